Context: an optimization exercise on an open-source flow, tuned for small area, a short achievable clock period and few clock cycles. The choices shown serve that exercise and are no tape-out recipe. Where RTL was checked, it was by simulation tests only, not by an equivalence proof against the original. Order is by start time. A run may have started before the one above it ended, and the first run may already hold edits. Some runs may be left out. An edit can pass the tests and still lose a function that they never use. Function not checked in runs 5 to 9, 11 and 12: the RTL went through the layout flow alone. Power figures rest on the tool's default switching activity, not on a simulated workload.

<file path="flow/design.v">
package edt_pkg;
  localparam int MAX_LEN_DEF = 16;
  localparam logic REG_BASE_LEN   = 1'b0;
  localparam logic REG_TARGET_LEN = 1'b1;
  localparam int MARK_INSERT_BIT = 0;
  localparam int MARK_REMOVE_BIT = 1;
  localparam int MARK_MATCH_BIT  = 2;
  localparam logic [1:0] KIND_MATCH  = 2'd0;
  localparam logic [1:0] KIND_INSERT = 2'd1;
  localparam logic [1:0] KIND_REMOVE = 2'd2;
  typedef enum logic [1:0] {
    ST_IDLE,
    ST_FILL,
    ST_READ,
    ST_EMIT
  } state_t;
  typedef struct packed {
    logic init;
    logic base_we;
  } cell_ctl_t;
endpackage
module edt_cell #(
  parameter int MAX_LEN  = edt_pkg::MAX_LEN_DEF,
  parameter int CELL_IDX = 0,
  localparam int LW = $clog2(MAX_LEN + 1),
  localparam int CW = $clog2(2 * MAX_LEN + 2)
) (
  input  logic                clk,
  input  logic                rst,
  input  edt_pkg::cell_ctl_t  ctl,
  input  logic [7:0]          load_sym,
  input  logic                i_valid,
  input  logic [LW-1:0]       i_x,
  input  logic [CW-1:0]       i_cost,
  input  logic [CW-1:0]       i_diag,
  input  logic [7:0]          i_sym,
  input  logic [LW-1:0]       rd_x,
  output logic                o_valid,
  output logic [LW-1:0]       o_x,
  output logic [CW-1:0]       o_cost,
  output logic [CW-1:0]       o_diag,
  output logic [7:0]          o_sym,
  output logic [7:0]          base_sym,
  output logic [CW-1:0]       cost,
  output logic [2:0]          rd_marks
);
  logic [2:0]    marks_mem [MAX_LEN+1];
  logic [CW-1:0] ins, rem, best_ir, best;
  logic          can_match;
  logic [2:0]    marks;
  always_comb begin
    ins       = i_cost + CW'(1);
    rem       = cost + CW'(1);
    can_match = (base_sym == i_sym);
    best_ir   = (ins < rem) ? ins : rem;
    best      = (can_match && (i_diag < best_ir)) ? i_diag : best_ir;
    marks                  = '0;
    marks[edt_pkg::MARK_INSERT_BIT] = (ins == best);
    marks[edt_pkg::MARK_REMOVE_BIT] = (rem == best);
    marks[edt_pkg::MARK_MATCH_BIT]  = can_match && (i_diag == best);
  end
  always_ff @(posedge clk) begin
    if (rst || ctl.init) begin
      o_valid <= 1'b0;
    end else begin
      o_valid <= i_valid;
    end
  end
  always_ff @(posedge clk) begin
    if (ctl.base_we) begin
      base_sym <= load_sym;
    end
    if (ctl.init) begin
      cost <= CW'(CELL_IDX + 1);
    end else if (i_valid) begin
      cost <= best;
    end
    o_x    <= i_x;
    o_cost <= best;
    o_diag <= cost;
    o_sym  <= i_sym;
  end
  always_ff @(posedge clk) begin
    if (i_valid) begin
      marks_mem[i_x] <= marks;
    end
    rd_marks <= marks_mem[rd_x];
  end
endmodule
module indel_edit_distance_traceback #(
  parameter int MAX_LEN = edt_pkg::MAX_LEN_DEF
) (
  input  logic         clk,
  input  logic         rst,
  input  logic         cfg_we,
  input  logic         cfg_index,
  input  logic [4:0]   cfg_data,
  input  logic         load_valid,
  output logic         load_ready,
  input  logic [3:0]   load_position,
  input  logic [7:0]   load_base_symbol,
  input  logic [7:0]   load_target_symbol,
  input  logic         load_last_load,
  output logic         result_valid,
  input  logic         result_ready,
  output logic [1:0]   result_op_kind,
  output logic [7:0]   result_op_symbol,
  output logic signed [4:0] result_base_index,
  output logic [5:0]   result_distance,
  output logic         result_last_op
);
  localparam int LW  = $clog2(MAX_LEN + 1);
  localparam int CW  = $clog2(2 * MAX_LEN + 2);
  localparam int AW  = (MAX_LEN > 1) ? $clog2(MAX_LEN) : 1;
  localparam int CNW = $clog2(2 * MAX_LEN + 4);
  edt_pkg::state_t state, state_next;
  logic [4:0]    base_length, target_length;
  logic [LW-1:0] blen_eff, tlen_eff, blen_q, tlen_q;
  logic [CNW-1:0] cnt, fill_end;
  logic [LW-1:0] tx, ty, nx, ny;
  logic [5:0]    dist_q;
  logic [7:0]    target_store [MAX_LEN];
  logic [AW-1:0] t_rd_addr;
  logic [7:0]    tsym_q;
  logic          f_valid;
  logic [LW-1:0] f_x;
  logic [CW-1:0] f_cost, f_diag;
  logic          c_valid [MAX_LEN];
  logic [LW-1:0] c_x     [MAX_LEN];
  logic [CW-1:0] c_cost  [MAX_LEN];
  logic [CW-1:0] c_diag  [MAX_LEN];
  logic [7:0]    c_sym   [MAX_LEN];
  logic [7:0]    c_bsym  [MAX_LEN];
  logic [CW-1:0] c_own   [MAX_LEN];
  logic [2:0]    c_marks [MAX_LEN];
  logic          load_fire, start, feed, fill_done, emit_fire;
  logic [AW-1:0] ysel, bsel;
  logic [2:0]    m_sel;
  logic [1:0]    kind;
  logic [7:0]    sym;
  logic [LW+5:0] tw;
  logic [CW+5:0] dw;
  assign blen_eff  = ({1'b0, base_length} > 6'(MAX_LEN)) ? LW'(MAX_LEN) : LW'(base_length);
  assign tlen_eff  = ({1'b0, target_length} > 6'(MAX_LEN)) ? LW'(MAX_LEN) : LW'(target_length);
  assign load_ready = (state == edt_pkg::ST_IDLE);
  assign load_fire = load_valid && load_ready;
  assign start     = load_fire && load_last_load;
  assign fill_end  = CNW'(tlen_q) + CNW'(MAX_LEN + 2);
  assign feed      = (state == edt_pkg::ST_FILL) && (cnt != '0) && (cnt <= CNW'(tlen_q));
  assign fill_done = (state == edt_pkg::ST_FILL) && (cnt == fill_end);
  assign emit_fire = (state == edt_pkg::ST_EMIT) && (!result_valid || result_ready);
  always_ff @(posedge clk) begin
    if (rst) begin
      base_length   <= 5'd15;
      target_length <= 5'd15;
    end else if (cfg_we) begin
      case (cfg_index)
        edt_pkg::REG_BASE_LEN:   base_length   <= cfg_data;
        edt_pkg::REG_TARGET_LEN: target_length <= cfg_data;
        default: ;
      endcase
    end
  end
  assign t_rd_addr = (state == edt_pkg::ST_FILL) ? AW'(cnt - CNW'(1)) : AW'(tx - LW'(1));
  always_ff @(posedge clk) begin
    if (load_fire && (load_position < tlen_eff)) begin
      target_store[AW'(load_position)] <= load_target_symbol;
    end
    tsym_q <= target_store[t_rd_addr];
  end
  always_ff @(posedge clk) begin
    if (rst || start) begin
      f_valid <= 1'b0;
    end else begin
      f_valid <= feed;
    end
    f_x <= LW'(cnt);
  end
  assign f_cost = CW'(f_x);
  assign f_diag = CW'(f_x) - CW'(1);
  for (genvar k = 0; k < MAX_LEN; k++) begin : g_cell
    edt_pkg::cell_ctl_t ctl;
    logic          li_valid;
    logic [LW-1:0] li_x;
    logic [CW-1:0] li_cost, li_diag;
    logic [7:0]    li_sym;
    assign ctl.init    = start;
    assign ctl.base_we = load_fire && (load_position < blen_eff) && (32'(load_position) == k);
    if (k == 0) begin : g_head
      assign li_valid = f_valid;
      assign li_x     = f_x;
      assign li_cost  = f_cost;
      assign li_diag  = f_diag;
      assign li_sym   = tsym_q;
    end else begin : g_link
      assign li_valid = c_valid[k-1];
      assign li_x     = c_x[k-1];
      assign li_cost  = c_cost[k-1];
      assign li_diag  = c_diag[k-1];
      assign li_sym   = c_sym[k-1];
    end
    edt_cell #(.MAX_LEN(MAX_LEN), .CELL_IDX(k)) u_cell (
      .clk      (clk),
      .rst      (rst),
      .ctl      (ctl),
      .load_sym (load_base_symbol),
      .i_valid  (li_valid),
      .i_x      (li_x),
      .i_cost   (li_cost),
      .i_diag   (li_diag),
      .i_sym    (li_sym),
      .rd_x     (tx),
      .o_valid  (c_valid[k]),
      .o_x      (c_x[k]),
      .o_cost   (c_cost[k]),
      .o_diag   (c_diag[k]),
      .o_sym    (c_sym[k]),
      .base_sym (c_bsym[k]),
      .cost     (c_own[k]),
      .rd_marks (c_marks[k])
    );
  end
  assign ysel = AW'(ty - LW'(1));
  assign bsel = AW'(blen_q - LW'(1));
  assign m_sel = c_marks[ysel];
  always_comb begin
    nx   = tx;
    ny   = ty;
    kind = edt_pkg::KIND_REMOVE;
    sym  = tsym_q;
    if (ty == '0) begin
      nx = tx - LW'(1);
    end else if (tx == '0) begin
      kind = edt_pkg::KIND_INSERT;
      sym  = c_bsym[ysel];
      ny   = ty - LW'(1);
    end else if (m_sel[edt_pkg::MARK_MATCH_BIT]) begin
      kind = edt_pkg::KIND_MATCH;
      nx   = tx - LW'(1);
      ny   = ty - LW'(1);
    end else if (m_sel[edt_pkg::MARK_INSERT_BIT]) begin
      kind = edt_pkg::KIND_INSERT;
      sym  = c_bsym[ysel];
      ny   = ty - LW'(1);
    end else begin
      nx = tx - LW'(1);
    end
  end
  assign tw = {6'd0, ty} - (LW+6)'(1);
  assign dw = (blen_q == '0) ? {6'd0, CW'(tlen_q)} : {6'd0, c_own[bsel]};
  always_ff @(posedge clk) begin
    if (rst) begin
      state <= edt_pkg::ST_IDLE;
    end else begin
      state <= state_next;
    end
  end
  always_comb begin
    state_next = state;
    case (state)
      edt_pkg::ST_IDLE: if (start) state_next = edt_pkg::ST_FILL;
      edt_pkg::ST_FILL: begin
        if (fill_done) begin
          state_next = ((blen_q == '0) && (tlen_q == '0)) ? edt_pkg::ST_IDLE : edt_pkg::ST_READ;
        end
      end
      edt_pkg::ST_READ: state_next = edt_pkg::ST_EMIT;
      edt_pkg::ST_EMIT: begin
        if (emit_fire) begin
          state_next = ((nx == '0) && (ny == '0)) ? edt_pkg::ST_IDLE : edt_pkg::ST_READ;
        end
      end
      default: state_next = edt_pkg::ST_IDLE;
    endcase
  end
  always_ff @(posedge clk) begin
    if (start) begin
      blen_q <= blen_eff;
      tlen_q <= tlen_eff;
      cnt    <= '0;
    end else if (state == edt_pkg::ST_FILL) begin
      cnt <= cnt + CNW'(1);
    end
    if (fill_done) begin
      tx     <= tlen_q;
      ty     <= blen_q;
      dist_q <= dw[5:0];
    end else if (emit_fire) begin
      tx <= nx;
      ty <= ny;
    end
  end
  always_ff @(posedge clk) begin
    if (rst) begin
      result_valid <= 1'b0;
    end else if (emit_fire) begin
      result_valid <= 1'b1;
    end else if (result_ready) begin
      result_valid <= 1'b0;
    end
  end
  always_ff @(posedge clk) begin
    if (emit_fire) begin
      result_op_kind    <= kind;
      result_op_symbol  <= sym;
      result_base_index <= tw[4:0];
      result_distance   <= dist_q;
      result_last_op    <= (nx == '0) && (ny == '0);
    end
  end
endmodule
</file>
<file path="flow/run.sh">
#!/bin/bash
# synth_recipe.tcl (not shown) runs the flow's synth.tcl, then flattens the netlist and writes it again
# the make line also repeats each setting of config.mk as NAME=value (left out here)
make -C /OpenROAD-flow-scripts/flow DESIGN_CONFIG=/design/flow/config.mk WORK_HOME=/design/flow/orfs CLKGATE_MAP_FILE= SYNTH_SCRIPT=/design/flow/synth_recipe.tcl finish
</file>
<file path="flow/config.mk">
export PLATFORM = sky130hd
export DESIGN_NAME = indel_edit_distance_traceback
export DESIGN_NICKNAME = indel_edit_distance_traceback
export VERILOG_FILES = /design/flow/design.v
export SDC_FILE = /design/flow/constraint.sdc
export NUM_CORES = 4
export LEC_CHECK = 0
export CAP_MARGIN = 20
export CORE_MARGIN = 2
export CORE_UTILIZATION = 40
export SLEW_MARGIN = 20
</file>
<file path="flow/constraint.sdc">
create_clock -name core_clock -period 7.0 [get_ports {clk}]
set_input_delay 1.4000 -clock core_clock [delete_from_list [all_inputs] [get_ports {clk}]]
set_output_delay 1.4000 -clock core_clock [all_outputs]
set_load 0.01 [all_outputs]
</file>
==> results.toml, run 1 <==
[worst_setup_path]
startpoint = "g_cell[12].u_cell.o_cost[0]"
r2r_cells = 21
critPathRequiredTime_ps = 7630
worstSetupStartpointType = "register"
critical_path_class = "register to register"
r2r_start = "g_cell[12].u_cell.o_cost[0]"
r2r-end = "g_cell[13].u_cell.marks_mem[12][0]"
rrSetupSlack_ps = 900
worstPathArrival_ps = 6730
critPathCapture = "g_cell[13].u_cell.marks_mem[12][0]"
path_max_fanout = 17
endpoint_kind = "register"

[sta]
rsz0062_at_grt = "false"
worst_pin_slew_ps = 1073
maxSlewHeadroom_pct = 27.82
hold_viol_final = 0
period_share_pct = 87.12
hold_slack_ps = 358.3
fin_crit_ps = 6099
setup_viol = 0
setup_tns_ps = 0
maxSlewViolCount = 0
setup_slack_ps = 901.5
timing.fmax_ghz = 0.1640
skew_ps = 62.98

[logic_synthesis]
synth_edf_count = 848
yosys.area.top_type = "edfxtp_1"
syn_nets = 5200
synthFlopType = "edfxtp_1"
synth_warnings = 25
synth_area_leaders = "edfxtp_1 41%, dfxtp_1 18%, mux4_2 7.0%"
avgSynthCellArea_um2 = 12.66
ys_ff_latch = 1399
netlist_instances = 4951
synthDistinctLibCells = 86
yosysSeqAreaShare_pct = 58.25
yosysTopAreaCellShare_pct = 40.64
syn_area_um2 = 62660
postSynth.asyncResetShare_pct = 0

[finish]
syn2layout_area_growth_pct = 13.17
nets = 5294
final_cell_mix = "848 x edfxtp_1, 551 x dfxtp_1, 457 x nor2_1"
final_common_cell = "edfxtp_1"
drive_gt1_share_pct = 11.66

[grt]
grtUsageTotal_pct = 20.27
antenna_found_initial = 4
grt_pass1_wl_mm = 244.3
grt-ovfl-total = 0
grt_max_degree = 91
grt_pass1_vias = 38714

[clocking]
cts_root_buf = "clkbuf_16"
cts_tree = "built"
clk_pin_slew_worst_paths_ps = 60
h-tree-depth = 4
cts_buffer_depth = 3
cts_buffers = 150
ctsHoldBuffers = 0
clock_sinks = 1399
postCtsSetupRepairBufs = 0
cts_resized = 0
clkLatencyLatePin_ps = 820

[floorplan]
fp.dieW_um = 399.8
fp.dieH_um = 399.8
rows = 145
dieArea_um2 = 159800
io_pins = 56
start_util_pct = 40.21
core_area_um2 = 155800

[min_path]
hold_path_class = "register to register"

[drt]
drt_iter0_drc = 3375
wl_mm = 162.2
drc = 0
route.vias.total = 39088
dr.pass1.iters = 6
avgViaCountPerCell = 5.405
drtAntennaViolNets = 0
routedWlPerCell_um = 22.43

[placed_design]
gp_congestion = 0.8783
dp_hpwl_mm = 118.0
dpl_worst_slack_ps = 981.7
port_buffers = 55

[pwr]
ir_worst_vdd_mv = 0.2449
leakagePower_nw = 25.98
p_per_area_nw_per_um2 = 378.6

[run]
maxCapViolations = 0

[outcome]
status = "timing/DRC/antenna clean"
-- Yosys cell counts (all sizes together) (51+ instances only) --
cell,count
a211oi,77
a21oi,124
a22oi,51
clkbuf,124
dfxtp,551
edfxtp,848
ha,217
inv,297
mux2,54
mux2i,192
mux4,196
nand2,243
nand2b,69
nand3,180
nand4,57
nor2,460
nor2b,73
o21ai,151
xnor2,178
xor2,270
-- metrics by stage --
stage               instances  utilization, %  cell area, um^2  total power [mW]
finish                   7232           45.50            70910             26.84
global route             7229           45.50            70900             28.24
CTS                      7229           45.48            70880             26.92
detailed placement       6951           42.13            65650             18.67
global placement         6951           42.13            65650             18.59
floorplan                4951               -            62660             16.38
-- registers in the layout, summed over array words and instances (netlist names), 75 cells and up --
| register | count |
|---|---|
| g_cell.u_cell.cost | 96 |
| g_cell.u_cell.base_sym | 128 |
| g_cell.u_cell.marks_mem | 544 |
| target_store | 128 |
| g_cell.u_cell.o_x | 75 |
| g_cell.u_cell.o_sym | 120 |
| g_cell.u_cell.o_diag | 90 |
| g_cell.u_cell.o_cost | 90 |
-- power by group --
part / internal, mW / leakage, nW / switching (mW)
Combinational: 3.11 / 11.3 / 4.91
Clock: 4.79 / 2.52 / 3.44
Sequential: 10.0 / 12.1 / 0.591
Total: 17.9 / 26.0 / 8.94
-- cell type report --
cell class                 count  area, um^2
fill                       13904       84930
clock inverter                73       948.4
multi-input combinational   3092       24550
clock buffer                 205        4277
sequential                  1399       36500
tap                         2058        2575
inverter                     297        1116
timing repair buffer         105       938.4
antenna                        3       7.507
-- metal layers --
metal,track usage (%),vias up,wire (um)
li1,-,18335,-
met1,29.22,19469,74990
met2,31.99,1077,74830
met3,3.242,207,9254
met4,4.874,0,3157
met5,0,-,0
-- critical path, cell delays in order (launching register included) --
cell and delay [ps]:
dfxtp_1 460, ha_1 230, nand3_1 100, xor2_1 220
inv_1 110, ha_1 280, o21ai_0 100, o21ai_1 720
nor2_1 110, a21oi_1 360, inv_1 80, ha_1 300
a21o_1 180, a21o_1 170, a211o_1 320, or3_1 330
a211o_1 330, nand2_1 400, mux2i_1 380, xnor2_1 120
nor4_2 340, buf_4 280
-- how the worst min path moves through the flow --
stage                                    from                         end  slack, ps  depth (start not counted)
floorplan                              f_x[2]     g_cell[0].u_cell.o_x[2]        330                          0
global placement    g_cell[3].u_cell.o_sym[5]   g_cell[4].u_cell.o_sym[5]        350                          0
detailed placement  g_cell[9].u_cell.o_sym[4]  g_cell[10].u_cell.o_sym[4]        350                          0
CTS                 g_cell[3].u_cell.o_sym[3]   g_cell[4].u_cell.o_sym[3]        350                          0
global route        g_cell[3].u_cell.o_sym[3]   g_cell[4].u_cell.o_sym[3]        360                          0
finish              g_cell[3].u_cell.o_sym[3]   g_cell[4].u_cell.o_sym[3]        360                          0
-- cells by family (layout without fill, tap and decap cells) --
family / count (synthesis) / in the layout / share of synthesized area, %
buffers and inverters: 460 / 680 / 2.814
AOI/OAI and AO/OA: 632 / 632 / 6.787
other: 0 / 3 / 0
adders and majority gates: 217 / 217 / 4.333
DFF: 1399 / 1399 / 58.25
muxes: 442 / 442 / 11.08
xor gates and xnor gates: 448 / 448 / 6.262
and+or+nand+nor: 1353 / 1353 / 10.48
Testbench counts, summed over its fixed seeds: cycles 99,580.
==> run 2, diff against run 1 <==
==> flow/design.v (replaced) <==
package edt_pkg;
  localparam int MAX_LEN_DEF = 16;
  localparam logic REG_BASE_LEN   = 1'b0;
  localparam logic REG_TARGET_LEN = 1'b1;
  localparam logic [1:0] KIND_MATCH  = 2'd0;
  localparam logic [1:0] KIND_INSERT = 2'd1;
  localparam logic [1:0] KIND_REMOVE = 2'd2;
  typedef enum logic [1:0] {
    FS_IDLE,
    FS_RUN,
    FS_DONE
  } fstate_t;
endpackage
module edt_cell #(
  parameter int MAX_LEN = edt_pkg::MAX_LEN_DEF
) (
  input  logic [MAX_LEN-1:0]     v_in,
  input  logic [MAX_LEN-1:0][7:0] base,
  input  logic [MAX_LEN-1:0]     base_on,
  input  logic [7:0]             sym,
  output logic [MAX_LEN-1:0]     v_out
);
  logic [MAX_LEN-1:0] m, u;
  always_comb begin
    for (int i = 0; i < MAX_LEN; i++) begin
      m[i] = base_on[i] && (base[i] == sym);
    end
    u     = v_in & m;
    v_out = (v_in + u) | (v_in & ~m);
  end
endmodule
module indel_edit_distance_traceback #(
  parameter int MAX_LEN = edt_pkg::MAX_LEN_DEF
) (
  input  logic         clk,
  input  logic         rst,
  input  logic         cfg_we,
  input  logic         cfg_index,
  input  logic [4:0]   cfg_data,
  input  logic         load_valid,
  output logic         load_ready,
  input  logic [3:0]   load_position,
  input  logic [7:0]   load_base_symbol,
  input  logic [7:0]   load_target_symbol,
  input  logic         load_last_load,
  output logic         result_valid,
  input  logic         result_ready,
  output logic [1:0]   result_op_kind,
  output logic [7:0]   result_op_symbol,
  output logic signed [4:0] result_base_index,
  output logic [5:0]   result_distance,
  output logic         result_last_op
);
  logic [4:0] base_length, target_length;
  logic [4:0] blen_eff, tlen_eff;
  assign blen_eff = (base_length > 5'd16) ? 5'd16 : base_length;
  assign tlen_eff = (target_length > 5'd16) ? 5'd16 : target_length;
  always_ff @(posedge clk) begin
    if (rst) begin
      base_length   <= 5'd15;
      target_length <= 5'd15;
    end else if (cfg_we) begin
      if (cfg_index == edt_pkg::REG_TARGET_LEN) target_length <= cfg_data;
      else base_length <= cfg_data;
    end
  end
  logic             ready_q;
  logic [15:0][7:0] bstore, tstore;
  logic             ps_v;            
  logic [4:0]       ps_b, ps_t;
  logic             wb_v;            
  logic [3:0]       wb_p;
  logic [7:0]       wb_t;
  logic             f_busy;
  logic [4:0]       f_b, f_t, f_r;
  logic [15:0]      f_v;
  logic             f_par;
  logic [15:0][7:0] f_base;
  logic [15:0][15:0] ring_v;
  logic [15:0][7:0]  ring_t;
  logic             t_act;
  logic [4:0]       t_x, t_y;
  logic             t_par;
  logic [5:0]       t_dist;
  logic [15:0][7:0] t_base;
  logic       load_fire, start, ld_tw, ld_unsafe, wb_unsafe, tw_en;
  logic [3:0] tw_p;
  logic [7:0] tw_d;
  assign load_ready = ready_q;
  assign load_fire  = load_valid && ready_q;
  assign start      = load_fire && load_last_load;
  assign ld_tw      = {1'b0, load_position} < tlen_eff;
  assign ld_unsafe  = f_busy && ({1'b0, load_position} < f_t) && ({1'b0, load_position} >= f_r);
  assign wb_unsafe  = f_busy && ({1'b0, wb_p} < f_t) && ({1'b0, wb_p} >= f_r);
  assign tw_en = wb_v ? !wb_unsafe : (load_fire && ld_tw && !ld_unsafe);
  assign tw_p  = wb_v ? wb_p : load_position;
  assign tw_d  = wb_v ? wb_t : load_target_symbol;
  always_ff @(posedge clk) begin
    if (load_fire && ({1'b0, load_position} < blen_eff)) begin
      bstore[load_position] <= load_base_symbol;
    end
    if (tw_en) begin
      tstore[tw_p] <= tw_d;
    end
    if (load_fire) begin
      wb_p <= load_position;
      wb_t <= load_target_symbol;
    end
    if (start) begin
      ps_b <= blen_eff;
      ps_t <= tlen_eff;
    end
  end
  logic [15:0] f_on, f_vn, f_zero;
  logic [7:0]  f_sym;
  logic        f_more, ring_ok, f_step, f_start, xfer, tr_free;
  logic [3:0]  f_slot;
  logic [4:0]  f_lcs;
  logic [5:0]  f_dist;
  assign f_sym  = tstore[f_r[3:0]];
  always_comb begin
    for (int i = 0; i < 16; i++) f_on[i] = (5'(i) < f_b);
  end
  edt_cell #(.MAX_LEN(16)) u_row (
    .v_in   (f_v),
    .base   (f_base),
    .base_on(f_on),
    .sym    (f_sym),
    .v_out  (f_vn)
  );
  assign f_more  = (f_r != f_t);
  assign ring_ok = !t_act || ((6'(f_r) + 6'(t_x)) <= 6'd15);
  assign f_step  = f_busy && f_more && ring_ok;
  assign f_slot  = f_r[3:0] ^ {4{f_par}};
  assign f_zero = ~f_v & f_on;
  always_comb begin
    f_lcs = '0;
    for (int i = 0; i < 16; i++) f_lcs = f_lcs + 5'(f_zero[i]);
  end
  assign f_dist = 6'(f_b) + 6'(f_t) - {f_lcs, 1'b0};
  assign xfer    = f_busy && !f_more && tr_free;
  assign f_start = ps_v && (!f_busy || xfer);
  always_ff @(posedge clk) begin
    if (rst) begin
      f_busy <= 1'b0;
      ps_v   <= 1'b0;
      wb_v   <= 1'b0;
    end else begin
      if (f_start) f_busy <= 1'b1;
      else if (xfer) f_busy <= 1'b0;
      if (start) ps_v <= 1'b1;
      else if (f_start) ps_v <= 1'b0;
      if (wb_v) begin
        if (!wb_unsafe) wb_v <= 1'b0;
      end else if (load_fire && ld_tw && ld_unsafe) begin
        wb_v <= 1'b1;
      end
    end
  end
  always_ff @(posedge clk) begin
    if (rst) begin
      ready_q <= 1'b1;
    end else begin
      ready_q <= !((wb_v && wb_unsafe) || (!wb_v && load_fire && ld_tw && ld_unsafe) ||
                   start || (ps_v && !f_start));
    end
  end
  always_ff @(posedge clk) begin
    if (f_start) begin
      f_b    <= ps_b;
      f_t    <= ps_t;
      f_r    <= '0;
      f_v    <= '1;
      f_par  <= ~f_par;
      f_base <= bstore;
    end else if (f_step) begin
      f_r <= f_r + 5'd1;
      f_v <= f_vn;
    end
    if (f_step) begin
      ring_v[f_slot] <= f_vn;
      ring_t[f_slot] <= f_sym;
    end
  end
  logic [3:0] t_slot, ysel;
  logic [15:0] t_row;
  logic [7:0] t_tsym, t_bsym, sym;
  logic       eq, emit_fire, t_last;
  logic [1:0] kind;
  logic [4:0] nx, ny;
  assign t_slot = (t_x[3:0] - 4'd1) ^ {4{t_par}};
  assign ysel   = t_y[3:0] - 4'd1;
  assign t_row  = ring_v[t_slot];
  assign t_tsym = ring_t[t_slot];
  assign t_bsym = t_base[ysel];
  assign eq     = (t_tsym == t_bsym);
  always_comb begin
    nx   = t_x;
    ny   = t_y;
    kind = edt_pkg::KIND_REMOVE;
    sym  = t_tsym;
    if (t_y == '0) begin
      nx = t_x - 5'd1;
    end else if (t_x == '0) begin
      kind = edt_pkg::KIND_INSERT;
      sym  = t_bsym;
      ny   = t_y - 5'd1;
    end else if (eq) begin
      kind = edt_pkg::KIND_MATCH;
      nx   = t_x - 5'd1;
      ny   = t_y - 5'd1;
    end else if (t_row[ysel]) begin
      kind = edt_pkg::KIND_INSERT;
      sym  = t_bsym;
      ny   = t_y - 5'd1;
    end else begin
      nx = t_x - 5'd1;
    end
  end
  assign t_last    = (nx == '0) && (ny == '0);
  assign emit_fire = t_act && (!result_valid || result_ready);
  assign tr_free   = !t_act || (emit_fire && t_last);
  always_ff @(posedge clk) begin
    if (rst) begin
      t_act <= 1'b0;
    end else if (xfer) begin
      t_act <= (f_b != '0) || (f_t != '0);
    end else if (emit_fire && t_last) begin
      t_act <= 1'b0;
    end
  end
  always_ff @(posedge clk) begin
    if (xfer) begin
      t_x    <= f_t;
      t_y    <= f_b;
      t_par  <= f_par;
      t_dist <= f_dist;
      t_base <= f_base;
    end else if (emit_fire) begin
      t_x <= nx;
      t_y <= ny;
    end
  end
  always_ff @(posedge clk) begin
    if (rst) begin
      result_valid <= 1'b0;
    end else if (emit_fire) begin
      result_valid <= 1'b1;
    end else if (result_ready) begin
      result_valid <= 1'b0;
    end
  end
  always_ff @(posedge clk) begin
    if (emit_fire) begin
      result_op_kind    <= kind;
      result_op_symbol  <= sym;
      result_base_index <= t_y - 5'd1;
      result_distance   <= t_dist;
      result_last_op    <= t_last;
    end
  end
endmodule
==> results.toml, run 2 <==
[outcome]
status = "timing/DRC/antenna clean"

[worst_setup_path]
critPathRequiredTime_ps = 7450
rrSetupSlack_ps = 510
path_max_fanout = 37
critical_path_class = "register to register"
worstPathArrival_ps = 6940
r2r_start = "t_x[1]"
worstSetupStartpointType = "register"
r2r-end = "t_base[126]"
endpoint_kind = "register"
r2r_cells = 16

[finish]
seq_area_um2 = 29810
nets = 4046
design_area_um2 = 57280
drive_gt1_share_pct = 17.18
final_cell_mix = "968 x edfxtp_1, 574 x nand2_1, 435 x o21ai_0"
final_common_cell = "edfxtp_1"
syn2layout_area_growth_pct = 12.50
multiInputGateArea_um2 = 19790
final_util_pct = 45.50
layoutNonFillerInstCount = 5683
largest_reg_flops = 256
fill_cells = 11443
diodes = 0
largest-register = "ring_v"

[sta]
rsz0062_at_grt = "false"
setup_slack_ps = 509.7
period_share_pct = 92.72
worst_pin_slew_ps = 1132
timing.fmax_ghz = 0.1541
setup_viol = 0
hold_viol_final = 0
fin_crit_ps = 6490
maxSlewViolCount = 0
maxSlewHeadroom_pct = 24.29
skew_ps = 35.35

[drt]
wl_mm = 143.1
routedWlPerCell_um = 25.18
drt_iter0_drc = 3596
drc = 0
avgViaCountPerCell = 5.885
drtAntennaViolNets = 0
route.vias.total = 33447
dr.pass1.iters = 6

[logic_synthesis]
netlist_instances = 3902
synth.most_common_cell = "edfxtp_1"
synthDistinctLibCells = 88
synthFlopType = "edfxtp_1"
synth_compound_area_share_pct = 10.30
synth_edf_count = 968
synth_comb_area_leader = "multiplexers"
yosysSeqAreaShare_pct = 58.54
muxShareOfSynthArea_pct = 14.60
syn_area_um2 = 50920
synth-simple-area-share_pct = 9.097
avgSynthCellArea_um2 = 13.05
postSynth.asyncResetShare_pct = 0
synth_fa_ha_area_share_pct = 1.868
synth_area_leaders = "edfxtp_1 57%, mux4_2 12%, nand2_1 4.4%"
synthTopCellsByCount = "968 x edfxtp_1, 592 x nand2_1, 437 x o21ai_0, 282 x mux4_2, 214 x nor2_1"
ys_ff_latch = 1005
yosysTopAreaCellShare_pct = 57.09
syn_nets = 4001
synth_xor_area_share_pct = 2.624
synth_warnings = 2
yosys.area.top_type = "edfxtp_1"

[grt]
grt_pass1_wl_mm = 213.0
grt_max_degree = 129
grtUsageTotal_pct = 21.74
grt_pass1_vias = 31957
antenna_found_initial = 5
grt-ovfl-total = 0

[pwr]
leakagePower_nw = 20.07
ir_worst_vdd_mv = 0.2624
p_per_area_nw_per_um2 = 298.6

[clocking]
cts_tree = "built"
clk_pin_slew_worst_paths_ps = 60
cts_resized = 0
cts_buffers = 107
cts_root_buf = "clkbuf_16"
postCtsSetupRepairBufs = 0
clkLatencyLatePin_ps = 730
clock_sinks = 1005
h-tree-depth = 3
cts_buffer_depth = 3
ctsHoldBuffers = 0

[floorplan]
fp.dieW_um = 360.8
start_util_pct = 40.44
fp.dieH_um = 360.8
rows = 130
io_pins = 56
dieArea_um2 = 130200
core_area_um2 = 125900

[min_path]
hold_depth = 0
hp-start = "ps_b[1]"
min_to = "f_b[1]"
hold_path_class = "register to register"

[placed_design]
gp_congestion = 0.9114
port_buffers = 55
dpl_worst_slack_ps = 589.4
placed_cells = 5486
postPlaceCellArea_um2 = 53860
dp_hpwl_mm = 94.14

[run]
maxCapViolations = 0
-- run 2: how the worst max path moves through the flow --
stage / start / endpoint / slack, ps / cells past startpoint
2_1_floorplan: t_x[0] / t_base[0] / -430 / 25
3_3_place_gp: t_x[1] / t_base[92] / 680 / 18
3_5_place_dp: t_x[1] / t_base[69] / 590 / 17
4_1_cts: t_x[1] / t_base[126] / 560 / 17
5_1_grt: t_x[1] / t_base[85] / 230 / 17
6_report: t_x[1] / t_base[126] / 510 / 16
-- run 2: logic make-up (layout without fill, tap and decap cells) --
kind of cell	after synthesis	after routing
buffers and inverters	356	487
adders and majority gates	67	67
AOI/OAI and AO/OA	876	876
xor gates and xnor gates	151	151
DFF	1005	1005
and+or+nand+nor	1063	1063
muxes	384	384
-- run 2: stage by stage --
step / TNS, ps / power [mW] / hold WS, ps
floorplan: -58090 / 10.30 / 400.3
global placement: 0 / 11.56 / 403.9
detailed placement: 0 / 11.63 / 404.5
CTS: 0 / 17.19 / 396.9
global route: 0 / 17.82 / 415.4
finish: 0 / 17.11 / 397.4
-- run 2: power by group --
part           switching (mW)  internal, mW
sequential              0.303          7.23
clock                    2.43          3.14
combinational            2.49          1.51
-- run 2: final cells by class --
type	count	share of cell area, %
sequential	1005	52.04
clock inverter	56	0.9305
timing repair buffer	205	3.274
clock buffer	139	4.991
tap	1650	3.604
inverter	87	0.6029
multi-input combinational	2541	34.56
-- run 2: layer usage --
layer  up-vias  routed length, um  track usage [%]
met3       261               9676            2.783
li1      14998                  -                -
met4         0               4840            7.540
met2      1349              65350            33.43
met1     16839              63220            31.79
met5         -                  0                0
-- run 2: critical path, cell delays in order, from the launching register on --
cell	delay, ps
edfxtp_1	390
inv_1	160
ha_1	400
xnor3_4	760
mux4_2	490
nor3_1	60
nor4_1	500
nor2_1	110
o311a_1	340
or3b_1	500
nand2_4	110
a21oi_4	460
mux2_4	380
a41oi_4	280
or2_4	300
clkinvlp_4	540
buf_12	400
Testbench counts for the RTL of run 2, summed over its fixed seeds: cycles 24,206.
==> run 3, diff against run 2 <==
--- a/flow/design.v
+++ b/flow/design.v
@@ -14,20 +14,15 @@
 module edt_cell #(
   parameter int MAX_LEN = edt_pkg::MAX_LEN_DEF
 ) (
-  input  logic [MAX_LEN-1:0]     v_in,
-  input  logic [MAX_LEN-1:0][7:0] base,
-  input  logic [MAX_LEN-1:0]     base_on,
-  input  logic [7:0]             sym,
-  output logic [MAX_LEN-1:0]     v_out
+  input  logic [MAX_LEN-1:0] v_in,
+  input  logic [MAX_LEN-1:0] m,
+  output logic [MAX_LEN-1:0] v_out,
+  output logic               lcs_inc
 );
-  logic [MAX_LEN-1:0] m, u;
-  always_comb begin
-    for (int i = 0; i < MAX_LEN; i++) begin
-      m[i] = base_on[i] && (base[i] == sym);
-    end
-    u     = v_in & m;
-    v_out = (v_in + u) | (v_in & ~m);
-  end
+  logic [MAX_LEN:0] sum;
+  assign sum     = {1'b0, v_in} + {1'b0, v_in & m};
+  assign v_out   = sum[MAX_LEN-1:0] | (v_in & ~m);
+  assign lcs_inc = sum[MAX_LEN];
 endmodule
 module indel_edit_distance_traceback #(
   parameter int MAX_LEN = edt_pkg::MAX_LEN_DEF
@@ -71,15 +66,19 @@
   logic             wb_v;            
   logic [3:0]       wb_p;
   logic [7:0]       wb_t;
-  logic             f_busy;
+  logic             f_busy, f_mv;
   logic [4:0]       f_b, f_t, f_r;
-  logic [15:0]      f_v;
+  logic [3:0]       f_rp;
+  logic [15:0]      f_v, f_mq;
+  logic [7:0]       f_sq;
+  logic [5:0]       f_d;
   logic             f_par;
   logic [15:0][7:0] f_base;
   logic [15:0][15:0] ring_v;
   logic [15:0][7:0]  ring_t;
   logic             t_act;
   logic [4:0]       t_x, t_y;
+  logic [15:0]      t_soh, t_yoh;    
   logic             t_par;
   logic [5:0]       t_dist;
   logic [15:0][7:0] t_base;
@@ -96,11 +95,13 @@
   assign tw_p  = wb_v ? wb_p : load_position;
   assign tw_d  = wb_v ? wb_t : load_target_symbol;
   always_ff @(posedge clk) begin
-    if (load_fire && ({1'b0, load_position} < blen_eff)) begin
-      bstore[load_position] <= load_base_symbol;
-    end
-    if (tw_en) begin
-      tstore[tw_p] <= tw_d;
+    for (int i = 0; i < 16; i++) begin
+      if (load_fire && ({1'b0, load_position} < blen_eff) && (load_position == 4'(i))) begin
+        bstore[i] <= load_base_symbol;
+      end
+      if (tw_en && (tw_p == 4'(i))) begin
+        tstore[i] <= tw_d;
+      end
     end
     if (load_fire) begin
       wb_p <= load_position;
@@ -111,33 +112,25 @@
       ps_t <= tlen_eff;
     end
   end
-  logic [15:0] f_on, f_vn, f_zero;
+  logic [15:0] f_m, f_vn;
   logic [7:0]  f_sym;
-  logic        f_more, ring_ok, f_step, f_start, xfer, tr_free;
+  logic        f_inc, f_more, ring_ok, f_step, m_load, f_start, xfer, tr_free;
   logic [3:0]  f_slot;
-  logic [4:0]  f_lcs;
-  logic [5:0]  f_dist;
-  assign f_sym  = tstore[f_r[3:0]];
+  assign f_sym = tstore[f_rp];
   always_comb begin
-    for (int i = 0; i < 16; i++) f_on[i] = (5'(i) < f_b);
+    for (int i = 0; i < 16; i++) f_m[i] = (5'(i) < f_b) && (f_base[i] == f_sym);
   end
   edt_cell #(.MAX_LEN(16)) u_row (
     .v_in   (f_v),
-    .base   (f_base),
-    .base_on(f_on),
-    .sym    (f_sym),
-    .v_out  (f_vn)
+    .m      (f_mq),
+    .v_out  (f_vn),
+    .lcs_inc(f_inc)
   );
   assign f_more  = (f_r != f_t);
   assign ring_ok = !t_act || ((6'(f_r) + 6'(t_x)) <= 6'd15);
-  assign f_step  = f_busy && f_more && ring_ok;
+  assign f_step  = f_busy && f_mv && f_more && ring_ok;
+  assign m_load  = f_busy && (!f_mv || f_step);
   assign f_slot  = f_r[3:0] ^ {4{f_par}};
-  assign f_zero = ~f_v & f_on;
-  always_comb begin
-    f_lcs = '0;
-    for (int i = 0; i < 16; i++) f_lcs = f_lcs + 5'(f_zero[i]);
-  end
-  assign f_dist = 6'(f_b) + 6'(f_t) - {f_lcs, 1'b0};
   assign xfer    = f_busy && !f_more && tr_free;
   assign f_start = ps_v && (!f_busy || xfer);
   always_ff @(posedge clk) begin
@@ -170,54 +163,76 @@
       f_b    <= ps_b;
       f_t    <= ps_t;
       f_r    <= '0;
+      f_rp   <= '0;
+      f_mv   <= 1'b0;
       f_v    <= '1;
+      f_d    <= 6'(ps_b);
       f_par  <= ~f_par;
       f_base <= bstore;
-    end else if (f_step) begin
-      f_r <= f_r + 5'd1;
-      f_v <= f_vn;
-    end
-    if (f_step) begin
-      ring_v[f_slot] <= f_vn;
-      ring_t[f_slot] <= f_sym;
-    end
-  end
-  logic [3:0] t_slot, ysel;
+    end else begin
+      if (m_load) begin
+        f_mq <= f_m;
+        f_sq <= f_sym;
+        f_rp <= f_rp + 4'd1;
+        f_mv <= 1'b1;
+      end
+      if (f_step) begin
+        f_r <= f_r + 5'd1;
+        f_v <= f_vn;
+        f_d <= f_inc ? (f_d - 6'd1) : (f_d + 6'd1);
+      end
+    end
+    for (int i = 0; i < 16; i++) begin
+      if (f_step && (f_slot == 4'(i))) begin
+        ring_v[i] <= f_vn;
+        ring_t[i] <= f_sq;
+      end
+    end
+  end
   logic [15:0] t_row;
-  logic [7:0] t_tsym, t_bsym, sym;
-  logic       eq, emit_fire, t_last;
-  logic [1:0] kind;
-  logic [4:0] nx, ny;
-  assign t_slot = (t_x[3:0] - 4'd1) ^ {4{t_par}};
-  assign ysel   = t_y[3:0] - 4'd1;
-  assign t_row  = ring_v[t_slot];
-  assign t_tsym = ring_t[t_slot];
-  assign t_bsym = t_base[ysel];
-  assign eq     = (t_tsym == t_bsym);
+  logic [7:0]  t_tsym, t_bsym, sym;
+  logic        t_hb, eq, xz, yz, x1, y1, dx, dy, emit_fire, t_last;
+  logic [1:0]  kind;
   always_comb begin
-    nx   = t_x;
-    ny   = t_y;
+    t_row  = '0;
+    t_tsym = '0;
+    t_bsym = '0;
+    for (int i = 0; i < 16; i++) begin
+      t_row  = t_row  | (ring_v[i] & {16{t_soh[i]}});
+      t_tsym = t_tsym | (ring_t[i] & {8{t_soh[i]}});
+      t_bsym = t_bsym | (t_base[i] & {8{t_yoh[i]}});
+    end
+  end
+  assign t_hb = |(t_row & t_yoh);
+  assign eq   = (t_tsym == t_bsym);
+  assign xz   = (t_x == 5'd0);
+  assign yz   = (t_y == 5'd0);
+  assign x1   = (t_x == 5'd1);
+  assign y1   = (t_y == 5'd1);
+  always_comb begin
+    dx   = 1'b0;
+    dy   = 1'b0;
     kind = edt_pkg::KIND_REMOVE;
     sym  = t_tsym;
-    if (t_y == '0) begin
-      nx = t_x - 5'd1;
-    end else if (t_x == '0) begin
+    if (yz) begin
+      dx = 1'b1;
+    end else if (xz) begin
       kind = edt_pkg::KIND_INSERT;
       sym  = t_bsym;
-      ny   = t_y - 5'd1;
+      dy   = 1'b1;
     end else if (eq) begin
       kind = edt_pkg::KIND_MATCH;
-      nx   = t_x - 5'd1;
-      ny   = t_y - 5'd1;
-    end else if (t_row[ysel]) begin
+      dx   = 1'b1;
+      dy   = 1'b1;
+    end else if (t_hb) begin
       kind = edt_pkg::KIND_INSERT;
       sym  = t_bsym;
-      ny   = t_y - 5'd1;
-    end else begin
-      nx = t_x - 5'd1;
-    end
-  end
-  assign t_last    = (nx == '0) && (ny == '0);
+      dy   = 1'b1;
+    end else begin
+      dx = 1'b1;
+    end
+  end
+  assign t_last    = (yz && x1) || (xz && y1) || (!xz && !yz && eq && x1 && y1);
   assign emit_fire = t_act && (!result_valid || result_ready);
   assign tr_free   = !t_act || (emit_fire && t_last);
   always_ff @(posedge clk) begin
@@ -234,11 +249,21 @@
       t_x    <= f_t;
       t_y    <= f_b;
       t_par  <= f_par;
-      t_dist <= f_dist;
+      t_dist <= f_d;
       t_base <= f_base;
+      for (int i = 0; i < 16; i++) begin
+        t_soh[i] <= (((f_t[3:0] - 4'd1) ^ {4{f_par}}) == 4'(i));
+        t_yoh[i] <= ((f_b[3:0] - 4'd1) == 4'(i));
+      end
     end else if (emit_fire) begin
-      t_x <= nx;
-      t_y <= ny;
+      if (dx) begin
+        t_x   <= t_x - 5'd1;
+        t_soh <= t_par ? {t_soh[14:0], t_soh[15]} : {t_soh[0], t_soh[15:1]};
+      end
+      if (dy) begin
+        t_y   <= t_y - 5'd1;
+        t_yoh <= {1'b0, t_yoh[15:1]};
+      end
     end
   end
   always_ff @(posedge clk) begin
==> results.toml, run 3 <==
[outcome]
status = "timing/DRC/antenna clean"

[worst_setup_path]
critical_path_class = "register to register"
path_max_fanout = 89
worstSetupStartpointType = "register"
worstPathArrival_ps = 5360
endpoint_kind = "register"
critPathRequiredTime_ps = 7320

[drt]
drtAntennaViolNets = 0
avgViaCountPerCell = 5.742
wl_mm = 110.8
drt_iter0_drc = 2762
route.vias.total = 22705
drc = 0
dr.pass1.iters = 6
routedWlPerCell_um = 28.01

[clocking]
cts_resized = 0
cts_root_buf = "clkbuf_16"
clkLatencyLatePin_ps = 680
clk_pin_slew_worst_paths_ps = 60
cts_buffer_depth = 3
h-tree-depth = 3
clock_sinks = 1072
postCtsSetupRepairBufs = 0
ctsHoldBuffers = 0
cts_buffers = 104
cts_tree = "built"

[logic_synthesis]
yosysSeqAreaShare_pct = 76.67
ys_ff_latch = 1072
avgSynthCellArea_um2 = 17.26
synth_area_leaders = "edfxtp_1 75%, mux4_2 2.2%, xnor2_1 2.2%"
yosys.area.top_type = "edfxtp_1"
synth_warnings = 1
synth.most_common_cell = "edfxtp_1"
postSynth.asyncResetShare_pct = 0
yosysTopAreaCellShare_pct = 74.59
syn_area_um2 = 41420
synthTopCellsByCount = "1029 x edfxtp_1, 102 x xnor2_1, 96 x a221oi_1, 96 x a22o_1, 92 x nor2_1"
netlist_instances = 2400
synth_edf_count = 1029
syn_nets = 2471
synthDistinctLibCells = 65
synthFlopType = "edfxtp_1"

[grt]
grt_max_degree = 90
grt_pass1_wl_mm = 159.2
antenna_found_initial = 3
grt_pass1_vias = 22313
grtUsageTotal_pct = 20.64
grt-ovfl-total = 0

[placed_design]
placed_cells = 3763
dp_hpwl_mm = 70.41
gp_congestion = 0.9274
dpl_worst_slack_ps = 1944
port_buffers = 55

[floorplan]
fp.dieH_um = 325.8
io_pins = 56
fp.dieW_um = 325.8
start_util_pct = 40.20
rows = 118
core_area_um2 = 103100
dieArea_um2 = 106200

[sta]
maxSlewHeadroom_pct = 21.88
maxSlewViolCount = 0
timing.fmax_ghz = 0.1982
setup_viol = 0
rsz0062_at_grt = "false"
period_share_pct = 72.07
worst_pin_slew_ps = 1172
setup_tns_ps = 0
skew_ps = 31.15
fin_crit_ps = 5045
setup_slack_ps = 1955
hold_viol_final = 0

[pwr]
ir_worst_vdd_mv = 0.2314
total_power_mw = 14.47
leakagePower_nw = 15.08
p_per_area_nw_per_um2 = 307.8

[finish]
final_util_pct = 45.61
final_cell_mix = "1029 x edfxtp_1, 107 x clkbuf_16, 102 x xnor2_1"
diodes = 0
largest-register = "ring_v"
layoutNonFillerInstCount = 3954
fill_cells = 8794
drive_gt1_share_pct = 11.81
final_common_cell = "edfxtp_1"
largest_reg_flops = 256
syn2layout_area_growth_pct = 13.46
nets = 2562

[run]
maxCapViolations = 0

[min_path]
hold_path_class = "register to register"
## run 3: changes by cell type after synthesis, sizes merged, moves of 39 or more
cell / previous run / this run
a21oi: 177 / 38
clkbuf: 191 / 38
edfxtp: 968 / 1029
nor2: 215 / 93
nand2: 592 / 87
inv: 85 / 46
o21ai: 439 / 64
a22oi: 7 / 85
mux4: 282 / 40
a221oi: 2 / 96
## run 3: critical path, cell delays in order, from the launching register on
cell and delay, ps:
edfxtp_1 360, buf_4 300, a22o_1 270, a221oi_1 300, and4_4 350, xnor2_1 140, nand4_1 110, or4_4 610
o21a_1 270, inv_6 430, o21ai_4 320, inv_6 630, buf_12 380
## run 3: cell families (layout without fill, tap and decap cells)
| kind of cell | count (synthesis) | in the layout | synth area share, % |
|---|---|---|---|
| flip-flops | 1072 | 1072 | 76.67 |
| adder cells (fa/ha/maj) | 39 | 39 | 1.214 |
| multiplexers | 90 | 90 | 3.437 |
| AO/OA/AOI/OAI | 462 | 462 | 8.439 |
| XOR/XNOR | 159 | 159 | 3.362 |
| buffers and inverters | 177 | 351 | 2.033 |
| AND/OR/NAND/NOR | 401 | 401 | 4.845 |
## run 3: worst paths after layout
check	startpoint	endpoint	slack, ps	cells after the start
max	t_soh[2]	f_base[92]	1960	12
min	bstore[103]	f_base[103]	400	0
max reg2reg	t_soh[2]	f_base[92]	1960	12
min reg2reg	bstore[103]	f_base[103]	400	0
## run 3: layout make-up
class                   count  area (um^2)  area share [%]
repair buffers            116         1026           2.183
clock buffers             138         2834           6.030
flip-flops and latches   1072        31760           67.58
clock inverters            51        505.5           1.075
well taps                1380         1727           3.674
inverters                  46        182.7          0.3887
multi-input cells        1151         8961           19.07
## run 3: where the power goes
group | internal, mW | switching, mW | leakage [nW]
Combinational | 0.635 | 0.968 | 3.85
Sequential | 7.21 | 0.182 | 9.63
Clock | 3.14 | 2.34 | 1.60
## run 3: stage by stage
| stage | instance area (um^2) | hold WS [ps] |
|---|---|---|
| floorplan | 41420 | 400.3 |
| global placement | 43550 | 400.0 |
| detailed placement | 43580 | 404.5 |
| CTS | 46920 | 405.9 |
| global route | 47000 | 419.1 |
| finish | 47000 | 402.5 |
## run 3: per-layer routing
layer	global-route usage, %	up-vias	wire length (um)
met5	0	-	18
met4	6.542	2	3524
met3	2.953	232	8044
met2	34.97	1101	54690
met1	27.55	11623	44480
li1	-	9747	-
Testbench counts for the RTL of run 3, summed over its fixed seeds: cycles 24,571.
==> run 4, diff against run 3 <==
--- a/flow/config.mk
+++ b/flow/config.mk
@@ -5,7 +5,9 @@
 export SDC_FILE = /design/flow/constraint.sdc
 export NUM_CORES = 4
 export LEC_CHECK = 0
+export ABC_CLOCK_PERIOD_IN_PS = 2500
 export CAP_MARGIN = 20
 export CORE_MARGIN = 2
 export CORE_UTILIZATION = 40
+export SETUP_SLACK_MARGIN = 4.0
 export SLEW_MARGIN = 20
==> results.toml, run 4 <==
[worst_setup_path]
critPathTopFamily = "simple AND/OR/NAND/NOR gates"
r2r-end = "t_base[21]"
worstPathArrival_ps = 4100
critPathMaxStageDelay_ps = 600
worstSetupStartpointType = "register"
r2r_start = "t_soh[10]"
critPathRequiredTime_ps = 7410
r2r_cells = 15
critical_path_class = "register to register"
path_buf_inv = 8
slowest_stage = "or4_4"
path_max_fanout = 17
cp_cell_sequence = "buf_4 -> a22o_1 -> a221oi_1 -> nand3_1 -> nor2_2 -> xor2_1 -> or4_4 -> o21a_4 -> inv_8 -> buf_12 -> buf_8 -> buf_12 -> buf_12 -> buf_12 -> buf_16"
rrSetupSlack_ps = 3310
cp_common_cell = "buf_12"
endpoint_kind = "register"

[logic_synthesis]
synth_area_leaders = "edfxtp_1 75%, mux4_2 2.2%, xnor2_1 2.2%"
avgSynthCellArea_um2 = 17.26
syn_area_um2 = 41420
netlist_instances = 2400
synth.most_common_cell = "edfxtp_1"
synthDistinctLibCells = 65
syn_nets = 2471
ys_ff_latch = 1072
yosys.area.top_type = "edfxtp_1"
yosysSeqAreaShare_pct = 76.67
synthTopCellsByCount = "1029 x edfxtp_1, 102 x xnor2_1, 96 x a221oi_1, 96 x a22o_1, 92 x nor2_1"
yosysTopAreaCellShare_pct = 74.59
synthFlopType = "edfxtp_1"
synth_edf_count = 1029
synth_warnings = 1
postSynth.asyncResetShare_pct = 0

[sta]
rsz0062_at_grt = "true"
worst_pin_slew_ps = 1442
setup_viol = 0
skew_ps = 34.41
timing.fmax_ghz = 0.2708
fin_crit_ps = 3692
hold_slack_ps = 397.7
period_share_pct = 52.75
maxSlewHeadroom_pct = 2.817
hold_viol_final = 0
setup_tns_ps = 0
maxSlewViolCount = 0
setup_slack_ps = 3308

[min_path]
hold_depth = 0
min_to = "f_base[110]"
hp-start = "bstore[110]"
hold_path_class = "register to register"

[drt]
wl_mm = 129.5
routedWlPerCell_um = 29.67
route.vias.total = 25624
drc = 0
drt_iter0_drc = 3071
avgViaCountPerCell = 5.870
dr.pass1.iters = 5
drtAntennaViolNets = 0

[placed_design]
port_buffers = 55
gp_congestion = 0.8871
postPlaceCellArea_um2 = 44140
placed_cells = 3758
dp_hpwl_mm = 71.00
dpl_worst_slack_ps = 1786

[run]
maxCapViolations = 0

[pwr]
power_switching_mw = 4.132
leakagePower_nw = 18.46
sequentialPowerShare_pct = 45.4
p_per_area_nw_per_um2 = 293.8
ir_worst_vdd_mv = 0.2601
internal_power_mw = 12.02
combPwrFrac_pct = 18.3
power.share.clock_pct = 36.3
total_power_mw = 16.15
switching_share_pct = 25.59

[clocking]
ctsHoldBuffers = 0
cts_buffers = 107
cts_buffer_depth = 3
clock_sinks = 1072
clk_pin_slew_worst_paths_ps = 60
clkLatencyLatePin_ps = 710
cts_tree = "built"
h-tree-depth = 3
cts_root_buf = "clkbuf_16"

[grt]
grt-ovfl-total = 0
grt_pass1_vias = 24955
grt_pass1_wl_mm = 178.4
grtUsageTotal_pct = 23.29
grt_max_degree = 42
antenna_found_initial = 4

[floorplan]
io_pins = 56
start_util_pct = 40.20
fp.dieH_um = 325.8
fp.dieW_um = 325.8
core_area_um2 = 103100
rows = 118
dieArea_um2 = 106200

[finish]
nets = 2966
drive_gt1_share_pct = 32.19
final_util_pct = 53.33
syn2layout_area_growth_pct = 32.67
design_area_um2 = 54960
largest-register = "ring_v"
layoutNonFillerInstCount = 4365
final_common_cell = "edfxtp_1"
final_cell_mix = "1029 x edfxtp_1, 197 x buf_4, 123 x clkbuf_16"
largest_reg_flops = 256
diodes = 0

[outcome]
status = "timing/DRC/antenna clean"
run 4: cell counts after synthesis:
No cell type changed its count.
run 4: cell type report:
class / instances / area [um^2]
timing repair inverter: 6 / 101.3
timing repair buffer: 490 / 6417
fill: 7927 / 48090
clock inverter: 69 / 808.3
sequential: 1072 / 31770
inverter: 46 / 226.5
clock buffer: 130 / 2785
multi-input combinational: 1172 / 11120
tap: 1380 / 1727
run 4: timing repair:
| action | 4_1_cts | 5_1_grt |
|---|---|---|
| pin swaps | 78 | 90 |
| setup buffers | 210 | 119 |
| endpoints found under the setup margin | 1136 | 791 |
| gates resized for setup | 383 | 208 |
| gates cloned | 60 | 19 |
run 4: how the worst max path moves through the flow:
stage                             end  cells past startpoint        startpoint
after CTS                  t_base[17]                     15          t_yoh[0]
after floorplan           tstore[120]                     12  load_position[0]
final                      t_base[21]                     15         t_soh[10]
after detailed placement   f_base[78]                     11          t_yoh[4]
after global placement     f_base[76]                     11          t_yoh[4]
after global routing        t_dist[1]                     16          t_yoh[0]
run 4: worst register-to-register path, stage by stage (launching register included):
cell and delay, ps:
edfxtp_1 430, buf_4 270, a22o_1 250, a221oi_1 220
nand3_1 150, nor2_2 300, xor2_1 140, or4_4 600
o21a_4 270, inv_8 70, buf_12 110, buf_8 120
buf_12 140, buf_12 130, buf_12 100, buf_16 110
run 4: metal layers:
metal	wire (um)	global-route usage (%)	share of wire (%)	vias up
met1	48670	29.80	38	13277
met4	6758	9.808	5.2	2
met5	20	0	0.015	-
li1	-	-	-	10641
met3	11290	4.646	8.7	321
met2	62780	38.79	48	1383
run 4: cell families (layout without fill, tap and decap cells):
family | after synthesis | count (layout) | synth area share [%]
DFF | 1072 | 1072 | 76.67
AOI/OAI and AO/OA | 462 | 470 | 8.439
and+or+nand+nor | 401 | 414 | 4.845
buffers and inverters | 177 | 741 | 2.033
xor gates and xnor gates | 159 | 159 | 3.362
muxes | 90 | 90 | 3.437
adders and majority gates | 39 | 39 | 1.214
run 4: power by group through the flow:
stage	logic (mW)	clock network, mW	registers (mW)
finish	2.95	5.86	7.34
global route	3.07	6.17	7.35
CTS	2.34	5.92	7.34
detailed placement	1.73	0	7.50
global placement	1.69	0	7.49
floorplan	1.25	0	7.40
==> run 5, diff against run 4 <==
--- a/flow/design.v
+++ b/flow/design.v
@@ -19,10 +19,29 @@
   output logic [MAX_LEN-1:0] v_out,
   output logic               lcs_inc
 );
-  logic [MAX_LEN:0] sum;
-  assign sum     = {1'b0, v_in} + {1'b0, v_in & m};
-  assign v_out   = sum[MAX_LEN-1:0] | (v_in & ~m);
-  assign lcs_inc = sum[MAX_LEN];
+  localparam int LV = $clog2(MAX_LEN);
+  logic [MAX_LEN-1:0] g [LV+1];
+  logic [MAX_LEN-1:0] p [LV+1];
+  logic [MAX_LEN-1:0] hs, c;
+  always_comb begin
+    g[0] = v_in & m;
+    p[0] = v_in & ~m;
+    for (int l = 0; l < LV; l++) begin
+      for (int i = 0; i < MAX_LEN; i++) begin
+        if (i >= (1 << l)) begin
+          g[l+1][i] = g[l][i] | (p[l][i] & g[l][i-(1<<l)]);
+          p[l+1][i] = p[l][i] & p[l][i-(1<<l)];
+        end else begin
+          g[l+1][i] = g[l][i];
+          p[l+1][i] = p[l][i];
+        end
+      end
+    end
+    c       = {g[LV][MAX_LEN-2:0], 1'b0};
+    hs      = p[0] ^ c;          
+    v_out   = hs | p[0];
+    lcs_inc = g[LV][MAX_LEN-1];
+  end
 endmodule
 module indel_edit_distance_traceback #(
   parameter int MAX_LEN = edt_pkg::MAX_LEN_DEF
@@ -66,44 +85,55 @@
   logic             wb_v;            
   logic [3:0]       wb_p;
   logic [7:0]       wb_t;
-  logic             f_busy, f_mv;
+  logic             f_busy, f_mv, f_wv, f_par, f_e11;
   logic [4:0]       f_b, f_t, f_r;
-  logic [3:0]       f_rp;
-  logic [15:0]      f_v, f_mq;
-  logic [7:0]       f_sq;
+  logic [3:0]       f_rp, f_ws;
+  logic [15:0]      f_v, f_mq, f_uv;
+  logic [7:0]       f_sq, f_ls, f_bl;
   logic [5:0]       f_d;
-  logic             f_par;
   logic [15:0][7:0] f_base;
   logic [15:0][15:0] ring_v;
   logic [15:0][7:0]  ring_t;
-  logic             t_act;
+  logic             t_act, t_par, t_e11;
   logic [4:0]       t_x, t_y;
   logic [15:0]      t_soh, t_yoh;    
-  logic             t_par;
   logic [5:0]       t_dist;
+  logic [15:0]      t_r0;            
+  logic [7:0]       t_t0, t_b0;      
   logic [15:0][7:0] t_base;
-  logic       load_fire, start, ld_tw, ld_unsafe, wb_unsafe, tw_en;
-  logic [3:0] tw_p;
-  logic [7:0] tw_d;
+  logic             f_start, xfer, tr_free;
+  logic        load_fire, start, ld_tw, ld_unsafe, wb_unsafe, wb_drain, wb_v_n;
+  logic [15:0] ld_dec, wb_dec, tw_en;
   assign load_ready = ready_q;
   assign load_fire  = load_valid && ready_q;
   assign start      = load_fire && load_last_load;
   assign ld_tw      = {1'b0, load_position} < tlen_eff;
-  assign ld_unsafe  = f_busy && ({1'b0, load_position} < f_t) && ({1'b0, load_position} >= f_r);
-  assign wb_unsafe  = f_busy && ({1'b0, wb_p} < f_t) && ({1'b0, wb_p} >= f_r);
-  assign tw_en = wb_v ? !wb_unsafe : (load_fire && ld_tw && !ld_unsafe);
-  assign tw_p  = wb_v ? wb_p : load_position;
-  assign tw_d  = wb_v ? wb_t : load_target_symbol;
+  always_comb begin
+    for (int i = 0; i < 16; i++) begin
+      ld_dec[i] = (load_position == 4'(i));
+      wb_dec[i] = (wb_p == 4'(i));
+    end
+  end
+  assign ld_unsafe = |(ld_dec & f_uv);
+  assign wb_unsafe = |(wb_dec & f_uv);
+  assign wb_drain  = wb_v && (!wb_unsafe || f_start);
+  assign wb_v_n    = wb_v ? !wb_drain : (load_fire && ld_tw && ld_unsafe);
+  always_comb begin
+    for (int i = 0; i < 16; i++) begin
+      tw_en[i] = wb_v ? (wb_dec[i] && wb_drain)
+                      : (load_fire && ld_tw && ld_dec[i] && !f_uv[i]);
+    end
+  end
   always_ff @(posedge clk) begin
     for (int i = 0; i < 16; i++) begin
-      if (load_fire && ({1'b0, load_position} < blen_eff) && (load_position == 4'(i))) begin
+      if (load_fire && ({1'b0, load_position} < blen_eff) && ld_dec[i]) begin
         bstore[i] <= load_base_symbol;
       end
-      if (tw_en && (tw_p == 4'(i))) begin
-        tstore[i] <= tw_d;
+      if (tw_en[i]) begin
+        tstore[i] <= wb_v ? wb_t : load_target_symbol;
       end
     end
-    if (load_fire) begin
+    if (!wb_v) begin
       wb_p <= load_position;
       wb_t <= load_target_symbol;
     end
@@ -112,10 +142,11 @@
       ps_t <= tlen_eff;
     end
   end
-  logic [15:0] f_m, f_vn;
-  logic [7:0]  f_sym;
-  logic        f_inc, f_more, ring_ok, f_step, m_load, f_start, xfer, tr_free;
+  logic [15:0] f_m, f_vn, ps_dec;
+  logic [7:0]  f_sym, ps_bl;
+  logic        f_inc, f_more, ring_ok, f_step, f_done, m_load;
   logic [3:0]  f_slot;
+  logic [5:0]  f_dn;
   assign f_sym = tstore[f_rp];
   always_comb begin
     for (int i = 0; i < 16; i++) f_m[i] = (5'(i) < f_b) && (f_base[i] == f_sym);
@@ -126,27 +157,39 @@
     .v_out  (f_vn),
     .lcs_inc(f_inc)
   );
+  assign f_dn    = f_inc ? (f_d - 6'd1) : (f_d + 6'd1);
   assign f_more  = (f_r != f_t);
   assign ring_ok = !t_act || ((6'(f_r) + 6'(t_x)) <= 6'd15);
   assign f_step  = f_busy && f_mv && f_more && ring_ok;
+  assign f_done  = f_busy && (!f_more || (f_step && ((f_r + 5'd1) == f_t)));
   assign m_load  = f_busy && (!f_mv || f_step);
   assign f_slot  = f_r[3:0] ^ {4{f_par}};
-  assign xfer    = f_busy && !f_more && tr_free;
+  assign xfer    = f_done && tr_free;
   assign f_start = ps_v && (!f_busy || xfer);
+  always_comb begin
+    ps_bl = '0;
+    for (int i = 0; i < 16; i++) begin
+      ps_dec[i] = ((ps_b[3:0] - 4'd1) == 4'(i));
+      ps_bl     = ps_bl | (bstore[i] & {8{ps_dec[i]}});
+    end
+  end
   always_ff @(posedge clk) begin
     if (rst) begin
       f_busy <= 1'b0;
       ps_v   <= 1'b0;
       wb_v   <= 1'b0;
+      f_wv   <= 1'b0;
+      f_uv   <= '0;
     end else begin
       if (f_start) f_busy <= 1'b1;
       else if (xfer) f_busy <= 1'b0;
       if (start) ps_v <= 1'b1;
       else if (f_start) ps_v <= 1'b0;
-      if (wb_v) begin
-        if (!wb_unsafe) wb_v <= 1'b0;
-      end else if (load_fire && ld_tw && ld_unsafe) begin
-        wb_v <= 1'b1;
+      wb_v <= wb_v_n;
+      f_wv <= f_step;
+      for (int i = 0; i < 16; i++) begin
+        f_uv[i] <= f_start ? (5'(i) < ps_t)
+                           : (f_busy && (5'(i) < f_t) && (5'(i) >= f_r));
       end
     end
   end
@@ -154,8 +197,7 @@
     if (rst) begin
       ready_q <= 1'b1;
     end else begin
-      ready_q <= !((wb_v && wb_unsafe) || (!wb_v && load_fire && ld_tw && ld_unsafe) ||
-                   start || (ps_v && !f_start));
+      ready_q <= !(wb_v_n || start || (ps_v && !f_start));
     end
   end
   always_ff @(posedge clk) begin
@@ -169,6 +211,7 @@
       f_d    <= 6'(ps_b);
       f_par  <= ~f_par;
       f_base <= bstore;
+      f_bl   <= ps_bl;
     end else begin
       if (m_load) begin
         f_mq <= f_m;
@@ -177,34 +220,39 @@
         f_mv <= 1'b1;
       end
       if (f_step) begin
-        f_r <= f_r + 5'd1;
-        f_v <= f_vn;
-        f_d <= f_inc ? (f_d - 6'd1) : (f_d + 6'd1);
+        f_r  <= f_r + 5'd1;
+        f_v  <= f_vn;
+        f_d  <= f_dn;
+        f_ls <= f_sq;
+        if (f_r == '0) f_e11 <= f_mq[0];
       end
     end
+    f_ws <= f_slot;
     for (int i = 0; i < 16; i++) begin
-      if (f_step && (f_slot == 4'(i))) begin
-        ring_v[i] <= f_vn;
-        ring_t[i] <= f_sq;
+      if (f_wv && (f_ws == 4'(i))) begin
+        ring_v[i] <= f_v;
+        ring_t[i] <= f_ls;
       end
     end
   end
-  logic [15:0] t_row;
-  logic [7:0]  t_tsym, t_bsym, sym;
+  logic [15:0] soh_n, yoh_n, r_n;
+  logic [7:0]  t_n, b_n, sym;
   logic        t_hb, eq, xz, yz, x1, y1, dx, dy, emit_fire, t_last;
   logic [1:0]  kind;
+  assign soh_n = t_par ? {t_soh[14:0], t_soh[15]} : {t_soh[0], t_soh[15:1]};
+  assign yoh_n = {1'b0, t_yoh[15:1]};
   always_comb begin
-    t_row  = '0;
-    t_tsym = '0;
-    t_bsym = '0;
+    r_n = '0;
+    t_n = '0;
+    b_n = '0;
     for (int i = 0; i < 16; i++) begin
-      t_row  = t_row  | (ring_v[i] & {16{t_soh[i]}});
-      t_tsym = t_tsym | (ring_t[i] & {8{t_soh[i]}});
-      t_bsym = t_bsym | (t_base[i] & {8{t_yoh[i]}});
+      r_n = r_n | (ring_v[i] & {16{soh_n[i]}});
+      t_n = t_n | (ring_t[i] & {8{soh_n[i]}});
+      b_n = b_n | (t_base[i] & {8{yoh_n[i]}});
     end
   end
-  assign t_hb = |(t_row & t_yoh);
-  assign eq   = (t_tsym == t_bsym);
+  assign t_hb = |(t_r0 & t_yoh);
+  assign eq   = (t_t0 == t_b0);
   assign xz   = (t_x == 5'd0);
   assign yz   = (t_y == 5'd0);
   assign x1   = (t_x == 5'd1);
@@ -213,12 +261,10 @@
     dx   = 1'b0;
     dy   = 1'b0;
     kind = edt_pkg::KIND_REMOVE;
-    sym  = t_tsym;
     if (yz) begin
       dx = 1'b1;
     end else if (xz) begin
       kind = edt_pkg::KIND_INSERT;
-      sym  = t_bsym;
       dy   = 1'b1;
     end else if (eq) begin
       kind = edt_pkg::KIND_MATCH;
@@ -226,13 +272,13 @@
       dy   = 1'b1;
     end else if (t_hb) begin
       kind = edt_pkg::KIND_INSERT;
-      sym  = t_bsym;
       dy   = 1'b1;
     end else begin
       dx = 1'b1;
     end
   end
-  assign t_last    = (yz && x1) || (xz && y1) || (!xz && !yz && eq && x1 && y1);
+  assign sym = (kind == edt_pkg::KIND_INSERT) ? t_b0 : t_t0;
+  assign t_last    = (yz && x1) || (xz && y1) || (x1 && y1 && t_e11);
   assign emit_fire = t_act && (!result_valid || result_ready);
   assign tr_free   = !t_act || (emit_fire && t_last);
   always_ff @(posedge clk) begin
@@ -249,8 +295,12 @@
       t_x    <= f_t;
       t_y    <= f_b;
       t_par  <= f_par;
-      t_dist <= f_d;
+      t_dist <= f_step ? f_dn : f_d;
       t_base <= f_base;
+      t_r0   <= f_step ? f_vn : f_v;
+      t_t0   <= f_step ? f_sq : f_ls;
+      t_b0   <= f_bl;
+      t_e11  <= (f_r == '0) ? f_mq[0] : f_e11;
       for (int i = 0; i < 16; i++) begin
         t_soh[i] <= (((f_t[3:0] - 4'd1) ^ {4{f_par}}) == 4'(i));
         t_yoh[i] <= ((f_b[3:0] - 4'd1) == 4'(i));
@@ -258,11 +308,14 @@
     end else if (emit_fire) begin
       if (dx) begin
         t_x   <= t_x - 5'd1;
-        t_soh <= t_par ? {t_soh[14:0], t_soh[15]} : {t_soh[0], t_soh[15:1]};
+        t_soh <= soh_n;
+        t_r0  <= r_n;
+        t_t0  <= t_n;
       end
       if (dy) begin
         t_y   <= t_y - 5'd1;
-        t_yoh <= {1'b0, t_yoh[15:1]};
+        t_yoh <= yoh_n;
+        t_b0  <= b_n;
       end
     end
   end
--- a/flow/config.mk
+++ b/flow/config.mk
@@ -5,9 +5,7 @@
 export SDC_FILE = /design/flow/constraint.sdc
 export NUM_CORES = 4
 export LEC_CHECK = 0
-export ABC_CLOCK_PERIOD_IN_PS = 2500
 export CAP_MARGIN = 20
 export CORE_MARGIN = 2
 export CORE_UTILIZATION = 40
-export SETUP_SLACK_MARGIN = 4.0
 export SLEW_MARGIN = 20
==> results.toml, run 5 <==
[outcome]
status = "timing/DRC/antenna clean"

[grt]
grt_pass1_wl_mm = 194.8
grt_max_degree = 113
grt-ovfl-total = 0
antenna_found_initial = 1
grtUsageTotal_pct = 23.15
grt_pass1_vias = 26300

[worst_setup_path]
worstSetupStartpointType = "register"
rrSetupSlack_ps = 2090
cp_common_cell = "a31oi_1"
critical_path_class = "register to register"
startpoint = "f_r[2]"
r2r_start = "f_r[2]"
critPathMaxStageDelay_ps = 830
worstPathArrival_ps = 5240
critPathCapture = "t_base[27]"
critPathRequiredTime_ps = 7320
slowest_stage = "dfxtp_1"
r2r_cells = 8
path_max_fanout = 112
critPathTopFamily = "compound AO/OA/AOI/OAI gates"
r2r-end = "t_base[27]"
path_buf_inv = 2
worst-path-stages = 8
endpoint_kind = "register"
cp_cell_sequence = "ha_1 -> a31oi_1 -> a31oi_1 -> o21ai_0 -> nand4_1 -> a211o_4 -> inv_6 -> buf_12"

[placed_design]
placed_cells = 4355
postPlaceCellArea_um2 = 47890
dpl_worst_slack_ps = 1903
gp_congestion = 0.9480
port_buffers = 55
dp_hpwl_mm = 89.04

[sta]
hold_viol_final = 0
timing.fmax_ghz = 0.2036
fin_crit_ps = 4913
skew_ps = 25.87
period_share_pct = 70.18
worst_pin_slew_ps = 1100
rsz0062_at_grt = "false"
setup_viol = 0
maxSlewViolCount = 0
maxSlewHeadroom_pct = 24.78
setup_tns_ps = 0
setup_slack_ps = 2087

[finish]
largest_reg_flops = 256
layoutNonFillerInstCount = 4566
design_area_um2 = 51550
final_cell_mix = "1058 x edfxtp_1, 174 x a22oi_1, 147 x nand2_1"
drive_gt1_share_pct = 12.18
final_common_cell = "edfxtp_1"
largest-register = "ring_v"
nets = 3028
syn2layout_area_growth_pct = 13.15

[pwr]
leakagePower_nw = 16.54
ir_worst_vdd_mv = 0.2215
p_per_area_nw_per_um2 = 306.7
total_power_mw = 15.81

[floorplan]
dieArea_um2 = 116600
rows = 123
start_util_pct = 40.39
core_area_um2 = 112800
fp.dieW_um = 341.5
fp.dieH_um = 341.5
io_pins = 56

[clocking]
cts_buffers = 112
cts_tree = "built"
clock_sinks = 1135
cts_root_buf = "clkbuf_16"
cts_resized = 0
ctsHoldBuffers = 0
clkLatencyLatePin_ps = 690
h-tree-depth = 3
cts_buffer_depth = 3
clk_pin_slew_worst_paths_ps = 60
postCtsSetupRepairBufs = 0

[logic_synthesis]
synth.most_common_cell = "edfxtp_1"
yosys.area.top_type = "edfxtp_1"
synth_area_leaders = "edfxtp_1 70%, dfxtp_1 3.4%, a22oi_1 2.9%"
yosysSeqAreaShare_pct = 73.11
synthDistinctLibCells = 81
avgSynthCellArea_um2 = 15.69
synth_warnings = 4
synthTopCellsByCount = "1058 x edfxtp_1, 174 x a22oi_1, 155 x nor2_1, 147 x nand2_1, 117 x clkbuf_1"
syn_nets = 2963
ys_ff_latch = 1135
synthFlopType = "edfxtp_1"
syn_area_um2 = 45560
synth_edf_count = 1058
yosysTopAreaCellShare_pct = 69.73
netlist_instances = 2904
postSynth.asyncResetShare_pct = 0

[drt]
drt_iter0_drc = 3930
routedWlPerCell_um = 29.91
wl_mm = 136.6
drc = 0
route.vias.total = 27541
drtAntennaViolNets = 0
avgViaCountPerCell = 6.032
dr.pass1.iters = 8

[run]
maxCapViolations = 0

[min_path]
hold_path_class = "register to register"
hp-start = "t_dist[3]"
-- run 5: changes by cell type after synthesis, moves of 35 or more --
| cell | previous run | this run |
|---|---|---|
| a22oi_1 | 85 | 174 |
| nand2_1 | 87 | 147 |
| clkbuf_1 | 38 | 117 |
| mux2_2 | 9 | 62 |
| nor2_1 | 92 | 155 |
| a21oi_1 | 38 | 86 |
| a22o_1 | 96 | 61 |
-- run 5: metal layers --
metal | part of all wire (%) | global-route usage (%) | vias up
li1 | - | - | 11707
met1 | 42 | 33.07 | 14089
met2 | 47 | 36.48 | 1531
met3 | 8.4 | 3.561 | 214
met4 | 3.1 | 7.287 | 0
met5 | 0 | 0 | -
-- run 5: cell type report --
cell class,count,area (um^2)
diodes,4,10.01
clock inverters,56,553.0
clock buffers,151,3074
fillers,9633,61260
repair buffers,121,1091
multi-input cells,1565,11500
flip-flops and latches,1135,33310
inverters,34,137.6
well taps,1500,1877
-- run 5: logic make-up (layout without fill, tap and decap cells) --
family	count (synthesis)	in the layout	share of synthesized area, %
fa+ha+maj	27	27	0.7744
mux	138	138	4.155
other cells	0	4	0
compound gates	646	646	10.60
xor+xnor	163	163	3.133
buf+inv	204	362	1.914
flops	1135	1135	73.11
simple gates	591	591	6.313
-- run 5: worst min path at each step --
stage                         endpoint  slack [ps]  depth (start not counted)
finish              result_distance[3]         440                          0
global route        result_distance[3]         450                          0
CTS                 result_distance[3]         440                          0
detailed placement  result_distance[2]         410                          0
global placement    result_distance[2]         420                          0
floorplan           result_distance[0]         400                          0
-- run 5: power by group --
part           total (mW)  leakage (nW)  internal, mW  switching, mW
sequential           8.12          10.1          7.75          0.367
combinational        1.71          4.64         0.676           1.03
clock                5.98          1.79          3.44           2.54
-- run 5: metrics by stage --
step           hold WS, ps  utilization (%)
2_1_floorplan        400.3                -
3_3_place_gp         421.2            42.43
3_5_place_dp         412.3            42.46
4_1_cts              444.7            45.67
5_1_grt              453.6            45.69
6_report             436.8            45.70
==> run 6, diff against run 5 <==
--- a/flow/config.mk
+++ b/flow/config.mk
@@ -8,4 +8,5 @@
 export CAP_MARGIN = 20
 export CORE_MARGIN = 2
 export CORE_UTILIZATION = 40
+export SETUP_SLACK_MARGIN = 4.3
 export SLEW_MARGIN = 20
==> results.toml, run 6 <==
[grt]
grt-ovfl-total = 0
grtUsageTotal_pct = 26.65
grt_max_degree = 49
grt_pass1_wl_mm = 222.0
antenna_found_initial = 2
grt_pass1_vias = 29681

[sta]
fin_crit_ps = 3383
setup_slack_ps = 3617
setup_viol = 0
setup_tns_ps = 0
hold_slack_ps = 427.9
timing.fmax_ghz = 0.2956
hold_viol_final = 0
worst_pin_slew_ps = 1203
skew_ps = 27.15
maxSlewHeadroom_pct = 19.48
period_share_pct = 48.33
rsz0062_at_grt = "true"
maxSlewViolCount = 0

[drt]
routedWlPerCell_um = 32.47
avgViaCountPerCell = 6.188
drtAntennaViolNets = 0
drc = 0
wl_mm = 159.7
drt_iter0_drc = 4155
route.vias.total = 30438
dr.pass1.iters = 7

[placed_design]
dpl_worst_slack_ps = 2278
gp_congestion = 0.9384
dp_hpwl_mm = 89.88
port_buffers = 55

[floorplan]
fp.dieW_um = 341.5
rows = 123
dieArea_um2 = 116600
start_util_pct = 40.39
fp.dieH_um = 341.5
core_area_um2 = 112800
io_pins = 56

[clocking]
cts_buffers = 115
ctsHoldBuffers = 0
h-tree-depth = 3
clock_sinks = 1135
clk_pin_slew_worst_paths_ps = 60
cts_buffer_depth = 3
cts_root_buf = "clkbuf_16"
cts_tree = "built"
clkLatencyLatePin_ps = 710

[worst_setup_path]
path_max_fanout = 5
worstSetupStartpointType = "register"
cp_cell_sequence = "a21o_1 -> a222oi_1 -> o32a_1 -> o21ai_1 -> and2_4 -> ha_4 -> a211oi_2 -> o21bai_1 -> a21oi_2 -> buf_4 -> or4b_4 -> nand3_4 -> xnor2_1"
path_buf_inv = 1
slowest_stage = "edfxtp_1"
critPathMaxStageDelay_ps = 510
critPathTopFamily = "compound AO/OA/AOI/OAI gates"
r2r_start = "f_mq[11]"
critPathRequiredTime_ps = 7460
endpoint_kind = "register"
worstPathArrival_ps = 3850
startpoint = "f_mq[11]"
critical_path_class = "register to register"

[pwr]
power.share.clock_pct = 36.5
leakagePower_nw = 19.96
sequentialPowerShare_pct = 46.5
internal_power_mw = 12.95
total_power_mw = 17.52
switching_share_pct = 26.10
combPwrFrac_pct = 17.0
p_per_area_nw_per_um2 = 290.1
ir_worst_vdd_mv = 0.1981
power_switching_mw = 4.573

[logic_synthesis]
synth.most_common_cell = "edfxtp_1"
syn_nets = 2963
yosysSeqAreaShare_pct = 73.11
synth_edf_count = 1058
avgSynthCellArea_um2 = 15.69
netlist_instances = 2904
yosys.area.top_type = "edfxtp_1"
postSynth.asyncResetShare_pct = 0
synth_area_leaders = "edfxtp_1 70%, dfxtp_1 3.4%, a22oi_1 2.9%"
synth_warnings = 4
synthFlopType = "edfxtp_1"
syn_area_um2 = 45560
synthTopCellsByCount = "1058 x edfxtp_1, 174 x a22oi_1, 155 x nor2_1, 147 x nand2_1, 117 x clkbuf_1"
yosysTopAreaCellShare_pct = 69.73
synthDistinctLibCells = 81
ys_ff_latch = 1135

[finish]
nets = 3377
largest_reg_flops = 256
multiInputGateArea_um2 = 14260
drive_gt1_share_pct = 32.65
largest-register = "ring_v"
syn2layout_area_growth_pct = 32.53
fill_cells = 8623
seq_area_um2 = 33380
final_common_cell = "edfxtp_1"
final_cell_mix = "1058 x edfxtp_1, 173 x a22oi_1, 138 x buf_4"

[outcome]
status = "timing/DRC/antenna clean"

[min_path]
hp-start = "t_dist[3]"
hold_path_class = "register to register"

[run]
maxCapViolations = 0
==> run 6: cell counts after synthesis <==
Identical to the previous run, type by type.
==> run 6: per-stage QoR <==
stage	utilization (%)	cell area (um^2)	cells
after CTS	52.06	58730	4860
after detailed placement	42.93	48430	4336
after floorplan	-	46470	2904
after global placement	42.92	48420	4335
final	53.53	60390	4919
after global routing	53.53	60380	4918
==> run 6: what timing repair did <==
action	CTS	global route
pin swaps	139	75
endpoints found under the setup margin	856	807
gates cloned	97	7
setup buffers	210	51
resized for setup	680	210
==> run 6: worst paths after layout <==
kind / endpoint / slack [ps] / cells after the start
worst max register to register: t_dist[5] / 3620 / 13
worst min register to register: result_distance[3] / 430 / 0
worst min-delay path: result_distance[3] / 430 / 0
worst max-delay path: t_dist[5] / 3620 / 13
==> run 6: cells by family after synthesis <==
group	count (synthesis)	synth area share, %
DFF	1135	73.11
and+or+nand+nor	591	6.313
xor gates and xnor gates	163	3.133
buffers and inverters	204	1.914
AOI/OAI and AO/OA	646	10.60
muxes	138	4.155
adders and majority gates	27	0.7744
==> run 6: area by class of cell <==
class,count,share of cell area (%)
inverter,34,0.2942
timing repair inverter,31,1.073
antenna,1,0.004144
timing repair buffer,428,10.10
clock inverter,72,1.351
tap,1500,3.108
multi-input combinational,1573,23.62
clock buffer,145,5.172
sequential,1135,55.28
==> run 6: metal layers <==
metal	vias up	routed length [um]	share of wire, %	GRT usage (%)
li1	12463	-	-	-
met5	-	0	0	0
met3	481	14230	8.9	4.594
met1	15491	59300	37	34.33
met2	2003	75580	47	43.27
met4	0	10630	6.7	14.12
==> run 6: power groups by stage <==
stage	sequential [mW]	combinational, mW	clock, mW
floorplan	8.06	1.35	0
global placement	8.28	1.70	0
detailed placement	8.30	1.72	0
CTS	8.13	2.57	6.43
global route	8.17	3.10	6.71
finish	8.15	2.98	6.39
==> run 7, diff against run 6 <==
--- a/flow/config.mk
+++ b/flow/config.mk
@@ -8,5 +8,5 @@
 export CAP_MARGIN = 20
 export CORE_MARGIN = 2
 export CORE_UTILIZATION = 40
-export SETUP_SLACK_MARGIN = 4.3
+export SETUP_SLACK_MARGIN = 3.8
 export SLEW_MARGIN = 20
==> results.toml, run 7 <==
[outcome]
status = "timing/DRC/antenna clean"

[clocking]
h-tree-depth = 3
clk_pin_slew_worst_paths_ps = 70
clock_sinks = 1135
clkLatencyLatePin_ps = 730
cts_buffer_depth = 3
cts_tree = "built"
cts_buffers = 115
cts_root_buf = "clkbuf_16"

[worst_setup_path]
critPathCapture = "t_dist[5]"
r2r_start = "f_v[0]"
critical_path_class = "register to register"
worstSetupStartpointType = "register"
startpoint = "f_v[0]"
r2r-end = "t_dist[5]"
cp_common_cell = "a211oi_2"
rrSetupSlack_ps = 3590
endpoint_kind = "register"
worstPathArrival_ps = 3870
critPathRequiredTime_ps = 7460
slowest_stage = "dfxtp_4"
r2r_cells = 13
critPathMaxStageDelay_ps = 500
cp_cell_sequence = "a211oi_4 -> o211a_1 -> o32a_1 -> o21ai_1 -> and2_4 -> ha_4 -> a211oi_2 -> o21bai_1 -> a21oi_2 -> nor3b_2 -> a211oi_2 -> nand3_4 -> xnor2_1"
path_max_fanout = 12

[sta]
maxSlewViolCount = 0
setup_tns_ps = 0
setup_slack_ps = 3594
worst_pin_slew_ps = 1187
hold_slack_ps = 426.5
maxSlewHeadroom_pct = 19.87
setup_viol = 0
period_share_pct = 48.66
rsz0062_at_grt = "true"
timing.fmax_ghz = 0.2936
skew_ps = 35.07
hold_viol_final = 0
fin_crit_ps = 3406

[grt]
antenna_found_initial = 3
grt-ovfl-total = 0
grt_pass1_vias = 27382
grt_max_degree = 53
grt_pass1_wl_mm = 199.1
grtUsageTotal_pct = 23.60

[placed_design]
port_buffers = 55
postPlaceCellArea_um2 = 48180
dp_hpwl_mm = 88.86
gp_congestion = 0.9400
dpl_worst_slack_ps = 2102
placed_cells = 4337

[finish]
final_util_pct = 48.02
largest_reg_flops = 256
final_cell_mix = "1058 x edfxtp_1, 174 x a22oi_1, 146 x nand2_1"
syn2layout_area_growth_pct = 18.89
design_area_um2 = 54170
largest-register = "ring_v"
layoutNonFillerInstCount = 4676
final_common_cell = "edfxtp_1"
nets = 3134
drive_gt1_share_pct = 18.68

[drt]
drtAntennaViolNets = 0
routedWlPerCell_um = 30.48
dr.pass1.iters = 8
route.vias.total = 28443
drt_iter0_drc = 4279
avgViaCountPerCell = 6.083
wl_mm = 142.5
drc = 0

[pwr]
total_power_mw = 16.62
leakagePower_nw = 17.49
ir_worst_vdd_mv = 0.2059
p_per_area_nw_per_um2 = 306.8

[floorplan]
fp.dieH_um = 341.5
fp.dieW_um = 341.5
rows = 123
dieArea_um2 = 116600
io_pins = 56
start_util_pct = 40.39
core_area_um2 = 112800

[min_path]
hold_path_class = "register to register"

[logic_synthesis]
synthFlopType = "edfxtp_1"
avgSynthCellArea_um2 = 15.69
syn_area_um2 = 45560
synth_edf_count = 1058
netlist_instances = 2904
postSynth.asyncResetShare_pct = 0
synth_area_leaders = "edfxtp_1 70%, dfxtp_1 3.4%, a22oi_1 2.9%"
yosys.area.top_type = "edfxtp_1"
synthTopCellsByCount = "1058 x edfxtp_1, 174 x a22oi_1, 155 x nor2_1, 147 x nand2_1, 117 x clkbuf_1"
synth_warnings = 4
synth.most_common_cell = "edfxtp_1"
syn_nets = 2963
yosysTopAreaCellShare_pct = 69.73
synthDistinctLibCells = 81
ys_ff_latch = 1135
yosysSeqAreaShare_pct = 73.11

[run]
maxCapViolations = 0
==> run 7: cell counts after synthesis <==
Identical to the previous run, type by type.
==> run 7: power breakdown <==
part | internal, mW | switching (mW) | total, mW
sequential | 7.76 | 0.366 | 8.13
combinational | 0.968 | 1.19 | 2.16
clock | 3.69 | 2.65 | 6.33
total | 12.4 | 4.21 | 16.6
==> run 7: cell type report <==
class	instances	area, um^2
Antenna cell	1	2.502
Clock buffer	141	3073
Clock inverter	76	848.3
Fill cell	9392	58640
Inverter	34	170.2
Multi-Input combinational cell	1567	12350
Sequential cell	1135	33360
Tap cell	1500	1877
Timing Repair Buffer	218	2444
Timing Repair inverter	4	45.04
==> run 7: worst max-delay path, delay by kind of cell (launching register included) <==
family          cells  cell delay, ps
simple gates        3             470
fa+ha+maj           1             220
xor+xnor            1             140
flops               1             500
compound gates      8            1820
==> run 7: kinds of logic after synthesis <==
logic type | Yosys count | synth area share [%]
flops | 1135 | 73.11
simple gates | 591 | 6.313
fa+ha+maj | 27 | 0.7744
xor+xnor | 163 | 3.133
mux | 138 | 4.155
compound gates | 646 | 10.60
buf+inv | 204 | 1.914
==> run 7: what timing repair did <==
action                                  4_1_cts  5_1_grt
setup buffers                                47       54
pin swaps                                    33       15
hold buffers                                  0        0
gates resized for setup                     111       64
endpoints found under the setup margin      777      460
gates cloned                                 10       10
==> run 7: how the worst min path moves through the flow <==
stage / from / endpoint / slack (ps) / cells after the start
2_1_floorplan: t_dist[0] / result_distance[0] / 400 / 0
3_3_place_gp: t_dist[4] / result_distance[4] / 420 / 0
3_5_place_dp: t_dist[4] / result_distance[4] / 420 / 0
4_1_cts: t_dist[3] / result_distance[3] / 430 / 0
5_1_grt: t_dist[4] / result_distance[4] / 440 / 0
6_report: t_dist[3] / result_distance[3] / 430 / 0
==> run 7: metal layers <==
| metal | global-route usage (%) | share of wire (%) |
|---|---|---|
| met1 | 32.77 | 40 |
| met2 | 37.47 | 47 |
| met3 | 3.939 | 9.0 |
| met4 | 8.691 | 4.3 |
| met5 | 0 | 0 |
==> run 8, diff against run 7 <==
--- a/flow/config.mk
+++ b/flow/config.mk
@@ -8,5 +8,5 @@
 export CAP_MARGIN = 20
 export CORE_MARGIN = 2
 export CORE_UTILIZATION = 40
-export SETUP_SLACK_MARGIN = 3.8
+export SETUP_SLACK_MARGIN = 3.3
 export SLEW_MARGIN = 20
==> results.toml, run 8 <==
[clocking]
clock_sinks = 1135
cts_tree = "built"
clkLatencyLatePin_ps = 710
clk_pin_slew_worst_paths_ps = 60
cts_buffer_depth = 3
h-tree-depth = 3
cts_root_buf = "clkbuf_16"
cts_buffers = 112

[grt]
antenna_found_initial = 1
grt-ovfl-total = 0
grt_max_degree = 95
grt_pass1_wl_mm = 195.4
grt_pass1_vias = 27016
grtUsageTotal_pct = 23.11

[sta]
hold_viol_final = 0
period_share_pct = 52.01
maxSlewViolCount = 0
hold_slack_ps = 415.5
maxSlewHeadroom_pct = 22.41
timing.fmax_ghz = 0.2747
worst_pin_slew_ps = 1164
setup_viol = 0
rsz0062_at_grt = "true"
setup_tns_ps = 0
skew_ps = 32.92
fin_crit_ps = 3641

[drt]
route.vias.total = 27662
avgViaCountPerCell = 6.038
routedWlPerCell_um = 29.78
drt_iter0_drc = 3608
drtAntennaViolNets = 0
dr.pass1.iters = 6
wl_mm = 136.4
drc = 0

[worst_setup_path]
slowest_stage = "or3b_2"
endpoint_kind = "register"
cp_cell_sequence = "dlygate4sd2_1 -> or3b_2 -> a21o_1 -> a21o_1 -> a21oi_1 -> o2111a_1 -> nand3b_1 -> buf_4 -> o32ai_2 -> buf_4"
r2r_start = "f_rp[0]"
worstSetupStartpointType = "primary input"
r2r-end = "f_mq[3]"
critPathRequiredTime_ps = 7400
r2r_cells = 9
critPathTopFamily = "compound AO/OA/AOI/OAI gates"
rrSetupSlack_ps = 3400
critical_path_class = "primary input to register"
path_buf_inv = 3
worstPathArrival_ps = 4040
path_max_fanout = 15
critPathMaxStageDelay_ps = 500

[pwr]
p_per_area_nw_per_um2 = 306.2
internal_power_mw = 11.98
combPwrFrac_pct = 11.4
ir_worst_vdd_mv = 0.2093
power_switching_mw = 4.041
power.share.clock_pct = 37.9
sequentialPowerShare_pct = 50.7
switching_share_pct = 25.22
leakagePower_nw = 16.74

[logic_synthesis]
avgSynthCellArea_um2 = 15.69
yosysSeqAreaShare_pct = 73.11
synth_edf_count = 1058
synthFlopType = "edfxtp_1"
synthTopCellsByCount = "1058 x edfxtp_1, 174 x a22oi_1, 155 x nor2_1, 147 x nand2_1, 117 x clkbuf_1"
syn_nets = 2963
synth_warnings = 4
ys_ff_latch = 1135
synthDistinctLibCells = 81
syn_area_um2 = 45560
yosys.area.top_type = "edfxtp_1"
synth_area_leaders = "edfxtp_1 70%, dfxtp_1 3.4%, a22oi_1 2.9%"
postSynth.asyncResetShare_pct = 0
netlist_instances = 2904
yosysTopAreaCellShare_pct = 69.73
synth.most_common_cell = "edfxtp_1"

[finish]
diodes = 0
largest-register = "ring_v"
seq_area_um2 = 33340
fill_cells = 9495
syn2layout_area_growth_pct = 14.85
final_cell_mix = "1058 x edfxtp_1, 174 x a22oi_1, 146 x nand2_1"
nets = 3040
drive_gt1_share_pct = 14.74
final_common_cell = "edfxtp_1"
multiInputGateArea_um2 = 11930
largest_reg_flops = 256

[run]
maxCapViolations = 0

[floorplan]
rows = 123
io_pins = 56
fp.dieH_um = 341.5
dieArea_um2 = 116600
core_area_um2 = 112800
fp.dieW_um = 341.5
start_util_pct = 40.39

[min_path]
hold_depth = 0
hp-start = "t_dist[5]"
hold_path_class = "register to register"
min_to = "result_distance[5]"

[outcome]
status = "timing/DRC/antenna clean"

[placed_design]
gp_congestion = 0.9151
dp_hpwl_mm = 88.52
port_buffers = 55
## run 8: per-layer routing
layer  routed length [um]  vias up  part of all wire (%)  GRT usage [%]
li1                     -    11734                     -              -
met1                55090    14087                    40          31.45
met2                63800     1582                    47          37.15
met3                11830      259                   8.7          3.822
met4                 5684        0                   4.2          9.132
met5                    0        -                     0              0
## run 8: cell families after synthesis
group                      Yosys count  synth area share [%]
xor gates and xnor gates           163                 3.133
buffers and inverters              204                 1.914
AOI/OAI and AO/OA                  646                 10.60
DFF                               1135                 73.11
and+or+nand+nor                    591                 6.313
muxes                              138                 4.155
adders and majority gates           27                0.7744
## run 8: worst reg2reg max path: cells and delay by family, from the launching register on
family	cells	cell delay, ps
muxes	3	1060
and+or+nand+nor	2	800
DFF	1	550
buffers and inverters	2	550
xor gates and xnor gates	1	250
AOI/OAI and AO/OA	1	190
## run 8: layout make-up
| cell class | instances | area share [%] |
|---|---|---|
| multi-input cells | 1566 | 22.79 |
| inverters | 34 | 0.2989 |
| repair buffers | 131 | 2.475 |
| clock buffers | 145 | 5.827 |
| repair inverters | 1 | 0.01674 |
| clock inverters | 69 | 1.284 |
| flip-flops and latches | 1135 | 63.72 |
| well taps | 1500 | 3.586 |
## run 8: power groups by stage
stage          sequential [mW]  combinational, mW  clock, mW
3_3_place_gp              8.23               1.67          0
3_5_place_dp              8.26               1.70          0
4_1_cts                   8.12               1.78       6.13
5_1_grt                   8.16               1.94       6.41
6_report                  8.13               1.82       6.07
2_1_floorplan             8.05               1.28          0
## run 8: through the flow
step	instances	area, um^2	total power, mW	utilization, %	setup WS [ps]
floorplan	2904	45650	9.329	-	3179
global placement	4342	47830	9.903	42.40	2033
global route	4581	52330	16.51	46.39	3267
finish	4581	52330	16.02	46.39	3359
CTS	4572	52080	16.04	46.17	3305
detailed placement	4342	47830	9.951	42.40	1905
## run 8: timing repair
item / 4_1_cts / 5_1_grt
pin swaps: 6 / 7
cloned: 2 / 1
setup buffers: 14 / 8
setup endpoints to repair: 698 / 500
gates resized for setup: 90 / 33
hold buffers: 0 / 0
## run 8: worst max path at each step
stage | from | to | slack, ps | depth (start not counted)
final | load_position[0] | tstore[59] | 3360 | 10
after detailed placement | load_position[0] | tstore[55] | 1910 | 8
after floorplan | load_position[0] | tstore[100] | 3180 | 7
after CTS | t_x[0] | t_y[2] | 3300 | 11
after global routing | load_position[0] | tstore[105] | 3270 | 9
after global placement | load_position[0] | tstore[37] | 2030 | 8
==> run 9, diff against run 8 <==
--- a/flow/design.v
+++ b/flow/design.v
@@ -85,9 +85,10 @@
   logic             wb_v;            
   logic [3:0]       wb_p;
   logic [7:0]       wb_t;
-  logic             f_busy, f_mv, f_wv, f_par, f_e11;
+  logic             f_busy, f_mv, f_wv, f_par, f_e11, f_more, f_lr, f_rok, f_incq, f_fv;
   logic [4:0]       f_b, f_t, f_r;
-  logic [3:0]       f_rp, f_ws;
+  logic [3:0]       f_ws;
+  logic [15:0]      f_rp;            
   logic [15:0]      f_v, f_mq, f_uv;
   logic [7:0]       f_sq, f_ls, f_bl;
   logic [5:0]       f_d;
@@ -98,16 +99,17 @@
   logic [4:0]       t_x, t_y;
   logic [15:0]      t_soh, t_yoh;    
   logic [5:0]       t_dist;
+  logic             t_fv, t_fi;      
   logic [15:0]      t_r0;            
   logic [7:0]       t_t0, t_b0;      
   logic [15:0][7:0] t_base;
-  logic             f_start, xfer, tr_free;
+  logic             f_start, xfer, tr_free, emit_fire, dx;
   logic        load_fire, start, ld_tw, ld_unsafe, wb_unsafe, wb_drain, wb_v_n;
   logic [15:0] ld_dec, wb_dec, tw_en;
   assign load_ready = ready_q;
   assign load_fire  = load_valid && ready_q;
   assign start      = load_fire && load_last_load;
-  assign ld_tw      = {1'b0, load_position} < tlen_eff;
+  assign ld_tw      = {1'b0, load_position} < target_length;    
   always_comb begin
     for (int i = 0; i < 16; i++) begin
       ld_dec[i] = (load_position == 4'(i));
@@ -126,7 +128,7 @@
   end
   always_ff @(posedge clk) begin
     for (int i = 0; i < 16; i++) begin
-      if (load_fire && ({1'b0, load_position} < blen_eff) && ld_dec[i]) begin
+      if (load_fire && ({1'b0, load_position} < base_length) && ld_dec[i]) begin
         bstore[i] <= load_base_symbol;
       end
       if (tw_en[i]) begin
@@ -144,10 +146,15 @@
   end
   logic [15:0] f_m, f_vn, ps_dec;
   logic [7:0]  f_sym, ps_bl;
-  logic        f_inc, f_more, ring_ok, f_step, f_done, m_load;
+  logic        f_inc, f_step, f_done, m_load;
   logic [3:0]  f_slot;
   logic [5:0]  f_dn;
-  assign f_sym = tstore[f_rp];
+  logic [5:0]  f_rt;
+  assign f_rt = 6'(f_r) + 6'(t_x);
+  always_comb begin
+    f_sym = '0;
+    for (int i = 0; i < 16; i++) f_sym = f_sym | (tstore[i] & {8{f_rp[i]}});
+  end
   always_comb begin
     for (int i = 0; i < 16; i++) f_m[i] = (5'(i) < f_b) && (f_base[i] == f_sym);
   end
@@ -157,11 +164,9 @@
     .v_out  (f_vn),
     .lcs_inc(f_inc)
   );
-  assign f_dn    = f_inc ? (f_d - 6'd1) : (f_d + 6'd1);
-  assign f_more  = (f_r != f_t);
-  assign ring_ok = !t_act || ((6'(f_r) + 6'(t_x)) <= 6'd15);
-  assign f_step  = f_busy && f_mv && f_more && ring_ok;
-  assign f_done  = f_busy && (!f_more || (f_step && ((f_r + 5'd1) == f_t)));
+  assign f_dn    = f_incq ? (f_d - 6'd1) : (f_d + 6'd1);    
+  assign f_step  = f_busy && f_mv && f_more && f_rok;
+  assign f_done  = f_busy && (!f_more || (f_step && f_lr));
   assign m_load  = f_busy && (!f_mv || f_step);
   assign f_slot  = f_r[3:0] ^ {4{f_par}};
   assign xfer    = f_done && tr_free;
@@ -205,10 +210,12 @@
       f_b    <= ps_b;
       f_t    <= ps_t;
       f_r    <= '0;
-      f_rp   <= '0;
+      f_rp   <= 16'd1;
       f_mv   <= 1'b0;
       f_v    <= '1;
       f_d    <= 6'(ps_b);
+      f_more <= (ps_t != '0);
+      f_lr   <= (ps_t == 5'd1);
       f_par  <= ~f_par;
       f_base <= bstore;
       f_bl   <= ps_bl;
@@ -216,17 +223,26 @@
       if (m_load) begin
         f_mq <= f_m;
         f_sq <= f_sym;
-        f_rp <= f_rp + 4'd1;
+        f_rp <= {f_rp[14:0], f_rp[15]};
         f_mv <= 1'b1;
       end
       if (f_step) begin
-        f_r  <= f_r + 5'd1;
-        f_v  <= f_vn;
-        f_d  <= f_dn;
-        f_ls <= f_sq;
+        f_r    <= f_r + 5'd1;
+        f_v    <= f_vn;
+        f_ls   <= f_sq;
+        f_more <= !f_lr;
+        f_lr   <= ((f_r + 5'd2) == f_t);
         if (f_r == '0) f_e11 <= f_mq[0];
       end
     end
+    if (!f_start && f_fv) f_d <= f_dn;
+    f_fv   <= f_step && !f_start;
+    f_incq <= f_inc;
+    case ({f_step, emit_fire && dx})
+      2'b10:   f_rok <= !t_act || (f_rt <= 6'd15);
+      2'b01:   f_rok <= !t_act || (f_rt <= 6'd17);
+      default: f_rok <= !t_act || (f_rt <= 6'd16);
+    endcase
     f_ws <= f_slot;
     for (int i = 0; i < 16; i++) begin
       if (f_wv && (f_ws == 4'(i))) begin
@@ -237,8 +253,10 @@
   end
   logic [15:0] soh_n, yoh_n, r_n;
   logic [7:0]  t_n, b_n, sym;
-  logic        t_hb, eq, xz, yz, x1, y1, dx, dy, emit_fire, t_last;
+  logic        t_hb, eq, xz, yz, x1, y1, dy, t_last;
   logic [1:0]  kind;
+  logic [5:0]  t_dc;
+  assign t_dc = t_fv ? (t_fi ? (t_dist - 6'd1) : (t_dist + 6'd1)) : t_dist;
   assign soh_n = t_par ? {t_soh[14:0], t_soh[15]} : {t_soh[0], t_soh[15:1]};
   assign yoh_n = {1'b0, t_yoh[15:1]};
   always_comb begin
@@ -295,7 +313,9 @@
       t_x    <= f_t;
       t_y    <= f_b;
       t_par  <= f_par;
-      t_dist <= f_step ? f_dn : f_d;
+      t_dist <= f_fv ? f_dn : f_d;
+      t_fv   <= f_step;
+      t_fi   <= f_inc;
       t_base <= f_base;
       t_r0   <= f_step ? f_vn : f_v;
       t_t0   <= f_step ? f_sq : f_ls;
@@ -305,7 +325,11 @@
         t_soh[i] <= (((f_t[3:0] - 4'd1) ^ {4{f_par}}) == 4'(i));
         t_yoh[i] <= ((f_b[3:0] - 4'd1) == 4'(i));
       end
-    end else if (emit_fire) begin
+    end else begin
+      t_dist <= t_dc;
+      t_fv   <= 1'b0;
+    end
+    if (!xfer && emit_fire) begin
       if (dx) begin
         t_x   <= t_x - 5'd1;
         t_soh <= soh_n;
@@ -333,7 +357,7 @@
       result_op_kind    <= kind;
       result_op_symbol  <= sym;
       result_base_index <= t_y - 5'd1;
-      result_distance   <= t_dist;
+      result_distance   <= t_dc;
       result_last_op    <= t_last;
     end
   end
--- a/flow/config.mk
+++ b/flow/config.mk
@@ -8,5 +8,5 @@
 export CAP_MARGIN = 20
 export CORE_MARGIN = 2
 export CORE_UTILIZATION = 40
-export SETUP_SLACK_MARGIN = 3.3
+export SETUP_SLACK_MARGIN = 3.9
 export SLEW_MARGIN = 20
==> results.toml, run 9 <==
[worst_setup_path]
critPathMaxStageDelay_ps = 600
cp_cell_sequence = "a22o_1 -> a221oi_1 -> and4_1 -> buf_4 -> xor2_1 -> nand4_1 -> nor4_1"
endpoint_kind = "register"
path_max_fanout = 17
slowest_stage = "nor4_1"
worstSetupStartpointType = "register"
path_buf_inv = 1
worstPathArrival_ps = 3570
worst-path-stages = 7
critPathTopFamily = "simple AND/OR/NAND/NOR gates"
r2r_cells = 7
critical_path_class = "register to register"
critPathRequiredTime_ps = 7410

[finish]
syn2layout_area_growth_pct = 16.12
nets = 3330
largest_reg_flops = 256
final_cell_mix = "987 x edfxtp_1, 205 x nand2_1, 178 x a22oi_1"
largest-register = "ring_v"
drive_gt1_share_pct = 13.91
final_common_cell = "edfxtp_1"
final_util_pct = 46.77

[pwr]
ir_worst_vdd_mv = 0.2207
switching_share_pct = 27.63
leakagePower_nw = 17.62
power.share.clock_pct = 36.4
internal_power_mw = 12.57
p_per_area_nw_per_um2 = 320.4
sequentialPowerShare_pct = 49.5
power_switching_mw = 4.799
combPwrFrac_pct = 14.1

[floorplan]
fp.dieH_um = 345.6
dieArea_um2 = 119500
rows = 125
core_area_um2 = 115900
io_pins = 56
fp.dieW_um = 345.6
start_util_pct = 40.28

[drt]
wl_mm = 143.5
avgViaCountPerCell = 6.128
drc = 0
routedWlPerCell_um = 29.39
dr.pass1.iters = 6
drt_iter0_drc = 4528
route.vias.total = 29925
drtAntennaViolNets = 0

[sta]
setup_viol = 0
rsz0062_at_grt = "true"
skew_ps = 40.18
setup_tns_ps = 0
timing.fmax_ghz = 0.3162
maxSlewHeadroom_pct = 20.92
maxSlewViolCount = 0
hold_viol_final = 0
worst_pin_slew_ps = 1183
period_share_pct = 45.18
fin_crit_ps = 3162

[outcome]
status = "timing/DRC/antenna clean"

[placed_design]
gp_congestion = 0.9986
dp_hpwl_mm = 91.03
port_buffers = 55

[min_path]
hold_path_class = "register to register"
hold_depth = 0

[logic_synthesis]
synthTopCellsByCount = "987 x edfxtp_1, 211 x nand2_1, 178 x a22oi_1, 167 x dfxtp_1, 136 x nor2_1"
synth_area_leaders = "edfxtp_1 63%, dfxtp_1 7.2%, a22oi_1 2.9%"
syn_nets = 3274
synthFlopType = "edfxtp_1"
ys_ff_latch = 1154
synth_edf_count = 987
netlist_instances = 3205
syn_area_um2 = 46680
avgSynthCellArea_um2 = 14.57
synthDistinctLibCells = 84
yosysTopAreaCellShare_pct = 63.49
synth_warnings = 4
yosysSeqAreaShare_pct = 70.65
yosys.area.top_type = "edfxtp_1"
postSynth.asyncResetShare_pct = 0
synth.most_common_cell = "edfxtp_1"

[clocking]
cts_root_buf = "clkbuf_16"
cts_buffers = 115
cts_tree = "built"
clock_sinks = 1154
h-tree-depth = 3
clkLatencyLatePin_ps = 730
cts_buffer_depth = 3
clk_pin_slew_worst_paths_ps = 60

[grt]
grt-ovfl-total = 0
grt_max_degree = 95
grt_pass1_vias = 28347
grt_pass1_wl_mm = 203.9
antenna_found_initial = 2
grtUsageTotal_pct = 23.36

[run]
maxCapViolations = 0
-- run 9: per-layer routing --
layer  vias up  track usage (%)  part of all wire (%)
li1      12809                -                     -
met1     15107            32.62                    41
met2      1690            36.41                    46
met3       317            4.002                   8.7
met4         2            9.268                   4.4
met5         -                0                0.0056
-- run 9: area by class of cell --
cell class	instances	area (um^2)
Tap cell	1524	1907
Inverter	61	274.0
Multi-Input combinational cell	1775	13440
Clock buffer	149	3119
Antenna cell	1	2.502
Timing Repair inverter	3	28.78
Sequential cell	1154	32990
Clock inverter	65	732.0
Timing Repair Buffer	151	1713
Fill cell	9916	61690
-- run 9: metrics by stage --
stage | cell area [um^2] | hold WS [ps] | power, mW | cells | setup WS (ps)
6_report | 54200 | 444.6 | 17.37 | 4883 | 3838
5_1_grt | 54200 | 471.4 | 17.89 | 4882 | 3850
4_1_cts | 53960 | 447.8 | 17.34 | 4873 | 3724
3_5_place_dp | 49100 | 433.1 | 11.01 | 4614 | 2208
3_3_place_gp | 49070 | 438.2 | 10.99 | 4613 | 2231
2_1_floorplan | 47160 | 406.8 | 10.06 | 3205 | 3612
-- run 9: worst paths after layout --
kind               from  slack [ps]         end
max             f_rp[0]        3840     f_mq[2]
min          bstore[94]         440  f_base[94]
max reg2reg     f_rp[0]        3840     f_mq[2]
min reg2reg  bstore[94]         440  f_base[94]
-- run 9: logic make-up after synthesis --
| kind of cell | after synthesis | share of synthesized area (%) |
|---|---|---|
| compound gates | 778 | 12.62 |
| xor+xnor | 165 | 3.096 |
| fa+ha+maj | 37 | 1.040 |
| buf+inv | 278 | 2.605 |
| flops | 1154 | 70.65 |
| mux | 117 | 2.951 |
| simple gates | 676 | 7.033 |
-- run 9: power by group through the flow --
| stage | Clock [mW] | Combinational (mW) | Sequential [mW] |
|---|---|---|---|
| 6_report | 6.32 | 2.45 | 8.59 |
| 5_1_grt | 6.64 | 2.63 | 8.63 |
| 4_1_cts | 6.38 | 2.40 | 8.56 |
| 3_5_place_dp | 0 | 2.31 | 8.70 |
| 3_3_place_gp | 0 | 2.29 | 8.69 |
| 2_1_floorplan | 0 | 1.76 | 8.30 |
-- run 9: what timing repair did --
| item | in CTS | in global routing |
|---|---|---|
| gates cloned | 4 | 1 |
| endpoints found under the setup margin | 599 | 358 |
| pin swaps | 32 | 5 |
| setup buffers | 41 | 7 |
| hold buffers | 0 | 0 |
| resized for setup | 78 | 37 |
-- run 9: worst register-to-register path: cells and delay by family (launching register included) --
family / cells / cell delay (ps)
buffers and inverters: 1 / 380
DFF: 1 / 490
and+or+nand+nor: 3 / 1160
xor gates and xnor gates: 1 / 220
AOI/OAI and AO/OA: 2 / 610
==> run 10, diff against run 9 <==
--- a/flow/design.v
+++ b/flow/design.v
@@ -87,8 +87,7 @@
   logic [7:0]       wb_t;
   logic             f_busy, f_mv, f_wv, f_par, f_e11, f_more, f_lr, f_rok, f_incq, f_fv;
   logic [4:0]       f_b, f_t, f_r;
-  logic [3:0]       f_ws;
-  logic [15:0]      f_rp;            
+  logic [3:0]       f_rp, f_ws;
   logic [15:0]      f_v, f_mq, f_uv;
   logic [7:0]       f_sq, f_ls, f_bl;
   logic [5:0]       f_d;
@@ -109,7 +108,7 @@
   assign load_ready = ready_q;
   assign load_fire  = load_valid && ready_q;
   assign start      = load_fire && load_last_load;
-  assign ld_tw      = {1'b0, load_position} < target_length;    
+  assign ld_tw      = {1'b0, load_position} < tlen_eff;
   always_comb begin
     for (int i = 0; i < 16; i++) begin
       ld_dec[i] = (load_position == 4'(i));
@@ -128,7 +127,7 @@
   end
   always_ff @(posedge clk) begin
     for (int i = 0; i < 16; i++) begin
-      if (load_fire && ({1'b0, load_position} < base_length) && ld_dec[i]) begin
+      if (load_fire && ({1'b0, load_position} < blen_eff) && ld_dec[i]) begin
         bstore[i] <= load_base_symbol;
       end
       if (tw_en[i]) begin
@@ -151,10 +150,7 @@
   logic [5:0]  f_dn;
   logic [5:0]  f_rt;
   assign f_rt = 6'(f_r) + 6'(t_x);
-  always_comb begin
-    f_sym = '0;
-    for (int i = 0; i < 16; i++) f_sym = f_sym | (tstore[i] & {8{f_rp[i]}});
-  end
+  assign f_sym = tstore[f_rp];
   always_comb begin
     for (int i = 0; i < 16; i++) f_m[i] = (5'(i) < f_b) && (f_base[i] == f_sym);
   end
@@ -210,7 +206,7 @@
       f_b    <= ps_b;
       f_t    <= ps_t;
       f_r    <= '0;
-      f_rp   <= 16'd1;
+      f_rp   <= '0;
       f_mv   <= 1'b0;
       f_v    <= '1;
       f_d    <= 6'(ps_b);
@@ -223,7 +219,7 @@
       if (m_load) begin
         f_mq <= f_m;
         f_sq <= f_sym;
-        f_rp <= {f_rp[14:0], f_rp[15]};
+        f_rp <= f_rp + 4'd1;
         f_mv <= 1'b1;
       end
       if (f_step) begin
--- a/flow/config.mk
+++ b/flow/config.mk
@@ -8,5 +8,5 @@
 export CAP_MARGIN = 20
 export CORE_MARGIN = 2
 export CORE_UTILIZATION = 40
-export SETUP_SLACK_MARGIN = 3.9
+export SETUP_SLACK_MARGIN = 3.6
 export SLEW_MARGIN = 20
==> results.toml, run 10 <==
[outcome]
status = "timing/DRC/antenna clean"

[worst_setup_path]
critPathRequiredTime_ps = 7420
rrSetupSlack_ps = 3720
critical_path_class = "primary input to register"
r2r-end = "f_mq[5]"
path_max_fanout = 18
worstPathArrival_ps = 3750
r2r_start = "f_rp[1]"
endpoint_kind = "register"
worstSetupStartpointType = "primary input"
r2r_cells = 9

[finish]
layoutNonFillerInstCount = 4734
final_common_cell = "edfxtp_1"
fill_cells = 9716
design_area_um2 = 53280
syn2layout_area_growth_pct = 16.02
largest_reg_flops = 256
seq_area_um2 = 32750
largest-register = "ring_v"
drive_gt1_share_pct = 13.98
multiInputGateArea_um2 = 12830
nets = 3188
final_cell_mix = "987 x edfxtp_1, 211 x nand2_1, 154 x dfxtp_1"

[sta]
setup_viol = 0
hold_viol_final = 0
hold_slack_ps = 445.4
setup_tns_ps = 0
worst_pin_slew_ps = 1102
timing.fmax_ghz = 0.3005
period_share_pct = 47.54
rsz0062_at_grt = "true"
maxSlewHeadroom_pct = 26.35
skew_ps = 74.19
setup_slack_ps = 3673
fin_crit_ps = 3327
maxSlewViolCount = 0

[floorplan]
start_util_pct = 40.27
io_pins = 56
fp.dieW_um = 342.8
fp.dieH_um = 342.8
core_area_um2 = 114000
rows = 124
dieArea_um2 = 117500

[placed_design]
postPlaceCellArea_um2 = 48370
dpl_worst_slack_ps = 1868
placed_cells = 4471
port_buffers = 55
dp_hpwl_mm = 82.44
gp_congestion = 0.9033

[drt]
route.vias.total = 27657
drc = 0
avgViaCountPerCell = 5.842
dr.pass1.iters = 6
drt_iter0_drc = 3431
drtAntennaViolNets = 0
wl_mm = 130.1
routedWlPerCell_um = 27.49

[clocking]
clk_pin_slew_worst_paths_ps = 60
clock_sinks = 1142
clkLatencyLatePin_ps = 730
cts_buffers = 115
cts_buffer_depth = 3
cts_root_buf = "clkbuf_16"
h-tree-depth = 3
cts_tree = "built"

[logic_synthesis]
syn_nets = 3083
synth_edf_count = 987
synth.most_common_cell = "edfxtp_1"
ys_ff_latch = 1142
synthFlopType = "edfxtp_1"
synth_warnings = 4
synthTopCellsByCount = "987 x edfxtp_1, 213 x nand2_1, 155 x dfxtp_1, 125 x clkbuf_1, 121 x a221oi_1"
yosysTopAreaCellShare_pct = 64.54
yosysSeqAreaShare_pct = 71.30
syn_area_um2 = 45920
synth_area_leaders = "edfxtp_1 65%, dfxtp_1 6.8%, a221oi_1 2.3%"
avgSynthCellArea_um2 = 15.24
synthDistinctLibCells = 87
yosys.area.top_type = "edfxtp_1"
postSynth.asyncResetShare_pct = 0
netlist_instances = 3013

[grt]
grtUsageTotal_pct = 21.87
grt_pass1_wl_mm = 187.2
grt_max_degree = 77
grt_pass1_vias = 26468
grt-ovfl-total = 0
antenna_found_initial = 1

[min_path]
hp-start = "bstore[68]"
hold_depth = 0
hold_path_class = "register to register"
min_to = "f_base[68]"

[pwr]
ir_worst_vdd_mv = 0.2053
leakagePower_nw = 17.37
p_per_area_nw_per_um2 = 350.9

[run]
maxCapViolations = 0
==> run 10: cell types whose count changed in the layout (fill, tap and decap cells not counted), moves of 20 or more <==
| cell | before | now |
|---|---|---|
| nand3_1 | 100 | 55 |
| a22oi_1 | 178 | 41 |
| xnor2_1 | 35 | 72 |
| xor2_1 | 130 | 102 |
| and4_1 | 23 | 3 |
| mux2i_1 | 42 | 91 |
| a22o_1 | 87 | 120 |
| mux4_2 | 10 | 33 |
==> run 10: logic make-up after synthesis <==
family | Yosys count | synth area share [%]
AOI/OAI and AO/OA | 628 | 10.20
adders and majority gates | 38 | 1.084
DFF | 1142 | 71.30
muxes | 182 | 5.272
buffers and inverters | 230 | 2.242
xor gates and xnor gates | 174 | 3.319
and+or+nand+nor | 619 | 6.580
==> run 10: cell type report <==
type                    instances  area share, %
clock inverters                75          1.487
inverters                      61         0.4885
flip-flops and latches       1142          61.46
diodes                          2       0.009394
multi-input cells            1641          24.07
well taps                    1512          3.551
clock buffers                 144          5.845
repair inverters                2        0.03288
repair buffers                155          3.048
==> run 10: metal layers <==
metal  vias to the layer above  share of wire (%)  GRT usage [%]
li1                      12122                  -              -
met1                     14008                 42          30.59
met2                      1294                 47          34.64
met3                       233                7.3          3.324
met4                         0                3.8          8.096
met5                         -                  0              0
==> run 10: worst max-delay path, cell delays in order <==
cell and delay [ps]:
clkdlybuf4s50_1 500, buf_12 190, ha_1 250, nor2_1 110
o211a_1 140, a41oi_1 110, or3_4 510, o32ai_4 360
buf_12 170
==> run 10: metrics by stage <==
stage                     utilization [%]  power [mW]
after floorplan                         -       10.96
after global placement              42.38       12.29
after detailed placement            42.42       12.33
after CTS                           46.59       18.75
after global routing                46.71       19.36
final                               46.72       18.70
==> run 10: report_power, final <==
| group | switching [mW] | internal, mW | leakage (nW) | total (mW) |
|---|---|---|---|---|
| Sequential | 0.717 | 8.02 | 10.2 | 8.74 |
| Combinational | 2.22 | 1.46 | 5.30 | 3.68 |
| Clock | 2.67 | 3.61 | 1.90 | 6.28 |
==> run 10: repair_timing <==
action | in CTS | in global routing
hold endpoints to repair | 0 | 0
hold buffers | 0 | 0
resized for setup | 56 | 14
setup buffers | 35 | 2
gates cloned | 2 | 1
pin swaps | 17 | 4
setup endpoints to repair | 521 | 347
==> run 10: worst max path at each step <==
| stage | startpoint | to | slack (ps) | cells past startpoint |
|---|---|---|---|---|
| 4_1_cts | t_yoh[6] | f_rok | 3560 | 12 |
| 6_report | load_position[3] | tstore[33] | 3670 | 9 |
| 5_1_grt | load_position[3] | tstore[106] | 3570 | 10 |
| 2_1_floorplan | load_position[1] | bstore[0] | 3400 | 7 |
| 3_5_place_dp | result_ready | tstore[22] | 1870 | 8 |
| 3_3_place_gp | result_ready | tstore[16] | 2000 | 8 |
Testbench counts for the RTL of run 10, summed over its fixed seeds: cycles 24,124.
==> run 11, diff against run 10 <==
--- a/flow/design.v
+++ b/flow/design.v
@@ -85,11 +85,12 @@
   logic             wb_v;            
   logic [3:0]       wb_p;
   logic [7:0]       wb_t;
-  logic             f_busy, f_mv, f_wv, f_par, f_e11, f_more, f_lr, f_rok, f_incq, f_fv;
+  logic             f_busy, f_av, f_mv, f_wv, f_par, f_e11, f_more, f_lr, f_rok, f_incq, f_fv;
   logic [4:0]       f_b, f_t, f_r;
-  logic [3:0]       f_rp, f_ws;
+  logic [3:0]       f_ws;
+  logic [15:0]      f_rp;            
   logic [15:0]      f_v, f_mq, f_uv;
-  logic [7:0]       f_sq, f_ls, f_bl;
+  logic [7:0]       f_ya, f_sq, f_ls, f_bl;
   logic [5:0]       f_d;
   logic [15:0][7:0] f_base;
   logic [15:0][15:0] ring_v;
@@ -108,7 +109,7 @@
   assign load_ready = ready_q;
   assign load_fire  = load_valid && ready_q;
   assign start      = load_fire && load_last_load;
-  assign ld_tw      = {1'b0, load_position} < tlen_eff;
+  assign ld_tw      = {1'b0, load_position} < target_length;    
   always_comb begin
     for (int i = 0; i < 16; i++) begin
       ld_dec[i] = (load_position == 4'(i));
@@ -127,7 +128,7 @@
   end
   always_ff @(posedge clk) begin
     for (int i = 0; i < 16; i++) begin
-      if (load_fire && ({1'b0, load_position} < blen_eff) && ld_dec[i]) begin
+      if (load_fire && ({1'b0, load_position} < base_length) && ld_dec[i]) begin
         bstore[i] <= load_base_symbol;
       end
       if (tw_en[i]) begin
@@ -143,16 +144,19 @@
       ps_t <= tlen_eff;
     end
   end
-  logic [15:0] f_m, f_vn, ps_dec;
-  logic [7:0]  f_sym, ps_bl;
-  logic        f_inc, f_step, f_done, m_load;
+  logic [15:0] f_m, f_vn, f_bdec;
+  logic [7:0]  f_sym, f_blc;
+  logic        f_inc, f_step, f_done, a_load, m_load;
   logic [3:0]  f_slot;
   logic [5:0]  f_dn;
   logic [5:0]  f_rt;
   assign f_rt = 6'(f_r) + 6'(t_x);
-  assign f_sym = tstore[f_rp];
   always_comb begin
-    for (int i = 0; i < 16; i++) f_m[i] = (5'(i) < f_b) && (f_base[i] == f_sym);
+    f_sym = '0;
+    for (int i = 0; i < 16; i++) f_sym = f_sym | (tstore[i] & {8{f_rp[i]}});
+  end
+  always_comb begin
+    for (int i = 0; i < 16; i++) f_m[i] = (5'(i) < f_b) && (f_base[i] == f_ya);
   end
   edt_cell #(.MAX_LEN(16)) u_row (
     .v_in   (f_v),
@@ -162,16 +166,17 @@
   );
   assign f_dn    = f_incq ? (f_d - 6'd1) : (f_d + 6'd1);    
   assign f_step  = f_busy && f_mv && f_more && f_rok;
-  assign f_done  = f_busy && (!f_more || (f_step && f_lr));
-  assign m_load  = f_busy && (!f_mv || f_step);
+  assign f_done  = f_busy && f_mv && (!f_more || (f_step && f_lr));
+  assign m_load  = f_busy && f_av && (!f_mv || f_step);
+  assign a_load  = f_busy && (!f_av || m_load);
   assign f_slot  = f_r[3:0] ^ {4{f_par}};
   assign xfer    = f_done && tr_free;
   assign f_start = ps_v && (!f_busy || xfer);
   always_comb begin
-    ps_bl = '0;
+    f_blc = '0;
     for (int i = 0; i < 16; i++) begin
-      ps_dec[i] = ((ps_b[3:0] - 4'd1) == 4'(i));
-      ps_bl     = ps_bl | (bstore[i] & {8{ps_dec[i]}});
+      f_bdec[i] = ((f_b[3:0] - 4'd1) == 4'(i));
+      f_blc     = f_blc | (f_base[i] & {8{f_bdec[i]}});
     end
   end
   always_ff @(posedge clk) begin
@@ -206,7 +211,9 @@
       f_b    <= ps_b;
       f_t    <= ps_t;
       f_r    <= '0;
-      f_rp   <= '0;
+      f_rp   <= 16'd2;
+      f_ya   <= (wb_v && wb_dec[0]) ? wb_t : tstore[0];
+      f_av   <= 1'b1;
       f_mv   <= 1'b0;
       f_v    <= '1;
       f_d    <= 6'(ps_b);
@@ -214,14 +221,18 @@
       f_lr   <= (ps_t == 5'd1);
       f_par  <= ~f_par;
       f_base <= bstore;
-      f_bl   <= ps_bl;
     end else begin
+      if (a_load) begin
+        f_ya <= f_sym;
+        f_rp <= {f_rp[14:0], f_rp[15]};
+        f_av <= 1'b1;
+      end
       if (m_load) begin
         f_mq <= f_m;
-        f_sq <= f_sym;
-        f_rp <= f_rp + 4'd1;
+        f_sq <= f_ya;
         f_mv <= 1'b1;
       end
+      if (!f_mv) f_bl <= f_blc;
       if (f_step) begin
         f_r    <= f_r + 5'd1;
         f_v    <= f_vn;
@@ -253,15 +264,15 @@
   logic [1:0]  kind;
   logic [5:0]  t_dc;
   assign t_dc = t_fv ? (t_fi ? (t_dist - 6'd1) : (t_dist + 6'd1)) : t_dist;
-  assign soh_n = t_par ? {t_soh[14:0], t_soh[15]} : {t_soh[0], t_soh[15:1]};
+  assign soh_n = t_par ? {t_soh[14:0], t_soh[15]} : {t_soh[0], t_soh[15:1]};    
   assign yoh_n = {1'b0, t_yoh[15:1]};
   always_comb begin
     r_n = '0;
     t_n = '0;
     b_n = '0;
     for (int i = 0; i < 16; i++) begin
-      r_n = r_n | (ring_v[i] & {16{soh_n[i]}});
-      t_n = t_n | (ring_t[i] & {8{soh_n[i]}});
+      r_n = r_n | (ring_v[i] & {16{t_soh[i]}});
+      t_n = t_n | (ring_t[i] & {8{t_soh[i]}});
       b_n = b_n | (t_base[i] & {8{yoh_n[i]}});
     end
   end
@@ -318,7 +329,7 @@
       t_b0   <= f_bl;
       t_e11  <= (f_r == '0) ? f_mq[0] : f_e11;
       for (int i = 0; i < 16; i++) begin
-        t_soh[i] <= (((f_t[3:0] - 4'd1) ^ {4{f_par}}) == 4'(i));
+        t_soh[i] <= (((f_t[3:0] - 4'd2) ^ {4{f_par}}) == 4'(i));
         t_yoh[i] <= ((f_b[3:0] - 4'd1) == 4'(i));
       end
     end else begin
--- a/flow/config.mk
+++ b/flow/config.mk
@@ -8,5 +8,5 @@
 export CAP_MARGIN = 20
 export CORE_MARGIN = 2
 export CORE_UTILIZATION = 40
-export SETUP_SLACK_MARGIN = 3.6
+export SETUP_SLACK_MARGIN = 4.0
 export SLEW_MARGIN = 20
==> results.toml, run 11 <==
[clocking]
clock_sinks = 1162
h-tree-depth = 3
cts_root_buf = "clkbuf_16"
ctsHoldBuffers = 0
cts_tree = "built"
clkLatencyLatePin_ps = 720
cts_buffer_depth = 3
clk_pin_slew_worst_paths_ps = 60
cts_buffers = 114

[logic_synthesis]
netlist_instances = 3120
synth_area_leaders = "edfxtp_1 65%, dfxtp_1 7.3%, a221oi_1 2.7%"
synthFlopType = "edfxtp_1"
synth.most_common_cell = "edfxtp_1"
synth_edf_count = 995
synthTopCellsByCount = "995 x edfxtp_1, 248 x nand2_1, 167 x dfxtp_1, 146 x clkbuf_1, 141 x a221oi_1"
synth_warnings = 4
ys_ff_latch = 1162
postSynth.asyncResetShare_pct = 0
syn_area_um2 = 45860
synthDistinctLibCells = 73
syn_nets = 3192
yosys.area.top_type = "edfxtp_1"
avgSynthCellArea_um2 = 14.70
yosysSeqAreaShare_pct = 72.44
yosysTopAreaCellShare_pct = 65.15

[finish]
drive_gt1_share_pct = 12.29
largest_reg_flops = 256
largest-register = "ring_v"
final_cell_mix = "995 x edfxtp_1, 242 x nand2_1, 165 x dfxtp_1"
nets = 3269
final_common_cell = "edfxtp_1"
final_util_pct = 46.84
syn2layout_area_growth_pct = 16.46

[drt]
route.vias.total = 28912
routedWlPerCell_um = 28.98
wl_mm = 139.3
drc = 0
dr.pass1.iters = 6
drt_iter0_drc = 3919
avgViaCountPerCell = 6.013
drtAntennaViolNets = 0

[sta]
hold_slack_ps = 410.2
timing.fmax_ghz = 0.3339
hold_viol_final = 0
setup_tns_ps = 0
setup_viol = 0
setup_slack_ps = 4005
rsz0062_at_grt = "false"
worst_pin_slew_ps = 1146
fin_crit_ps = 2995
skew_ps = 53.93
maxSlewViolCount = 0
period_share_pct = 42.79
maxSlewHeadroom_pct = 23.45

[worst_setup_path]
rrSetupSlack_ps = 4080
critPathMaxStageDelay_ps = 290
cp_cell_sequence = "buf_2 -> buf_12 -> ha_4 -> a21o_1 -> a21o_1 -> a31oi_4 -> nand3b_1 -> buf_6 -> o32ai_4 -> buf_12"
r2r_start = "wb_p[2]"
path_buf_inv = 4
slowest_stage = "o32ai_4"
startpoint = "load_position[1]"
worstPathArrival_ps = 3420
path_max_fanout = 8
worstSetupStartpointType = "primary input"
critPathTopFamily = "compound AO/OA/AOI/OAI gates"
endpoint_kind = "register"
critPathRequiredTime_ps = 7430
critical_path_class = "primary input to register"

[grt]
use_met3_pct = 3.895
antenna_found_initial = 4
use_met2_pct = 36.00
grt-ovfl-total = 0
grtUsageMet1_pct = 33.86
grt_pass1_vias = 27386
grtUsageTotal_pct = 23.40
busiest_layer = "met2"
grt_pass1_wl_mm = 198.8
grt_max_degree = 93

[run]
maxCapViolations = 0

[placed_design]
dp_hpwl_mm = 87.30
port_buffers = 55
dpl_worst_slack_ps = 2376
gp_congestion = 0.9624

[floorplan]
fp.dieW_um = 342.6
io_pins = 56
dieArea_um2 = 117400
core_area_um2 = 114000
fp.dieH_um = 342.6
start_util_pct = 40.22
rows = 124

[min_path]
hold_path_class = "register to register"
hp-start = "bstore[4]"

[pwr]
leakagePower_nw = 17.17
p_per_area_nw_per_um2 = 327.9
total_power_mw = 17.51
ir_worst_vdd_mv = 0.2154

[outcome]
status = "timing/DRC/antenna clean"
[run 11: changes by cell type after synthesis, sizes merged, moves of 28 or more]
cell	before	now
nand3	57	93
a22oi	41	92
mux2i	95	55
xnor2	72	130
xor2	102	47
nor2	108	136
mux4	38	0
nand2	213	248
[run 11: metrics by stage]
stage                     instances  instance area [um^2]
after floorplan                3120                 46440
after global placement         4538                 48490
after detailed placement       4541                 48570
after CTS                      4799                 53250
after global routing           4807                 53410
final                          4808                 53410
[run 11: cell type report]
type                    count  area [um^2]
fillers                  9780        60620
flip-flops and latches   1162        33220
multi-input cells        1717        12470
clock buffers             157         3197
well taps                1512         1892
repair buffers            155         1743
clock inverters            57        640.6
inverters                  43        203.9
repair inverters            4        37.54
diodes                      1        2.502
[run 11: where the power goes]
part           internal, mW  leakage [nW]  switching, mW
Combinational          1.01          4.96           1.58
Sequential             8.03          10.3          0.627
Clock                  3.64          1.88           2.63
[run 11: final timing paths]
kind,end,cells after the start
max,tstore[44],10
min,f_base[4],0
max reg2reg,tstore[67],9
min reg2reg,f_base[4],0
[run 11: timing repair]
item                                    4_1_cts  5_1_grt
gates cloned                                 10        0
pin swaps                                    24        5
endpoints found under the setup margin      635      316
resized for setup                            81       23
setup buffers                                34        4
[run 11: cell families (layout without fill, tap and decap cells)]
logic type | count (synthesis) | after routing | synth area share, %
mux | 87 | 87 | 1.986
buf+inv | 244 | 416 | 2.133
fa+ha+maj | 40 | 40 | 1.140
simple gates | 722 | 725 | 7.497
flops | 1162 | 1162 | 72.44
compound gates | 688 | 688 | 11.42
other cells | 0 | 1 | 0
xor+xnor | 177 | 177 | 3.380
[run 11: routing by layer]
| layer | routed length [um] | share of wire (%) |
|---|---|---|
| met5 | 46 | 0.033 |
| met3 | 12810 | 9.2 |
| met2 | 62890 | 45 |
| met1 | 59120 | 42 |
| met4 | 4460 | 3.2 |
==> run 12, diff against run 11 <==
--- a/flow/config.mk
+++ b/flow/config.mk
@@ -8,5 +8,5 @@
 export CAP_MARGIN = 20
 export CORE_MARGIN = 2
 export CORE_UTILIZATION = 40
-export SETUP_SLACK_MARGIN = 4.0
+export SETUP_SLACK_MARGIN = 4.3
 export SLEW_MARGIN = 20
==> results.toml, run 12 <==
[grt]
grt_pass1_vias = 27595
busiest_layer = "met2"
grtUsageTotal_pct = 23.06
use_met2_pct = 36.22
grt_pass1_wl_mm = 197.0
grtUsageMet1_pct = 31.66
grt_max_degree = 80
grt-ovfl-total = 0
use_met3_pct = 4.455
antenna_found_initial = 5

[sta]
setup_tns_ps = 0
hold_slack_ps = 393.2
hold_viol_final = 0
period_share_pct = 40.33
worst_pin_slew_ps = 1125
fin_crit_ps = 2823
timing.fmax_ghz = 0.3542
rsz0062_at_grt = "true"
maxSlewHeadroom_pct = 24.83
skew_ps = 30.29
setup_viol = 0
maxSlewViolCount = 0

[finish]
drive_gt1_share_pct = 14.47
final_common_cell = "edfxtp_1"
multiInputGateArea_um2 = 12630
fill_cells = 9785
largest_reg_flops = 256
syn2layout_area_growth_pct = 16.66
seq_area_um2 = 33250
final_util_pct = 46.92
final_cell_mix = "995 x edfxtp_1, 232 x nand2_1, 149 x dfxtp_1"
nets = 3275
largest-register = "ring_v"
layoutNonFillerInstCount = 4817

[drt]
avgViaCountPerCell = 5.963
drtAntennaViolNets = 0
route.vias.total = 28724
routedWlPerCell_um = 28.38
drt_iter0_drc = 3889
wl_mm = 136.7
drc = 0
dr.pass1.iters = 6

[worst_setup_path]
worstPathArrival_ps = 3250
critPathRequiredTime_ps = 7430
path_max_fanout = 8
endpoint_kind = "register"
r2r_cells = 9
critical_path_class = "primary input to register"
worstSetupStartpointType = "primary input"

[logic_synthesis]
postSynth.asyncResetShare_pct = 0
avgSynthCellArea_um2 = 14.70
synthDistinctLibCells = 73
yosys.area.top_type = "edfxtp_1"
synthFlopType = "edfxtp_1"
synth_warnings = 4
synth_area_leaders = "edfxtp_1 65%, dfxtp_1 7.3%, a221oi_1 2.7%"
syn_area_um2 = 45860
synth_edf_count = 995
yosysSeqAreaShare_pct = 72.44
ys_ff_latch = 1162
synthTopCellsByCount = "995 x edfxtp_1, 248 x nand2_1, 167 x dfxtp_1, 146 x clkbuf_1, 141 x a221oi_1"
syn_nets = 3192
synth.most_common_cell = "edfxtp_1"
netlist_instances = 3120
yosysTopAreaCellShare_pct = 65.15

[placed_design]
port_buffers = 55
gp_congestion = 0.9569
placed_cells = 4537
dp_hpwl_mm = 85.12

[min_path]
hold_path_class = "register to register"
hold_depth = 0

[clocking]
cts_buffers = 114
h-tree-depth = 3
clock_sinks = 1162
cts_buffer_depth = 3
clk_pin_slew_worst_paths_ps = 60
clkLatencyLatePin_ps = 710
cts_tree = "built"
cts_root_buf = "clkbuf_16"

[pwr]
ir_worst_vdd_mv = 0.1977
sequentialPowerShare_pct = 49.3
switching_share_pct = 27.64
power.share.clock_pct = 35.2
p_per_area_nw_per_um2 = 327.7
leakagePower_nw = 17.16
power_switching_mw = 4.846
combPwrFrac_pct = 15.6
internal_power_mw = 12.69

[floorplan]
dieArea_um2 = 117400
rows = 124
io_pins = 56
fp.dieW_um = 342.6
core_area_um2 = 114000
start_util_pct = 40.22
fp.dieH_um = 342.6

[run]
maxCapViolations = 0

[outcome]
status = "timing/DRC/antenna clean"
==> run 12: layout make-up <==
type	count	share of cell area [%]
diodes	2	0.009355
clock buffers	166	6.120
clock inverters	50	0.9121
inverters	43	0.4046
multi-input cells	1719	23.61
flip-flops and latches	1162	62.15
well taps	1512	3.536
repair buffers	161	3.223
repair inverters	2	0.03742
==> run 12: final timing paths <==
path | to | slack, ps | start
hold / removal | f_base[53] | 390 | bstore[53]
setup reg to reg | tstore[74] | 4210 | wb_p[1]
setup / recovery | tstore[94] | 4180 | load_valid
hold reg to reg | f_base[53] | 390 | bstore[53]
==> run 12: power by group through the flow <==
| stage | clock network, mW | logic, mW | registers [mW] |
|---|---|---|---|
| floorplan | 0 | 1.75 | 8.41 |
| global placement | 0 | 2.49 | 8.75 |
| detailed placement | 0 | 2.50 | 8.76 |
| CTS | 6.23 | 2.67 | 8.62 |
| global route | 6.51 | 2.93 | 8.67 |
| finish | 6.16 | 2.73 | 8.64 |
==> run 12: metal layers <==
layer	up-vias	routed length (um)
met4	4	5675
li1	12413	-
met5	-	28
met3	322	12050
met1	14455	55760
met2	1530	63200
==> run 12: stage by stage <==
stage / total power [mW] / setup slack (ps) / cell area [um^2]
floorplan: 10.16 / 3720 / 46610
global placement: 11.24 / 2122 / 48570
detailed placement: 11.26 / 2083 / 48620
CTS: 17.52 / 4185 / 53250
global route: 18.12 / 4151 / 53500
finish: 17.53 / 4177 / 53500
==> run 12: logic make-up (layout without fill, tap and decap cells) <==
group           Yosys count  count (layout)  synth area share [%]
fa+ha+maj                40              40                 1.140
compound gates          688             689                 11.42
mux                      87              87                 1.986
simple gates            722             726                 7.497
buf+inv                 244             422                 2.133
xor+xnor                177             177                 3.380
flops                  1162            1162                 72.44
other cells               0               2                     0
==> run 12: worst max-delay path, cell delays in order <==
cell           delay, ps
dlygate4sd2_1        290
nand2_2              130
a211o_1              330
a31oi_4              260
buf_4                180
nand3_4              140
o32ai_4              350
buf_12               170
==> run 12: what timing repair did <==
action,4_1_cts,5_1_grt
pin swaps,27,14
hold buffers,0,0
gates resized for setup,202,31
endpoints found under the setup margin,744,397
setup buffers,38,12
gates cloned,11,0
==> run 13, diff against run 12 <==
--- a/flow/design.v
+++ b/flow/design.v
@@ -182,6 +182,7 @@
   always_ff @(posedge clk) begin
     if (rst) begin
       f_busy <= 1'b0;
+      f_par  <= 1'b0;
       ps_v   <= 1'b0;
       wb_v   <= 1'b0;
       f_wv   <= 1'b0;
@@ -189,6 +190,7 @@
     end else begin
       if (f_start) f_busy <= 1'b1;
       else if (xfer) f_busy <= 1'b0;
+      if (f_start) f_par <= ~f_par;
       if (start) ps_v <= 1'b1;
       else if (f_start) ps_v <= 1'b0;
       wb_v <= wb_v_n;
@@ -219,7 +221,6 @@
       f_d    <= 6'(ps_b);
       f_more <= (ps_t != '0);
       f_lr   <= (ps_t == 5'd1);
-      f_par  <= ~f_par;
       f_base <= bstore;
     end else begin
       if (a_load) begin
--- a/flow/config.mk
+++ b/flow/config.mk
@@ -8,5 +8,5 @@
 export CAP_MARGIN = 20
 export CORE_MARGIN = 2
 export CORE_UTILIZATION = 40
-export SETUP_SLACK_MARGIN = 4.3
+export SETUP_SLACK_MARGIN = 4.4
 export SLEW_MARGIN = 20
==> results.toml, run 13 <==
[outcome]
status = "timing/DRC/antenna clean"

[logic_synthesis]
synth_area_leaders = "edfxtp_1 65%, dfxtp_1 7.3%, a22oi_1 2.4%"
synth_edf_count = 994
syn_area_um2 = 45970
yosysSeqAreaShare_pct = 72.24
yosysTopAreaCellShare_pct = 64.93
postSynth.asyncResetShare_pct = 0
syn_nets = 3178
netlist_instances = 3106
yosys.area.top_type = "edfxtp_1"
synth.most_common_cell = "edfxtp_1"
ys_ff_latch = 1162
synth_warnings = 4
synthDistinctLibCells = 82
avgSynthCellArea_um2 = 14.80
synthTopCellsByCount = "994 x edfxtp_1, 204 x nand2_1, 168 x dfxtp_1, 150 x clkbuf_1, 147 x a22oi_1"
synthFlopType = "edfxtp_1"

[sta]
timing.fmax_ghz = 0.3452
skew_ps = 32.81
hold_slack_ps = 396.7
maxSlewHeadroom_pct = 24.18
period_share_pct = 41.38
setup_slack_ps = 4103
setup_viol = 0
rsz0062_at_grt = "true"
hold_viol_final = 0
maxSlewViolCount = 0
setup_tns_ps = 0
worst_pin_slew_ps = 1129
fin_crit_ps = 2897

[run]
maxCapViolations = 0

[clocking]
cts_tree = "built"
ctsHoldBuffers = 0
clk_pin_slew_worst_paths_ps = 60
cts_root_buf = "clkbuf_16"
cts_buffer_depth = 3
clkLatencyLatePin_ps = 720
h-tree-depth = 3
clock_sinks = 1162
cts_buffers = 114

[pwr]
leakagePower_nw = 17.95
sequentialPowerShare_pct = 48.0
power_switching_mw = 5.333
internal_power_mw = 12.86
total_power_mw = 18.20
combPwrFrac_pct = 17.8
switching_share_pct = 29.31
p_per_area_nw_per_um2 = 328.0
power.share.clock_pct = 34.2
ir_worst_vdd_mv = 0.2067

[grt]
antenna_found_initial = 11
grt_max_degree = 92
grtUsageTotal_pct = 23.66
grt_pass1_wl_mm = 202.1
grt-ovfl-total = 0
grt_pass1_vias = 27968

[finish]
largest_reg_flops = 256
final_cell_mix = "994 x edfxtp_1, 198 x nand2_1, 146 x a22oi_1"
final_util_pct = 48.59
diodes = 0
final_common_cell = "edfxtp_1"
syn2layout_area_growth_pct = 20.69
largest-register = "ring_v"
layoutNonFillerInstCount = 4889
nets = 3351
drive_gt1_share_pct = 18.63
design_area_um2 = 55490

[drt]
wl_mm = 144.1
drt_iter0_drc = 4310
drtAntennaViolNets = 0
dr.pass1.iters = 7
route.vias.total = 29888
drc = 0
avgViaCountPerCell = 6.113
routedWlPerCell_um = 29.47

[floorplan]
core_area_um2 = 114200
fp.dieH_um = 343.0
start_util_pct = 40.26
rows = 124
io_pins = 56
dieArea_um2 = 117700
fp.dieW_um = 343.0

[min_path]
hold_path_class = "register to register"

[worst_setup_path]
path_max_fanout = 8
endpoint_kind = "register"
worstSetupStartpointType = "primary input"
critPathRequiredTime_ps = 7410
critical_path_class = "primary input to register"
worstPathArrival_ps = 3310

[placed_design]
postPlaceCellArea_um2 = 48870
dp_hpwl_mm = 88.05
dpl_worst_slack_ps = 1975
port_buffers = 55
placed_cells = 4530
gp_congestion = 0.9591
[run 13: changes by cell type in the layout (fill, tap and decap cells not counted), sizes merged, moves of 15 or more]
cell and delta:
buf +73, o211ai +16, a22oi +56, nor4 +28, nand2 -44, a221oi -15
[run 13: final timing paths]
check                             startpoint  cells past startpoint  slack (ps)           to
worst max register to register        t_y[3]                      9        4140  tstore[104]
worst min-delay path              bstore[62]                      0         400   f_base[62]
worst min register to register    bstore[62]                      0         400   f_base[62]
worst max-delay path            result_ready                     10        4100  tstore[104]
[run 13: cell families after synthesis]
group	after synthesis	share of synthesized area (%)
adder cells (fa/ha/maj)	40	1.138
AO/OA/AOI/OAI	738	12.39
flip-flops	1162	72.24
buffers and inverters	249	2.188
multiplexers	71	1.676
XOR/XNOR	170	3.239
AND/OR/NAND/NOR	676	7.125
[run 13: area by class of cell]
type | instances | area (um^2)
fillers | 9642 | 58700
clock inverters | 65 | 564.3
clock buffers | 149 | 3252
repair inverters | 8 | 90.09
inverters | 47 | 241.5
repair buffers | 249 | 3167
multi-input cells | 1697 | 13020
well taps | 1512 | 1892
flip-flops and latches | 1162 | 33260
[run 13: power groups by stage]
stage / logic (mW) / registers, mW / clock network, mW
5_1_grt: 3.43 / 8.78 / 6.56
3_3_place_gp: 2.76 / 8.84 / 0
4_1_cts: 3.04 / 8.71 / 6.26
2_1_floorplan: 1.90 / 8.45 / 0
6_report: 3.24 / 8.74 / 6.22
3_5_place_dp: 2.76 / 8.84 / 0
[run 13: repair_timing]
| item | CTS | global route |
|---|---|---|
| setup buffers | 64 | 37 |
| cloned | 12 | 30 |
| setup endpoints to repair | 791 | 593 |
| resized for setup | 245 | 112 |
| pin swaps | 49 | 34 |
[run 13: critical path, stage by stage]
cell	delay [ps]
buf_12	100
nor2b_4	50
a2111oi_4	340
buf_4	170
o211ai_1	80
buf_4	200
o211ai_1	150
or3b_4	490
o32ai_4	150
buf_12	170
[run 13: per-layer routing]
layer	track usage (%)	part of all wire (%)
met4	7.815	3.4
met3	4.266	9.9
met2	35.70	45
met5	0	0.056
met1	34.58	42
Testbench counts for the RTL of run 13, summed over its fixed seeds: cycles 24,124.
==> run 14, diff against run 13 <==
--- a/flow/config.mk
+++ b/flow/config.mk
@@ -8,5 +8,5 @@
 export CAP_MARGIN = 20
 export CORE_MARGIN = 2
 export CORE_UTILIZATION = 40
-export SETUP_SLACK_MARGIN = 4.4
+export SETUP_SLACK_MARGIN = 4.8
 export SLEW_MARGIN = 20
==> results.toml, run 14 <==
[outcome]
status = "timing/DRC/antenna clean"

[finish]
syn2layout_area_growth_pct = 30.51
drive_gt1_share_pct = 26.86
largest_reg_flops = 256
nets = 3533
final_common_cell = "edfxtp_1"
layoutNonFillerInstCount = 5078
final_cell_mix = "994 x edfxtp_1, 177 x nand2_1, 146 x a22oi_1"
largest-register = "ring_v"
fill_cells = 9202

[logic_synthesis]
netlist_instances = 3106
synth_area_leaders = "edfxtp_1 65%, dfxtp_1 7.3%, a22oi_1 2.4%"
yosysTopAreaCellShare_pct = 64.93
synth.most_common_cell = "edfxtp_1"
yosys.area.top_type = "edfxtp_1"
synthTopCellsByCount = "994 x edfxtp_1, 204 x nand2_1, 168 x dfxtp_1, 150 x clkbuf_1, 147 x a22oi_1"
synth-simple-area-share_pct = 7.125
muxShareOfSynthArea_pct = 1.677
synth_xor_area_share_pct = 3.239
postSynth.asyncResetShare_pct = 0
synth_compound_area_share_pct = 12.39
synth_fa_ha_area_share_pct = 1.138
synth_edf_count = 994
synthDistinctLibCells = 82
yosysSeqAreaShare_pct = 72.24
syn_area_um2 = 45970
avgSynthCellArea_um2 = 14.80
synthFlopType = "edfxtp_1"
ys_ff_latch = 1162
synth_comb_area_leader = "compound AO/OA/AOI/OAI gates"
synth_warnings = 4
syn_nets = 3178

[floorplan]
fp.dieH_um = 343.0
fp.dieW_um = 343.0
rows = 124
start_util_pct = 40.26
dieArea_um2 = 117700
io_pins = 56
core_area_um2 = 114200

[drt]
routedWlPerCell_um = 30.71
wl_mm = 155.9
drt_iter0_drc = 5008
dr.pass1.iters = 6
avgViaCountPerCell = 6.233
drc = 0
route.vias.total = 31651
drtAntennaViolNets = 0

[placed_design]
port_buffers = 55
placed_cells = 4529
dp_hpwl_mm = 88.63
gp_congestion = 0.9302

[pwr]
leakagePower_nw = 19.90
ir_worst_vdd_mv = 0.2816
p_per_area_nw_per_um2 = 335.6

[worst_setup_path]
slowest_stage = "or3b_4"
path_max_fanout = 8
worstPathArrival_ps = 3370
r2r_cells = 7
critical_path_class = "primary input to register"
worstSetupStartpointType = "primary input"
endpoint_kind = "register"
critPathMaxStageDelay_ps = 500
cp_cell_sequence = "buf_12 -> nor2b_4 -> a2111oi_4 -> o211ai_1 -> o211ai_1 -> or3b_4 -> o32ai_4 -> buf_12"
critPathRequiredTime_ps = 7430

[sta]
worst_pin_slew_ps = 1121
period_share_pct = 42.09
skew_ps = 39.51
fin_crit_ps = 2946
setup_viol = 0
hold_viol_final = 0
timing.fmax_ghz = 0.3394
maxSlewHeadroom_pct = 24.80
setup_tns_ps = 0
maxSlewViolCount = 0
rsz0062_at_grt = "true"

[min_path]
hold_path_class = "register to register"
hold_depth = 0

[run]
maxCapViolations = 0

[clocking]
ctsHoldBuffers = 0
cts_root_buf = "clkbuf_16"
cts_buffer_depth = 3
clock_sinks = 1162
clk_pin_slew_worst_paths_ps = 60
cts_tree = "built"
clkLatencyLatePin_ps = 730
h-tree-depth = 3
cts_buffers = 117

[grt]
grt-ovfl-total = 0
antenna_found_initial = 6
grtUsageTotal_pct = 25.78
grt_pass1_wl_mm = 219.2
grt_pass1_vias = 29831
grt_max_degree = 49
[run 14: area by class of cell]
cell class	count	area, um^2	share of cell area [%]
flip-flops and latches	1162	33320	55.53
multi-input cells	1701	14180	23.63
repair buffers	414	6246	10.41
clock buffers	151	3168	5.280
well taps	1512	1892	3.153
clock inverters	70	681.9	1.136
inverters	47	255.2	0.4254
repair inverters	18	254.0	0.4233
diodes	3	7.507	0.01251
[run 14: worst paths after layout]
check | start | to | slack, ps
max | result_ready | tstore[12] | 4050
min | bstore[64] | f_base[64] | 390
max reg2reg | t_y[3] | tstore[12] | 4090
min reg2reg | bstore[64] | f_base[64] | 390
[run 14: stage by stage]
stage	setup slack [ps]	power (mW)	utilization [%]	hold slack [ps]	area, um^2
after floorplan	3602	10.36	-	395.0	46830
after global placement	2297	11.58	42.75	400.7	48810
after detailed placement	2254	11.59	42.89	404.5	48980
after CTS	4116	19.42	51.11	400.2	58360
after global routing	4047	20.66	52.54	404.1	59990
final	4054	20.14	52.55	394.1	60000
[run 14: cells by family (layout without fill, tap and decap cells)]
kind of cell    count (synthesis)  in the layout
fa+ha+maj                      40             40
simple gates                  676            682
mux                            71             71
flops                        1162           1162
buf+inv                       249            700
other cells                     0              3
compound gates                738            738
xor+xnor                      170            170
[run 14: worst max-delay path, delay by kind of cell]
family	cells	cell delay [ps]
and+or+nand+nor	2	540
buffers and inverters	2	280
AOI/OAI and AO/OA	4	1140
[run 14: metal layers]
layer  GRT usage, %  part of all wire [%]  vias to the layer above
met4          10.21                   4.4                        6
met5              0                 0.028                        -
met1          36.27                    40                    15949
met3          5.524                    11                      430
li1               -                     -                    13104
met2          39.07                    45                     2162
[run 14: power breakdown]
group | total (mW) | switching, mW | internal, mW
clock network | 6.34 | 2.71 | 3.63
registers | 8.83 | 0.741 | 8.09
logic | 4.97 | 2.67 | 2.30
total | 20.1 | 6.11 | 14.0
[run 14: what timing repair did]
item	4_1_cts	5_1_grt
pin swaps	132	90
setup endpoints to repair	962	957
gates cloned	86	4
setup buffers	171	64
resized for setup	622	179
==> run 15, diff against run 14 <==
--- a/flow/design.v
+++ b/flow/design.v
@@ -195,9 +195,13 @@
       else if (f_start) ps_v <= 1'b0;
       wb_v <= wb_v_n;
       f_wv <= f_step;
-      for (int i = 0; i < 16; i++) begin
-        f_uv[i] <= f_start ? (5'(i) < ps_t)
-                           : (f_busy && (5'(i) < f_t) && (5'(i) >= f_r));
+      if (f_start) begin
+        for (int i = 1; i < 16; i++) f_uv[i] <= (5'(i) < ps_t);
+        f_uv[0] <= 1'b0;
+      end else if (a_load) begin
+        f_uv <= f_uv & ~f_rp;
+      end else if (!f_busy) begin
+        f_uv <= '0;
       end
     end
   end
--- a/flow/config.mk
+++ b/flow/config.mk
@@ -7,6 +7,8 @@
 export LEC_CHECK = 0
 export CAP_MARGIN = 20
 export CORE_MARGIN = 2
-export CORE_UTILIZATION = 40
-export SETUP_SLACK_MARGIN = 4.8
+export CORE_UTILIZATION = 60
+export CTS_BUF_LIST = sky130_fd_sc_hd__clkbuf_4 sky130_fd_sc_hd__clkbuf_8
+export PLACE_DENSITY = 0.7
+export SETUP_SLACK_MARGIN = 4.4
 export SLEW_MARGIN = 20
==> results.toml, run 15 <==
[worst_setup_path]
slowest_stage = "edfxtp_1"
critPathTopFamily = "flip-flops"
path_buf_inv = 1
critPathMaxStageDelay_ps = 500
critPathRequiredTime_ps = 5600
worstSetupStartpointType = "register"
worstPathArrival_ps = 1520
r2r_start = "f_b[2]"
path_max_fanout = 2
endpoint_kind = "output pin"
startpoint = "result_last_op"
critical_path_class = "register to output pin"
cp_cell_sequence = "buf_2"

[clocking]
cts_tree = "built"
clock_sinks = 1162
cts_buffer_depth = 3
h-tree-depth = 4
cts_root_buf = "clkbuf_8"
clk_pin_slew_worst_paths_ps = 60
cts_buffers = 176
ctsHoldBuffers = 0
clkLatencyLatePin_ps = 850

[finish]
syn2layout_area_growth_pct = 15.50
nets = 3365
final_cell_mix = "994 x edfxtp_1, 188 x clkbuf_8, 174 x nand2_1"
layoutNonFillerInstCount = 4485
largest_reg_flops = 256
largest-register = "ring_v"
final_common_cell = "edfxtp_1"
drive_gt1_share_pct = 20.38

[placed_design]
gp_congestion = 1.007
port_buffers = 55
dp_hpwl_mm = 82.43
dpl_worst_slack_ps = 2269
placed_cells = 4051

[sta]
hold_viol_final = 0
setup_tns_ps = 0
period_share_pct = 41.71
setup_slack_ps = 4080
fin_crit_ps = 2920
rsz0062_at_grt = "true"
worst_pin_slew_ps = 1063
setup_viol = 0
timing.fmax_ghz = 0.3425
maxSlewHeadroom_pct = 28.56
maxSlewViolCount = 0
skew_ps = 40.87

[drt]
wl_mm = 137.8
dr.pass1.iters = 10
drtAntennaViolNets = 0
route.vias.total = 30584
drc = 0
drt_iter0_drc = 4191
avgViaCountPerCell = 6.819
routedWlPerCell_um = 30.73

[logic_synthesis]
synth_warnings = 4
synthTopCellsByCount = "994 x edfxtp_1, 186 x nand2_1, 168 x dfxtp_1, 152 x clkbuf_1, 146 x a221oi_1"
postSynth.asyncResetShare_pct = 0
synthFlopType = "edfxtp_1"
synth.most_common_cell = "edfxtp_1"
ys_ff_latch = 1162
syn_nets = 3199
synth_area_leaders = "edfxtp_1 64%, dfxtp_1 7.2%, a221oi_1 2.8%"
synth_edf_count = 994
yosys.area.top_type = "edfxtp_1"
yosysTopAreaCellShare_pct = 64.33
avgSynthCellArea_um2 = 14.80
yosysSeqAreaShare_pct = 71.58
netlist_instances = 3135
synthDistinctLibCells = 89
syn_area_um2 = 46400

[run]
maxCapViolations = 0

[min_path]
hp-start = "bstore[22]"
hold_path_class = "register to register"

[pwr]
ir_worst_vdd_mv = 0.2605
p_per_area_nw_per_um2 = 339.6
leakagePower_nw = 17.66

[grt]
grtUsageTotal_pct = 34.62
antenna_found_initial = 6
grt_pass1_vias = 29093
grt_max_degree = 85
grt_pass1_wl_mm = 197.2
grt-ovfl-total = 0

[floorplan]
core_area_um2 = 76200
dieArea_um2 = 79570
io_pins = 56
rows = 101
fp.dieH_um = 282.1
fp.dieW_um = 282.1
start_util_pct = 60.89

[outcome]
status = "timing/DRC/antenna clean"
[run 15: cell count changes after synthesis, moves of 12 or more]
cell / before / now
a22o_1: 116 / 135
nand2_1: 204 / 186
mux2i_1: 41 / 66
o311ai_0: 18 / 6
o311ai_1: 0 / 15
o21ai_0: 46 / 59
a221oi_1: 126 / 146
o22ai_1: 1 / 13
a22oi_1: 147 / 70
[run 15: final cells by class]
type | instances | area [um^2]
inverter | 52 | 227.7
clock inverter | 63 | 385.4
timing repair buffer | 198 | 2182
antenna | 5 | 12.51
fill | 4930 | 22610
tap | 1030 | 1289
multi-input combinational | 1707 | 13000
clock buffer | 264 | 3158
timing repair inverter | 4 | 28.78
sequential | 1162 | 33300
[run 15: worst paths after layout]
| kind | end | slack, ps | cells past startpoint |
|---|---|---|---|
| max | result_last_op | 4080 | 1 |
| min | f_base[22] | 410 | 0 |
| max reg2reg | f_bl[5] | 4280 | 5 |
| min reg2reg | f_base[22] | 410 | 0 |
[run 15: repair_timing]
action,4_1_cts,5_1_grt
setup buffers,54,30
pin swaps,31,24
gates cloned,15,3
setup endpoints to repair,667,504
gates resized for setup,201,64
[run 15: metal layers]
metal / global-route usage, % / routed length [um] / vias up
met5: 0 / 36 / -
met3: 8.028 / 15840 / 424
met4: 15.44 / 6924 / 6
li1: - / - / 12805
met1: 46.46 / 50790 / 15147
met2: 54.46 / 64230 / 2202
[run 15: through the flow]
step / power [mW] / hold WS, ps / utilization [%] / cell area, um^2
6_report: 18.20 / 409.5 / 70.33 / 53590
5_1_grt: 18.71 / 422.6 / 70.32 / 53590
4_1_cts: 17.88 / 408.7 / 69.63 / 53060
3_5_place_dp: 11.94 / 404.5 / 63.42 / 48330
3_3_place_gp: 11.85 / 403.4 / 63.42 / 48330
2_1_floorplan: 10.67 / 400.3 / - / 47180
[run 15: cells by family after synthesis]
group | share of synthesized area, %
xor gates and xnor gates | 3.209
muxes | 2.322
adders and majority gates | 0.9115
and+or+nand+nor | 6.925
DFF | 71.58
buffers and inverters | 2.530
AOI/OAI and AO/OA | 12.52
[run 15: power breakdown]
part	switching, mW	total, mW	internal, mW
Clock	2.61	5.56	2.95
Combinational	2.06	3.64	1.58
Sequential	0.898	9.00	8.10
Testbench counts for the RTL of run 15, summed over its fixed seeds: cycles 23,307.
==> run 16, diff against run 15 <==
--- a/flow/config.mk
+++ b/flow/config.mk
@@ -8,7 +8,6 @@
 export CAP_MARGIN = 20
 export CORE_MARGIN = 2
 export CORE_UTILIZATION = 60
-export CTS_BUF_LIST = sky130_fd_sc_hd__clkbuf_4 sky130_fd_sc_hd__clkbuf_8
 export PLACE_DENSITY = 0.7
 export SETUP_SLACK_MARGIN = 4.4
 export SLEW_MARGIN = 20
==> results.toml, run 16 <==
[outcome]
status = "timing/DRC/antenna clean"

[min_path]
hold_depth = 0
hold_path_class = "register to register"
min_to = "f_base[39]"
hp-start = "bstore[39]"

[logic_synthesis]
synth_fa_ha_area_share_pct = 0.9115
synth_xor_area_share_pct = 3.209
synth-simple-area-share_pct = 6.925
synthDistinctLibCells = 89
yosysTopAreaCellShare_pct = 64.33
synth_compound_area_share_pct = 12.52
synthFlopType = "edfxtp_1"
synth.most_common_cell = "edfxtp_1"
syn_area_um2 = 46400
postSynth.asyncResetShare_pct = 0
netlist_instances = 3135
synth_area_leaders = "edfxtp_1 64%, dfxtp_1 7.2%, a221oi_1 2.8%"
synth_warnings = 4
yosys.area.top_type = "edfxtp_1"
syn_nets = 3199
synthTopCellsByCount = "994 x edfxtp_1, 186 x nand2_1, 168 x dfxtp_1, 152 x clkbuf_1, 146 x a221oi_1"
muxShareOfSynthArea_pct = 2.322
synth_edf_count = 994
synth_comb_area_leader = "compound AO/OA/AOI/OAI gates"
avgSynthCellArea_um2 = 14.80
ys_ff_latch = 1162
yosysSeqAreaShare_pct = 71.58

[placed_design]
dpl_worst_slack_ps = 2269
dp_hpwl_mm = 82.43
port_buffers = 55
placed_cells = 4051
postPlaceCellArea_um2 = 48330
gp_congestion = 1.007

[drt]
wl_met1_mm = 50.36
met2_wirelength_mm = 63.84
wl_mm = 137.1
met3_length_mm = 15.54
drtAntennaViolNets = 0
route.vias.total = 30236
dr.pass1.iters = 8
avgViaCountPerCell = 6.929
drt_iter0_drc = 4427
routedWlPerCell_um = 31.43
drc = 0
routed.top_layer = "met5"

[worst_setup_path]
critPathTopFamily = "flip-flops"
critical_path_class = "register to output pin"
path_buf_inv = 1
rrSetupSlack_ps = 4350
r2r-end = "f_mq[0]"
cp_cell_sequence = "buf_2"
critPathMaxStageDelay_ps = 480
worstPathArrival_ps = 1340
path_max_fanout = 1
r2r_start = "f_b[3]"
endpoint_kind = "output pin"
r2r_cells = 4
slowest_stage = "edfxtp_1"
critPathRequiredTime_ps = 5600
worstSetupStartpointType = "register"

[pwr]
internal_power_mw = 13.26
combPwrFrac_pct = 19.1
p_per_area_nw_per_um2 = 348.4
leakagePower_nw = 17.58
power.share.clock_pct = 33.0
ir_worst_vdd_mv = 0.2548
power_switching_mw = 5.509
sequentialPowerShare_pct = 48.0
switching_share_pct = 29.36

[finish]
final_cell_mix = "994 x edfxtp_1, 175 x nand2_1, 146 x a221oi_1"
largest_reg_flops = 256
drive_gt1_share_pct = 16.92
final_common_cell = "edfxtp_1"
nets = 3299
design_area_um2 = 53860
largest-register = "ring_v"
layoutNonFillerInstCount = 4364
fill_cells = 4887
syn2layout_area_growth_pct = 16.09

[grt]
grtUsageTotal_pct = 34.41
antenna_found_initial = 7
grt_pass1_wl_mm = 197.1
grt_max_degree = 86
grt_pass1_vias = 28823
grt-ovfl-total = 0

[clocking]
ctsHoldBuffers = 0
cts_tree = "built"
h-tree-depth = 3
clock_sinks = 1162
cts_buffer_depth = 3
clkLatencyLatePin_ps = 680
clk_pin_slew_worst_paths_ps = 70
cts_buffers = 112
cts_root_buf = "clkbuf_16"

[sta]
setup_viol = 0
worst_pin_slew_ps = 1019
maxSlewHeadroom_pct = 32.05
setup_slack_ps = 4261
rsz0062_at_grt = "true"
maxSlewViolCount = 0
skew_ps = 28.79
timing.fmax_ghz = 0.3651
fin_crit_ps = 2739
hold_viol_final = 0
setup_tns_ps = 0
period_share_pct = 39.13

[floorplan]
io_pins = 56
dieArea_um2 = 79570
core_area_um2 = 76200
rows = 101
start_util_pct = 60.89
fp.dieW_um = 282.1
fp.dieH_um = 282.1

[run]
maxCapViolations = 0
## run 16: timing repair
item | CTS | global route
setup buffers | 62 | 20
gates cloned | 17 | 1
pin swaps | 37 | 30
setup endpoints to repair | 714 | 479
resized for setup | 224 | 53
## run 16: kinds of logic (layout without fill, tap and decap cells)
kind of cell / after synthesis / in the layout
flops: 1162 / 1162
compound gates: 749 / 750
xor+xnor: 170 / 170
simple gates: 652 / 654
fa+ha+maj: 32 / 32
other cells: 0 / 1
buf+inv: 269 / 464
mux: 101 / 101
## run 16: layout make-up
class	instances	area (um^2)	area share, %
Antenna cell	1	2.502	0.004646
Clock buffer	149	3107	5.768
Clock inverter	63	690.7	1.282
Inverter	52	237.7	0.4414
Multi-Input combinational cell	1707	13020	24.18
Sequential cell	1162	33290	61.81
Tap cell	1030	1289	2.393
Timing Repair Buffer	194	2175	4.037
Timing Repair inverter	6	46.29	0.08595
## run 16: power groups by stage
stage | clock network (mW) | registers [mW] | logic [mW]
after floorplan | 0 | 8.47 | 2.21
after global placement | 0 | 9.08 | 2.78
after detailed placement | 0 | 9.10 | 2.84
after CTS | 6.21 | 8.94 | 3.42
after global routing | 6.47 | 9.01 | 3.78
final | 6.18 | 9.00 | 3.58
## run 16: worst max-delay path by stage
stage                                 from        endpoint  slack (ps)  cells past startpoint
final                       result_last_op  result_last_op        4260                      1
after global routing        result_last_op  result_last_op        4260                      1
after CTS                   result_last_op  result_last_op        4260                      1
after detailed placement  load_position[1]      tstore[73]        2270                      7
after global placement    load_position[1]      tstore[72]        2320                      7
after floorplan               result_ready           f_rok        3730                     12
## run 16: metrics by stage
step | power [mW] | utilization (%) | hold slack [ps]
global route | 19.27 | 70.68 | 422.2
detailed placement | 11.94 | 63.42 | 404.5
floorplan | 10.67 | - | 400.3
finish | 18.76 | 70.68 | 414.4
CTS | 18.57 | 70.16 | 416.5
global placement | 11.85 | 63.42 | 403.4
## run 16: routing by layer
layer,global-route usage (%),vias up
met1,46.43,14996
met5,0,-
li1,-,12641
met4,15.07,10
met2,54.97,2158
met3,6.699,431
## run 16: worst register-to-register path, delay by kind of cell, from the launching register on
| family | cells | cell delay, ps |
|---|---|---|
| AOI/OAI and AO/OA | 1 | 900 |
| and+or+nand+nor | 2 | 590 |
| DFF | 1 | 320 |
| buffers and inverters | 1 | 510 |
==> run 17, diff against run 16 <==
--- a/flow/design.v
+++ b/flow/design.v
@@ -65,19 +65,28 @@
   output logic [5:0]   result_distance,
   output logic         result_last_op
 );
-  logic [4:0] base_length, target_length;
-  logic [4:0] blen_eff, tlen_eff;
+  logic [4:0]  base_length, target_length;
+  logic [4:0]  blen_eff, tlen_eff;
+  logic [15:0] tmask, cfg_mask;    
   assign blen_eff = (base_length > 5'd16) ? 5'd16 : base_length;
   assign tlen_eff = (target_length > 5'd16) ? 5'd16 : target_length;
   always_ff @(posedge clk) begin
     if (rst) begin
       base_length   <= 5'd15;
       target_length <= 5'd15;
+      tmask         <= 16'h7fff;
     end else if (cfg_we) begin
-      if (cfg_index == edt_pkg::REG_TARGET_LEN) target_length <= cfg_data;
-      else base_length <= cfg_data;
+      if (cfg_index == edt_pkg::REG_TARGET_LEN) begin
+        target_length <= cfg_data;
+        tmask         <= cfg_mask;
+      end else begin
+        base_length <= cfg_data;
+      end
     end
   end
+  always_comb begin
+    for (int i = 0; i < 16; i++) cfg_mask[i] = (5'(i) < cfg_data);
+  end
   logic             ready_q;
   logic [15:0][7:0] bstore, tstore;
   logic             ps_v;            
@@ -104,26 +113,30 @@
   logic [7:0]       t_t0, t_b0;      
   logic [15:0][7:0] t_base;
   logic             f_start, xfer, tr_free, emit_fire, dx;
-  logic        load_fire, start, ld_tw, ld_unsafe, wb_unsafe, wb_drain, wb_v_n;
+  logic             sk_v, sk_last;
+  logic [1:0]       sk_kind;
+  logic [7:0]       sk_sym;
+  logic [4:0]       sk_idx;
+  logic [5:0]       sk_dist;
+  logic        load_fire, start, ld_unsafe, wb_unsafe, wb_drain, wb_v_n;
   logic [15:0] ld_dec, wb_dec, tw_en;
   assign load_ready = ready_q;
   assign load_fire  = load_valid && ready_q;
   assign start      = load_fire && load_last_load;
-  assign ld_tw      = {1'b0, load_position} < target_length;    
   always_comb begin
     for (int i = 0; i < 16; i++) begin
       ld_dec[i] = (load_position == 4'(i));
       wb_dec[i] = (wb_p == 4'(i));
     end
   end
-  assign ld_unsafe = |(ld_dec & f_uv);
+  assign ld_unsafe = |(ld_dec & tmask & f_uv);
   assign wb_unsafe = |(wb_dec & f_uv);
   assign wb_drain  = wb_v && (!wb_unsafe || f_start);
-  assign wb_v_n    = wb_v ? !wb_drain : (load_fire && ld_tw && ld_unsafe);
+  assign wb_v_n    = wb_v ? !wb_drain : (load_fire && ld_unsafe);
   always_comb begin
     for (int i = 0; i < 16; i++) begin
       tw_en[i] = wb_v ? (wb_dec[i] && wb_drain)
-                      : (load_fire && ld_tw && ld_dec[i] && !f_uv[i]);
+                      : (load_fire && ld_dec[i] && tmask[i] && !f_uv[i]);
     end
   end
   always_ff @(posedge clk) begin
@@ -309,7 +322,7 @@
   end
   assign sym = (kind == edt_pkg::KIND_INSERT) ? t_b0 : t_t0;
   assign t_last    = (yz && x1) || (xz && y1) || (x1 && y1 && t_e11);
-  assign emit_fire = t_act && (!result_valid || result_ready);
+  assign emit_fire = t_act && !sk_v;
   assign tr_free   = !t_act || (emit_fire && t_last);
   always_ff @(posedge clk) begin
     if (rst) begin
@@ -355,22 +368,39 @@
       end
     end
   end
+  logic out_free;
+  assign out_free = !result_valid || result_ready;
   always_ff @(posedge clk) begin
     if (rst) begin
       result_valid <= 1'b0;
-    end else if (emit_fire) begin
-      result_valid <= 1'b1;
-    end else if (result_ready) begin
-      result_valid <= 1'b0;
+      sk_v         <= 1'b0;
+    end else begin
+      if (out_free) result_valid <= sk_v || emit_fire;
+      if (out_free) sk_v <= 1'b0;
+      else if (emit_fire) sk_v <= 1'b1;
     end
   end
   always_ff @(posedge clk) begin
-    if (emit_fire) begin
-      result_op_kind    <= kind;
-      result_op_symbol  <= sym;
-      result_base_index <= t_y - 5'd1;
-      result_distance   <= t_dc;
-      result_last_op    <= t_last;
+    if (out_free) begin
+      if (sk_v) begin
+        result_op_kind    <= sk_kind;
+        result_op_symbol  <= sk_sym;
+        result_base_index <= sk_idx;
+        result_distance   <= sk_dist;
+        result_last_op    <= sk_last;
+      end else if (emit_fire) begin
+        result_op_kind    <= kind;
+        result_op_symbol  <= sym;
+        result_base_index <= t_y - 5'd1;
+        result_distance   <= t_dc;
+        result_last_op    <= t_last;
+      end
+    end else if (emit_fire) begin
+      sk_kind <= kind;
+      sk_sym  <= sym;
+      sk_idx  <= t_y - 5'd1;
+      sk_dist <= t_dc;
+      sk_last <= t_last;
     end
   end
 endmodule
==> results.toml, run 17 <==
[clocking]
clk_pin_slew_worst_paths_ps = 60
ctsHoldBuffers = 0
clkLatencyLatePin_ps = 720
cts_buffers = 114
cts_root_buf = "clkbuf_16"
cts_tree = "built"
h-tree-depth = 3
cts_buffer_depth = 3
clock_sinks = 1200

[pwr]
p_per_area_nw_per_um2 = 351.6
ir_worst_vdd_mv = 0.2930
leakagePower_nw = 17.79
total_power_mw = 19.36

[logic_synthesis]
synth.most_common_cell = "edfxtp_1"
synth_area_leaders = "edfxtp_1 64%, dfxtp_1 7.7%, a22o_1 2.5%"
avgSynthCellArea_um2 = 14.93
syn_nets = 3267
ys_ff_latch = 1200
synth_edf_count = 1016
synthDistinctLibCells = 93
syn_area_um2 = 47880
netlist_instances = 3206
synth_warnings = 4
yosysTopAreaCellShare_pct = 63.72
yosysSeqAreaShare_pct = 71.42
synthTopCellsByCount = "1016 x edfxtp_1, 197 x nand2_1, 184 x dfxtp_1, 159 x clkbuf_1, 138 x a22o_1"
postSynth.asyncResetShare_pct = 0
yosys.area.top_type = "edfxtp_1"
synthFlopType = "edfxtp_1"

[outcome]
status = "timing/DRC/antenna clean"

[floorplan]
start_util_pct = 60.60
rows = 103
fp.dieW_um = 286.5
fp.dieH_um = 286.5
core_area_um2 = 79000
io_pins = 56
dieArea_um2 = 82070

[grt]
grt_max_degree = 92
grtUsageTotal_pct = 34.70
grt-ovfl-total = 0
grt_pass1_vias = 29292
antenna_found_initial = 5
grt_pass1_wl_mm = 204.8

[drt]
drtAntennaViolNets = 0
avgViaCountPerCell = 6.929
drt_iter0_drc = 4882
route.vias.total = 30694
wl_mm = 143.7
dr.pass1.iters = 8
drc = 0
routedWlPerCell_um = 32.44

[finish]
drive_gt1_share_pct = 17.34
nets = 3345
syn2layout_area_growth_pct = 15.01
final_common_cell = "edfxtp_1"
final_cell_mix = "1016 x edfxtp_1, 189 x nand2_1, 140 x dfxtp_1"
layoutNonFillerInstCount = 4430
fill_cells = 5140
diodes = 0
largest_reg_flops = 256
largest-register = "ring_v"

[sta]
maxSlewHeadroom_pct = 30.47
period_share_pct = 39.11
hold_viol_final = 0
setup_tns_ps = 0
setup_viol = 0
worst_pin_slew_ps = 1043
hold_slack_ps = 389.7
maxSlewViolCount = 0
skew_ps = 64.21
timing.fmax_ghz = 0.3653
rsz0062_at_grt = "true"
fin_crit_ps = 2738

[placed_design]
port_buffers = 55
dp_hpwl_mm = 90.81
gp_congestion = 1.019
placed_cells = 4146

[worst_setup_path]
worstSetupStartpointType = "register"
critPathRequiredTime_ps = 7610
worstPathArrival_ps = 3350
r2r_cells = 10
critical_path_class = "register to register"
path_max_fanout = 11
endpoint_kind = "register"

[run]
maxCapViolations = 0

[min_path]
hold_path_class = "register to register"
hold_depth = 0
run 17: per-layer routing:
metal	track usage (%)	up-vias	routed length, um
li1	-	12871	-
met3	8.124	266	18680
met1	51.08	15465	56050
met5	0	-	57
met2	51.98	2088	64820
met4	10.31	4	4089
run 17: cells by family after synthesis:
kind of cell,count (synthesis),synth area share (%)
AOI/OAI and AO/OA,747,12.66
buffers and inverters,268,2.342
DFF,1200,71.42
muxes,111,2.449
and+or+nand+nor,679,7.184
xor gates and xnor gates,172,3.146
adders and majority gates,29,0.8049
run 17: worst paths after layout:
kind                   start         end  slack, ps
setup / recovery    t_yoh[8]       f_rok       4260
hold / removal    bstore[17]  f_base[17]        390
setup reg to reg    t_yoh[8]       f_rok       4260
hold reg to reg   bstore[17]  f_base[17]        390
run 17: worst max-delay path, stage by stage (launching register included):
cell and delay [ps]:
dfxtp_1 680, a221oi_2 130, and4_4 240, a211oi_4 320
buf_12 160, or2_4 170, inv_2 80, ha_1 290
a21oi_1 150, a31oi_1 120, o41ai_2 290
run 17: power breakdown:
| part | total, mW | internal [mW] | leakage [nW] | switching, mW |
|---|---|---|---|---|
| combinational | 3.46 | 1.58 | 5.19 | 1.88 |
| clock | 6.43 | 3.75 | 1.93 | 2.68 |
| sequential | 9.47 | 8.33 | 10.7 | 1.14 |
| total | 19.4 | 13.7 | 17.8 | 5.70 |
run 17: per-stage QoR:
stage	cell area (um^2)	util, %	worst slack, ps
6_report	55060	69.70	4262
5_1_grt	55060	69.70	4158
4_1_cts	54570	69.07	4118
3_5_place_dp	49700	62.91	2764
3_3_place_gp	49700	62.91	2751
2_1_floorplan	48290	-	4049
run 17: repair_timing:
action	CTS	global route
setup endpoints to repair	782	525
pin swaps	27	20
setup buffers	34	25
resized for setup	211	55
gates cloned	9	4
run 17: layout make-up:
cell class,count,area [um^2],area share (%)
clock inverters,62,773.2,1.404
repair buffers,172,1822,3.308
multi-input cells,1739,13410,24.35
clock buffers,150,3206,5.822
well taps,1050,1314,2.386
flip-flops and latches,1200,34250,62.21
repair inverters,4,38.79,0.07044
inverters,53,247.7,0.4499
Testbench counts for the RTL of run 17, summed over its fixed seeds: cycles 23,307.
==> run 18, diff against run 17 <==
==> flow/design.v: back to that of run 15 <==
--- a/flow/config.mk
+++ b/flow/config.mk
@@ -7,7 +7,7 @@
 export LEC_CHECK = 0
 export CAP_MARGIN = 20
 export CORE_MARGIN = 2
-export CORE_UTILIZATION = 60
-export PLACE_DENSITY = 0.7
+export CORE_UTILIZATION = 70
+export PLACE_DENSITY = 0.8
 export SETUP_SLACK_MARGIN = 4.4
 export SLEW_MARGIN = 20
==> results.toml, run 18 <==
[pwr]
power_switching_mw = 5.541
switching_share_pct = 30.42
power.share.clock_pct = 31.5
combPwrFrac_pct = 18.8
internal_power_mw = 12.67
p_per_area_nw_per_um2 = 342.9
ir_worst_vdd_mv = 0.4126
sequentialPowerShare_pct = 49.6
leakagePower_nw = 17.33

[finish]
final_common_cell = "edfxtp_1"
syn2layout_area_growth_pct = 14.48
final_cell_mix = "994 x edfxtp_1, 174 x nand2_1, 146 x a221oi_1"
layoutNonFillerInstCount = 4193
largest-register = "ring_v"
drive_gt1_share_pct = 16.12
nets = 3296
largest_reg_flops = 256

[clocking]
cts_buffer_depth = 3
cts_tree = "built"
cts_root_buf = "clkbuf_16"
clk_pin_slew_worst_paths_ps = 60
clock_sinks = 1162
h-tree-depth = 3
ctsHoldBuffers = 0
cts_buffers = 110
clkLatencyLatePin_ps = 700

[worst_setup_path]
worst-path-stages = 1
critical_path_class = "register to output pin"
endpoint_kind = "output pin"
critPathCapture = "result_last_op"
critPathMaxStageDelay_ps = 510
rrSetupSlack_ps = 4300
r2r_cells = 12
path_buf_inv = 1
path_max_fanout = 1
r2r_start = "t_yoh[6]"
cp_cell_sequence = "buf_2"
critPathTopFamily = "flip-flops"
worstSetupStartpointType = "register"
slowest_stage = "edfxtp_1"
r2r-end = "f_rok"
startpoint = "result_last_op"
worstPathArrival_ps = 1390
critPathRequiredTime_ps = 5600

[drt]
wl_met1_mm = 48.36
drc = 0
met2_wirelength_mm = 65.39
avgViaCountPerCell = 7.475
dr.pass1.iters = 7
met3_length_mm = 19.14
wl_mm = 142.1
routedWlPerCell_um = 33.90
route.vias.total = 31343
drt_iter0_drc = 5429
drtAntennaViolNets = 0
routed.top_layer = "met5"

[floorplan]
fp.dieH_um = 261.5
rows = 94
fp.dieW_um = 261.5
start_util_pct = 70.57
dieArea_um2 = 68360
io_pins = 56
core_area_um2 = 65750

[logic_synthesis]
synth_warnings = 4
ys_ff_latch = 1162
synth_comb_area_leader = "compound AO/OA/AOI/OAI gates"
synth_fa_ha_area_share_pct = 0.9115
synth_area_leaders = "edfxtp_1 64%, dfxtp_1 7.2%, a221oi_1 2.8%"
postSynth.asyncResetShare_pct = 0
synth_xor_area_share_pct = 3.209
yosysTopAreaCellShare_pct = 64.33
synthDistinctLibCells = 89
synth.most_common_cell = "edfxtp_1"
avgSynthCellArea_um2 = 14.80
syn_nets = 3199
synth_edf_count = 994
synth_compound_area_share_pct = 12.52
netlist_instances = 3135
synthTopCellsByCount = "994 x edfxtp_1, 186 x nand2_1, 168 x dfxtp_1, 152 x clkbuf_1, 146 x a221oi_1"
yosys.area.top_type = "edfxtp_1"
muxShareOfSynthArea_pct = 2.322
synth-simple-area-share_pct = 6.925
syn_area_um2 = 46400
yosysSeqAreaShare_pct = 71.58
synthFlopType = "edfxtp_1"

[sta]
period_share_pct = 39.79
worst_pin_slew_ps = 1187
fin_crit_ps = 2785
setup_tns_ps = 0
skew_ps = 32.45
setup_viol = 0
maxSlewHeadroom_pct = 20.64
hold_slack_ps = 413.2
timing.fmax_ghz = 0.3590
maxSlewViolCount = 0
setup_slack_ps = 4215
rsz0062_at_grt = "true"
hold_viol_final = 0

[placed_design]
placed_cells = 3878
dpl_worst_slack_ps = 1920
gp_congestion = 1.013
dp_hpwl_mm = 82.94
port_buffers = 55

[grt]
grt_pass1_wl_mm = 201.7
grt_pass1_vias = 29858
grt-ovfl-total = 0
grtUsageTotal_pct = 41.19
antenna_found_initial = 8
grt_max_degree = 75

[outcome]
status = "timing/DRC/antenna clean"

[min_path]
hold_path_class = "register to register"

[run]
maxCapViolations = 0
==> run 18: logic make-up (layout without fill, tap and decap cells) <==
kind of cell | count (synthesis) | after routing
AO/OA/AOI/OAI | 749 | 750
multiplexers | 101 | 101
adder cells (fa/ha/maj) | 32 | 32
buffers and inverters | 269 | 454
AND/OR/NAND/NOR | 652 | 657
XOR/XNOR | 170 | 170
flip-flops | 1162 | 1162
other | 0 | 3
==> run 18: layer usage <==
metal / track usage [%] / vias to the layer above
met2: 63.87 / 2795
met3: 10.27 / 628
met5: 0 / -
li1: - / 12615
met4: 21.97 / 10
met1: 54.46 / 15295
==> run 18: power by group through the flow <==
| stage | Combinational, mW | Clock [mW] | Sequential, mW |
|---|---|---|---|
| floorplan | 2.21 | 0 | 8.47 |
| global placement | 2.75 | 0 | 9.09 |
| detailed placement | 2.83 | 0 | 9.12 |
| CTS | 3.16 | 5.72 | 8.98 |
| global route | 3.57 | 5.99 | 9.04 |
| finish | 3.43 | 5.74 | 9.04 |
==> run 18: area by class of cell <==
| class | count | area, um^2 |
|---|---|---|
| diodes | 3 | 7.507 |
| clock buffers | 141 | 2939 |
| clock inverters | 65 | 516.7 |
| fillers | 3371 | 12630 |
| inverters | 52 | 252.7 |
| multi-input cells | 1710 | 13000 |
| flip-flops and latches | 1162 | 33260 |
| well taps | 864 | 1081 |
| repair buffers | 190 | 2008 |
| repair inverters | 6 | 48.80 |
==> run 18: through the flow <==
| stage | instance area, um^2 | util [%] | power [mW] |
|---|---|---|---|
| floorplan | 47180 | - | 10.67 |
| CTS | 52670 | 80.12 | 17.86 |
| global placement | 48080 | 73.13 | 11.85 |
| detailed placement | 48080 | 73.13 | 11.94 |
| finish | 53110 | 80.79 | 18.21 |
| global route | 53110 | 80.77 | 18.61 |
==> run 18: how the worst min path moves through the flow <==
stage | to | slack (ps) | depth (start not counted) | startpoint
final | f_base[108] | 410 | 0 | bstore[108]
after floorplan | f_base[0] | 400 | 0 | bstore[0]
after CTS | f_base[51] | 420 | 0 | bstore[51]
after global placement | f_base[27] | 400 | 0 | bstore[27]
after global routing | f_base[95] | 430 | 0 | bstore[95]
after detailed placement | f_base[102] | 400 | 0 | bstore[102]
==> run 18: timing repair <==
action	in CTS	in global routing
gates resized for setup	208	48
setup buffers	62	26
pin swaps	33	22
setup endpoints to repair	748	420
gates cloned	16	2
Testbench counts for the RTL of run 18, summed over its fixed seeds: cycles 23,307.
==> run 19, diff against run 18 <==
==> flow/design.v: back to that of run 17 <==
--- a/flow/config.mk
+++ b/flow/config.mk
@@ -7,7 +7,9 @@
 export LEC_CHECK = 0
 export CAP_MARGIN = 20
 export CORE_MARGIN = 2
-export CORE_UTILIZATION = 70
-export PLACE_DENSITY = 0.8
+export CORE_UTILIZATION = 60
+export CTS_CLUSTER_DIAMETER = 80
+export CTS_CLUSTER_SIZE = 30
+export PLACE_DENSITY = 0.7
 export SETUP_SLACK_MARGIN = 4.4
 export SLEW_MARGIN = 20
==> results.toml, run 19 <==
[outcome]
status = "timing/DRC/antenna clean"

[grt]
use_met2_pct = 51.23
grtUsageMet1_pct = 50.85
grt_max_degree = 92
grt_pass1_wl_mm = 200.5
use_met3_pct = 7.377
antenna_found_initial = 3
grt-ovfl-total = 0
grt_pass1_vias = 28359
busiest_layer = "met2"
grtUsageTotal_pct = 34.02

[finish]
final_cell_mix = "1016 x edfxtp_1, 189 x nand2_1, 138 x a22o_1"
largest-register = "ring_v"
nets = 3287
seq_area_um2 = 34270
final_common_cell = "edfxtp_1"
diodes = 0
multiInputGateArea_um2 = 13440
final_util_pct = 66.85
syn2layout_area_growth_pct = 10.30
drive_gt1_share_pct = 15.42
fill_cells = 5425
largest_reg_flops = 256

[drt]
dr.pass1.iters = 7
drc = 0
avgViaCountPerCell = 7.000
drt_iter0_drc = 4463
drtAntennaViolNets = 0
wl_mm = 141.0
route.vias.total = 30228
routedWlPerCell_um = 32.66

[clocking]
cts_buffer_depth = 3
cts_buffers = 51
cts_tree = "built"
clock_sinks = 1200
cts_root_buf = "clkbuf_16"
clkLatencyLatePin_ps = 680
h-tree-depth = 2
clk_pin_slew_worst_paths_ps = 110

[min_path]
hold_path_class = "register to register"
hold_depth = 0
min_to = "f_base[67]"
hp-start = "bstore[67]"

[logic_synthesis]
syn_nets = 3267
synthTopCellsByCount = "1016 x edfxtp_1, 197 x nand2_1, 184 x dfxtp_1, 159 x clkbuf_1, 138 x a22o_1"
synth_edf_count = 1016
netlist_instances = 3206
syn_area_um2 = 47880
synth_area_leaders = "edfxtp_1 64%, dfxtp_1 7.7%, a22o_1 2.5%"
yosysTopAreaCellShare_pct = 63.72
synth_warnings = 4
yosysSeqAreaShare_pct = 71.42
synth.most_common_cell = "edfxtp_1"
postSynth.asyncResetShare_pct = 0
synthFlopType = "edfxtp_1"
ys_ff_latch = 1200
yosys.area.top_type = "edfxtp_1"
synthDistinctLibCells = 93
avgSynthCellArea_um2 = 14.93

[sta]
maxSlewViolCount = 0
setup_tns_ps = 0
maxSlewHeadroom_pct = 31.03
fin_crit_ps = 2707
hold_viol_final = 0
worst_pin_slew_ps = 1035
setup_viol = 0
skew_ps = 36.69
period_share_pct = 38.67
timing.fmax_ghz = 0.3695
rsz0062_at_grt = "true"

[floorplan]
core_area_um2 = 79000
io_pins = 56
fp.dieH_um = 286.5
fp.dieW_um = 286.5
rows = 103
start_util_pct = 60.60
dieArea_um2 = 82070

[placed_design]
port_buffers = 55
dp_hpwl_mm = 90.81
gp_congestion = 1.019

[worst_setup_path]
endpoint_kind = "register"
path_buf_inv = 2
worstSetupStartpointType = "register"
path_max_fanout = 11
rrSetupSlack_ps = 4290
critPathRequiredTime_ps = 7580
critical_path_class = "register to register"
r2r_start = "t_yoh[9]"
critPathMaxStageDelay_ps = 430
cp_cell_sequence = "a22o_1 -> a221oi_2 -> and4_4 -> a211oi_4 -> buf_12 -> or2_4 -> inv_2 -> ha_4 -> a21oi_2 -> a31oi_1 -> o41ai_2"
worstPathArrival_ps = 3290
critPathTopFamily = "compound AO/OA/AOI/OAI gates"
r2r-end = "f_rok"
slowest_stage = "dfxtp_2"
r2r_cells = 11

[pwr]
ir_worst_vdd_mv = 0.2700
leakagePower_nw = 16.69
p_per_area_nw_per_um2 = 316.3

[run]
maxCapViolations = 0
-- run 19: cell types whose count changed after synthesis, moves of 19 or more --
cell,change
a221oi_2,+19
a221oi_1,-24
a22oi_1,+26
edfxtp_1,+22
a21oi_1,-25
-- run 19: cell families (layout without fill, tap and decap cells) --
| logic type | Yosys count | after routing | share of synthesized area (%) |
|---|---|---|---|
| simple gates | 679 | 679 | 7.184 |
| flops | 1200 | 1200 | 71.42 |
| compound gates | 747 | 748 | 12.66 |
| mux | 111 | 111 | 2.449 |
| buf+inv | 268 | 329 | 2.342 |
| fa+ha+maj | 29 | 29 | 0.8049 |
| xor+xnor | 172 | 172 | 3.146 |
-- run 19: how the worst max path moves through the flow --
stage                startpoint          to  slack [ps]  cells past startpoint
2_1_floorplan  load_position[1]  bstore[32]        4050                      6
3_3_place_gp   load_position[1]  bstore[64]        2750                      7
3_5_place_dp   load_position[1]  bstore[84]        2760                      7
4_1_cts                  t_x[2]       f_rok        4180                     11
5_1_grt                t_yoh[6]       f_rok        4250                     11
6_report               t_yoh[9]       f_rok        4290                     11
-- run 19: metrics by stage --
stage               hold slack (ps)  worst slack (ps)  cells  total power [mW]  instance area [um^2]
finish                        427.6              4293   4318             16.70                 52810
global route                  435.1              4252   4318             17.18                 52810
CTS                           428.9              4176   4289             16.50                 52390
detailed placement            404.5              2764   4146             12.64                 49700
global placement              401.8              2751   4146             12.53                 49700
floorplan                     400.3              4049   3206             11.21                 48290
-- run 19: timing repair --
action,in CTS,in global routing
endpoints found under the hold margin,0,0
setup endpoints to repair,781,349
cloned,12,0
resized for setup,219,63
hold buffers,0,0
setup buffers,36,29
pin swaps,29,17
-- run 19: metal layers --
metal | vias up | part of all wire, %
li1 | 12702 | -
met1 | 15325 | 40
met2 | 1964 | 45
met3 | 233 | 12
met4 | 4 | 2.8
met5 | - | 0.018
-- run 19: area by class of cell --
| class | instances | share of cell area (%) |
|---|---|---|
| Clock buffer | 74 | 2.599 |
| Clock inverter | 21 | 0.5023 |
| Inverter | 53 | 0.4502 |
| Multi-Input combinational cell | 1739 | 25.44 |
| Sequential cell | 1200 | 64.90 |
| Tap cell | 1050 | 2.488 |
| Timing Repair Buffer | 178 | 3.571 |
| Timing Repair inverter | 3 | 0.04739 |
-- run 19: power breakdown --
group	leakage [nW]	internal [mW]	total [mW]	switching, mW
combinational	5.23	1.63	3.52	1.89
clock	0.794	1.47	3.72	2.25
sequential	10.7	8.32	9.46	1.14
Testbench counts for the RTL of run 19, summed over its fixed seeds: cycles 23,307.
==> run 20, diff against run 19 <==
==> flow/design.v: back to that of run 15 <==
==> results.toml, run 20 <==
[worst_setup_path]
critPathCapture = "result_last_op"
cp_cell_sequence = "buf_2"
r2r-end = "tstore[52]"
critPathRequiredTime_ps = 5600
path_buf_inv = 1
endpoint_kind = "output pin"
rrSetupSlack_ps = 4300
critPathTopFamily = "flip-flops"
critical_path_class = "register to output pin"
worst-path-stages = 1
slowest_stage = "edfxtp_1"
critPathMaxStageDelay_ps = 490
r2r_start = "wb_p[1]"
r2r_cells = 11
worstPathArrival_ps = 1320
path_max_fanout = 1
worstSetupStartpointType = "register"
startpoint = "result_last_op"

[logic_synthesis]
yosys.area.top_type = "edfxtp_1"
synth.most_common_cell = "edfxtp_1"
yosysTopAreaCellShare_pct = 64.33
postSynth.asyncResetShare_pct = 0
avgSynthCellArea_um2 = 14.80
syn_nets = 3199
synthTopCellsByCount = "994 x edfxtp_1, 186 x nand2_1, 168 x dfxtp_1, 152 x clkbuf_1, 146 x a221oi_1"
netlist_instances = 3135
synth_edf_count = 994
synthDistinctLibCells = 89
ys_ff_latch = 1162
synth_area_leaders = "edfxtp_1 64%, dfxtp_1 7.2%, a221oi_1 2.8%"
syn_area_um2 = 46400
synth_warnings = 4
synthFlopType = "edfxtp_1"
yosysSeqAreaShare_pct = 71.58

[finish]
largest-register = "ring_v"
final_cell_mix = "994 x edfxtp_1, 175 x nand2_1, 145 x a221oi_1"
diodes = 0
syn2layout_area_growth_pct = 11.26
final_util_pct = 67.74
fill_cells = 5150
final_common_cell = "edfxtp_1"
drive_gt1_share_pct = 14.38
layoutNonFillerInstCount = 4236
largest_reg_flops = 256
nets = 3236
design_area_um2 = 51620

[sta]
worst_pin_slew_ps = 1087
skew_ps = 39.35
maxSlewViolCount = 0
setup_viol = 0
hold_slack_ps = 412.8
rsz0062_at_grt = "true"
period_share_pct = 38.88
fin_crit_ps = 2722
setup_tns_ps = 0
hold_viol_final = 0
maxSlewHeadroom_pct = 27.53
timing.fmax_ghz = 0.3674

[floorplan]
fp.dieH_um = 282.1
core_area_um2 = 76200
io_pins = 56
start_util_pct = 60.89
rows = 101
fp.dieW_um = 282.1
dieArea_um2 = 79570

[clocking]
cts_buffers = 47
h-tree-depth = 2
clkLatencyLatePin_ps = 670
cts_buffer_depth = 3
cts_tree = "built"
clk_pin_slew_worst_paths_ps = 110
ctsHoldBuffers = 0
cts_root_buf = "clkbuf_16"
clock_sinks = 1162

[placed_design]
gp_congestion = 1.007
placed_cells = 4051
port_buffers = 55
postPlaceCellArea_um2 = 48330
dp_hpwl_mm = 82.43

[drt]
dr.pass1.iters = 8
route.vias.total = 29656
drt_iter0_drc = 4137
avgViaCountPerCell = 7.001
drtAntennaViolNets = 0
routedWlPerCell_um = 32.10
drc = 0
wl_mm = 136.0

[grt]
grtUsageTotal_pct = 34.03
grt-ovfl-total = 0
grt_pass1_vias = 28163
grt_pass1_wl_mm = 194.4
antenna_found_initial = 5
grt_max_degree = 85

[pwr]
leakagePower_nw = 16.44
ir_worst_vdd_mv = 0.2600
p_per_area_nw_per_um2 = 309.3

[outcome]
status = "timing/DRC/antenna clean"

[run]
maxCapViolations = 0

[min_path]
hold_path_class = "register to register"
==> run 20: worst min path at each step <==
stage | from | to | slack [ps] | cells past startpoint
after CTS | bstore[30] | f_base[30] | 420 | 0
after global routing | bstore[30] | f_base[30] | 430 | 0
final | bstore[70] | f_base[70] | 410 | 0
after detailed placement | bstore[126] | f_base[126] | 400 | 0
after floorplan | bstore[0] | f_base[0] | 400 | 0
after global placement | bstore[33] | f_base[33] | 400 | 0
==> run 20: area by class of cell <==
| class | instances | area (um^2) | area share (%) |
|---|---|---|---|
| clock buffer | 71 | 1371 | 2.657 |
| clock inverter | 12 | 141.4 | 0.2739 |
| inverter | 52 | 247.7 | 0.4799 |
| multi-input combinational | 1707 | 13030 | 25.23 |
| sequential | 1162 | 33290 | 64.49 |
| tap | 1030 | 1289 | 2.497 |
| timing repair buffer | 196 | 2192 | 4.247 |
| timing repair inverter | 6 | 63.81 | 0.1236 |
==> run 20: per-stage QoR <==
| step | setup slack (ps) | total power [mW] |
|---|---|---|
| global route | 4215 | 16.43 |
| global placement | 2319 | 11.85 |
| floorplan | 3726 | 10.67 |
| detailed placement | 2269 | 11.94 |
| finish | 4278 | 15.97 |
| CTS | 4264 | 15.81 |
==> run 20: what timing repair did <==
action / in CTS / in global routing
cloned: 17 / 3
gates resized for setup: 224 / 58
endpoints found under the setup margin: 712 / 460
setup buffers: 62 / 20
pin swaps: 36 / 26
endpoints found under the hold margin: 0 / 0
==> run 20: kinds of logic after synthesis <==
group,Yosys count,synth area share [%]
compound gates,749,12.52
fa+ha+maj,32,0.9115
simple gates,652,6.925
buf+inv,269,2.530
mux,101,2.322
flops,1162,71.58
xor+xnor,170,3.209
==> run 20: report_power, final <==
group	internal, mW	total [mW]	switching [mW]
Clock	1.41	3.49	2.08
Sequential	8.08	8.93	0.857
Combinational	1.50	3.54	2.03
Total	11.0	16.0	4.98
==> run 20: per-layer routing <==
metal	vias to the layer above	wire length, um	GRT usage, %
met4	10	7312	15.26
met1	14750	49920	45.87
met5	-	68	0
li1	12453	-	-
met2	2063	63480	54.10
met3	380	15190	6.806
Testbench counts for the RTL of run 20, summed over its fixed seeds: cycles 23,307.
==> run 21, diff against run 20 <==
--- a/flow/config.mk
+++ b/flow/config.mk
@@ -5,6 +5,7 @@
 export SDC_FILE = /design/flow/constraint.sdc
 export NUM_CORES = 4
 export LEC_CHECK = 0
+export ABC_AREA = 1
 export CAP_MARGIN = 20
 export CORE_MARGIN = 2
 export CORE_UTILIZATION = 60
==> results.toml, run 21 <==
[clocking]
clock_sinks = 1162
clkLatencyLatePin_ps = 670
clk_pin_slew_worst_paths_ps = 110
cts_root_buf = "clkbuf_16"
cts_buffers = 48
h-tree-depth = 2
cts_tree = "built"
cts_buffer_depth = 3
ctsHoldBuffers = 0

[worst_setup_path]
slowest_stage = "edfxtp_1"
critPathRequiredTime_ps = 5600
r2r_cells = 11
critPathTopFamily = "flip-flops"
path_max_fanout = 1
path_buf_inv = 1
worstSetupStartpointType = "register"
r2r-end = "f_bl[6]"
worstPathArrival_ps = 1340
critPathMaxStageDelay_ps = 500
r2r_start = "f_b[1]"
critical_path_class = "register to output pin"
endpoint_kind = "output pin"
cp_cell_sequence = "buf_2"
rrSetupSlack_ps = 4290

[pwr]
power.share.clock_pct = 23.5
leakagePower_nw = 18.80
p_per_area_nw_per_um2 = 290.3
power_switching_mw = 4.739
combPwrFrac_pct = 18.9
internal_power_mw = 10.45
switching_share_pct = 31.20
ir_worst_vdd_mv = 0.3130
total_power_mw = 15.19
sequentialPowerShare_pct = 57.6

[finish]
largest_reg_flops = 256
fill_cells = 5743
nets = 4170
final_cell_mix = "1061 x nand2_1, 994 x edfxtp_1, 276 x inv_1"
drive_gt1_share_pct = 10.97
final_common_cell = "nand2_1"
largest-register = "ring_v"
syn2layout_area_growth_pct = 11.40

[floorplan]
fp.dieH_um = 283.8
dieArea_um2 = 80550
fp.dieW_um = 283.8
start_util_pct = 60.65
rows = 102
core_area_um2 = 77470
io_pins = 56

[grt]
grt_pass1_vias = 29049
grt_pass1_wl_mm = 192.6
grt_max_degree = 112
grtUsageMet1_pct = 46.48
grtUsageTotal_pct = 32.53
use_met2_pct = 51.05
grt-ovfl-total = 0
use_met3_pct = 5.113
busiest_layer = "met2"
antenna_found_initial = 2

[placed_design]
port_buffers = 55
dp_hpwl_mm = 86.99
gp_congestion = 1.024

[logic_synthesis]
synth_compound_area_share_pct = 6.882
synth_xor_area_share_pct = 1.827
synthFlopType = "edfxtp_1"
synth_warnings = 4
yosys.area.top_type = "edfxtp_1"
muxShareOfSynthArea_pct = 0.08522
synth_fa_ha_area_share_pct = 0.9002
ys_ff_latch = 1162
netlist_instances = 4020
syn_nets = 4084
synth_edf_count = 994
avgSynthCellArea_um2 = 11.69
synthTopCellsByCount = "1088 x nand2_1, 994 x edfxtp_1, 288 x inv_1, 253 x nor2_1, 178 x o21ai_0"
yosysSeqAreaShare_pct = 70.69
synth-simple-area-share_pct = 15.62
syn_area_um2 = 46980
postSynth.asyncResetShare_pct = 0
synthDistinctLibCells = 56
synth_area_leaders = "edfxtp_1 64%, nand2_1 8.7%, dfxtp_1 7.2%"
synth_comb_area_leader = "simple AND/OR/NAND/NOR gates"
synth.most_common_cell = "nand2_1"
yosysTopAreaCellShare_pct = 63.53

[drt]
drt_iter0_drc = 4224
avgViaCountPerCell = 6.103
route.vias.total = 31661
drc = 0
wl_mm = 133.0
dr.pass1.iters = 8
drtAntennaViolNets = 0
routedWlPerCell_um = 25.63

[outcome]
status = "timing/DRC/antenna clean"

[sta]
skew_ps = 44.12
hold_viol_final = 0
fin_crit_ps = 2739
setup_viol = 0
period_share_pct = 39.13
timing.fmax_ghz = 0.3651
worst_pin_slew_ps = 1156
maxSlewViolCount = 0
hold_slack_ps = 411.8
rsz0062_at_grt = "true"
setup_tns_ps = 0
maxSlewHeadroom_pct = 22.77

[min_path]
hold_depth = 0
hold_path_class = "register to register"
min_to = "f_base[119]"
hp-start = "bstore[119]"

[run]
maxCapViolations = 0
## run 21: kinds of logic after synthesis
group,after synthesis
AO/OA/AOI/OAI,515
XOR/XNOR,98
adder cells (fa/ha/maj),32
buffers and inverters,467
flip-flops,1162
multiplexers,4
AND/OR/NAND/NOR,1742
## run 21: power groups by stage
| stage | clock, mW | combinational (mW) | sequential [mW] |
|---|---|---|---|
| floorplan | 0 | 1.92 | 8.41 |
| global placement | 0 | 2.60 | 8.86 |
| detailed placement | 0 | 2.65 | 8.87 |
| CTS | 3.58 | 2.77 | 8.72 |
| global route | 3.82 | 3.14 | 8.80 |
| finish | 3.57 | 2.87 | 8.75 |
## run 21: worst max-delay path by stage
stage | start | to | cells after the start
finish | result_op_symbol[3] | result_op_symbol[3] | 1
floorplan | load_position[3] | tstore[10] | 9
detailed placement | result_ready | f_base[4] | 10
CTS | result_op_symbol[3] | result_op_symbol[3] | 1
global route | result_op_symbol[3] | result_op_symbol[3] | 1
global placement | result_ready | f_base[12] | 10
## run 21: metal layers
metal	wire length, um	share of wire, %
met1	53320	40
met2	61430	46
met3	12770	9.6
met4	5427	4.1
met5	10	0.0075
## run 21: layout make-up
type | count | area [um^2] | area share (%)
multi-input combinational | 2401 | 13080 | 25.00
tap | 1040 | 1301 | 2.486
clock inverter | 15 | 195.2 | 0.3730
timing repair buffer | 190 | 1873 | 3.579
antenna | 2 | 5.005 | 0.009563
sequential | 1162 | 33260 | 63.55
inverter | 299 | 1217 | 2.326
timing repair inverter | 4 | 33.78 | 0.06455
clock buffer | 75 | 1365 | 2.608
## run 21: per-stage QoR
step	instance area (um^2)	std cells	setup WS (ps)	util, %
after floorplan	47680	4020	3987	-
after global placement	49090	4989	2138	63.37
after detailed placement	49120	4990	2086	63.41
after CTS	51580	5143	4243	66.58
after global routing	52330	5186	4245	67.55
final	52330	5188	4261	67.56
## run 21: worst register-to-register path: stages, from the launching register on
cell and delay (ps):
edfxtp_1 590, buf_4 230, nor2_4 210, nand2_1 180, nand2_1 160, nor2_1 70
nand2_1 170, inv_1 180, nand2_1 120, nand2_1 60, a221oi_1 270, nand4_1 210
## run 21: repair_timing
| action | 4_1_cts | 5_1_grt |
|---|---|---|
| setup buffers | 50 | 38 |
| endpoints found under the setup margin | 766 | 478 |
| pin swaps | 20 | 23 |
| cloned | 13 | 3 |
| endpoints found under the hold margin | 0 | 0 |
| gates resized for setup | 209 | 88 |
==> run 22, diff against run 21 <==
--- a/flow/config.mk
+++ b/flow/config.mk
@@ -5,12 +5,11 @@
 export SDC_FILE = /design/flow/constraint.sdc
 export NUM_CORES = 4
 export LEC_CHECK = 0
-export ABC_AREA = 1
 export CAP_MARGIN = 20
 export CORE_MARGIN = 2
 export CORE_UTILIZATION = 60
 export CTS_CLUSTER_DIAMETER = 80
 export CTS_CLUSTER_SIZE = 30
 export PLACE_DENSITY = 0.7
-export SETUP_SLACK_MARGIN = 4.4
+export SETUP_SLACK_MARGIN = 4.2
 export SLEW_MARGIN = 20
==> results.toml, run 22 <==
[finish]
nets = 3203
largest-register = "ring_v"
largest_reg_flops = 256
syn2layout_area_growth_pct = 9.503
final_common_cell = "edfxtp_1"
drive_gt1_share_pct = 11.41
final_util_pct = 66.67
final_cell_mix = "994 x edfxtp_1, 175 x nand2_1, 147 x dfxtp_1"

[drt]
drt_iter0_drc = 4206
route.vias.total = 29339
routedWlPerCell_um = 31.57
drtAntennaViolNets = 0
drc = 0
wl_mm = 132.7
dr.pass1.iters = 6
avgViaCountPerCell = 6.979

[run]
maxCapViolations = 0

[floorplan]
rows = 101
fp.dieW_um = 282.1
core_area_um2 = 76200
io_pins = 56
fp.dieH_um = 282.1
dieArea_um2 = 79570
start_util_pct = 60.89

[grt]
antenna_found_initial = 3
grt_pass1_wl_mm = 189.9
grt_max_degree = 72
grt-ovfl-total = 0
grtUsageTotal_pct = 33.15
grt_pass1_vias = 27451

[pwr]
ir_worst_vdd_mv = 0.2860
p_per_area_nw_per_um2 = 308.3
total_power_mw = 15.66
leakagePower_nw = 16.14

[worst_setup_path]
path_max_fanout = 6
critPathRequiredTime_ps = 7380
critical_path_class = "primary input to register"
r2r-end = "f_bl[5]"
worstSetupStartpointType = "primary input"
endpoint_kind = "register"
r2r_start = "f_b[0]"
worstPathArrival_ps = 3160
rrSetupSlack_ps = 4210
r2r_cells = 7

[logic_synthesis]
avgSynthCellArea_um2 = 14.80
postSynth.asyncResetShare_pct = 0
yosys.area.top_type = "edfxtp_1"
synthTopCellsByCount = "994 x edfxtp_1, 186 x nand2_1, 168 x dfxtp_1, 152 x clkbuf_1, 146 x a221oi_1"
synth.most_common_cell = "edfxtp_1"
synth_edf_count = 994
synth_area_leaders = "edfxtp_1 64%, dfxtp_1 7.2%, a221oi_1 2.8%"
yosysSeqAreaShare_pct = 71.58
synthFlopType = "edfxtp_1"
netlist_instances = 3135
ys_ff_latch = 1162
yosysTopAreaCellShare_pct = 64.33
synth_warnings = 4
syn_area_um2 = 46400
syn_nets = 3199
synthDistinctLibCells = 89

[sta]
timing.fmax_ghz = 0.3589
period_share_pct = 39.80
rsz0062_at_grt = "false"
setup_viol = 0
maxSlewHeadroom_pct = 27.25
maxSlewViolCount = 0
hold_viol_final = 0
fin_crit_ps = 2786
skew_ps = 35.03
worst_pin_slew_ps = 1087
setup_tns_ps = 0
hold_slack_ps = 423.2

[clocking]
cts_buffers = 47
clkLatencyLatePin_ps = 660
clock_sinks = 1162
clk_pin_slew_worst_paths_ps = 100
ctsHoldBuffers = 0
cts_tree = "built"
cts_buffer_depth = 3
cts_root_buf = "clkbuf_16"
h-tree-depth = 2

[placed_design]
port_buffers = 55
dp_hpwl_mm = 82.59
gp_congestion = 0.9755

[min_path]
hp-start = "bstore[13]"
min_to = "f_base[13]"
hold_path_class = "register to register"
hold_depth = 0

[outcome]
status = "timing/DRC/antenna clean"
[run 22: area by class of cell]
cell class,count,area [um^2]
diodes,2,5.005
clock buffers,68,1297
well taps,1030,1289
multi-input cells,1708,12820
clock inverters,14,123.9
flip-flops and latches,1162,33240
repair inverters,6,48.80
fillers,5219,25400
repair buffers,162,1734
inverters,52,247.7
[run 22: cells by family after synthesis]
| group | share of synthesized area [%] |
|---|---|
| xor gates and xnor gates | 3.209 |
| AOI/OAI and AO/OA | 12.52 |
| muxes | 2.322 |
| buffers and inverters | 2.530 |
| adders and majority gates | 0.9115 |
| DFF | 71.58 |
| and+or+nand+nor | 6.925 |
[run 22: where the power goes]
part	total, mW	internal (mW)	switching [mW]
clock	3.39	1.34	2.05
combinational	3.34	1.39	1.94
sequential	8.93	8.06	0.873
[run 22: worst max path at each step]
stage               slack (ps)  cells after the start         end         start
floorplan                 3730                     12       f_rok  result_ready
global placement          2370                      8  tstore[28]  result_ready
detailed placement        2300                      8  tstore[28]  result_ready
CTS                       4200                      8  t_base[24]  result_ready
global route              4210                     10      t_x[0]        t_x[0]
finish                    4210                      7  tstore[10]    load_valid
[run 22: per-layer routing]
| metal | track usage (%) | share of wire (%) |
|---|---|---|
| met1 | 46.27 | 38 |
| met2 | 51.78 | 46 |
| met3 | 5.732 | 11 |
| met4 | 14.62 | 5.2 |
| met5 | 0 | 0.017 |
[run 22: through the flow]
stage	cells	worst slack (ps)	instance area, um^2
finish	4204	4214	50810
CTS	4184	4201	50590
global placement	4053	2366	48300
floorplan	3135	3726	47020
detailed placement	4053	2296	48300
global route	4202	4210	50800
[run 22: repair_timing]
item,in CTS,in global routing
gates cloned,13,2
setup endpoints to repair,712,397
pin swaps,25,10
setup buffers,36,16
gates resized for setup,96,21
[run 22: critical path, cell delays in order]
cell and delay (ps):
clkdlybuf4s50_1 470, and2_4 200, and3_1 180, o31a_4 230, nand2_4 120, o32ai_4 370
buf_4 180
==> run 23, diff against run 22 <==
--- a/flow/config.mk
+++ b/flow/config.mk
@@ -11,5 +11,5 @@
 export CTS_CLUSTER_DIAMETER = 80
 export CTS_CLUSTER_SIZE = 30
 export PLACE_DENSITY = 0.7
-export SETUP_SLACK_MARGIN = 4.2
+export SETUP_SLACK_MARGIN = 4.3
 export SLEW_MARGIN = 20
==> results.toml, run 23 <==
[pwr]
ir_worst_vdd_mv = 0.3007
power.share.clock_pct = 22.9
sequentialPowerShare_pct = 56.4
leakagePower_nw = 16.25
internal_power_mw = 10.96
combPwrFrac_pct = 20.7
switching_share_pct = 31.13
p_per_area_nw_per_um2 = 311.4
power_switching_mw = 4.956
total_power_mw = 15.92

[clocking]
h-tree-depth = 2
cts_buffers = 49
ctsHoldBuffers = 0
clock_sinks = 1162
cts_root_buf = "clkbuf_16"
cts_tree = "built"
cts_buffer_depth = 3
clk_pin_slew_worst_paths_ps = 110
clkLatencyLatePin_ps = 670

[drt]
wl_mm = 133.9
drt_iter0_drc = 4132
routedWlPerCell_um = 31.86
drc = 0
drtAntennaViolNets = 0
route.vias.total = 29494
dr.pass1.iters = 8
avgViaCountPerCell = 7.016

[min_path]
hold_path_class = "register to register"

[floorplan]
fp.dieW_um = 282.1
start_util_pct = 60.89
dieArea_um2 = 79570
io_pins = 56
rows = 101
fp.dieH_um = 282.1
core_area_um2 = 76200

[logic_synthesis]
synth_warnings = 4
ys_ff_latch = 1162
synth.most_common_cell = "edfxtp_1"
synthTopCellsByCount = "994 x edfxtp_1, 186 x nand2_1, 168 x dfxtp_1, 152 x clkbuf_1, 146 x a221oi_1"
netlist_instances = 3135
syn_nets = 3199
synth_area_leaders = "edfxtp_1 64%, dfxtp_1 7.2%, a221oi_1 2.8%"
syn_area_um2 = 46400
synthDistinctLibCells = 89
synth_edf_count = 994
synthFlopType = "edfxtp_1"
yosys.area.top_type = "edfxtp_1"
yosysTopAreaCellShare_pct = 64.33
postSynth.asyncResetShare_pct = 0
yosysSeqAreaShare_pct = 71.58
avgSynthCellArea_um2 = 14.80

[worst_setup_path]
path_max_fanout = 16
worstPathArrival_ps = 3360
worstSetupStartpointType = "register"
critPathRequiredTime_ps = 7570
critical_path_class = "register to register"
endpoint_kind = "register"

[placed_design]
port_buffers = 55
dp_hpwl_mm = 83.87
gp_congestion = 0.9887
placed_cells = 4051

[finish]
drive_gt1_share_pct = 12.32
fill_cells = 5194
layoutNonFillerInstCount = 4204
final_common_cell = "edfxtp_1"
largest-register = "ring_v"
nets = 3202
final_cell_mix = "994 x edfxtp_1, 175 x nand2_1, 146 x a221oi_1"
syn2layout_area_growth_pct = 10.19
largest_reg_flops = 256

[run]
maxCapViolations = 0

[sta]
timing.fmax_ghz = 0.3584
setup_viol = 0
worst_pin_slew_ps = 1015
hold_slack_ps = 416.2
maxSlewHeadroom_pct = 32.10
hold_viol_final = 0
setup_tns_ps = 0
skew_ps = 34.83
rsz0062_at_grt = "true"
period_share_pct = 39.86
maxSlewViolCount = 0
fin_crit_ps = 2790

[grt]
grtUsageTotal_pct = 33.36
grt_max_degree = 80
grt_pass1_wl_mm = 191.3
grt-ovfl-total = 0
grt_pass1_vias = 27524
antenna_found_initial = 3

[outcome]
status = "timing/DRC/antenna clean"
==> run 23: changes by cell type in the layout (fill, tap and decap cells not counted), moves of 3 or more <==
cell             before  now
a2111oi_0             4    1
buf_2                 4    9
buf_4                76   69
clkbuf_16            51   56
clkdlybuf4s15_1       0   12
clkinv_8              0    3
dlygate4sd2_1        22    0
inv_6                 5    8
inv_8                 4    0
nor3_1               33   30
==> run 23: cells by family (layout without fill, tap and decap cells) <==
| kind of cell | count (synthesis) | in the layout | share of synthesized area [%] |
|---|---|---|---|
| DFF | 1162 | 1162 | 71.58 |
| xor gates and xnor gates | 170 | 170 | 3.209 |
| muxes | 101 | 101 | 2.322 |
| adders and majority gates | 32 | 32 | 0.9115 |
| buffers and inverters | 269 | 303 | 2.530 |
| and+or+nand+nor | 652 | 655 | 6.925 |
| AOI/OAI and AO/OA | 749 | 750 | 12.52 |
| other | 0 | 1 | 0 |
==> run 23: metrics by stage <==
stage                     setup slack [ps]  instance area [um^2]  utilization, %
after floorplan                       3726                 47090               -
after global placement                2079                 48290           63.37
after detailed placement              2011                 48290           63.37
after CTS                             4046                 50850           66.73
after global routing                  4172                 51120           67.09
final                                 4210                 51120           67.09
==> run 23: final cells by class <==
class | instances | area, um^2 | share of cell area [%]
inverter | 52 | 247.7 | 0.4846
clock inverter | 16 | 249.0 | 0.4870
antenna | 1 | 2.502 | 0.004895
multi-input combinational | 1708 | 12920 | 25.27
sequential | 1162 | 33240 | 65.02
timing repair inverter | 6 | 48.80 | 0.09545
clock buffer | 70 | 1379 | 2.697
timing repair buffer | 159 | 1747 | 3.417
tap | 1030 | 1289 | 2.521
==> run 23: final timing paths <==
path / from / end / slack (ps) / cells after the start
max reg2reg: t_yoh[6] / f_rok / 4210 / 12
min: bstore[72] / f_base[72] / 420 / 0
max: t_yoh[6] / f_rok / 4210 / 12
min reg2reg: bstore[72] / f_base[72] / 420 / 0
==> run 23: repair_timing <==
item                                   4_1_cts  5_1_grt
endpoints found under the hold margin        0        0
setup buffers                               41        9
gates cloned                                12        4
setup endpoints to repair                  722      376
pin swaps                                   29       16
gates resized for setup                    150       34
==> run 23: critical path: stages (launching register included) <==
cell and delay [ps]:
dfxtp_1 780, a22oi_1 200, nand2_1 140, nor3_4 70, a21boi_4 200, buf_12 180, nand2b_4 210, inv_4 50
ha_4 240, a21oi_2 110, nand3_1 90, a221o_1 310, o21ai_1 130
==> run 23: layer usage <==
layer | share of wire [%] | global-route usage (%) | up-vias | wire length [um]
met2 | 46 | 52.15 | 1999 | 61690
met1 | 38 | 46.90 | 14758 | 50890
met5 | 0.0090 | 0 | - | 12
met3 | 11 | 5.377 | 354 | 14280
met4 | 5.3 | 14.44 | 2 | 7057
li1 | - | - | 12381 | -
==> run 23: power groups by stage <==
stage	clock network, mW	logic [mW]	registers [mW]
3_3_place_gp	0	2.79	9.06
5_1_grt	3.91	3.49	9.00
2_1_floorplan	0	2.20	8.46
4_1_cts	3.67	3.01	8.93
3_5_place_dp	0	2.85	9.09
6_report	3.65	3.29	8.97
==> run 24, diff against run 23 <==
--- a/flow/config.mk
+++ b/flow/config.mk
@@ -11,5 +11,5 @@
 export CTS_CLUSTER_DIAMETER = 80
 export CTS_CLUSTER_SIZE = 30
 export PLACE_DENSITY = 0.7
-export SETUP_SLACK_MARGIN = 4.3
+export SETUP_SLACK_MARGIN = 4.6
 export SLEW_MARGIN = 20
==> results.toml, run 24 <==
[logic_synthesis]
synth.most_common_cell = "edfxtp_1"
netlist_instances = 3135
yosysTopAreaCellShare_pct = 64.33
synth_area_leaders = "edfxtp_1 64%, dfxtp_1 7.2%, a221oi_1 2.8%"
synth_edf_count = 994
postSynth.asyncResetShare_pct = 0
syn_nets = 3199
synth_warnings = 4
syn_area_um2 = 46400
synthTopCellsByCount = "994 x edfxtp_1, 186 x nand2_1, 168 x dfxtp_1, 152 x clkbuf_1, 146 x a221oi_1"
yosys.area.top_type = "edfxtp_1"
synthDistinctLibCells = 89
avgSynthCellArea_um2 = 14.80
synthFlopType = "edfxtp_1"
yosysSeqAreaShare_pct = 71.58
ys_ff_latch = 1162

[drt]
drtAntennaViolNets = 0
drt_iter0_drc = 4663
drc = 0
dr.pass1.iters = 6
wl_mm = 147.4
route.vias.total = 31105
routedWlPerCell_um = 33.60
avgViaCountPerCell = 7.089

[sta]
fin_crit_ps = 2759
worst_pin_slew_ps = 1007
timing.fmax_ghz = 0.3624
hold_viol_final = 0
maxSlewHeadroom_pct = 32.86
maxSlewViolCount = 0
setup_tns_ps = 0
period_share_pct = 39.42
setup_viol = 0
rsz0062_at_grt = "true"
skew_ps = 38.27

[placed_design]
dp_hpwl_mm = 86.10
port_buffers = 55
gp_congestion = 0.9546
postPlaceCellArea_um2 = 48410

[finish]
drive_gt1_share_pct = 22.75
largest-register = "ring_v"
nets = 3381
final_common_cell = "edfxtp_1"
largest_reg_flops = 256
diodes = 0
fill_cells = 4703
syn2layout_area_growth_pct = 18.94
design_area_um2 = 55180
final_cell_mix = "994 x edfxtp_1, 164 x nand2_1, 138 x a221oi_1"

[min_path]
hold_depth = 0
hold_path_class = "register to register"

[grt]
grt_pass1_wl_mm = 202.8
grtUsageTotal_pct = 35.75
grt_max_degree = 67
grt-ovfl-total = 0
grt_pass1_vias = 28777
antenna_found_initial = 1

[pwr]
combPwrFrac_pct = 25.5
sequentialPowerShare_pct = 53.3
p_per_area_nw_per_um2 = 307.1
ir_worst_vdd_mv = 0.2963
switching_share_pct = 32.54
total_power_mw = 16.95
internal_power_mw = 11.43
power_switching_mw = 5.515
power.share.clock_pct = 21.2
leakagePower_nw = 17.92

[clocking]
cts_buffer_depth = 3
clk_pin_slew_worst_paths_ps = 110
cts_tree = "built"
h-tree-depth = 2
cts_root_buf = "clkbuf_16"
cts_buffers = 49
clkLatencyLatePin_ps = 670
clock_sinks = 1162

[floorplan]
core_area_um2 = 76200
io_pins = 56
start_util_pct = 60.89
fp.dieH_um = 282.1
fp.dieW_um = 282.1
rows = 101
dieArea_um2 = 79570

[worst_setup_path]
path_max_fanout = 8
worstSetupStartpointType = "register"
critical_path_class = "register to register"
critPathTopFamily = "compound AO/OA/AOI/OAI gates"
path_buf_inv = 2
cp_cell_sequence = "nor3_4 -> nand2_4 -> a31oi_1 -> a21boi_4 -> buf_12 -> nand2b_4 -> inv_4 -> ha_4 -> a21oi_2 -> nand3_1 -> a221o_1 -> o21ai_1"
r2r_cells = 12
critPathMaxStageDelay_ps = 390
worstPathArrival_ps = 3320
worst-path-stages = 12
slowest_stage = "dfxtp_1"
endpoint_kind = "register"
critPathRequiredTime_ps = 7560

[outcome]
status = "timing/DRC/antenna clean"

[run]
maxCapViolations = 0
run 24: cell type report:
| class | count | area [um^2] | share of cell area, % |
|---|---|---|---|
| repair buffers | 325 | 4367 | 7.913 |
| flip-flops and latches | 1162 | 33280 | 60.32 |
| inverters | 52 | 250.2 | 0.4535 |
| clock buffers | 75 | 1386 | 2.512 |
| well taps | 1030 | 1289 | 2.335 |
| clock inverters | 17 | 192.7 | 0.3492 |
| repair inverters | 18 | 340.3 | 0.6167 |
| multi-input cells | 1709 | 14070 | 25.50 |
run 24: repair_timing:
item,CTS,global route
hold buffers,0,0
pin swaps,82,83
setup endpoints to repair,789,673
cloned,49,23
gates resized for setup,421,247
setup buffers,100,67
run 24: routing by layer:
layer  vias up  wire length, um  GRT usage (%)
met5         -               15              0
met4         2             9510          17.29
met3       535            15920          6.030
met2      2274            67750          56.21
met1     15521            54250          49.03
li1      12773                -              -
run 24: kinds of logic after synthesis:
family / after synthesis / synth area share (%)
fa+ha+maj: 32 / 0.9115
simple gates: 652 / 6.925
buf+inv: 269 / 2.530
mux: 101 / 2.322
compound gates: 749 / 12.52
flops: 1162 / 71.58
xor+xnor: 170 / 3.209
run 24: power by group through the flow:
stage | logic, mW | clock network [mW] | registers, mW
after global placement | 2.81 | 0 | 9.09
after detailed placement | 2.86 | 0 | 9.11
final | 4.33 | 3.59 | 9.03
after CTS | 3.52 | 3.61 | 8.97
after global routing | 4.50 | 3.82 | 9.04
after floorplan | 2.21 | 0 | 8.47
run 24: per-stage QoR:
| step | utilization, % | worst slack [ps] | std cells | hold WS, ps |
|---|---|---|---|---|
| 2_1_floorplan | - | 3726 | 3135 | 400.3 |
| 3_3_place_gp | 63.53 | 2348 | 4056 | 400.4 |
| 3_5_place_dp | 63.53 | 2255 | 4056 | 404.5 |
| 4_1_cts | 69.55 | 4264 | 4297 | 423.0 |
| 5_1_grt | 72.42 | 4136 | 4388 | 431.3 |
| 6_report | 72.42 | 4241 | 4388 | 421.5 |
run 24: final timing paths:
kind                                  from          to  slack [ps]
worst min-delay path            bstore[64]  f_base[64]         420
worst min register to register  bstore[64]  f_base[64]         420
worst max-delay path                t_x[4]       f_rok        4240
worst max register to register      t_x[4]       f_rok        4240
==> run 25, diff against run 24 <==
--- a/flow/config.mk
+++ b/flow/config.mk
@@ -11,5 +11,5 @@
 export CTS_CLUSTER_DIAMETER = 80
 export CTS_CLUSTER_SIZE = 30
 export PLACE_DENSITY = 0.7
-export SETUP_SLACK_MARGIN = 4.6
+export SETUP_SLACK_MARGIN = 4.5
 export SLEW_MARGIN = 20
==> results.toml, run 25 <==
[outcome]
status = "timing/DRC/antenna clean"

[finish]
layoutNonFillerInstCount = 4324
final_cell_mix = "994 x edfxtp_1, 169 x nand2_1, 139 x a221oi_1"
final_util_pct = 70.46
final_common_cell = "edfxtp_1"
syn2layout_area_growth_pct = 15.72
nets = 3326
largest-register = "ring_v"
drive_gt1_share_pct = 18.86
largest_reg_flops = 256
fill_cells = 4895

[logic_synthesis]
avgSynthCellArea_um2 = 14.80
yosys.area.top_type = "edfxtp_1"
ys_ff_latch = 1162
synth.most_common_cell = "edfxtp_1"
syn_area_um2 = 46400
postSynth.asyncResetShare_pct = 0
synthFlopType = "edfxtp_1"
synth_area_leaders = "edfxtp_1 64%, dfxtp_1 7.2%, a221oi_1 2.8%"
syn_nets = 3199
yosysSeqAreaShare_pct = 71.58
synthTopCellsByCount = "994 x edfxtp_1, 186 x nand2_1, 168 x dfxtp_1, 152 x clkbuf_1, 146 x a221oi_1"
yosysTopAreaCellShare_pct = 64.33
synth_edf_count = 994
synthDistinctLibCells = 89
netlist_instances = 3135
synth_warnings = 4

[sta]
maxSlewHeadroom_pct = 32.28
maxSlewViolCount = 0
period_share_pct = 40.37
worst_pin_slew_ps = 1016
setup_viol = 0
hold_viol_final = 0
setup_tns_ps = 0
rsz0062_at_grt = "true"
skew_ps = 18.59
setup_slack_ps = 4174
timing.fmax_ghz = 0.3539
fin_crit_ps = 2826
hold_slack_ps = 418.3

[pwr]
combPwrFrac_pct = 23.6
internal_power_mw = 11.10
p_per_area_nw_per_um2 = 303.7
sequentialPowerShare_pct = 55.2
leakagePower_nw = 17.33
ir_worst_vdd_mv = 0.2544
power.share.clock_pct = 21.2
switching_share_pct = 31.92
power_switching_mw = 5.206

[run]
maxCapViolations = 0

[drt]
drtAntennaViolNets = 0
wl_mm = 144.3
avgViaCountPerCell = 7.100
drt_iter0_drc = 4724
dr.pass1.iters = 7
drc = 0
routedWlPerCell_um = 33.38
route.vias.total = 30700

[worst_setup_path]
path_max_fanout = 16
worstPathArrival_ps = 3400
critPathRequiredTime_ps = 7580
endpoint_kind = "register"
critical_path_class = "register to register"
worstSetupStartpointType = "register"

[placed_design]
dpl_worst_slack_ps = 1955
gp_congestion = 0.9548
placed_cells = 4047
dp_hpwl_mm = 84.69
port_buffers = 55

[grt]
grt_pass1_wl_mm = 197.1
grt-ovfl-total = 0
grtUsageTotal_pct = 34.60
antenna_found_initial = 2
grt_pass1_vias = 28131
grt_max_degree = 74

[clocking]
clock_sinks = 1162
clkLatencyLatePin_ps = 660
clk_pin_slew_worst_paths_ps = 110
cts_tree = "built"
cts_root_buf = "clkbuf_16"
h-tree-depth = 2
ctsHoldBuffers = 0
cts_buffers = 47
cts_buffer_depth = 3

[floorplan]
start_util_pct = 60.89
io_pins = 56
fp.dieH_um = 282.1
fp.dieW_um = 282.1
rows = 101
dieArea_um2 = 79570
core_area_um2 = 76200

[min_path]
hold_path_class = "register to register"
## run 25: cell counts after synthesis
Identical to the previous run, type by type.
## run 25: kinds of logic after synthesis
logic type               after synthesis  synth area share [%]
XOR/XNOR                             170                 3.209
buffers and inverters                269                 2.530
multiplexers                         101                 2.322
AND/OR/NAND/NOR                      652                 6.925
AO/OA/AOI/OAI                        749                 12.52
adder cells (fa/ha/maj)               32                0.9115
flip-flops                          1162                 71.58
## run 25: layout make-up
class | count | area [um^2] | share of cell area [%]
antenna | 1 | 2.502 | 0.004661
tap | 1030 | 1289 | 2.400
sequential | 1162 | 33300 | 62.02
timing repair buffer | 274 | 3632 | 6.765
inverter | 52 | 251.5 | 0.4684
clock buffer | 66 | 1269 | 2.363
clock inverter | 14 | 176.4 | 0.3286
multi-input combinational | 1709 | 13490 | 25.12
timing repair inverter | 16 | 284.0 | 0.5290
## run 25: stage by stage
step                total power [mW]  area, um^2
floorplan                      10.68       47280
global placement               11.85       48340
detailed placement             11.95       48340
CTS                            15.64       51580
global route                   16.74       53690
finish                         16.31       53690
## run 25: worst paths after layout
kind / start / endpoint / slack (ps) / cells past startpoint
worst max-delay path: t_r0[14] / f_rok / 4170 / 12
worst min-delay path: bstore[32] / f_base[32] / 420 / 0
worst max register to register: t_r0[14] / f_rok / 4170 / 12
worst min register to register: bstore[32] / f_base[32] / 420 / 0
## run 25: layer usage
metal  track usage [%]  wire length (um)  vias up
met3             6.500             17070      442
met5                 0                13        -
li1                  -                 -    12627
met2             54.71             66680     2295
met4             13.56              7571        2
met1             48.04             53000    15334
## run 25: power by group through the flow
| stage | Sequential, mW | Combinational [mW] | Clock [mW] |
|---|---|---|---|
| 6_report | 9.01 | 3.85 | 3.45 |
| 5_1_grt | 9.02 | 4.02 | 3.69 |
| 4_1_cts | 8.98 | 3.20 | 3.46 |
| 3_5_place_dp | 9.13 | 2.82 | 0 |
| 3_3_place_gp | 9.11 | 2.75 | 0 |
| 2_1_floorplan | 8.47 | 2.21 | 0 |
## run 25: repair_timing
item                                   4_1_cts  5_1_grt
pin swaps                                   35       64
setup endpoints to repair                  768      591
setup buffers                               70       56
endpoints found under the hold margin        0        0
gates resized for setup                    262      200
cloned                                      30       40
## run 25: critical path, stage by stage, from the launching register on
cell and delay (ps):
dfxtp_1 440, a22oi_1 250, nand4_1 180, nor3_4 460, a21boi_4 140, buf_12 180, nand2b_4 210, inv_4 100
ha_4 200, a21oi_2 110, nand3_1 80, a221o_1 290, o21ai_1 110

## re-timing with driven ports
Ports are ideal in the flow. The routed layouts listed here were re-timed in OpenROAD.
Step 1 assumes that a clkbuf_16 drives the clock port and a buf_2 every other input.
Step 2 moves the port delays by t, midway between the first and last clock arrival at a register: inputs arrive t later, outputs are due t later. That takes back most of the time a late clock gives input paths.
a / b / c = no drivers / after step 1 / after step 2; a / b = the first two.
| run | shift t [ns] | slack for setup (ns) | clock arrival spread, ns | worst slew at a driven data input, ns | cell pins on the clock port's net |
|---|---|---|---|---|---|
| run 1 | 0.869 | 0.901 / 0.901 / 0.901 | 0.063 / 0.063 | 0.16 | 1 |
| run 2 | 0.784 | 0.510 / 0.510 / 0.510 | 0.036 / 0.036 | 0.05 | 1 |
| run 3 | 0.730 | 1.955 / 1.955 / 1.955 | 0.031 / 0.031 | 0.04 | 1 |
| run 4 | 0.772 | 3.308 / 3.308 / 3.136 | 0.035 / 0.035 | 0.06 | 1 |
| run 5 | 0.756 | 2.087 / 2.087 / 1.898 | 0.028 / 0.027 | 0.05 | 1 |
| run 6 | 0.774 | 3.617 / 3.617 / 3.088 | 0.033 / 0.033 | 0.06 | 1 |
| run 7 | 0.783 | 3.594 / 3.594 / 3.068 | 0.042 / 0.042 | 0.04 | 1 |
| run 8 | 0.766 | 3.359 / 3.401 / 2.639 | 0.037 / 0.037 | 0.05 | 1 |
| run 9 | 0.779 | 3.838 / 3.838 / 3.222 | 0.042 / 0.042 | 0.08 | 1 |
| run 10 | 0.766 | 3.673 / 3.627 / 2.951 | 0.075 / 0.075 | 0.04 | 1 |
| run 11 | 0.772 | 4.005 / 3.960 / 3.287 | 0.057 / 0.057 | 0.05 | 1 |
| run 12 | 0.770 | 4.177 / 4.124 / 3.420 | 0.032 / 0.033 | 0.18 | 1 |
| run 13 | 0.774 | 4.103 / 4.058 / 3.333 | 0.034 / 0.034 | 0.12 | 1 |
| run 14 | 0.782 | 4.054 / 4.044 / 3.282 | 0.041 / 0.041 | 0.07 | 1 |
| run 15 | 0.893 | 4.080 / 4.018 / 3.508 | 0.044 / 0.043 | 0.06 | 1 |
| run 16 | 0.740 | 4.261 / 4.190 / 3.607 | 0.029 / 0.029 | 0.11 | 1 |
| run 17 | 0.757 | 4.262 / 4.226 / 3.720 | 0.065 / 0.064 | 0.08 | 1 |
| run 18 | 0.750 | 4.215 / 4.147 / 3.572 | 0.037 / 0.037 | 0.09 | 1 |
| run 19 | 0.728 | 4.293 / 4.233 / 3.768 | 0.037 / 0.037 | 0.07 | 1 |
| run 20 | 0.714 | 4.278 / 4.209 / 3.615 | 0.042 / 0.043 | 0.11 | 1 |
| run 21 | 0.717 | 4.261 / 4.189 / 3.673 | 0.044 / 0.044 | 0.06 | 1 |
| run 22 | 0.714 | 4.214 / 4.200 / 3.548 | 0.035 / 0.035 | 0.06 | 1 |
| run 23 | 0.722 | 4.210 / 4.210 / 3.562 | 0.037 / 0.037 | 0.05 | 1 |
| run 24 | 0.715 | 4.241 / 4.207 / 3.622 | 0.040 / 0.040 | 0.11 | 1 |
| run 25 | 0.719 | 4.174 / 4.159 / 3.530 | 0.022 / 0.022 | 0.11 | 1 |
After both steps setup and hold are still met in every run listed. The setup slack of run 14, which loses most, moves by -0.010 ns with the drivers and by -0.772 ns with both steps.
